This design comes from an exercise in tuning for small area and a short achievable clock period on the open sky130 flow, not from production work.
RTL that was checked went through simulation tests only; none was proved equivalent to the original.
The runs stand in the order in which they began. Some may have run side by side, so a run need not build on the results above it, and the first need not be the original design.
The series may have gaps, and a smaller design here may also do less where the tests do not look.
No functional check of the RTL was part of runs 2 to 6 and 13.
No activity file was given, so power comes from the tool's default toggle rates.

<file path="design.v">
module riscv_ex_mem_wb #(
   parameter int DMEM_WORDS = 64
) (
   input  logic        clk,
   input  logic        reset,
   input  logic [31:0] PC_ID,
   input  logic [31:0] IMM_ID,
   input  logic [31:0] REG_DATA1_ID,
   input  logic [31:0] REG_DATA2_ID,
   input  logic [2:0]  FUNCT3_ID,
   input  logic [6:0]  FUNCT7_ID,
   input  logic [6:0]  OPCODE_ID,
   input  logic [4:0]  RD_ID,
   input  logic [4:0]  RS1_ID,
   input  logic [4:0]  RS2_ID,
   output logic        IF_ID_write,
   output logic        PC_write,
   output logic        PCSrc,
   output logic [31:0] PC_Branch,
   output logic        RegWrite_WB,
   output logic [31:0] ALU_DATA_WB,
   output logic [4:0]  RD_WB
);
   localparam int AW = $clog2(DMEM_WORDS);
   localparam logic [6:0] OP_R  = 7'b0110011;
   localparam logic [6:0] OP_I  = 7'b0010011;
   localparam logic [6:0] OP_LW = 7'b0000011;
   localparam logic [6:0] OP_SW = 7'b0100011;
   localparam logic [6:0] OP_BR = 7'b1100011;
   typedef enum logic [2:0] {
      ALU_ADD, ALU_SUB, ALU_AND, ALU_OR, ALU_XOR, ALU_SLT, ALU_SLL, ALU_SRL
   } alu_op_t;
   alu_op_t     id_alu;
   logic        id_wr, id_ld, id_st, id_br, id_bne, id_imm_sel, uses_rs2;
   logic [31:0] id_a, id_b;
   logic        load_use, stall, load_id, squash;
   logic        idex_valid, idex_wr, idex_ld, idex_st, idex_br, idex_bne, idex_imm_sel;
   alu_op_t     idex_alu;
   logic [31:0] idex_pc, idex_imm, idex_a, idex_b;
   logic [4:0]  idex_rd, idex_rs1, idex_rs2;
   logic [31:0] fwd_a, fwd_b, alu_b, alu_res;
   logic        taken;
   logic        exmem_valid, exmem_wr, exmem_ld, exmem_st, exmem_taken;
   logic [31:0] exmem_alu, exmem_store, exmem_target;
   logic [4:0]  exmem_rd;
   logic [31:0]   dmem [DMEM_WORDS];
   logic [AW-1:0] mem_addr;
   logic [31:0]   load_data;
   logic          memwb_valid, memwb_wr;
   logic [31:0]   memwb_data;
   logic [4:0]    memwb_rd;
   always_comb begin
      id_alu     = ALU_ADD;
      id_wr      = 1'b0;
      id_ld      = 1'b0;
      id_st      = 1'b0;
      id_br      = 1'b0;
      id_bne     = 1'b0;
      id_imm_sel = 1'b0;
      case (OPCODE_ID)
         OP_R: begin
            id_wr = 1'b1;
            case (FUNCT3_ID)
               3'b000:  id_alu = (FUNCT7_ID == 7'b0100000) ? ALU_SUB : ALU_ADD;
               3'b111:  id_alu = ALU_AND;
               3'b110:  id_alu = ALU_OR;
               3'b100:  id_alu = ALU_XOR;
               3'b010:  id_alu = ALU_SLT;
               3'b001:  id_alu = ALU_SLL;
               3'b101:  id_alu = ALU_SRL;
               default: id_wr  = 1'b0;
            endcase
         end
         OP_I: begin
            id_wr      = 1'b1;
            id_imm_sel = 1'b1;
            case (FUNCT3_ID)
               3'b000:  id_alu = ALU_ADD;
               3'b111:  id_alu = ALU_AND;
               3'b110:  id_alu = ALU_OR;
               3'b100:  id_alu = ALU_XOR;
               3'b010:  id_alu = ALU_SLT;
               default: id_wr  = 1'b0;
            endcase
         end
         OP_LW: begin
            if (FUNCT3_ID == 3'b010) begin
               id_wr      = 1'b1;
               id_ld      = 1'b1;
               id_imm_sel = 1'b1;
            end
         end
         OP_SW: begin
            if (FUNCT3_ID == 3'b010) begin
               id_st      = 1'b1;
               id_imm_sel = 1'b1;
            end
         end
         OP_BR: begin
            case (FUNCT3_ID)
               3'b000:  id_br = 1'b1;
               3'b001:  begin id_br = 1'b1; id_bne = 1'b1; end
               default: id_br = 1'b0;
            endcase
         end
         default: id_wr = 1'b0;
      endcase
   end
   always_comb begin
      uses_rs2    = (OPCODE_ID == OP_R) || (OPCODE_ID == OP_SW) || (OPCODE_ID == OP_BR);
      load_use    = idex_valid && idex_ld && (idex_rd != 5'd0) &&
                    ((idex_rd == RS1_ID) || (uses_rs2 && (idex_rd == RS2_ID)));
      stall       = load_use && !PCSrc && !squash;
      load_id     = !(PCSrc || squash || stall);
      IF_ID_write = !stall;
      PC_write    = !stall;
      id_a        = (RegWrite_WB && (RD_WB == RS1_ID)) ? ALU_DATA_WB : REG_DATA1_ID;
      id_b        = (RegWrite_WB && (RD_WB == RS2_ID)) ? ALU_DATA_WB : REG_DATA2_ID;
   end
   always_ff @(posedge clk or negedge reset) begin
      if (!reset) begin
         idex_valid <= 1'b0; idex_wr <= 1'b0; idex_ld <= 1'b0; idex_st <= 1'b0;
         idex_br <= 1'b0; idex_bne <= 1'b0; idex_imm_sel <= 1'b0; idex_alu <= ALU_ADD;
         idex_pc <= '0; idex_imm <= '0; idex_a <= '0; idex_b <= '0;
         idex_rd <= '0; idex_rs1 <= '0; idex_rs2 <= '0;
         squash <= 1'b0;
      end else begin
         idex_valid   <= load_id;
         idex_wr      <= load_id && id_wr;
         idex_ld      <= load_id && id_ld;
         idex_st      <= load_id && id_st;
         idex_br      <= load_id && id_br;
         idex_bne     <= id_bne;
         idex_imm_sel <= id_imm_sel;
         idex_alu     <= id_alu;
         idex_pc      <= PC_ID;
         idex_imm     <= IMM_ID;
         idex_a       <= id_a;
         idex_b       <= id_b;
         idex_rd      <= RD_ID;
         idex_rs1     <= RS1_ID;
         idex_rs2     <= RS2_ID;
         squash       <= PCSrc;
      end
   end
   always_comb begin
      fwd_a = idex_a;
      if (idex_rs1 != 5'd0 && exmem_valid && exmem_wr && !exmem_ld && exmem_rd == idex_rs1)
         fwd_a = exmem_alu;
      else if (idex_rs1 != 5'd0 && RegWrite_WB && RD_WB == idex_rs1)
         fwd_a = ALU_DATA_WB;
      fwd_b = idex_b;
      if (idex_rs2 != 5'd0 && exmem_valid && exmem_wr && !exmem_ld && exmem_rd == idex_rs2)
         fwd_b = exmem_alu;
      else if (idex_rs2 != 5'd0 && RegWrite_WB && RD_WB == idex_rs2)
         fwd_b = ALU_DATA_WB;
      alu_b = idex_imm_sel ? idex_imm : fwd_b;
      case (idex_alu)
         ALU_ADD: alu_res = fwd_a + alu_b;
         ALU_SUB: alu_res = fwd_a - alu_b;
         ALU_AND: alu_res = fwd_a & alu_b;
         ALU_OR:  alu_res = fwd_a | alu_b;
         ALU_XOR: alu_res = fwd_a ^ alu_b;
         ALU_SLT: alu_res = {31'd0, $signed(fwd_a) < $signed(alu_b)};
         ALU_SLL: alu_res = fwd_a << alu_b[4:0];
         ALU_SRL: alu_res = fwd_a >> alu_b[4:0];
         default: alu_res = '0;
      endcase
      taken = idex_br && (idex_bne ? (fwd_a != fwd_b) : (fwd_a == fwd_b));
   end
   always_ff @(posedge clk or negedge reset) begin
      if (!reset) begin
         exmem_valid <= 1'b0; exmem_wr <= 1'b0; exmem_ld <= 1'b0; exmem_st <= 1'b0;
         exmem_taken <= 1'b0; exmem_alu <= '0; exmem_store <= '0; exmem_rd <= '0;
         exmem_target <= '0;
      end else begin
         exmem_valid <= idex_valid && !PCSrc;
         exmem_wr    <= idex_valid && !PCSrc && idex_wr;
         exmem_ld    <= idex_valid && !PCSrc && idex_ld;
         exmem_st    <= idex_valid && !PCSrc && idex_st;
         exmem_taken <= idex_valid && !PCSrc && taken;
         exmem_alu   <= alu_res;
         exmem_store <= fwd_b;
         exmem_rd    <= idex_rd;
         if (idex_valid && !PCSrc && taken)
            exmem_target <= idex_pc + idex_imm;
      end
   end
   assign PCSrc     = exmem_valid && exmem_taken;
   assign PC_Branch = exmem_target;
   assign mem_addr  = exmem_alu[AW+1:2];
   assign load_data = dmem[mem_addr];
   always_ff @(posedge clk or negedge reset) begin
      if (!reset) begin
         for (int i = 0; i < DMEM_WORDS; i++) dmem[i] <= '0;
      end else if (exmem_valid && exmem_st) begin
         dmem[mem_addr] <= exmem_store;
      end
   end
   always_ff @(posedge clk or negedge reset) begin
      if (!reset) begin
         memwb_valid <= 1'b0; memwb_wr <= 1'b0; memwb_data <= '0; memwb_rd <= '0;
      end else begin
         memwb_valid <= exmem_valid;
         memwb_wr    <= exmem_valid && exmem_wr;
         memwb_data  <= exmem_ld ? load_data : exmem_alu;
         memwb_rd    <= exmem_rd;
      end
   end
   assign RegWrite_WB = memwb_valid && memwb_wr && (memwb_rd != 5'd0);
   assign ALU_DATA_WB = memwb_data;
   assign RD_WB       = memwb_rd;
endmodule
</file>
<file path="constraint.sdc">
create_clock -name core_clock -period 7.2 [get_ports {clk}]
set_input_delay 1.4400 -clock core_clock [delete_from_list [all_inputs] [get_ports {clk}]]
set_output_delay 1.4400 -clock core_clock [all_outputs]
set_load 0.01 [all_outputs]
</file>
<file path="config.mk">
export PLATFORM = sky130hd
export DESIGN_NAME = riscv_ex_mem_wb
export DESIGN_NICKNAME = riscv_ex_mem_wb
export VERILOG_FILES = /design/flow/design.v
export SDC_FILE = /design/flow/constraint.sdc
export NUM_CORES = 4
export LEC_CHECK = 0
export CAP_MARGIN = 20
export CORE_MARGIN = 2
export CORE_UTILIZATION = 40
export SLEW_MARGIN = 20
</file>
<file path="run.sh">
#!/bin/bash
# synth_recipe.tcl (not shown) runs the flow's synth.tcl, then flattens the netlist and writes it again
# the make line also repeats each setting of config.mk as NAME=value (left out here)
make -C /OpenROAD-flow-scripts/flow DESIGN_CONFIG=/design/flow/config.mk WORK_HOME=/design/flow/orfs CLKGATE_MAP_FILE= SYNTH_SCRIPT=/design/flow/synth_recipe.tcl finish
</file>
==> results of run 1 <==
==> logic make-up after synthesis <==
kind of cell,count (synthesis),share of synthesized area [%]
multiplexers,2384,24.6
flip-flops,2347,53.9
AO/OA/AOI/OAI,1647,10.9
AND/OR/NAND/NOR,1057,4.79
buffers and inverters,888,3.24
XOR/XNOR,133,1.09
adder cells (fa/ha/maj),131,1.52
==> cell usage after synthesis (all sizes together) (6+ instances only) <==
| master | number |
|---|---|
| nand3 | 104 |
| or3 | 12 |
| nand4 | 215 |
| inv | 123 |
| a22oi | 890 |
| dfrtp | 2347 |
| a221oi | 71 |
| nor4 | 68 |
| nor2 | 329 |
| o21ai | 122 |
| or4 | 20 |
| nand2 | 182 |
| nor2b | 12 |
| and2 | 7 |
| a21boi | 8 |
| o21bai | 11 |
| nor3 | 68 |
| a21o | 28 |
| o211ai | 32 |
| buf | 246 |
| a22o | 60 |
| o21a | 10 |
| a31oi | 16 |
| o221ai | 26 |
| o41ai | 6 |
| xnor2 | 82 |
| a222oi | 9 |
| o22ai | 15 |
| nand2b | 11 |
| xor2 | 51 |
| ha | 128 |
| a211oi | 26 |
| o31ai | 8 |
| mux2 | 2253 |
| and3 | 13 |
| a21oi | 250 |
| mux2i | 131 |
| clkbuf | 517 |
==> stage by stage <==
step                      hold slack (ns)  instances  instance area (sq um)  utilization [%]  setup WS, ns
after floorplan                     0.411       8587                 109000                -          1.64
after global placement              0.448      12000                 117000             43.1         0.373
after detailed placement            0.450      12000                 117000             43.1         0.407
after CTS                           0.433      12500                 126000             46.5         0.361
after global routing                0.435      12500                 126000             46.6         0.276
final                               0.377      12500                 126000             46.6         0.449
==> power by group through the flow <==
stage	Combinational, mW	Sequential [mW]	Clock (mW)
global placement	2.51	14.0	0
floorplan	1.08	13.7	0
finish	2.60	13.8	14.5
detailed placement	2.51	14.0	0
CTS	2.52	13.8	14.5
global route	2.67	13.8	15.1
==> flip-flops by register name, indices dropped and copies added (netlist names), 32 cells and up <==
signal / cells
dmem: 2048
exmem_alu: 32
exmem_store: 32
exmem_target: 32
idex_a: 32
idex_b: 32
idex_imm: 32
idex_pc: 32
memwb_data: 32
==> worst min path at each step <==
stage	to	depth (start not counted)	slack, ns	start
floorplan	memwb_rd[0]	0	0.41	exmem_rd[0]
global placement	memwb_valid	0	0.45	exmem_valid
detailed placement	memwb_rd[0]	0	0.45	exmem_rd[0]
CTS	idex_pc[7]	1	0.43	reset
global route	idex_pc[7]	1	0.43	reset
finish	idex_pc[7]	1	0.38	reset
==> final cells by class <==
cell class	instances	area, sq um	share of cell area (%)
Antenna cell	26	65.1	0.0515
Clock buffer	376	7630	6.04
Clock inverter	101	1580	1.25
Inverter	125	469	0.371
Multi-Input combinational cell	5352	47800	37.8
Sequential cell	2347	58800	46.6
Tap cell	3570	4470	3.54
Timing Repair Buffer	590	5490	4.35
==> what timing repair did <==
item                                   in CTS  in global routing
hold buffers                                0                  0
endpoints found under the hold margin       0                  0
setup buffers                               0                  0
setup endpoints to repair                   0                  1
gates resized for setup                     0                  1
==> routing by layer <==
layer  GRT usage, %  vias to the layer above
met4           22.0                       34
met2           53.3                     6053
met3           10.2                     1712
met5              0                        -
met1           48.5                    44400
li1               -                    32100
==> reports/qor.yml, run 1 <==
timing:
  setup_tns_ns: 0
  rsz0062_at_grt: "false"
  fmax_mhz: 148
  hold_viol_final: 0
  min_period_over_period_pct: 93.8
  fin_skew_ns: 0.0561
  fin_crit_ns: 6.75
  relSlewSlack_pct: 13.8
  setup_viol: 0
  tightest_slew_ns: 1.29
  drv_slew: 0
setup_path:
  rrSetupSlack_ns: 0.45
  cp_data_arrival_time_ns: 7.55
  crit_slowest_cell: "a211oi_1"
  cp_top_family: "compound AO/OA/AOI/OAI gates"
  r2r_cells: 18
  crit_top_cell: "o21ai_0"
  cp.depth: 18
  rr_endpoint: "exmem_alu[28]"
  cp_max_fo: 16
  cp-end-kind: "flip-flop"
  endpoint: "exmem_alu[28]"
  crit_start: "memwb_rd[3]"
  startpoint_type: "flip-flop"
  critical_path_buf_inv_count: 1
  criticalPathCategory: "reg2reg"
  slowest_delay_ns: 0.80
  path_cells: "xnor2_1, nor3b_1, nand3_4, o221ai_2, ha_1, nor2b_1, o21ai_0, a21oi_1, o21ai_0, a31oi_1, a211o_1, a21oi_1, o21ai_0, buf_4, a211oi_1, o21ai_0, xnor2_1, a221o_1"
  r2r_start: "memwb_rd[3]"
  required_ns: 8.00
drt:
  vias: 84300
  top_layer: "met5"
  wl_met1_microns: 200000
  wl_per_cell_microns: 41.5
  wl_microns: 518000
  dr.first_iter.drc_count: 12000
  ant_nets: 0
  viasPerCell: 6.75
  wl_met2_microns: 218000
  drc: 0
  first_pass_iters: 6
  wl_met3_microns: 61300
clock_tree:
  clkLatencyLatePin_ns: 0.94
  cts_sinks: 2347
  clkTransAtPathRegs_ns: 0.06
  cts_tree: "done"
  cts.path.max_buffers: 4
  cts_buffers: 267
  cts_root_buffer: "clkbuf_16"
  cts_max_level: 5
synth:
  synth-seq-area-share_pct: 53.9
  synth_top_cell_by_area: "dfrtp_1"
  synth_edf_count: 0
  synth_top_flop_cell: "dfrtp_1"
  synth_cells: 8587
  synth.ff_latch_count: 2347
  synthArstFlopShare_pct: 100
  synth_fp_nets: 8880
  netlist_area_sq_mm: 0.109
  synth.top_cell.area_share_pct: 53.9
  syn_avg_cell_area_sq_um: 12.7
  synth_cell_types: 96
  synth.area.top_cells: "dfrtp_1 54%, mux2_2 23%, a22oi_1 6.1%"
  ys_warn_count: 2
pwr:
  p_leak_nw: 60.6
  switching_power_mw: 8.33
  combPwrFrac_pct: 8.4
  clock_power_share_pct: 46.9
  switching_share_pct: 27.0
  ir_worst_vdd_uv: 246
  p_per_area_mw_per_mm2: 244
  p_seq_share_pct: 44.7
  internal-power_mw: 22.5
  power.total_mw: 30.8
layout:
  fillers: 24000
  layout_common_cells: "2,317 x dfrtp_1, 2,212 x mux2_2, 890 x a22oi_1, 321 x buf_4, 269 x clkbuf_16"
  syn2layout_area_growth_pct: 15.8
  fin_nets: 8976
  drive_gt1_share_pct: 36.5
  layout_commonest_cell: "dfrtp_1"
outcome:
  status: "finished clean"
die:
  die_y_microns: 526
  die-area_sq_mm: 0.277
  fp-row-count: 191
  io_pins: 235
  core_area_sq_mm: 0.271
  initial_core_util_pct: 40.2
  die_w_microns: 526
grt:
  grt_usage_pct: 36.6
  antenna_found_initial: 41
  gr-total-overflow: 0
  grt_pass1_vias: 82200
  grt_max_degree: 192
  grt_pass1_wl_microns: 702000
run:
  drv_cap: 0
worst_hold_path:
  hold_path_class: "in2async"
placement:
  io_buffers: 234
  place_congestion: 0.996
  hpwl_microns: 323000
==> run 2: changes to the inputs <==
==> design.v (replaced) <==
module riscv_ex_mem_wb #(
   parameter int DMEM_WORDS = 64
) (
   input  logic        clk,
   input  logic        reset,
   input  logic [31:0] PC_ID,
   input  logic [31:0] IMM_ID,
   input  logic [31:0] REG_DATA1_ID,
   input  logic [31:0] REG_DATA2_ID,
   input  logic [2:0]  FUNCT3_ID,
   input  logic [6:0]  FUNCT7_ID,
   input  logic [6:0]  OPCODE_ID,
   input  logic [4:0]  RD_ID,
   input  logic [4:0]  RS1_ID,
   input  logic [4:0]  RS2_ID,
   output logic        IF_ID_write,
   output logic        PC_write,
   output logic        PCSrc,
   output logic [31:0] PC_Branch,
   output logic        RegWrite_WB,
   output logic [31:0] ALU_DATA_WB,
   output logic [4:0]  RD_WB
);
   localparam int AW = $clog2(DMEM_WORDS);
   localparam logic [6:0] OP_R  = 7'b0110011;
   localparam logic [6:0] OP_I  = 7'b0010011;
   localparam logic [6:0] OP_LW = 7'b0000011;
   localparam logic [6:0] OP_SW = 7'b0100011;
   localparam logic [6:0] OP_BR = 7'b1100011;
   logic        id_wr, id_ld, id_st, id_br, id_bne, id_imm_sel, uses_rs2;
   logic        id_add, id_sub, id_and, id_or, id_xor, id_slt, id_sll, id_srl;
   logic [31:0] id_a, id_b;
   logic        stall, load_id;
   logic        idex_wr, idex_wa, idex_ld, idex_st, idex_br, idex_bne;
   logic        idex_sub, idex_and, idex_or, idex_xor, idex_slt, idex_sh, idex_srl;
   logic        idex_hz;                  
   logic        fa_ex, fa_wb, fb_ex, fb_wb, ob_ex, ob_wb;
   logic [31:0] idex_a, idex_b, idex_opb, idex_tgt;
   logic [4:0]  idex_rd;
   logic [31:0] fwd_a, fwd_b, alu_b, alu_res, sum, sh_in, sh_out;
   logic        slt, taken;
   logic        exmem_wr, exmem_ld, exmem_st, pcsrc_q, squash;
   logic [31:0] exmem_alu, exmem_store, exmem_target;
   logic [4:0]  exmem_rd;
   logic [31:0]          dmem [DMEM_WORDS];
   logic [DMEM_WORDS-1:0] dvalid;
   logic [AW-1:0]        mem_addr;
   logic [31:0]          load_data;
   logic                 rw_q;
   logic [31:0]          memwb_data;
   logic [4:0]           memwb_rd;
   always_comb begin
      id_wr = 1'b0; id_ld = 1'b0; id_st = 1'b0; id_br = 1'b0; id_bne = 1'b0;
      id_imm_sel = 1'b0;
      id_add = 1'b0; id_sub = 1'b0; id_and = 1'b0; id_or = 1'b0; id_xor = 1'b0;
      id_slt = 1'b0; id_sll = 1'b0; id_srl = 1'b0;
      case (OPCODE_ID)
         OP_R: begin
            id_wr = 1'b1;
            case (FUNCT3_ID)
               3'b000:  if (FUNCT7_ID == 7'b0100000) id_sub = 1'b1; else id_add = 1'b1;
               3'b111:  id_and = 1'b1;
               3'b110:  id_or  = 1'b1;
               3'b100:  id_xor = 1'b1;
               3'b010:  id_slt = 1'b1;
               3'b001:  id_sll = 1'b1;
               3'b101:  id_srl = 1'b1;
               default: id_wr  = 1'b0;
            endcase
         end
         OP_I: begin
            id_wr      = 1'b1;
            id_imm_sel = 1'b1;
            case (FUNCT3_ID)
               3'b000:  id_add = 1'b1;
               3'b111:  id_and = 1'b1;
               3'b110:  id_or  = 1'b1;
               3'b100:  id_xor = 1'b1;
               3'b010:  id_slt = 1'b1;
               default: id_wr  = 1'b0;
            endcase
         end
         OP_LW: begin
            id_imm_sel = 1'b1;
            id_add     = 1'b1;
            if (FUNCT3_ID == 3'b010) begin
               id_wr = 1'b1;
               id_ld = 1'b1;
            end
         end
         OP_SW: begin
            id_imm_sel = 1'b1;
            id_add     = 1'b1;
            id_st      = (FUNCT3_ID == 3'b010);
         end
         OP_BR: begin
            id_br  = (FUNCT3_ID == 3'b000) || (FUNCT3_ID == 3'b001);
            id_bne = FUNCT3_ID[0];
         end
         default: ;
      endcase
   end
   always_comb begin
      uses_rs2    = (OPCODE_ID == OP_R) || (OPCODE_ID == OP_SW) || (OPCODE_ID == OP_BR);
      stall       = idex_hz && !pcsrc_q &&
                    ((idex_rd == RS1_ID) || (uses_rs2 && (idex_rd == RS2_ID)));
      load_id     = !(pcsrc_q || squash || stall);
      IF_ID_write = !stall;
      PC_write    = !stall;
      id_a        = (RegWrite_WB && (RD_WB == RS1_ID)) ? ALU_DATA_WB : REG_DATA1_ID;
      id_b        = (RegWrite_WB && (RD_WB == RS2_ID)) ? ALU_DATA_WB : REG_DATA2_ID;
   end
   always_ff @(posedge clk or negedge reset) begin
      if (!reset) begin
         idex_wr <= 1'b0; idex_wa <= 1'b0; idex_ld <= 1'b0; idex_st <= 1'b0;
         idex_br <= 1'b0; idex_hz <= 1'b0;
         fa_ex <= 1'b0; fa_wb <= 1'b0; fb_ex <= 1'b0; fb_wb <= 1'b0;
         ob_ex <= 1'b0; ob_wb <= 1'b0;
         exmem_wr <= 1'b0; exmem_ld <= 1'b0; exmem_st <= 1'b0;
         pcsrc_q <= 1'b0; squash <= 1'b0; rw_q <= 1'b0;
      end else begin
         idex_wr <= load_id && id_wr;
         idex_wa <= load_id && id_wr && !id_ld;
         idex_ld <= load_id && id_ld;
         idex_st <= load_id && id_st;
         idex_br <= load_id && id_br;
         idex_hz <= load_id && id_ld && (RD_ID != 5'd0) && !pcsrc_q;
         fa_ex <= (RS1_ID != 5'd0) && idex_wa && !pcsrc_q && (idex_rd == RS1_ID);
         fa_wb <= (RS1_ID != 5'd0) && exmem_wr && (exmem_rd == RS1_ID);
         fb_ex <= (RS2_ID != 5'd0) && idex_wa && !pcsrc_q && (idex_rd == RS2_ID);
         fb_wb <= (RS2_ID != 5'd0) && exmem_wr && (exmem_rd == RS2_ID);
         ob_ex <= !id_imm_sel && (RS2_ID != 5'd0) && idex_wa && !pcsrc_q && (idex_rd == RS2_ID);
         ob_wb <= !id_imm_sel && (RS2_ID != 5'd0) && exmem_wr && (exmem_rd == RS2_ID);
         exmem_wr <= idex_wr && !pcsrc_q;
         exmem_ld <= idex_ld && !pcsrc_q;
         exmem_st <= idex_st && !pcsrc_q;
         pcsrc_q  <= idex_br && !pcsrc_q && taken;
         squash   <= pcsrc_q;
         rw_q     <= exmem_wr && (exmem_rd != 5'd0);
      end
   end
   always_ff @(posedge clk) begin
      idex_bne <= id_bne;
      idex_sub <= id_sub || id_slt;
      idex_and <= id_and;
      idex_or  <= id_or;
      idex_xor <= id_xor;
      idex_slt <= id_slt;
      idex_sh  <= id_sll || id_srl;
      idex_srl <= id_srl;
      idex_a   <= id_a;
      idex_b   <= id_b;
      idex_opb <= id_imm_sel ? IMM_ID : id_b;
      idex_tgt <= PC_ID + IMM_ID;
      idex_rd  <= RD_ID;
   end
   always_comb begin
      fwd_a = fa_ex ? exmem_alu : fa_wb ? ALU_DATA_WB : idex_a;
      fwd_b = fb_ex ? exmem_alu : fb_wb ? ALU_DATA_WB : idex_b;
      alu_b = ob_ex ? exmem_alu : ob_wb ? ALU_DATA_WB : idex_opb;
      sum   = fwd_a + (alu_b ^ {32{idex_sub}}) + {31'd0, idex_sub};
      slt   = (fwd_a[31] ^ alu_b[31]) ? fwd_a[31] : sum[31];
      for (int i = 0; i < 32; i++) sh_in[i] = idex_srl ? fwd_a[31-i] : fwd_a[i];
      sh_out = sh_in << alu_b[4:0];
      if (idex_and)      alu_res = fwd_a & alu_b;
      else if (idex_or)  alu_res = fwd_a | alu_b;
      else if (idex_xor) alu_res = fwd_a ^ alu_b;
      else if (idex_slt) alu_res = {31'd0, slt};
      else if (idex_sh)  for (int i = 0; i < 32; i++) alu_res[i] = idex_srl ? sh_out[31-i] : sh_out[i];
      else               alu_res = sum;
      taken = idex_bne ^ (fwd_a == fwd_b);
   end
   always_ff @(posedge clk) begin
      exmem_alu    <= alu_res;
      exmem_store  <= fwd_b;
      exmem_rd     <= idex_rd;
      exmem_target <= idex_tgt;
   end
   assign PCSrc     = pcsrc_q;
   assign PC_Branch = exmem_target;
   assign mem_addr  = exmem_alu[AW+1:2];
   always_comb begin
      load_data = '0;
      for (int i = 0; i < DMEM_WORDS; i++)
         if (mem_addr == i[AW-1:0] && dvalid[i]) load_data = load_data | dmem[i];
   end
   for (genvar i = 0; i < DMEM_WORDS; i++) begin : g_word
      always_ff @(posedge clk or negedge reset) begin
         if (!reset)                                     dvalid[i] <= 1'b0;
         else if (exmem_st && mem_addr == i[AW-1:0])     dvalid[i] <= 1'b1;
      end
      always_ff @(posedge clk) begin
         if (exmem_st && mem_addr == i[AW-1:0]) dmem[i] <= exmem_store;
      end
   end
   always_ff @(posedge clk) begin
      memwb_data <= exmem_ld ? load_data : exmem_alu;
      memwb_rd   <= exmem_rd;
   end
   assign RegWrite_WB = rw_q;
   assign ALU_DATA_WB = memwb_data;
   assign RD_WB       = memwb_rd;
endmodule
==> reports/qor.yml, run 2 <==
outcome:
  status: "finished clean"
worst_hold_path:
  hold_path_end: "exmem_target[6]"
  hold_start: "idex_tgt[6]"
  hold_path_class: "reg2reg"
  whs_path_depth: 0
pwr:
  ir_worst_vdd_uv: 273  # +11%
  p_leak_nw: 36.0  # -41%
  p_per_area_mw_per_mm2: 274  # +12%
layout:
  regMostFlops: "dmem"
  fin_nets: 6631  # -26%
  reg.largest.list: "dmem (2048), dvalid (64)"
  layout_commonest_cell: "edfxtp_1"
  drive_gt1_share_pct: 15.2  # -21 points
  largest_reg_flops: 2048  # unchanged
  layout_common_cells: "2,048 x edfxtp_1, 528 x a22oi_1, 244 x dfxtp_1, 236 x clkbuf_16, 233 x clkdlybuf4s50_1"
  fillers: 19900  # -17%
  syn2layout_area_growth_pct: 16.2
drt:
  first_pass_iters: 9  # +3
  wl_met1_microns: 152000  # -24%
  wl_met3_microns: 68900  # +12%
  vias: 66800  # -21%
  wl_met2_microns: 181000  # -17%
  drc: 0  # unchanged
  top_layer: "met5"
  dr.first_iter.drc_count: 12900  # +7.4%
  viasPerCell: 6.87  # +1.7%
  wl_microns: 435000  # -16%
  wl_per_cell_microns: 44.8  # +7.8%
  ant_nets: 0  # unchanged
clock_tree:
  cts_hold_buf: 0  # unchanged
  cts_setup_buffers: 0  # unchanged
  clkLatencyLatePin_ns: 0.97  # +0.03 ns
  cts_max_level: 4  # -1
  cts.path.max_buffers: 3  # -1
  cts_root_buffer: "clkbuf_16"
  cts_tree: "done"
  cts_sinks: 2409  # +2.6%
  cts_buffers: 235  # -12%
  clkTransAtPathRegs_ns: 0.06  # about the same
  cts_resized: 0  # unchanged
synth:
  synth_edf_count: 2048  # +2,048
  synth-seq-area-share_pct: 73.2  # +19 points
  synth_commonest_cells: "2,048 x edfxtp_1, 528 x a22oi_1, 325 x clkbuf_1, 279 x dfxtp_1, 231 x a221oi_1"
  synth_top_cell_by_area: "edfxtp_1"
  synth.ff_latch_count: 2409  # +2.6%
  syn_avg_cell_area_sq_um: 15.7  # +23%
  netlist_area_sq_mm: 0.0944  # -13%
  synth.top_cell.area_share_pct: 65.1  # +11 points
  synthArstFlopShare_pct: 3.40  # -97 points
  synth_cells: 6022  # -30%
  synth.area.top_cells: "edfxtp_1 65%, dfxtp_1 5.9%, a22oi_1 4.2%"
  synth_cell_types: 83  # -14%
  synth_top_flop_cell: "edfxtp_1"
  ys_warn_count: 2  # unchanged
  synth_fp_nets: 6311  # -29%
  yosysMostFrequentCell: "edfxtp_1"
grt:
  grt_pass1_vias: 61400  # -25%
  grt_usage_pct: 35.5  # -1.1 points
  gr-total-overflow: 0  # unchanged
  grt_max_degree: 65  # -66%
  grt_pass1_wl_microns: 567000  # -19%
  antenna_found_initial: 48  # +17%
setup_path:
  cp-end-kind: "flip-flop"
  rr_endpoint: "memwb_data[5]"
  r2r_start: "exmem_alu[6]"
  criticalPathCategory: "reg2reg"
  cp_max_fo: 17  # +1
  cp_data_arrival_time_ns: 5.93  # -1.62 ns
  r2r_cells: 9  # -9
  required_ns: 7.89  # -0.11 ns
  startpoint_type: "flip-flop"
  rrSetupSlack_ns: 1.96  # +1.51 ns
timing:
  setup_viol: 0  # unchanged
  relSlewSlack_pct: 10.8  # -3.0 points
  rsz0062_at_grt: "false"
  fmax_mhz: 191  # +29%
  tightest_slew_ns: 1.34  # +0.0448 ns
  min_period_over_period_pct: 72.8  # -21 points
  fin_ws_ns: 1.96  # +1.51 ns
  fin_skew_ns: 0.116  # +0.0596 ns
  setup_tns_ns: 0  # unchanged
  fin_crit_ns: 5.24  # -1.51 ns
  drv_slew: 0  # unchanged
  hold_viol_final: 0  # unchanged
placement:
  place_congestion: 0.982  # -1.4%
  io_buffers: 234  # unchanged
  pre_cts_slack_ns: 2.13  # +1.73 ns
  hpwl_microns: 264000  # -18%
die:
  die_y_microns: 490  # -6.9%
  die-area_sq_mm: 0.240  # -13%
  fp-row-count: 178  # -6.8%
  die_w_microns: 490  # -6.9%
  io_pins: 235  # unchanged
  core_area_sq_mm: 0.235  # -13%
  initial_core_util_pct: 40.2  # -0.059 points
run:
  drv_cap: 0  # unchanged
==> run 2: changes by cell type in the layout (fill, tap and decap cells not counted), moves of 70 or more <==
| cell | delta |
|---|---|
| a21oi_1 | -78 |
| a221oi_1 | +160 |
| a22o_1 | +158 |
| a22oi_1 | -362 |
| buf_4 | -94 |
| dfrtp_1 | -2242 |
| dfxtp_1 | +244 |
| edfxtp_1 | +2048 |
| mux2_2 | -2100 |
| nand2_1 | +81 |
| nor2_1 | -139 |
| or2_2 | +70 |
==> run 2: cell families (layout without fill, tap and decap cells) <==
family / count (synthesis) / after routing / synth area share [%]
adders and majority gates: 127 / 127 / 1.70
other: 0 / 27 / 0
DFF: 2409 / 2409 / 73.2
buffers and inverters: 493 / 1021 / 2.04
muxes: 334 / 334 / 4.13
AOI/OAI and AO/OA: 1507 / 1507 / 12.1
and+or+nand+nor: 1006 / 1006 / 5.44
xor gates and xnor gates: 146 / 146 / 1.35
==> run 2: how the worst max path moves through the flow <==
stage | start | end | slack, ns | depth (start not counted)
floorplan | ob_wb | exmem_alu[30] | 2.90 | 18
global placement | OPCODE_ID[3] | IF_ID_write | 2.14 | 9
detailed placement | OPCODE_ID[3] | IF_ID_write | 2.13 | 9
CTS | OPCODE_ID[3] | IF_ID_write | 2.12 | 9
global route | ob_wb | exmem_alu[28] | 1.87 | 16
finish | exmem_alu[6] | memwb_data[5] | 1.96 | 9
==> run 2: where the power goes <==
| part | leakage, nW | internal (mW) | switching (mW) |
|---|---|---|---|
| Sequential | 21.9 | 15.3 | 0.546 |
| Combinational | 10.3 | 0.631 | 0.990 |
| Clock | 3.79 | 6.95 | 5.59 |
==> run 2: cell type report <==
class	count	area (sq um)	share of cell area (%)
clock inverters	108	1260	1.15
well taps	3150	3940	3.59
inverters	100	378	0.344
diodes	27	67.6	0.0616
repair buffers	476	4370	3.98
multi-input cells	3120	23900	21.8
flip-flops and latches	2409	69300	63.1
clock buffers	337	6550	5.96
==> run 2: through the flow <==
stage / cell area (sq um) / cells / power, mW / hold WS (ns) / utilization, %
CTS: 110000 / 9698 / 29.9 / 0.327 / 46.6
floorplan: 94400 / 6022 / 16.6 / 0.310 / -
detailed placement: 102000 / 9253 / 17.7 / 0.312 / 43.3
finish: 110000 / 9727 / 30.0 / 0.325 / 46.7
global placement: 102000 / 9250 / 17.7 / 0.312 / 43.3
global route: 110000 / 9709 / 30.6 / 0.329 / 46.7
==> run 2: worst max-delay path, stage by stage (launching register included) <==
cell and delay (ns):
dfxtp_1 0.97, and2_0 0.96, and3_2 0.93, buf_4 0.60
buf_4 0.27, a22oi_1 0.11, nand4_1 0.16, nor4_1 0.09
nand4_1 0.12, o32a_1 0.71
==> run 2: layer usage <==
layer / up-vias / GRT usage, %
li1: 24900 / -
met1: 33800 / 45.4
met3: 1590 / 13.3
met2: 6503 / 51.0
met4: 42 / 21.6
met5: - / 1.43
==> run 3: changes to the inputs <==
--- a/config.mk
+++ b/config.mk
@@ -9,3 +9,4 @@
 export CORE_MARGIN = 2
 export CORE_UTILIZATION = 40
+export SETUP_SLACK_MARGIN = 3.0
 export SLEW_MARGIN = 20
==> reports/qor.yml, run 3 <==
outcome:
  status: "finished clean"
die:
  initial_core_util_pct: 40.2  # unchanged
  die_y_microns: 490  # unchanged
  io_pins: 235  # unchanged
  die_w_microns: 490  # unchanged
  die-area_sq_mm: 0.240  # unchanged
  core_area_sq_mm: 0.235  # unchanged
  fp-row-count: 178  # unchanged
synth:
  synth_top_cell_by_area: "edfxtp_1"
  synth_cell_types: 83  # unchanged
  synth_fp_nets: 6311  # unchanged
  synth_adder_area_share_pct: 1.70  # unchanged
  synth_edf_count: 2048  # unchanged
  ys_warn_count: 2  # unchanged
  synth.ff_latch_count: 2409  # unchanged
  synth_xor_area_share_pct: 1.35  # unchanged
  synth-seq-area-share_pct: 73.2  # unchanged
  synth_commonest_cells: "2,048 x edfxtp_1, 528 x a22oi_1, 325 x clkbuf_1, 279 x dfxtp_1, 231 x a221oi_1"
  synth_top_flop_cell: "edfxtp_1"
  synth_compound_area_share_pct: 12.1  # unchanged
  netlist_area_sq_mm: 0.0944  # unchanged
  yosysMostFrequentCell: "edfxtp_1"
  synth_comb_area_leader: "compound AO/OA/AOI/OAI gates"
  syn_avg_cell_area_sq_um: 15.7  # unchanged
  synth.area.top_cells: "edfxtp_1 65%, dfxtp_1 5.9%, a22oi_1 4.2%"
  synth_cells: 6022  # unchanged
  synthSimpleGateAreaFrac_pct: 5.44  # unchanged
  synth.top_cell.area_share_pct: 65.1  # unchanged
  synthArstFlopShare_pct: 3.40  # unchanged
  synth_mux_area_share_pct: 4.13  # unchanged
drt:
  wl_microns: 437000  # +0.31%
  ant_nets: 0  # unchanged
  wl_per_cell_microns: 44.6  # -0.33%
  dr.first_iter.drc_count: 13500  # +4.6%
  first_pass_iters: 8  # -1
  drc: 0  # unchanged
  viasPerCell: 6.90  # +0.39%
  vias: 67500  # +1.0%
setup_path:
  slowest_delay_ns: 0.96  # about the same
  cp.depth: 9  # unchanged
  cp_max_fo: 18  # +1
  required_ns: 7.87  # -0.02 ns
  crit_top_cell: "buf_4"
  r2r_cells: 9  # unchanged
  critical_path_buf_inv_count: 2  # unchanged
  cp_data_arrival_time_ns: 5.07  # -0.86 ns
  crit_slowest_cell: "and3_2"
  cp_top_family: "simple AND/OR/NAND/NOR gates"
  startpoint_type: "flip-flop"
  path_cells: "buf_4, nand2b_1, nor3_1, and3_2, buf_4, a22o_1, a221oi_1, nand4_1, o32a_1"
  criticalPathCategory: "reg2reg"
  cp-end-kind: "flip-flop"
pwr:
  p_leak_nw: 36.4  # +1.1%
  p_per_area_mw_per_mm2: 271  # -1.1%
  ir_worst_vdd_uv: 217  # -20%
layout:
  drive_gt1_share_pct: 17.1  # +1.9 points
  fillers: 20000  # +0.27%
  reg.largest.list: "dmem (2048), dvalid (64)"
  layout_common_cells: "2,048 x edfxtp_1, 527 x a22oi_1, 271 x buf_4, 240 x clkbuf_16, 238 x dfxtp_1"
  layout_commonest_cell: "edfxtp_1"
  largest_reg_flops: 2048  # unchanged
  finalInstanceArea_sq_mm: 0.111  # +0.82%
  regMostFlops: "dmem"
  fin_cells: 9790  # +0.65%
  fin_nets: 6694  # +0.95%
  syn2layout_area_growth_pct: 17.2
clock_tree:
  cts_sinks: 2409  # unchanged
  clkLatencyLatePin_ns: 0.95  # -0.02 ns
  cts_tree: "done"
  cts_root_buffer: "clkbuf_16"
  cts_max_level: 4  # unchanged
  cts_buffers: 238  # +1.3%
  cts.path.max_buffers: 3  # unchanged
  clkTransAtPathRegs_ns: 0.07  # about the same
  cts_hold_buf: 0  # unchanged
timing:
  min_period_over_period_pct: 61.1  # -12 points
  fin_ws_ns: 2.80  # +0.840 ns
  setup_tns_ns: 0  # unchanged
  relSlewSlack_pct: 13.8  # +3.1 points
  fin_crit_ns: 4.40  # -0.840 ns
  tightest_slew_ns: 1.28  # -0.0516 ns
  drv_slew: 0  # unchanged
  fmax_mhz: 227  # +19%
  fin_skew_ns: 0.113  # -0.00287 ns
  hold_viol_final: 0  # unchanged
  rsz0062_at_grt: "true"
  setup_viol: 0  # unchanged
grt:
  grt_usage_pct: 35.6  # +0.12 points
  grt_pass1_vias: 61600  # +0.20%
  gr-total-overflow: 0  # unchanged
  grt_pass1_wl_microns: 570000  # +0.44%
  grt_max_degree: 65  # unchanged
  antenna_found_initial: 41  # -15%
worst_hold_path:
  hold_path_class: "reg2reg"
  whs_path_depth: 0  # unchanged
placement:
  pre_cts_slack_ns: 1.83  # -0.306 ns
  io_buffers: 234  # unchanged
  hpwl_microns: 264000  # +0.22%
  place_area_sq_mm: 0.102  # +0.17%
  place_inst: 9273  # +0.22%
  place_congestion: 0.970  # -1.2%
run:
  drv_cap: 0  # unchanged
==> run 3: cell counts after synthesis <==
No cell type changed its count.
==> run 3: final timing paths <==
| check | start | to | slack [ns] |
|---|---|---|---|
| hold / removal | idex_tgt[0] | exmem_target[0] | 0.32 |
| setup reg to reg | exmem_alu[3] | memwb_data[4] | 2.80 |
| setup / recovery | exmem_alu[3] | memwb_data[4] | 2.80 |
| hold reg to reg | idex_tgt[0] | exmem_target[0] | 0.32 |
| max in group asynchronous | reset | exmem_ld | 5.21 |
| min in group asynchronous | reset | dvalid[22] | 0.53 |
==> run 3: stage by stage <==
stage	utilization [%]	power [mW]	hold slack [ns]
2_1_floorplan	-	16.6	0.310
3_3_place_gp	43.3	17.7	0.310
3_5_place_dp	43.4	17.7	0.312
4_1_cts	46.9	29.8	0.325
5_1_grt	47.1	30.5	0.327
6_report	47.1	29.9	0.325
==> run 3: where the power goes <==
part / leakage (nW) / switching [mW] / total (mW) / internal, mW
Combinational: 10.7 / 1.06 / 1.72 / 0.657
Sequential: 21.9 / 0.492 / 15.8 / 15.3
Clock: 3.77 / 5.57 / 12.4 / 6.83
==> run 3: kinds of logic after synthesis <==
logic type / count (synthesis)
AND/OR/NAND/NOR: 1006
adder cells (fa/ha/maj): 127
AO/OA/AOI/OAI: 1507
buffers and inverters: 493
multiplexers: 334
XOR/XNOR: 146
flip-flops: 2409
==> run 3: area by class of cell <==
type,count,area [sq um],share of cell area [%]
clock buffers,311,6420,5.80
multi-input cells,3121,24300,21.9
clock inverters,134,1290,1.16
inverters,100,419,0.379
well taps,3150,3940,3.56
flip-flops and latches,2409,69300,62.6
diodes,30,75.1,0.0678
repair buffers,535,4960,4.49
==> run 3: layer usage <==
layer,vias to the layer above,share of wire (%),track usage [%],wire (microns)
li1,25100,-,-,-
met1,34200,35,45.9,152000
met2,6722,41,51.0,181000
met3,1541,16,13.7,71200
met4,42,7.3,20.8,31900
met5,-,0.11,0.523,487
==> run 3: what timing repair did <==
| item | in CTS | in global routing |
|---|---|---|
| endpoints found under the setup margin | 204 | 29 |
| gates cloned | 1 | 0 |
| setup buffers | 24 | 13 |
| pin swaps | 17 | 19 |
| resized for setup | 103 | 59 |
| endpoints found under the hold margin | 0 | 0 |
==> run 4: changes to the inputs <==
--- a/config.mk
+++ b/config.mk
@@ -9,4 +9,4 @@
 export CORE_MARGIN = 2
 export CORE_UTILIZATION = 40
-export SETUP_SLACK_MARGIN = 3.0
+export SETUP_SLACK_MARGIN = 4.0
 export SLEW_MARGIN = 20
==> reports/qor.yml, run 4 <==
die:
  die_w_microns: 490  # unchanged
  die_y_microns: 490  # unchanged
  die-area_sq_mm: 0.240  # unchanged
  initial_core_util_pct: 40.2  # unchanged
  core_area_sq_mm: 0.235  # unchanged
  io_pins: 235  # unchanged
  fp-row-count: 178  # unchanged
clock_tree:
  cts_sinks: 2409  # unchanged
  cts_buffers: 237  # -0.42%
  cts_root_buffer: "clkbuf_16"
  cts_tree: "done"
  clkLatencyLatePin_ns: 0.95  # about the same
  clkTransAtPathRegs_ns: 0.06  # about the same
  cts_max_level: 4  # unchanged
  cts.path.max_buffers: 3  # unchanged
  cts_hold_buf: 0  # unchanged
synth:
  synth_cell_types: 83  # unchanged
  synth_top_cell_by_area: "edfxtp_1"
  synth_commonest_cells: "2,048 x edfxtp_1, 528 x a22oi_1, 325 x clkbuf_1, 279 x dfxtp_1, 231 x a221oi_1"
  synth_edf_count: 2048  # unchanged
  yosysMostFrequentCell: "edfxtp_1"
  netlist_area_sq_mm: 0.0944  # unchanged
  synth_fp_nets: 6311  # unchanged
  syn_avg_cell_area_sq_um: 15.7  # unchanged
  synth.ff_latch_count: 2409  # unchanged
  synthArstFlopShare_pct: 3.40  # unchanged
  synth.area.top_cells: "edfxtp_1 65%, dfxtp_1 5.9%, a22oi_1 4.2%"
  synth_cells: 6022  # unchanged
  synth_top_flop_cell: "edfxtp_1"
  synth-seq-area-share_pct: 73.2  # unchanged
  ys_warn_count: 2  # unchanged
  synth.top_cell.area_share_pct: 65.1  # unchanged
drt:
  viasPerCell: 6.92  # +0.26%
  dr.first_iter.drc_count: 13100  # -2.7%
  first_pass_iters: 9  # +1
  vias: 70100  # +3.8%
  wl_per_cell_microns: 44.9  # +0.60%
  ant_nets: 0  # unchanged
  wl_microns: 455000  # +4.2%
  drc: 0  # unchanged
grt:
  gr-total-overflow: 0  # unchanged
  grt_max_degree: 66  # +1.5%
  grt_pass1_wl_microns: 587000  # +2.9%
  grt_pass1_vias: 63000  # +2.3%
  antenna_found_initial: 49  # +20%
  grt_usage_pct: 36.8  # +1.2 points
placement:
  io_buffers: 234  # unchanged
  place_inst: 9283  # +0.11%
  hpwl_microns: 272000  # +2.9%
  place_congestion: 0.980  # +1.1%
layout:
  syn2layout_area_growth_pct: 24.0
  drive_gt1_share_pct: 26.4  # +9.3 points
  fin_nets: 7029  # +5.0%
  fin_cells: 10100  # +3.6%
  regMostFlops: "dmem"
  layout_common_cells: "2,048 x edfxtp_1, 510 x a22oi_1, 472 x buf_4, 244 x clkbuf_16, 218 x a22o_1"
  layout_commonest_cell: "edfxtp_1"
  final_core_util_pct: 49.8  # +2.7 points
  largest_reg_flops: 2048  # unchanged
  reg.largest.list: "dmem (2048), dvalid (64)"
pwr:
  clock_power_share_pct: 41.7  # +0.3 points
  switching_share_pct: 24.2  # +0.38 points
  internal-power_mw: 23.6  # +3.3%
  switching_power_mw: 7.51  # +5.5%
  ir_worst_vdd_uv: 275  # +27%
  p_leak_nw: 39.1  # +7.4%
  p_seq_share_pct: 51.1  # -1.7 points
  combPwrFrac_pct: 7.3  # +1.6 points
  p_per_area_mw_per_mm2: 266  # -1.8%
timing:
  relSlewSlack_pct: 12.3  # -1.6 points
  setup_tns_ns: 0  # unchanged
  tightest_slew_ns: 1.31  # +0.0273 ns
  fmax_mhz: 247  # +8.5%
  rsz0062_at_grt: "true"
  min_period_over_period_pct: 56.3  # -4.8 points
  fin_skew_ns: 0.101  # -0.0114 ns
  drv_slew: 0  # unchanged
  fin_crit_ns: 4.06  # -0.345 ns
  setup_viol: 0  # unchanged
  hold_viol_final: 0  # unchanged
setup_path:
  required_ns: 5.76  # -2.11 ns
  slowest_delay_ns: 0.24  # -0.72 ns
  cp_data_arrival_time_ns: 2.62  # -2.45 ns
  criticalPathCategory: "in2out"
  r2r_cells: 12  # +3
  crit_slowest_cell: "dlygate4sd2_1"
  cp_max_fo: 3  # -15
  cp-end-kind: "output port"
  path_cells: "dlygate4sd2_1, nand3_4, nor3_4, a21oi_2, o21ai_1, and2_1, nand2b_1, buf_2"
  startpoint_type: "input port"
worst_hold_path:
  whs_path_depth: 0  # unchanged
  hold_path_class: "reg2reg"
outcome:
  status: "finished clean"
run:
  drv_cap: 0  # unchanged
[run 4: changes by cell type in the layout (fill, tap and decap cells not counted), moves of 30 or more]
cell and delta:
and3_2 -55, clkdlybuf4s50_1 -101, buf_6 +77, dlygate4sd2_1 +65, and3_4 +56, a21oi_1 -38, buf_12 +47, buf_4 +201
mux2i_1 -36, dfxtp_1 -30
[run 4: path summary, 6_finish.rpt]
path | startpoint | to | slack, ns
worst max-delay path | OPCODE_ID[1] | PC_write | 3.14
worst min-delay path | idex_tgt[10] | exmem_target[10] | 0.33
worst max register to register | exmem_alu[19] | exmem_alu[26] | 3.19
worst min register to register | idex_tgt[10] | exmem_target[10] | 0.33
max in group asynchronous | reset | exmem_ld | 5.49
min in group asynchronous | reset | exmem_st | 0.39
[run 4: power groups by stage]
stage / registers, mW / clock network [mW] / logic, mW
after detailed placement: 16.2 / 0 / 1.68
after floorplan: 15.9 / 0 / 0.760
final: 15.9 / 13.0 / 2.25
after CTS: 15.9 / 12.9 / 2.01
after global routing: 15.9 / 13.5 / 2.31
after global placement: 16.2 / 0 / 1.69
[run 4: final cells by class]
cell class / instances / area, sq um
fillers: 19500 / 118000
flip-flops and latches: 2409 / 69400
multi-input cells: 3120 / 26600
repair buffers: 870 / 8430
clock buffers: 288 / 6240
well taps: 3150 / 3940
clock inverters: 164 / 1880
inverters: 100 / 458
diodes: 36 / 90.1
repair inverters: 2 / 27.5
[run 4: timing repair]
action | in CTS | in global routing
endpoints found under the setup margin | 1425 | 270
gates cloned | 6 | 5
gates resized for setup | 730 | 246
setup buffers | 227 | 130
pin swaps | 177 | 141
[run 4: critical path, delay by kind of cell]
kind                   cells  cell delay [ns]
buffers and inverters      2             0.38
and+or+nand+nor            4             0.58
AOI/OAI and AO/OA          2             0.22
[run 4: logic make-up after synthesis]
family,Yosys count,share of synthesized area (%)
flops,2409,73.2
compound gates,1507,12.1
simple gates,1006,5.44
buf+inv,493,2.04
mux,334,4.13
xor+xnor,146,1.35
fa+ha+maj,127,1.70
[run 4: metrics by stage]
stage	power [mW]	worst slack (ns)	cell area (sq um)	hold WS, ns
finish	31.1	3.14	117000	0.326
global route	31.7	3.10	117000	0.330
CTS	30.8	3.11	115000	0.326
detailed placement	17.8	2.18	102000	0.312
global placement	17.8	2.05	102000	0.310
floorplan	16.6	3.40	94800	0.310
[run 4: routing by layer]
| layer | wire length [microns] | vias up | global-route usage, % |
|---|---|---|---|
| met4 | 36100 | 20 | 22.7 |
| met3 | 72500 | 1794 | 14.0 |
| li1 | - | 25800 | - |
| met2 | 190000 | 6996 | 53.3 |
| met5 | 194 | - | 0 |
| met1 | 156000 | 35500 | 46.6 |
==> run 5: changes to the inputs <==
--- a/config.mk
+++ b/config.mk
@@ -9,4 +9,6 @@
 export CORE_MARGIN = 2
 export CORE_UTILIZATION = 40
+export CTS_BUF_LIST = sky130_fd_sc_hd__clkbuf_8
+export CTS_CLUSTER_SIZE = 24
 export SETUP_SLACK_MARGIN = 4.0
 export SLEW_MARGIN = 20
==> reports/qor.yml, run 5 <==
drt:
  drc: 0  # unchanged
  wl_microns: 457000  # +0.51%
  vias: 70600  # +0.64%
  viasPerCell: 6.78  # -2.0%
  wl_per_cell_microns: 43.9  # -2.2%
  ant_nets: 0  # unchanged
  first_pass_iters: 6  # -3
  dr.first_iter.drc_count: 13200  # +0.76%
synth:
  synth.ff_latch_count: 2409  # unchanged
  synth.top_cell.area_share_pct: 65.1  # unchanged
  synth_top_cell_by_area: "edfxtp_1"
  synth_fp_nets: 6311  # unchanged
  synthArstFlopShare_pct: 3.40  # unchanged
  synth_cell_types: 83  # unchanged
  syn_avg_cell_area_sq_um: 15.7  # unchanged
  synth_cells: 6022  # unchanged
  ys_warn_count: 2  # unchanged
  synth_commonest_cells: "2,048 x edfxtp_1, 528 x a22oi_1, 325 x clkbuf_1, 279 x dfxtp_1, 231 x a221oi_1"
  synth_top_flop_cell: "edfxtp_1"
  netlist_area_sq_mm: 0.0944  # unchanged
  synth_edf_count: 2048  # unchanged
  synth-seq-area-share_pct: 73.2  # unchanged
  synth.area.top_cells: "edfxtp_1 65%, dfxtp_1 5.9%, a22oi_1 4.2%"
  yosysMostFrequentCell: "edfxtp_1"
placement:
  place_congestion: 0.980  # unchanged
  hpwl_microns: 272000  # unchanged
  io_buffers: 234  # unchanged
timing:
  min_period_over_period_pct: 56.3  # -0.071 points
  setup_tns_ns: 0  # unchanged
  drv_slew: 0  # unchanged
  tightest_slew_ns: 1.17  # -0.145 ns
  fin_crit_ns: 4.05  # -0.00513 ns
  relSlewSlack_pct: 22.1  # +9.8 points
  hold_viol_final: 0  # unchanged
  fmax_mhz: 247  # +0.13%
  fin_skew_ns: 0.162  # +0.0605 ns
  setup_viol: 0  # unchanged
  rsz0062_at_grt: "true"
clock_tree:
  cts_buffers: 395  # +67%
  cts_tree: "done"
  cts_sinks: 2409  # unchanged
  cts_root_buffer: "clkbuf_8"
  clkLatencyLatePin_ns: 1.19  # +0.24 ns
  cts_max_level: 5  # +1
  cts.path.max_buffers: 4  # +1
  cts_hold_buf: 0  # unchanged
  clkTransAtPathRegs_ns: 0.06  # about the same
setup_path:
  startpoint_type: "input port"
  cp_max_fo: 3  # unchanged
  criticalPathCategory: "in2out"
  cp_data_arrival_time_ns: 2.61  # about the same
  path_cells: "dlygate4sd2_1, nand3_4, nor3_4, a21oi_2, o21ai_1, and2_1, nand2b_1, buf_2"
  slowest_delay_ns: 0.24  # about the same
  crit_slowest_cell: "dlygate4sd2_1"
  cp-end-kind: "output port"
  required_ns: 5.76  # about the same
die:
  die_y_microns: 490  # unchanged
  initial_core_util_pct: 40.2  # unchanged
  die-area_sq_mm: 0.240  # unchanged
  io_pins: 235  # unchanged
  core_area_sq_mm: 0.235  # unchanged
  die_w_microns: 490  # unchanged
  fp-row-count: 178  # unchanged
layout:
  layout_commonest_cell: "edfxtp_1"
  largest_reg_flops: 2048  # unchanged
  layout_common_cells: "2,048 x edfxtp_1, 510 x a22oi_1, 480 x buf_4, 425 x clkbuf_8"
  fin_nets: 7210  # +2.6%
  syn2layout_area_growth_pct: 23.6
  fillers: 19700  # +0.97%
  drive_gt1_share_pct: 28.0  # +1.6 points
  reg.largest.list: "dmem (2048), dvalid (64)"
  regMostFlops: "dmem"
grt:
  gr-total-overflow: 0  # unchanged
  grt_usage_pct: 37.1  # +0.29 points
  grt_pass1_wl_microns: 592000  # +0.96%
  grt_pass1_vias: 64800  # +2.9%
  antenna_found_initial: 49  # unchanged
  grt_max_degree: 66  # unchanged
pwr:
  power.total_mw: 29.9  # -3.7%
  ir_worst_vdd_uv: 195  # -29%
  p_leak_nw: 39.6  # +1.4%
  p_per_area_mw_per_mm2: 257  # -3.4%
worst_hold_path:
  hold_path_class: "in2async"
outcome:
  status: "finished clean"
run:
  drv_cap: 0  # unchanged
-- run 5: cell counts after synthesis --
No cell type changed its count.
-- run 5: through the flow --
step / setup slack, ns / cell area, sq um / util [%] / hold WS [ns] / instances
global placement: 2.05 / 102000 / 43.5 / 0.310 / 9280
global route: 3.10 / 117000 / 49.6 / 0.131 / 10400
CTS: 3.11 / 114000 / 48.7 / 0.105 / 10300
detailed placement: 2.18 / 102000 / 43.5 / 0.312 / 9283
finish: 3.15 / 117000 / 49.7 / 0.137 / 10400
floorplan: 3.40 / 94800 / - / 0.310 / 6022
-- run 5: path summary, 6_finish.rpt --
path	startpoint	endpoint	slack (ns)	cells past startpoint
min	reset	exmem_st	0.14	1
min reg2reg	idex_rd[2]	exmem_rd[2]	0.32	0
max reg2reg	ob_wb	exmem_alu[26]	3.34	17
max	OPCODE_ID[1]	PC_write	3.15	8
max in group asynchronous	reset	dvalid[8]	5.79	2
min in group core_clock	idex_rd[2]	exmem_rd[2]	0.32	0
-- run 5: cell families after synthesis --
logic type,count (synthesis),synth area share [%]
flip-flops,2409,73.2
AND/OR/NAND/NOR,1006,5.44
adder cells (fa/ha/maj),127,1.70
buffers and inverters,493,2.04
XOR/XNOR,146,1.35
multiplexers,334,4.13
AO/OA/AOI/OAI,1507,12.1
-- run 5: worst max-delay path, delay by kind of cell --
| kind | cells | cell delay (ns) |
|---|---|---|
| buffers and inverters | 2 | 0.38 |
| AO/OA/AOI/OAI | 2 | 0.22 |
| AND/OR/NAND/NOR | 4 | 0.58 |
-- run 5: power breakdown --
group	total (mW)	internal [mW]	leakage, nW	switching (mW)
clock network	11.7	6.06	4.32	5.63
logic	2.40	1.01	13.4	1.38
registers	15.9	15.4	21.9	0.505
-- run 5: routing by layer --
metal	global-route usage [%]	part of all wire [%]	vias up	wire length [microns]
met3	13.9	16	1743	73400
met1	47.1	34	35600	157000
li1	-	-	26200	-
met2	53.1	42	7010	190000
met4	24.1	7.9	32	36300
met5	0.262	0.066	-	304
-- run 5: repair_timing --
item                       4_1_cts  5_1_grt
cloned                           5        4
pin swaps                      145      149
gates resized for setup        893      217
setup buffers                  258      124
setup endpoints to repair     1329      256
-- run 5: cell type report --
cell class,instances,area (sq um),share of cell area (%)
inverter,100,454,0.389
tap,3150,3940,3.38
timing repair inverter,2,25.0,0.0214
clock inverter,279,1620,1.39
sequential,2409,69400,59.5
timing repair buffer,893,8810,7.55
antenna,37,92.6,0.0794
clock buffer,425,5850,5.01
multi-input combinational,3120,26500,22.7
==> run 6: changes to the inputs <==
--- a/design.v
+++ b/design.v
@@ -22,5 +22,9 @@
    output logic [4:0]  RD_WB
 );
-   localparam int AW = $clog2(DMEM_WORDS);
+   localparam int AW  = $clog2(DMEM_WORDS);
+   localparam int LO  = (AW + 1) / 2;      
+   localparam int HI  = AW - LO;           
+   localparam int NLO = 1 << LO;
+   localparam int NHI = 1 << HI;
    localparam logic [6:0] OP_R  = 7'b0110011;
    localparam logic [6:0] OP_I  = 7'b0010011;
@@ -33,17 +37,18 @@
    logic        stall, load_id;
    logic        idex_wr, idex_wa, idex_ld, idex_st, idex_br, idex_bne;
-   logic        idex_sub, idex_and, idex_or, idex_xor, idex_slt, idex_sh, idex_srl;
+   logic        idex_sub, idex_and, idex_or, idex_xor, idex_slt, idex_sh, idex_srl, idex_tgo;
    logic        idex_hz;                  
    logic        fa_ex, fa_wb, fb_ex, fb_wb, ob_ex, ob_wb;
-   logic [31:0] idex_a, idex_b, idex_opb, idex_tgt;
+   logic [31:0] idex_a, idex_b, idex_opb;
    logic [4:0]  idex_rd;
    logic [31:0] fwd_a, fwd_b, alu_b, alu_res, sum, sh_in, sh_out;
    logic        slt, taken;
    logic        exmem_wr, exmem_ld, exmem_st, pcsrc_q, squash;
-   logic [31:0] exmem_alu, exmem_store, exmem_target;
+   logic [31:0] exmem_alu, exmem_store;
+   logic [NHI-1:0] rd_hi, wr_hi;
+   logic [NLO-1:0] wd_lo;      
    logic [4:0]  exmem_rd;
    logic [31:0]          dmem [DMEM_WORDS];
    logic [DMEM_WORDS-1:0] dvalid;
-   logic [AW-1:0]        mem_addr;
    logic [31:0]          load_data;
    logic                 rw_q;
@@ -119,4 +124,5 @@
          exmem_wr <= 1'b0; exmem_ld <= 1'b0; exmem_st <= 1'b0;
          pcsrc_q <= 1'b0; squash <= 1'b0; rw_q <= 1'b0;
+         rd_hi <= '0; wr_hi <= '0;
       end else begin
          idex_wr <= load_id && id_wr;
@@ -138,4 +144,8 @@
          squash   <= pcsrc_q;
          rw_q     <= exmem_wr && (exmem_rd != 5'd0);
+         for (int k = 0; k < NHI; k++) begin
+            rd_hi[k] <= idex_ld && !pcsrc_q && (sum[2+LO +: HI] == k[HI-1:0]);
+            wr_hi[k] <= idex_st && !pcsrc_q && (sum[2+LO +: HI] == k[HI-1:0]);
+         end
       end
    end
@@ -151,6 +161,6 @@
       idex_a   <= id_a;
       idex_b   <= id_b;
-      idex_opb <= id_imm_sel ? IMM_ID : id_b;
-      idex_tgt <= PC_ID + IMM_ID;
+      idex_tgo <= id_br;
+      idex_opb <= id_br ? PC_ID + IMM_ID : id_imm_sel ? IMM_ID : id_b;
       idex_rd  <= RD_ID;
    end
@@ -167,4 +177,5 @@
       else if (idex_xor) alu_res = fwd_a ^ alu_b;
       else if (idex_slt) alu_res = {31'd0, slt};
+      else if (idex_tgo) alu_res = idex_opb;
       else if (idex_sh)  for (int i = 0; i < 32; i++) alu_res[i] = idex_srl ? sh_out[31-i] : sh_out[i];
       else               alu_res = sum;
@@ -175,25 +186,24 @@
       exmem_store  <= fwd_b;
       exmem_rd     <= idex_rd;
-      exmem_target <= idex_tgt;
+      for (int k = 0; k < NLO; k++) wd_lo[k] <= (sum[2 +: LO] == k[LO-1:0]);
    end
    assign PCSrc     = pcsrc_q;
-   assign PC_Branch = exmem_target;
-   assign mem_addr  = exmem_alu[AW+1:2];
+   assign PC_Branch = exmem_alu;
    always_comb begin
       load_data = '0;
       for (int i = 0; i < DMEM_WORDS; i++)
-         if (mem_addr == i[AW-1:0] && dvalid[i]) load_data = load_data | dmem[i];
+         if (rd_hi[i/NLO] && wd_lo[i%NLO] && dvalid[i]) load_data = load_data | dmem[i];
    end
    for (genvar i = 0; i < DMEM_WORDS; i++) begin : g_word
       always_ff @(posedge clk or negedge reset) begin
          if (!reset)                                     dvalid[i] <= 1'b0;
-         else if (exmem_st && mem_addr == i[AW-1:0])     dvalid[i] <= 1'b1;
+         else if (wr_hi[i/NLO] && wd_lo[i%NLO])              dvalid[i] <= 1'b1;
       end
       always_ff @(posedge clk) begin
-         if (exmem_st && mem_addr == i[AW-1:0]) dmem[i] <= exmem_store;
+         if (wr_hi[i/NLO] && wd_lo[i%NLO]) dmem[i] <= exmem_store;
       end
    end
    always_ff @(posedge clk) begin
-      memwb_data <= exmem_ld ? load_data : exmem_alu;
+      memwb_data <= load_data | (exmem_ld ? 32'd0 : exmem_alu);
       memwb_rd   <= exmem_rd;
    end
--- a/config.mk
+++ b/config.mk
@@ -9,6 +9,4 @@
 export CORE_MARGIN = 2
 export CORE_UTILIZATION = 40
-export CTS_BUF_LIST = sky130_fd_sc_hd__clkbuf_8
-export CTS_CLUSTER_SIZE = 24
-export SETUP_SLACK_MARGIN = 4.0
+export SETUP_SLACK_MARGIN = 3.2
 export SLEW_MARGIN = 20
==> reports/qor.yml, run 6 <==
placement:
  hpwl_microns: 267000  # -1.8%
  io_buffers: 234  # unchanged
  place_inst: 9380  # +1.0%
  place_congestion: 0.990  # +0.98%
  place_area_sq_mm: 0.101  # -0.78%
grt:
  gr-total-overflow: 0  # unchanged
  antenna_found_initial: 38  # -22%
  grt_usage_pct: 36.2  # -0.91 points
  grt_pass1_vias: 62200  # -3.9%
  grt_use_met3_pct: 13.3  # -0.51 points
  grt_max_degree: 65  # -1.5%
  grt_util_met2_pct: 52.9  # -0.26 points
  grtUsageMet1_pct: 46.1  # -1.1 points
  grt.busiest_layer: "met2"
  grt_pass1_wl_microns: 584000  # -1.3%
layout:
  finalInstanceArea_sq_mm: 0.111  # -5.2%
  fin_cells: 9898  # -5.0%
  drive_gt1_share_pct: 17.0  # -11 points
  fillers: 20200  # +2.7%
  layout_common_cells: "2,048 x edfxtp_1, 462 x a22oi_1, 263 x a221oi_1, 262 x buf_4, 251 x a22o_1"
  reg.largest.list: "dmem (2048), dvalid (64)"
  syn2layout_area_growth_pct: 16.9
  fin_nets: 6800  # -5.7%
  regMostFlops: "dmem"
  largest_reg_flops: 2048  # unchanged
  layout_commonest_cell: "edfxtp_1"
synth:
  synth_cell_types: 95  # +14%
  yosysMostFrequentCell: "edfxtp_1"
  netlist_area_sq_mm: 0.0946  # +0.18%
  ys_warn_count: 2  # unchanged
  syn_avg_cell_area_sq_um: 15.4  # -1.9%
  synth_commonest_cells: "2,048 x edfxtp_1, 463 x a22oi_1, 317 x clkbuf_1, 267 x a221oi_1, 251 x a22o_1"
  synth.area.top_cells: "edfxtp_1 65%, dfxtp_1 4.7%, a22oi_1 3.7%"
  synth_cells: 6152  # +2.2%
  synth_top_cell_by_area: "edfxtp_1"
  synth.ff_latch_count: 2369  # -1.7%
  synth_edf_count: 2048  # unchanged
  synthArstFlopShare_pct: 4.09  # +0.69 points
  synth_fp_nets: 6441  # +2.1%
  synth_top_flop_cell: "edfxtp_1"
  synth-seq-area-share_pct: 72.3  # -0.90 points
  synth.top_cell.area_share_pct: 65.0  # -0.12 points
drt:
  viasPerCell: 6.90  # +1.8%
  ant_nets: 0  # unchanged
  wl_microns: 449000  # -1.7%
  wl_per_cell_microns: 45.4  # +3.4%
  vias: 68300  # -3.2%
  first_pass_iters: 6  # unchanged
  drc: 0  # unchanged
  dr.first_iter.drc_count: 13100  # -1.2%
clock_tree:
  cts_root_buffer: "clkbuf_16"
  clkTransAtPathRegs_ns: 0.06  # about the same
  cts_max_level: 4  # -1
  cts_hold_buf: 0  # unchanged
  clkLatencyLatePin_ns: 0.95  # -0.24 ns
  cts.path.max_buffers: 3  # -1
  cts_sinks: 2369  # -1.7%
  cts_buffers: 232  # -41%
  cts_tree: "done"
setup_path:
  startpoint_type: "input port"
  path_cells: "clkdlybuf4s15_1, xor2_1, nor3_4, o21ai_2, or2_4, buf_6"
  required_ns: 5.76  # about the same
  cp_max_fo: 4  # +1
  cp-end-kind: "output port"
  criticalPathCategory: "in2out"
  cp_data_arrival_time_ns: 2.78  # +0.17 ns
  slowest_delay_ns: 0.34  # +0.10 ns
  crit_slowest_cell: "nor3_4"
timing:
  rsz0062_at_grt: "true"
  tightest_slew_ns: 1.31  # +0.145 ns
  relSlewSlack_pct: 12.6  # -9.5 points
  fin_hold_ws_ns: 0.414  # +0.277 ns
  min_period_over_period_pct: 58.6  # +2.3 points
  fin_crit_ns: 4.22  # +0.166 ns
  fin_skew_ns: 0.115  # -0.0474 ns
  hold_viol_final: 0  # unchanged
  fmax_mhz: 237  # -3.9%
  setup_viol: 0  # unchanged
  drv_slew: 0  # unchanged
  setup_tns_ns: 0  # unchanged
worst_hold_path:
  hold_path_class: "reg2reg"
die:
  die-area_sq_mm: 0.240  # +0.18%
  io_pins: 235  # unchanged
  core_area_sq_mm: 0.235  # about the same
  initial_core_util_pct: 40.2  # about the same
  die_y_microns: 490  # about the same
  die_w_microns: 490  # about the same
  fp-row-count: 178  # unchanged
run:
  drv_cap: 0  # unchanged
pwr:
  ir_worst_vdd_uv: 236  # +21%
  p_per_area_mw_per_mm2: 274  # +6.8%
  p_leak_nw: 36.8  # -7.2%
outcome:
  status: "finished clean"
==> run 6: changes by cell type after synthesis, sizes merged, moves of 33 or more <==
cell | before | now
a22oi | 528 | 463
and2 | 11 | 70
dfxtp | 279 | 224
mux2 | 115 | 72
a221oi | 231 | 269
o21ai | 115 | 151
a22o | 218 | 251
==> run 6: where the power goes <==
part / switching [mW] / internal, mW / total (mW)
registers: 0.586 / 15.0 / 15.6
logic: 1.23 / 0.744 / 1.98
clock network: 5.59 / 7.12 / 12.7
total: 7.41 / 22.9 / 30.3
==> run 6: cell type report <==
class / instances / area (sq um) / share of cell area [%]
repair inverters: 1 / 5.00 / 0.00452
clock inverters: 148 / 1700 / 1.53
repair buffers: 526 / 4850 / 4.38
multi-input cells: 3284 / 24900 / 22.5
diodes: 30 / 75.1 / 0.0679
well taps: 3150 / 3940 / 3.56
clock buffers: 293 / 6230 / 5.63
flip-flops and latches: 2369 / 68500 / 62.0
inverters: 97 / 394 / 0.356
==> run 6: worst paths after layout <==
check,startpoint,endpoint,slack [ns],cells past startpoint
worst max-delay path,RS1_ID[3],PC_write,2.98,6
worst min-delay path,idex_rd[3],exmem_rd[3],0.41,0
worst max register to register,rd_hi[0],memwb_data[12],3.07,7
worst min register to register,idex_rd[3],exmem_rd[3],0.41,0
max in group asynchronous,reset,dvalid[15],5.22,2
min in group asynchronous,reset,idex_wa,0.60,1
==> run 6: what timing repair did <==
action	CTS	global route
pin swaps	21	36
setup buffers	34	12
cloned	0	1
gates resized for setup	142	71
setup endpoints to repair	41	38
==> run 6: per-stage QoR <==
step | worst slack [ns] | power (mW) | util [%]
6_report | 2.98 | 30.3 | 47.0
4_1_cts | 2.91 | 30.2 | 46.8
2_1_floorplan | 3.22 | 16.4 | -
3_3_place_gp | 1.66 | 17.7 | 43.1
3_5_place_dp | 1.80 | 17.7 | 43.1
5_1_grt | 2.95 | 30.8 | 47.0
==> run 6: logic make-up (layout without fill, tap and decap cells) <==
logic type	after synthesis	in the layout	share of synthesized area, %
flops	2369	2369	72.3
compound gates	1596	1596	12.8
simple gates	1112	1112	6.09
buf+inv	499	1065	2.12
mux	302	302	3.62
xor+xnor	147	147	1.36
fa+ha+maj	127	127	1.70
other cells	0	30	0
==> run 6: per-layer routing <==
metal	vias up	share of wire [%]
met5	-	0.061
met1	34600	35
li1	25500	-
met3	1473	16
met2	6692	42
met4	32	7.5
==> run 6: critical path: cells and delay by family <==
family / cells / cell delay, ns
AOI/OAI and AO/OA: 1 / 0.11
buffers and inverters: 2 / 0.39
and+or+nand+nor: 2 / 0.59
xor gates and xnor gates: 1 / 0.23
==> run 7: changes to the inputs <==
--- a/design.v
+++ b/design.v
@@ -108,6 +108,5 @@
    always_comb begin
       uses_rs2    = (OPCODE_ID == OP_R) || (OPCODE_ID == OP_SW) || (OPCODE_ID == OP_BR);
-      stall       = idex_hz && !pcsrc_q &&
-                    ((idex_rd == RS1_ID) || (uses_rs2 && (idex_rd == RS2_ID)));
+      stall       = idex_hz && ((idex_rd == RS1_ID) || (uses_rs2 && (idex_rd == RS2_ID)));
       load_id     = !(pcsrc_q || squash || stall);
       IF_ID_write = !stall;
@@ -131,5 +130,6 @@
          idex_st <= load_id && id_st;
          idex_br <= load_id && id_br;
-         idex_hz <= load_id && id_ld && (RD_ID != 5'd0) && !pcsrc_q;
+         idex_hz <= load_id && id_ld && (RD_ID != 5'd0) && !pcsrc_q &&
+                    !(idex_br && taken);
          fa_ex <= (RS1_ID != 5'd0) && idex_wa && !pcsrc_q && (idex_rd == RS1_ID);
          fa_wb <= (RS1_ID != 5'd0) && exmem_wr && (exmem_rd == RS1_ID);
--- a/config.mk
+++ b/config.mk
@@ -9,4 +9,6 @@
 export CORE_MARGIN = 2
 export CORE_UTILIZATION = 40
+export CTS_CLUSTER_DIAMETER = 80
+export CTS_CLUSTER_SIZE = 26
 export SETUP_SLACK_MARGIN = 3.2
 export SLEW_MARGIN = 20
==> reports/qor.yml, run 7 <==
placement:
  place_inst: 9386  # +0.064%
  pre_cts_slack_ns: 1.86  # +0.0598 ns
  hpwl_microns: 277000  # +3.8%
  place_congestion: 1.01  # +1.7%
  io_buffers: 234  # unchanged
synth:
  synth_cells: 6132  # -0.33%
  synth_top_cell_by_area: "edfxtp_1"
  synth-seq-area-share_pct: 72.4  # +0.090 points
  ys_warn_count: 2  # unchanged
  syn_avg_cell_area_sq_um: 15.4  # +0.20%
  synth_commonest_cells: "2,048 x edfxtp_1, 470 x a22oi_1, 306 x clkbuf_1, 258 x a221oi_1, 251 x a22o_1"
  synth.top_cell.area_share_pct: 65.1  # +0.081 points
  synth.ff_latch_count: 2369  # unchanged
  synth_cell_types: 81  # -15%
  synth.area.top_cells: "edfxtp_1 65%, dfxtp_1 4.7%, a22oi_1 3.7%"
  synth_fp_nets: 6421  # -0.31%
  synthArstFlopShare_pct: 4.09  # unchanged
  yosysMostFrequentCell: "edfxtp_1"
  netlist_area_sq_mm: 0.0945  # -0.12%
  synth_edf_count: 2048  # unchanged
  synth_top_flop_cell: "edfxtp_1"
die:
  initial_core_util_pct: 40.2  # about the same
  io_pins: 235  # unchanged
  fp-row-count: 178  # unchanged
  die_y_microns: 490  # about the same
  die-area_sq_mm: 0.240  # -0.12%
  core_area_sq_mm: 0.235  # about the same
  die_w_microns: 490  # about the same
setup_path:
  criticalPathCategory: "reg2reg"
  cp_max_fo: 16  # +12
  cp.depth: 6  # unchanged
  r2r_cells: 6  # -1
  crit_slowest_cell: "nor4_1"
  cp-end-kind: "flip-flop"
  startpoint_type: "flip-flop"
  rr_endpoint: "memwb_data[31]"
  r2r_start: "wd_lo[5]"
  required_ns: 7.72  # +1.96 ns
  crit_top_cell: "nand4_1"
  rrSetupSlack_ns: 2.91  # -0.16 ns
  cp_data_arrival_time_ns: 4.82  # +2.04 ns
  critical_path_buf_inv_count: 1  # -1
  slowest_delay_ns: 0.87  # +0.53 ns
  path_cells: "and3_2, buf_4, a221oi_1, nand4_1, nor4_1, nand4_1"
  cp_top_family: "simple AND/OR/NAND/NOR gates"
worst_hold_path:
  hold_start: "exmem_rd[3]"
  hold_path_class: "reg2reg"
  whs_path_depth: 0  # unchanged
  hold_path_end: "memwb_rd[3]"
timing:
  fin_hold_ws_ns: 0.409  # -0.00554 ns
  drv_slew: 0  # unchanged
  relSlewSlack_pct: 13.9  # +1.4 points
  min_period_over_period_pct: 59.6  # +1.1 points
  hold_viol_final: 0  # unchanged
  tightest_slew_ns: 1.29  # -0.0205 ns
  fin_skew_ns: 0.0654  # -0.0492 ns
  setup_tns_ns: 0  # unchanged
  fmax_mhz: 233  # -1.8%
  fin_crit_ns: 4.29  # +0.0787 ns
  rsz0062_at_grt: "true"
  fin_ws_ns: 2.91  # -0.0787 ns
  setup_viol: 0  # unchanged
clock_tree:
  cts_tree: "done"
  clkLatencyLatePin_ns: 0.87  # -0.08 ns
  cts_sinks: 2369  # unchanged
  cts_max_level: 4  # unchanged
  cts_root_buffer: "clkbuf_16"
  cts.path.max_buffers: 3  # unchanged
  clkTransAtPathRegs_ns: 0.10  # +0.04 ns
  cts_buffers: 132  # -43%
  cts_hold_buf: 0  # unchanged
grt:
  antenna_found_initial: 29  # -24%
  grt_usage_pct: 37.2  # +1.0 points
  grt_util_met2_pct: 55.1  # +2.2 points
  grt_use_met3_pct: 10.7  # -2.7 points
  grtUsageMet1_pct: 47.6  # +1.5 points
  gr-total-overflow: 0  # unchanged
  grt.busiest_layer: "met2"
  grt_pass1_wl_microns: 598000  # +2.3%
  grt_pass1_vias: 61800  # -0.78%
  grt_max_degree: 76  # +17%
drt:
  wl_microns: 459000  # +2.2%
  viasPerCell: 7.02  # +1.7%
  first_pass_iters: 9  # +3
  vias: 68000  # -0.41%
  wl_per_cell_microns: 47.4  # +4.4%
  dr.first_iter.drc_count: 13700  # +4.8%
  ant_nets: 0  # unchanged
  drc: 0  # unchanged
pwr:
  power.total_mw: 26.3  # -13%
  ir_worst_vdd_uv: 272  # +15%
  p_per_area_mw_per_mm2: 245  # -11%
  p_leak_nw: 35.7  # -3.1%
layout:
  drive_gt1_share_pct: 15.9  # -1.1 points
  layout_commonest_cell: "edfxtp_1"
  largest_reg_flops: 2048  # unchanged
  fin_cells: 9689  # -2.1%
  fin_nets: 6720  # -1.2%
  reg.largest.list: "dmem (2048), dvalid (64)"
  syn2layout_area_growth_pct: 13.8
  layout_common_cells: "2,048 x edfxtp_1, 469 x a22oi_1, 289 x buf_4, 257 x a221oi_1, 251 x a22o_1"
  regMostFlops: "dmem"
outcome:
  status: "finished clean"
run:
  drv_cap: 0  # unchanged
## run 7: final cells by class
class / count / area (sq um)
tap: 3150 / 3940
multi-input combinational: 3266 / 25000
clock inverter: 52 / 815
inverter: 101 / 438
sequential: 2369 / 68500
timing repair buffer: 561 / 5190
clock buffer: 164 / 3510
antenna: 26 / 65.1
fill: 20400 / 127000
## run 7: worst reg2reg max path, stage by stage, from the launching register on
cell and delay [ns]:
dfxtp_1 0.62, and3_2 0.60, buf_4 0.41, a221oi_1 0.69, nand4_1 0.24, nor4_1 0.87
nand4_1 0.55
## run 7: cell families (layout without fill, tap and decap cells)
logic type | after synthesis | in the layout | share of synthesized area (%)
multiplexers | 328 | 328 | 4.01
flip-flops | 2369 | 2369 | 72.4
AND/OR/NAND/NOR | 1079 | 1079 | 5.91
XOR/XNOR | 148 | 148 | 1.37
other | 0 | 26 | 0
buffers and inverters | 497 | 878 | 2.06
AO/OA/AOI/OAI | 1584 | 1584 | 12.5
adder cells (fa/ha/maj) | 127 | 127 | 1.70
## run 7: through the flow
stage / cell area [sq um] / utilization (%)
finish: 108000 / 45.8
global route: 107000 / 45.7
CTS: 107000 / 45.5
detailed placement: 102000 / 43.3
global placement: 102000 / 43.2
floorplan: 94500 / -
## run 7: worst max-delay path by stage
stage,from,end,slack (ns)
CTS,RS2_ID[1],PC_write,3.16
floorplan,ob_wb,exmem_alu[30],3.18
global placement,fa_wb,exmem_alu[30],1.77
global route,fa_wb,exmem_alu[26],3.08
detailed placement,fa_wb,exmem_alu[30],1.86
finish,wd_lo[5],memwb_data[31],2.91
## run 7: power breakdown
| part | switching, mW | internal, mW | leakage, nW |
|---|---|---|---|
| Sequential | 0.575 | 15.0 | 21.6 |
| Clock | 4.90 | 3.83 | 2.06 |
| Combinational | 1.25 | 0.770 | 12.0 |
| Total | 6.72 | 19.6 | 35.7 |
## run 7: routing by layer
layer | up-vias | part of all wire [%]
met4 | 16 | 8.3
met2 | 6611 | 43
met5 | - | 0.021
li1 | 25100 | -
met1 | 34800 | 35
met3 | 1482 | 14
## run 7: timing repair
item,in CTS,in global routing
resized for setup,184,91
pin swaps,21,20
endpoints found under the setup margin,52,47
setup buffers,41,19
==> run 8: changes to the inputs <==
==> flow/run.sh (new file) <==
#!/bin/bash
# The standard layout, with plain buffers (buf_2) on the ports instead of the delay-cell
# buffers buffer_ports picks by default. Every port still gets its own buffer.
set -euo pipefail
export BUFFER_PORTS_ARGS="-buffer_cell sky130_fd_sc_hd__buf_2"
bash standard.sh > standard_flow.log 2>&1
==> standard.sh (new file) <==
#!/bin/bash
# synth_recipe.tcl (not shown) runs the flow's synth.tcl, then flattens the netlist and writes it again
# the make line also repeats each setting of config.mk as NAME=value (left out here)
make -C /OpenROAD-flow-scripts/flow DESIGN_CONFIG=/design/flow/config.mk WORK_HOME=/design/flow/orfs CLKGATE_MAP_FILE= SYNTH_SCRIPT=/design/flow/synth_recipe.tcl "${@:-finish}"
removed: run.sh
==> reports/qor.yml, run 8 <==
setup_path:
  required_ns: 7.97  # +0.25 ns
  cp_max_fo: 21  # +5
  path_cells: "buf_4, buf_16, o21a_1, buf_4, inv_1, ha_2, nand3_1, nor2_2, and4_1, a311oi_4, a31oi_4, o221ai_1, a21oi_1, xnor2_1, a221oi_1, o21bai_1"
  cp-end-kind: "flip-flop"
  endpoint: "exmem_alu[30]"
  crit_start: "fa_ex"
  crit_slowest_cell: "dfrtp_4"
  rrSetupSlack_ns: 3.14  # +0.23 ns
  cp_data_arrival_time_ns: 4.84  # +0.02 ns
  criticalPathCategory: "reg2reg"
  startpoint_type: "flip-flop"
  crit_top_cell: "buf_4"
  slowest_delay_ns: 0.50  # -0.37 ns
  rr_endpoint: "exmem_alu[30]"
  r2r_start: "fa_ex"
  r2r_cells: 16  # +10
drt:
  wl_per_cell_microns: 47.0  # -0.92%
  dr.first_iter.drc_count: 12800  # -6.5%
  wl_microns: 457000  # -0.56%
  viasPerCell: 6.94  # -1.1%
  drc: 0  # unchanged
  ant_nets: 0  # unchanged
  first_pass_iters: 6  # -3
  vias: 67500  # -0.71%
clock_tree:
  cts_buffers: 117  # -11%
  cts_root_buffer: "clkbuf_16"
  clkTransAtPathRegs_ns: 0.10  # about the same
  cts_sinks: 2369  # unchanged
  cts_max_level: 3  # -1
  cts_tree: "done"
  clkLatencyLatePin_ns: 0.87  # about the same
  cts.path.max_buffers: 3  # unchanged
synth:
  synth_cells: 6132  # unchanged
  synth_top_flop_cell: "edfxtp_1"
  synth.ff_latch_count: 2369  # unchanged
  synth.area.top_cells: "edfxtp_1 65%, dfxtp_1 4.7%, a22oi_1 3.7%"
  synth_commonest_cells: "2,048 x edfxtp_1, 470 x a22oi_1, 306 x clkbuf_1, 258 x a221oi_1, 251 x a22o_1"
  synth-seq-area-share_pct: 72.4  # unchanged
  synthArstFlopShare_pct: 4.09  # unchanged
  synth_edf_count: 2048  # unchanged
  yosysMostFrequentCell: "edfxtp_1"
  syn_avg_cell_area_sq_um: 15.4  # unchanged
  netlist_area_sq_mm: 0.0945  # unchanged
  synth.top_cell.area_share_pct: 65.1  # unchanged
  synth_fp_nets: 6421  # unchanged
  ys_warn_count: 2  # unchanged
  synth_top_cell_by_area: "edfxtp_1"
  synth_cell_types: 81  # unchanged
worst_hold_path:
  hold_start: "idex_rd[4]"
  hold_path_class: "reg2reg"
timing:
  rsz0062_at_grt: "true"
  drv_slew: 0  # unchanged
  min_period_over_period_pct: 56.5  # -3.2 points
  setup_tns_ns: 0  # unchanged
  fin_hold_ws_ns: 0.399  # -0.00997 ns
  fin_ws_ns: 3.14  # +0.230 ns
  tightest_slew_ns: 1.27  # -0.0187 ns
  setup_viol: 0  # unchanged
  fmax_mhz: 246  # +5.7%
  hold_viol_final: 0  # unchanged
  fin_crit_ns: 4.06  # -0.230 ns
  fin_skew_ns: 0.113  # +0.0479 ns
  relSlewSlack_pct: 15.2  # +1.2 points
die:
  die_y_microns: 490  # unchanged
  core_area_sq_mm: 0.235  # unchanged
  initial_core_util_pct: 40.2  # unchanged
  io_pins: 235  # unchanged
  fp-row-count: 178  # unchanged
  die_w_microns: 490  # unchanged
  die-area_sq_mm: 0.240  # unchanged
layout:
  layout_commonest_cell: "edfxtp_1"
  fin_nets: 6730  # +0.15%
  layout_common_cells: "2,048 x edfxtp_1, 470 x a22oi_1, 320 x buf_4, 257 x a221oi_1, 251 x a22o_1"
  largest_reg_flops: 2048  # unchanged
  fillers: 20500  # +0.41%
  regMostFlops: "dmem"
  fin_cells: 9725  # +0.37%
  syn2layout_area_growth_pct: 12.2
  drive_gt1_share_pct: 18.9  # +3.0 points
  reg.largest.list: "dmem (2048), dvalid (64)"
pwr:
  combPwrFrac_pct: 8.0  # +0.3 points
  switching_power_mw: 6.63  # -1.4%
  p_per_area_mw_per_mm2: 242  # -1.3%
  internal-power_mw: 19.0  # -3.1%
  p_leak_nw: 35.6  # -0.26%
  switching_share_pct: 25.9  # +0.34 points
  p_seq_share_pct: 60.5  # +1.3 points
  clock_power_share_pct: 31.5  # -1.6 points
  ir_worst_vdd_uv: 263  # -3.2%
grt:
  grt_pass1_vias: 61300  # -0.74%
  grt_usage_pct: 36.9  # -0.30 points
  grt_max_degree: 67  # -12%
  gr-total-overflow: 0  # unchanged
  grt_pass1_wl_microns: 593000  # -0.81%
  antenna_found_initial: 47  # +62%
placement:
  pre_cts_slack_ns: 1.66  # -0.203 ns
  io_buffers: 234  # unchanged
  place_congestion: 1.03  # +2.6%
  place_inst: 9410  # +0.26%
  hpwl_microns: 277000  # +0.15%
run:
  drv_cap: 0  # unchanged
outcome:
  status: "finished clean"
## run 8: cells by family (layout without fill, tap and decap cells)
| group | count (synthesis) | after routing | synth area share, % |
|---|---|---|---|
| AOI/OAI and AO/OA | 1584 | 1584 | 12.5 |
| xor gates and xnor gates | 148 | 148 | 1.37 |
| adders and majority gates | 127 | 127 | 1.70 |
| buffers and inverters | 497 | 909 | 2.06 |
| DFF | 2369 | 2369 | 72.4 |
| muxes | 328 | 328 | 4.01 |
| other | 0 | 31 | 0 |
| and+or+nand+nor | 1079 | 1079 | 5.91 |
## run 8: cell type report
type                            instances  area [sq um]  area share (%)
Antenna cell                           31          77.6          0.0732
Tap cell                             3150          3940            3.72
Multi-Input combinational cell       3266         25000            23.5
Clock buffer                          182          3240            3.06
Timing Repair Buffer                  586          4190            3.95
Inverter                              101           435           0.411
Clock inverter                         40           614           0.580
Sequential cell                      2369         68500            64.7
## run 8: metrics by stage
stage	util [%]	total power [mW]	instance area (sq um)
finish	45.1	25.6	106000
global route	45.1	26.1	106000
CTS	44.8	25.5	105000
detailed placement	42.8	17.7	101000
global placement	42.8	17.7	101000
floorplan	-	16.4	94500
## run 8: what timing repair did
item / CTS / global route
gates resized for setup: 81 / 99
hold buffers: 0 / 0
setup buffers: 41 / 21
pin swaps: 10 / 21
endpoints found under the setup margin: 61 / 52
## run 8: worst max-delay path: cells and delay by family, from the launching register on
kind / cells / cell delay [ns]
AOI/OAI and AO/OA: 7 / 1.60
buffers and inverters: 4 / 0.89
DFF: 1 / 0.50
adders and majority gates: 1 / 0.44
and+or+nand+nor: 3 / 0.43
xor gates and xnor gates: 1 / 0.16
## run 8: worst min path at each step
stage                   to  slack [ns]  depth (start not counted)
2_1_floorplan  exmem_rd[0]        0.37                          0
3_3_place_gp   exmem_rd[4]        0.39                          0
3_5_place_dp   exmem_rd[4]        0.39                          0
4_1_cts        exmem_rd[4]        0.40                          0
5_1_grt        exmem_rd[4]        0.41                          0
6_report       exmem_rd[4]        0.40                          0
## run 8: power groups by stage
stage          clock [mW]  sequential [mW]  combinational (mW)
4_1_cts              8.05             15.5                1.92
3_5_place_dp            0             15.8                1.86
3_3_place_gp            0             15.8                1.87
2_1_floorplan           0             15.6               0.784
6_report             8.07             15.5                2.05
5_1_grt              8.48             15.5                2.10
## run 8: metal layers
metal / vias up / track usage [%] / part of all wire [%]
li1: 25100 / - / -
met4: 26 / 21.0 / 7.2
met1: 34700 / 48.6 / 36
met3: 1420 / 10.7 / 14
met5: - / 0 / 0.040
met2: 6210 / 54.6 / 43
==> run 9: changes to the inputs <==
--- a/config.mk
+++ b/config.mk
@@ -8,5 +8,5 @@
 export CAP_MARGIN = 20
 export CORE_MARGIN = 2
-export CORE_UTILIZATION = 40
+export CORE_UTILIZATION = 55
 export CTS_CLUSTER_DIAMETER = 80
 export CTS_CLUSTER_SIZE = 26
==> reports/qor.yml, run 9 <==
die:
  die_w_microns: 418  # -15%
  initial_core_util_pct: 55.2  # +15 points
  die-area_sq_mm: 0.175  # -27%
  core_area_sq_mm: 0.171  # -27%
  io_pins: 235  # unchanged
  die_y_microns: 418  # -15%
  fp-row-count: 152  # -15%
clock_tree:
  cts.path.max_buffers: 3  # unchanged
  cts_sinks: 2369  # unchanged
  clkTransAtPathRegs_ns: 0.10  # about the same
  cts_hold_buf: 0  # unchanged
  clkLatencyLatePin_ns: 0.88  # about the same
  cts_root_buffer: "clkbuf_16"
  cts_max_level: 3  # unchanged
  cts_tree: "done"
  cts_buffers: 116  # -0.85%
grt:
  grt_pass1_vias: 61300  # +0.088%
  grt_util_met2_pct: 72.9  # +18 points
  gr-total-overflow: 0  # unchanged
  grt_max_degree: 65  # -3.0%
  grt.busiest_layer: "met2"
  grt_pass1_wl_microns: 571000  # -3.7%
  grtUsageMet1_pct: 61.1  # +12 points
  grt_use_met3_pct: 17.9  # +7.1 points
  grt_usage_pct: 49.8  # +13 points
  antenna_found_initial: 43  # -8.5%
timing:
  min_period_over_period_pct: 57.8  # +1.3 points
  setup_tns_ns: 0  # unchanged
  drv_slew: 0  # unchanged
  setup_viol: 0  # unchanged
  rsz0062_at_grt: "true"
  fin_ws_ns: 3.04  # -0.0946 ns
  fin_crit_ns: 4.16  # +0.0946 ns
  fin_skew_ns: 0.110  # -0.00330 ns
  hold_viol_final: 0  # unchanged
  tightest_slew_ns: 1.34  # +0.0697 ns
  relSlewSlack_pct: 10.5  # -4.6 points
  fmax_mhz: 240  # -2.3%
placement:
  hpwl_microns: 260000  # -6.2%
  place_congestion: 1.02  # -0.87%
  io_buffers: 234  # unchanged
  place_area_sq_mm: 0.0992  # -1.4%
  place_inst: 8460  # -10%
  pre_cts_slack_ns: 2.11  # +0.446 ns
drt:
  vias: 68100  # +0.86%
  dr.first_iter.drc_count: 13700  # +7.0%
  wl_microns: 440000  # -3.7%
  viasPerCell: 7.75  # +12%
  ant_nets: 0  # unchanged
  wl_per_cell_microns: 50.0  # +6.6%
  drc: 0  # unchanged
  first_pass_iters: 10  # +4
setup_path:
  cp-end-kind: "flip-flop"
  path_cells: "and3_2, buf_4, buf_4, a222oi_1, nand4_1, nor4_1, nand4_1"
  r2r_cells: 7  # -9
  rrSetupSlack_ns: 3.04  # -0.09 ns
  startpoint_type: "flip-flop"
  cp_max_fo: 16  # -24%
  rr_endpoint: "memwb_data[25]"
  crit_slowest_cell: "nor4_1"
  r2r_start: "wd_lo[6]"
  required_ns: 7.81  # -0.16 ns
  cp_data_arrival_time_ns: 4.77  # -0.07 ns
  slowest_delay_ns: 0.83  # +0.33 ns
  criticalPathCategory: "reg2reg"
synth:
  synth_edf_count: 2048  # unchanged
  synth_top_flop_cell: "edfxtp_1"
  netlist_area_sq_mm: 0.0945  # unchanged
  ys_warn_count: 2  # unchanged
  synth.ff_latch_count: 2369  # unchanged
  synth.area.top_cells: "edfxtp_1 65%, dfxtp_1 4.7%, a22oi_1 3.7%"
  synth_fp_nets: 6421  # unchanged
  syn_avg_cell_area_sq_um: 15.4  # unchanged
  synth-seq-area-share_pct: 72.4  # unchanged
  synthArstFlopShare_pct: 4.09  # unchanged
  synth_cell_types: 81  # unchanged
  synth_commonest_cells: "2,048 x edfxtp_1, 470 x a22oi_1, 306 x clkbuf_1, 258 x a221oi_1, 251 x a22o_1"
  yosysMostFrequentCell: "edfxtp_1"
  synth.top_cell.area_share_pct: 65.1  # unchanged
  synth_cells: 6132  # unchanged
  synth_top_cell_by_area: "edfxtp_1"
layout:
  layout_common_cells: "2,048 x edfxtp_1, 470 x a22oi_1, 310 x buf_4, 256 x a221oi_1, 251 x a22o_1"
  finalInstanceArea_sq_mm: 0.105  # -1.2%
  reg.largest.list: "dmem (2048), dvalid (64)"
  syn2layout_area_growth_pct: 10.8
  layout_commonest_cell: "edfxtp_1"
  largest_reg_flops: 2048  # unchanged
  drive_gt1_share_pct: 18.8  # -0.13 points
  regMostFlops: "dmem"
  fin_nets: 6714  # -0.24%
  fin_cells: 8784  # -9.7%
worst_hold_path:
  hold_start: "exmem_rd[3]"
  hold_path_end: "memwb_rd[3]"
  hold_path_class: "reg2reg"
  whs_path_depth: 0  # unchanged
pwr:
  p_leak_nw: 35.5  # -0.22%
  ir_worst_vdd_uv: 293  # +11%
  p_per_area_mw_per_mm2: 243  # +0.65%
outcome:
  status: "finished clean"
run:
  drv_cap: 0  # unchanged
[run 9: cell counts after synthesis]
No cell type changed its count.
[run 9: power by group]
part	internal, mW	leakage, nW	switching (mW)
logic	0.644	12.0	1.25
registers	15.0	21.6	0.581
clock network	3.40	1.83	4.59
total	19.1	35.5	6.42
[run 9: logic make-up after synthesis]
group                    synth area share, %
AND/OR/NAND/NOR                         5.91
multiplexers                            4.01
AO/OA/AOI/OAI                           12.5
flip-flops                              72.4
buffers and inverters                   2.06
XOR/XNOR                                1.37
adder cells (fa/ha/maj)                 1.70
[run 9: worst max-delay path: cells and delay by family (launching register included)]
kind            cells  cell delay (ns)
simple gates        4             2.12
flops               1             0.62
buf+inv             2             0.73
compound gates      1             0.40
[run 9: what timing repair did]
action,CTS,global route
setup buffers,28,47
gates cloned,2,1
pin swaps,6,27
resized for setup,90,109
endpoints found under the setup margin,52,47
[run 9: area by class of cell]
type	instances	area, sq um
flip-flops and latches	2369	68500
fillers	12800	66400
multi-input cells	3266	25000
repair buffers	571	4040
clock buffers	178	3260
well taps	2233	2790
clock inverters	40	567
inverters	101	447
diodes	26	65.1
[run 9: metrics by stage]
step / util (%) / power (mW) / hold WS, ns
floorplan: - / 16.4 / 0.373
global placement: 58.0 / 17.6 / 0.401
detailed placement: 58.0 / 17.5 / 0.396
CTS: 60.6 / 25.2 / 0.412
global route: 61.2 / 25.9 / 0.419
finish: 61.2 / 25.5 / 0.415
[run 9: routing by layer]
layer	vias to the layer above	wire, microns	part of all wire [%]
met1	34200	140000	32
met5	-	280	0.064
li1	25100	-	-
met2	6900	187000	43
met3	1880	69300	16
met4	38	42400	9.7
[run 9: worst max-delay path by stage]
| stage | startpoint | end | slack, ns | cells past startpoint |
|---|---|---|---|---|
| floorplan | ob_wb | exmem_alu[30] | 3.18 | 19 |
| global placement | ob_ex | exmem_alu[2] | 2.10 | 12 |
| detailed placement | ob_ex | exmem_alu[2] | 2.11 | 12 |
| CTS | fa_wb | exmem_alu[30] | 3.07 | 15 |
| global route | ob_wb | exmem_alu[30] | 3.11 | 16 |
| finish | wd_lo[6] | memwb_data[25] | 3.04 | 7 |
==> run 10: changes to the inputs <==
--- a/design.v
+++ b/design.v
@@ -32,4 +32,23 @@
    localparam logic [6:0] OP_SW = 7'b0100011;
    localparam logic [6:0] OP_BR = 7'b1100011;
+   function automatic logic [31:0] add32(input logic [31:0] a, input logic [31:0] b,
+                                         input logic cin);
+      logic [31:0] x, g, p;
+      int          j;
+      x = a ^ b;
+      g = a & b;
+      p = x;
+      g[0] = g[0] | (p[0] & cin);
+      for (int l = 0; l < 5; l++) begin
+         for (int i = 0; i < 32; i++) begin
+            if (((i >> l) & 1) == 1) begin
+               j    = ((i >> l) << l) - 1;
+               g[i] = g[i] | (p[i] & g[j]);
+               p[i] = p[i] & p[j];
+            end
+         end
+      end
+      add32 = x ^ {g[30:0], cin};
+   endfunction
    logic        id_wr, id_ld, id_st, id_br, id_bne, id_imm_sel, uses_rs2;
    logic        id_add, id_sub, id_and, id_or, id_xor, id_slt, id_sll, id_srl;
@@ -162,5 +181,5 @@
       idex_b   <= id_b;
       idex_tgo <= id_br;
-      idex_opb <= id_br ? PC_ID + IMM_ID : id_imm_sel ? IMM_ID : id_b;
+      idex_opb <= id_br ? add32(PC_ID, IMM_ID, 1'b0) : id_imm_sel ? IMM_ID : id_b;
       idex_rd  <= RD_ID;
    end
@@ -169,5 +188,5 @@
       fwd_b = fb_ex ? exmem_alu : fb_wb ? ALU_DATA_WB : idex_b;
       alu_b = ob_ex ? exmem_alu : ob_wb ? ALU_DATA_WB : idex_opb;
-      sum   = fwd_a + (alu_b ^ {32{idex_sub}}) + {31'd0, idex_sub};
+      sum   = add32(fwd_a, alu_b ^ {32{idex_sub}}, idex_sub);
       slt   = (fwd_a[31] ^ alu_b[31]) ? fwd_a[31] : sum[31];
       for (int i = 0; i < 32; i++) sh_in[i] = idex_srl ? fwd_a[31-i] : fwd_a[i];
==> flow/run.sh (replaced) <==
#!/bin/bash
# The standard layout, with two changes to how it is made:
#  - plain buffers (buf_2) on the ports instead of the delay-cell buffers buffer_ports picks
#    by default (every port still gets its own buffer);
#  - no adder-cell mapping in synthesis (ADDER_MAP_FILE empty), so ABC maps the RTL's
#    prefix adders itself. Registers are untouched by this.
set -euo pipefail
export BUFFER_PORTS_ARGS="-buffer_cell sky130_fd_sc_hd__buf_2"
export ADDER_MAP_FILE=""
bash standard.sh > standard_flow.log 2>&1
--- a/config.mk
+++ b/config.mk
@@ -8,7 +8,7 @@
 export CAP_MARGIN = 20
 export CORE_MARGIN = 2
-export CORE_UTILIZATION = 55
+export CORE_UTILIZATION = 40
 export CTS_CLUSTER_DIAMETER = 80
 export CTS_CLUSTER_SIZE = 26
-export SETUP_SLACK_MARGIN = 3.2
+export SETUP_SLACK_MARGIN = 3.3
 export SLEW_MARGIN = 20
==> reports/qor.yml, run 10 <==
outcome:
  status: "finished clean"
setup_path:
  rrSetupSlack_ns: 3.17  # +0.13 ns
  criticalPathCategory: "reg2reg"
  critical_path_buf_inv_count: 1  # -1
  cp_top_family: "simple AND/OR/NAND/NOR gates"
  crit_slowest_cell: "nor4_2"
  crit_top_cell: "nand4_1"
  r2r_cells: 7  # unchanged
  cp_max_fo: 16  # unchanged
  cp-end-kind: "flip-flop"
  r2r_start: "wd_lo[4]"
  required_ns: 7.70  # -0.11 ns
  slowest_delay_ns: 0.77  # -0.06 ns
  path_cells: "and3_2, buf_4, a22o_1, a221oi_1, nand4_1, nor4_2, nand4_1"
  startpoint_type: "flip-flop"
  cp_data_arrival_time_ns: 4.52  # -0.25 ns
  rr_endpoint: "memwb_data[15]"
synth:
  ys_warn_count: 2  # unchanged
  synth.top_cell.area_share_pct: 65.7  # +0.63 points
  synthArstFlopShare_pct: 4.09  # unchanged
  netlist_area_sq_mm: 0.0936  # -0.96%
  synth_top_cell_by_area: "edfxtp_1"
  synth_fp_nets: 6288  # -2.1%
  syn_avg_cell_area_sq_um: 15.3  # -0.86%
  synth_edf_count: 2048  # unchanged
  synth-seq-area-share_pct: 73.1  # +0.70 points
  synth_cells: 6126  # -0.098%
  synth_cell_types: 91  # +12%
  synth.ff_latch_count: 2369  # unchanged
  synth_commonest_cells: "2,048 x edfxtp_1, 465 x a22oi_1, 326 x clkbuf_1, 257 x a221oi_1, 252 x a22o_1"
  synth.area.top_cells: "edfxtp_1 66%, dfxtp_1 4.8%, a22oi_1 3.7%"
  synth_top_flop_cell: "edfxtp_1"
  yosysMostFrequentCell: "edfxtp_1"
layout:
  largest_reg_flops: 2048  # unchanged
  reg.largest.list: "dmem (2048), dvalid (64)"
  layout_commonest_cell: "edfxtp_1"
  drive_gt1_share_pct: 19.4  # +0.58 points
  fin_nets: 6539  # -2.6%
  fillers: 20300  # +58%
  final_core_util_pct: 45.0  # -16 points
  layout_common_cells: "2,048 x edfxtp_1, 465 x a22oi_1, 279 x buf_4, 253 x a221oi_1, 252 x a22o_1"
  syn2layout_area_growth_pct: 11.8
  regMostFlops: "dmem"
clock_tree:
  cts_sinks: 2369  # unchanged
  cts_tree: "done"
  clkTransAtPathRegs_ns: 0.09  # about the same
  cts_buffers: 119  # +2.6%
  clkLatencyLatePin_ns: 0.89  # about the same
  cts_max_level: 3  # unchanged
  cts_root_buffer: "clkbuf_16"
  cts.path.max_buffers: 3  # unchanged
placement:
  place_congestion: 0.957  # -6.5%
  hpwl_microns: 252000  # -3.0%
  io_buffers: 234  # unchanged
drt:
  wl_per_cell_microns: 45.2  # -9.8%
  first_pass_iters: 8  # -2
  viasPerCell: 6.99  # -9.9%
  vias: 66500  # -2.4%
  top_layer: "met5"
  wl_met3_microns: 63500  # -8.3%
  wl_met2_microns: 185000  # -1.2%
  wl_met1_microns: 146000  # +4.5%
  ant_nets: 0  # unchanged
  drc: 0  # unchanged
  dr.first_iter.drc_count: 12600  # -7.7%
  wl_microns: 429000  # -2.3%
timing:
  fin_skew_ns: 0.132  # +0.0223 ns
  setup_tns_ns: 0  # unchanged
  hold_viol_final: 0  # unchanged
  min_period_over_period_pct: 55.9  # -1.9 points
  relSlewSlack_pct: 13.2  # +2.7 points
  tightest_slew_ns: 1.30  # -0.0403 ns
  setup_viol: 0  # unchanged
  fin_crit_ns: 4.03  # -0.134 ns
  fmax_mhz: 248  # +3.3%
  rsz0062_at_grt: "true"
  drv_slew: 0  # unchanged
pwr:
  clock_power_share_pct: 31.6  # +0.3 points
  internal-power_mw: 18.9  # -0.93%
  combPwrFrac_pct: 6.6  # -0.8 points
  p_seq_share_pct: 61.8  # +0.6 points
  switching_share_pct: 25.1  # -0.13 points
  ir_worst_vdd_uv: 213  # -27%
  p_leak_nw: 33.9  # -4.4%
  switching_power_mw: 6.32  # -1.6%
  p_per_area_mw_per_mm2: 241  # -0.97%
grt:
  grt_usage_pct: 35.2  # -15 points
  antenna_found_initial: 43  # unchanged
  grt_pass1_vias: 60100  # -2.1%
  grt_max_degree: 65  # unchanged
  grt_pass1_wl_microns: 560000  # -1.9%
  gr-total-overflow: 0  # unchanged
die:
  initial_core_util_pct: 40.2  # -15 points
  die-area_sq_mm: 0.238  # +36%
  die_w_microns: 488  # +17%
  io_pins: 235  # unchanged
  die_y_microns: 488  # +17%
  core_area_sq_mm: 0.233  # +36%
  fp-row-count: 177  # +16%
worst_hold_path:
  hold_start: "idex_rd[3]"
  hold_path_class: "reg2reg"
  whs_path_depth: 0  # unchanged
  hold_path_end: "exmem_rd[3]"
run:
  drv_cap: 0  # unchanged
==> run 10: cell count changes after synthesis, moves of 19 or more <==
cell	previous run	this run
a211o_1	4	23
a21o_1	32	6
a21oi_1	198	217
clkbuf_1	306	326
ha_1	125	0
inv_1	90	19
maj3_1	0	30
mux2i_1	217	140
nand2_1	204	244
nand3_1	74	101
nor2_1	223	242
o21ai_0	139	164
xnor2_1	114	143
==> run 10: layer usage <==
layer	vias to the layer above	GRT usage, %
li1	25000	-
met1	33900	44.3
met2	6016	53.0
met3	1479	11.2
met4	52	21.5
met5	-	0
==> run 10: per-stage QoR <==
stage                     area (sq um)  total power [mW]  hold WS, ns  worst slack (ns)  cells
after floorplan                  93600              16.3        0.373              3.05   6126
after global placement           99100              17.4        0.389              2.30   9241
after detailed placement         99200              17.4        0.388              2.36   9242
after CTS                       104000              25.0        0.366              3.16   9467
after global routing            105000              25.7        0.367              3.10   9492
final                           105000              25.2        0.345              3.17   9509
==> run 10: power groups by stage <==
stage	combinational, mW	clock (mW)	sequential (mW)
global placement	1.51	0	15.8
global route	1.76	8.35	15.6
floorplan	0.758	0	15.6
detailed placement	1.51	0	15.9
CTS	1.56	7.93	15.5
finish	1.68	7.97	15.6
==> run 10: what timing repair did <==
item                       in CTS  in global routing
setup buffers                  31                 22
setup endpoints to repair      56                 36
cloned                          1                  2
hold buffers                    0                  0
resized for setup             119                118
pin swaps                      20                 32
==> run 10: final cells by class <==
cell class	instances	area [sq um]	share of cell area [%]
antenna	17	42.5	0.0407
clock buffer	150	3120	2.98
clock inverter	43	619	0.592
inverter	24	96.3	0.0921
multi-input combinational	3313	24400	23.3
sequential	2369	68500	65.5
tap	3043	3810	3.64
timing repair buffer	550	3970	3.80
==> run 10: cell families (layout without fill, tap and decap cells) <==
group / Yosys count / count (layout) / share of synthesized area [%]
other: 0 / 17 / 0
AND/OR/NAND/NOR: 1186 / 1186 / 6.48
XOR/XNOR: 179 / 179 / 1.68
buffers and inverters: 444 / 767 / 1.93
AO/OA/AOI/OAI: 1660 / 1660 / 13.2
flip-flops: 2369 / 2369 / 73.1
adder cells (fa/ha/maj): 34 / 34 / 0.369
multiplexers: 254 / 254 / 3.28
==> run 10: worst register-to-register path, cell delays in order, from the launching register on <==
cell and delay [ns]:
dfxtp_1 0.58, and3_2 0.54, buf_4 0.37, a22o_1 0.34, a221oi_1 0.22, nand4_1 0.21, nor4_2 0.77, nand4_1 0.65
==> run 10: how the worst max path moves through the flow <==
stage	from	end	slack, ns	depth (start not counted)
6_report	wd_lo[4]	memwb_data[15]	3.17	7
5_1_grt	ob_wb	exmem_alu[26]	3.10	16
4_1_cts	RS2_ID[4]	PC_write	3.16	7
3_5_place_dp	fa_ex	exmem_alu[17]	2.36	13
3_3_place_gp	fa_ex	exmem_alu[17]	2.30	13
2_1_floorplan	IMM_ID[16]	idex_opb[31]	3.05	13
==> run 11: changes to the inputs <==
--- a/config.mk
+++ b/config.mk
@@ -11,4 +11,4 @@
 export CTS_CLUSTER_DIAMETER = 80
 export CTS_CLUSTER_SIZE = 26
-export SETUP_SLACK_MARGIN = 3.3
+export SETUP_SLACK_MARGIN = 3.6
 export SLEW_MARGIN = 20
==> reports/qor.yml, run 11 <==
outcome:
  status: "finished clean"
timing:
  drv_slew: 0  # unchanged
  setup_viol: 0  # unchanged
  fin_crit_ns: 4.10  # +0.0722 ns
  hold_viol_final: 0  # unchanged
  fin_skew_ns: 0.0748  # -0.0574 ns
  relSlewSlack_pct: 15.3  # +2.1 points
  tightest_slew_ns: 1.27  # -0.0313 ns
  fin_hold_ws_ns: 0.398  # +0.0525 ns
  rsz0062_at_grt: "true"
  min_period_over_period_pct: 56.9  # +1.0 points
  fin_ws_ns: 3.10  # -0.0722 ns
  fmax_mhz: 244  # -1.8%
  setup_tns_ns: 0  # unchanged
synth:
  synth_cell_types: 91  # unchanged
  synth.ff_latch_count: 2369  # unchanged
  synth_commonest_cells: "2,048 x edfxtp_1, 465 x a22oi_1, 326 x clkbuf_1, 257 x a221oi_1, 252 x a22o_1"
  synth.top_cell.area_share_pct: 65.7  # unchanged
  synth_cells: 6126  # unchanged
  yosysMostFrequentCell: "edfxtp_1"
  synth_edf_count: 2048  # unchanged
  synth_top_flop_cell: "edfxtp_1"
  ys_warn_count: 2  # unchanged
  syn_avg_cell_area_sq_um: 15.3  # unchanged
  synth-seq-area-share_pct: 73.1  # unchanged
  synthArstFlopShare_pct: 4.09  # unchanged
  netlist_area_sq_mm: 0.0936  # unchanged
  synth.area.top_cells: "edfxtp_1 66%, dfxtp_1 4.8%, a22oi_1 3.7%"
  synth_fp_nets: 6288  # unchanged
  synth_top_cell_by_area: "edfxtp_1"
setup_path:
  cp_max_fo: 37  # +21
  critical_path_buf_inv_count: 1  # unchanged
  rrSetupSlack_ns: 3.10  # -0.07 ns
  r2r_start: "exmem_alu[4]"
  cp_top_family: "compound AO/OA/AOI/OAI gates"
  crit_slowest_cell: "dfxtp_1"
  cp_data_arrival_time_ns: 4.88  # +0.36 ns
  rr_endpoint: "exmem_alu[26]"
  slowest_delay_ns: 0.70  # -0.07 ns
  startpoint_type: "flip-flop"
  r2r_cells: 14  # +7
  crit_top_cell: "a211oi_4"
  required_ns: 7.98  # +0.28 ns
  path_cells: "nand2_1, o21ai_2, buf_8, xnor2_1, or3_4, a211oi_4, a211oi_4, o22a_2, o21a_4, a22oi_2, o2bb2ai_2, or3_1, a311o_1, a21oi_1"
  criticalPathCategory: "reg2reg"
  cp-end-kind: "flip-flop"
pwr:
  switching_power_mw: 6.45  # +2.0%
  ir_worst_vdd_uv: 224  # +4.8%
  switching_share_pct: 25.2  # +0.13 points
  p_leak_nw: 34.9  # +2.7%
  combPwrFrac_pct: 7.3  # +0.7 points
  internal-power_mw: 19.1  # +1.3%
  p_seq_share_pct: 60.9  # -0.9 points
  power.total_mw: 25.6  # +1.4%
  clock_power_share_pct: 31.8  # +0.2 points
  p_per_area_mw_per_mm2: 240  # -0.62%
placement:
  place_congestion: 0.954  # -0.31%
  hpwl_microns: 251000  # -0.37%
  io_buffers: 234  # unchanged
  pre_cts_slack_ns: 2.12  # -0.233 ns
layout:
  reg.largest.list: "dmem (2048), dvalid (64)"
  largest_reg_flops: 2048  # unchanged
  syn2layout_area_growth_pct: 14.1
  layout_commonest_cell: "edfxtp_1"
  regMostFlops: "dmem"
  fin_nets: 6638  # +1.5%
  drive_gt1_share_pct: 22.5  # +3.1 points
  layout_common_cells: "2,048 x edfxtp_1, 465 x a22oi_1, 321 x buf_4, 254 x a221oi_1, 252 x a22o_1"
  final_core_util_pct: 45.9  # +0.93 points
clock_tree:
  cts_hold_buf: 0  # unchanged
  cts_max_level: 3  # unchanged
  cts.path.max_buffers: 3  # unchanged
  cts_sinks: 2369  # unchanged
  clkTransAtPathRegs_ns: 0.09  # about the same
  cts_root_buffer: "clkbuf_16"
  cts_tree: "done"
  clkLatencyLatePin_ns: 0.86  # -0.03 ns
  cts_buffers: 116  # -2.5%
worst_hold_path:
  hold_start: "idex_rd[0]"
  hold_path_class: "reg2reg"
  hold_path_end: "exmem_rd[0]"
  whs_path_depth: 0  # unchanged
drt:
  first_pass_iters: 8  # unchanged
  wl_per_cell_microns: 45.0  # -0.26%
  ant_nets: 0  # unchanged
  vias: 67200  # +1.1%
  dr.first_iter.drc_count: 12100  # -3.9%
  viasPerCell: 6.98  # -0.19%
  drc: 0  # unchanged
  wl_microns: 434000  # +1.0%
run:
  drv_cap: 0  # unchanged
grt:
  grt_pass1_wl_microns: 565000  # +0.90%
  gr-total-overflow: 0  # unchanged
  grt_max_degree: 66  # +1.5%
  grt_usage_pct: 35.5  # +0.29 points
  grt_pass1_vias: 60700  # +1.1%
  antenna_found_initial: 30  # -30%
die:
  io_pins: 235  # unchanged
  die_y_microns: 488  # unchanged
  core_area_sq_mm: 0.233  # unchanged
  initial_core_util_pct: 40.2  # unchanged
  die_w_microns: 488  # unchanged
  die-area_sq_mm: 0.238  # unchanged
  fp-row-count: 177  # unchanged
-- run 11: cell families after synthesis --
logic type / synth area share, %
flops: 73.1
buf+inv: 1.93
compound gates: 13.2
xor+xnor: 1.68
mux: 3.28
simple gates: 6.48
fa+ha+maj: 0.369
-- run 11: power by group through the flow --
stage / Combinational [mW] / Clock, mW / Sequential (mW)
2_1_floorplan: 0.762 / 0 / 15.6
5_1_grt: 1.96 / 8.52 / 15.6
3_3_place_gp: 1.54 / 0 / 15.8
3_5_place_dp: 1.53 / 0 / 15.9
6_report: 1.88 / 8.12 / 15.6
4_1_cts: 1.71 / 8.07 / 15.6
-- run 11: worst max-delay path by stage --
| stage | cells past startpoint | slack [ns] | start | endpoint |
|---|---|---|---|---|
| global placement | 14 | 2.08 | ob_wb | exmem_alu[26] |
| detailed placement | 14 | 2.12 | ob_wb | exmem_alu[26] |
| finish | 14 | 3.10 | exmem_alu[4] | exmem_alu[26] |
| CTS | 7 | 3.16 | RS2_ID[4] | IF_ID_write |
| global route | 16 | 3.03 | fa_wb | exmem_alu[19] |
| floorplan | 13 | 3.05 | IMM_ID[16] | idex_opb[31] |
-- run 11: per-layer routing --
layer / global-route usage, % / vias to the layer above / routed length (microns)
li1: - / 25200 / -
met1: 44.6 / 34300 / 149000
met2: 53.2 / 6107 / 187000
met3: 10.7 / 1461 / 62300
met4: 23.3 / 24 / 35500
met5: 0.204 / - / 193
-- run 11: layout make-up --
cell class | count | area (sq um)
inverter | 24 | 96.3
clock buffer | 165 | 3170
fill | 20200 | 126000
antenna | 25 | 62.6
multi-input combinational | 3314 | 25400
sequential | 2369 | 68500
clock inverter | 40 | 662
tap | 3043 | 3810
timing repair buffer | 651 | 5060
-- run 11: metrics by stage --
stage,std cells,instance area [sq um]
3_3_place_gp,9236,99200
2_1_floorplan,6126,93600
6_report,9631,107000
3_5_place_dp,9236,99300
4_1_cts,9561,105000
5_1_grt,9609,107000
-- run 11: timing repair --
| action | 4_1_cts | 5_1_grt |
|---|---|---|
| pin swaps | 88 | 95 |
| gates resized for setup | 323 | 174 |
| endpoints found under the setup margin | 77 | 66 |
| setup buffers | 115 | 43 |
| cloned | 5 | 0 |
==> run 12: changes to the inputs <==
--- a/config.mk
+++ b/config.mk
@@ -11,4 +11,4 @@
 export CTS_CLUSTER_DIAMETER = 80
 export CTS_CLUSTER_SIZE = 26
-export SETUP_SLACK_MARGIN = 3.6
+export SETUP_SLACK_MARGIN = 3.45
 export SLEW_MARGIN = 20
==> reports/qor.yml, run 12 <==
timing:
  setup_tns_ns: 0  # unchanged
  hold_viol_final: 0  # unchanged
  fmax_mhz: 253  # +3.7%
  relSlewSlack_pct: 16.1  # +0.77 points
  rsz0062_at_grt: "true"
  fin_skew_ns: 0.0741  # -0.000720 ns
  fin_ws_ns: 3.25  # +0.147 ns
  fin_crit_ns: 3.95  # -0.147 ns
  setup_viol: 0  # unchanged
  tightest_slew_ns: 1.25  # -0.0248 ns
  drv_slew: 0  # unchanged
  min_period_over_period_pct: 54.9  # -2.0 points
grt:
  grt_pass1_wl_microns: 562000  # -0.55%
  gr-total-overflow: 0  # unchanged
  grt_usage_pct: 35.2  # -0.26 points
  antenna_found_initial: 30  # unchanged
  grt_max_degree: 66  # unchanged
  grt_pass1_vias: 60400  # -0.56%
clock_tree:
  cts.path.max_buffers: 3  # unchanged
  cts_max_level: 3  # unchanged
  cts_sinks: 2369  # unchanged
  cts_buffers: 116  # unchanged
  cts_tree: "done"
  clkTransAtPathRegs_ns: 0.10  # about the same
  cts_root_buffer: "clkbuf_16"
  cts_hold_buf: 0  # unchanged
  clkLatencyLatePin_ns: 0.86  # about the same
layout:
  fin_cells: 9595  # -0.37%
  largest_reg_flops: 2048  # unchanged
  multi_input_area_sq_mm: 0.0251  # -1.1%
  layout_common_cells: "2,048 x edfxtp_1, 465 x a22oi_1, 320 x buf_4, 254 x a221oi_1, 252 x a22o_1"
  fin_nets: 6596  # -0.63%
  regMostFlops: "dmem"
  fillers: 20300  # +0.63%
  register_area_sq_mm: 0.0685  # about the same
  layout_commonest_cell: "edfxtp_1"
  syn2layout_area_growth_pct: 13.3
  drive_gt1_share_pct: 21.5  # -1.0 points
  reg.largest.list: "dmem (2048), dvalid (64)"
synth:
  synth_edf_count: 2048  # unchanged
  synth.top_cell.area_share_pct: 65.7  # unchanged
  synth_top_cell_by_area: "edfxtp_1"
  synth.ff_latch_count: 2369  # unchanged
  synth_compound_area_share_pct: 13.2  # unchanged
  synth_adder_area_share_pct: 0.369  # unchanged
  synth_mux_area_share_pct: 3.28  # unchanged
  yosysMostFrequentCell: "edfxtp_1"
  synthSimpleGateAreaFrac_pct: 6.48  # unchanged
  netlist_area_sq_mm: 0.0936  # unchanged
  synthArstFlopShare_pct: 4.09  # unchanged
  synth_cells: 6126  # unchanged
  synth.area.top_cells: "edfxtp_1 66%, dfxtp_1 4.8%, a22oi_1 3.7%"
  synth_top_flop_cell: "edfxtp_1"
  ys_warn_count: 2  # unchanged
  synth_fp_nets: 6288  # unchanged
  synth_cell_types: 91  # unchanged
  syn_avg_cell_area_sq_um: 15.3  # unchanged
  synth_commonest_cells: "2,048 x edfxtp_1, 465 x a22oi_1, 326 x clkbuf_1, 257 x a221oi_1, 252 x a22o_1"
  synth-seq-area-share_pct: 73.1  # unchanged
  synth_xor_area_share_pct: 1.68  # unchanged
  synth_comb_area_leader: "compound AO/OA/AOI/OAI gates"
die:
  die_y_microns: 488  # unchanged
  die_w_microns: 488  # unchanged
  die-area_sq_mm: 0.238  # unchanged
  io_pins: 235  # unchanged
  fp-row-count: 177  # unchanged
  initial_core_util_pct: 40.2  # unchanged
  core_area_sq_mm: 0.233  # unchanged
setup_path:
  rrSetupSlack_ns: 3.25  # +0.15 ns
  startpoint_type: "flip-flop"
  critical_path_buf_inv_count: 1  # unchanged
  cp_max_fo: 6  # -84%
  path_cells: "mux2i_1, a211o_1, nand2_1, o2bb2ai_1, o32ai_4, a211oi_4, buf_6, o22a_4, o21ai_4, o31ai_2, a2bb2oi_2, or3_1, a311o_1, a21oi_1"
  cp-end-kind: "flip-flop"
  cp_data_arrival_time_ns: 4.72  # -0.16 ns
  required_ns: 7.97  # about the same
  cp_top_family: "compound AO/OA/AOI/OAI gates"
  crit_slowest_cell: "dfxtp_1"
  slowest_delay_ns: 0.79  # +0.09 ns
  criticalPathCategory: "reg2reg"
pwr:
  internal-power_mw: 19.1  # -0.28%
  switching_share_pct: 25.1  # -0.15 points
  p_leak_nw: 34.5  # -1.1%
  combPwrFrac_pct: 7.2  # about the same
  p_per_area_mw_per_mm2: 240  # +0.26%
  power.total_mw: 25.5  # -0.47%
  switching_power_mw: 6.38  # -1.1%
  p_seq_share_pct: 61.0  # about the same
  ir_worst_vdd_uv: 214  # -4.5%
  clock_power_share_pct: 31.8  # about the same
placement:
  hpwl_microns: 251000  # -0.28%
  pre_cts_slack_ns: 2.37  # +0.245 ns
  place_congestion: 1.01  # +5.4%
  io_buffers: 234  # unchanged
  place_inst: 9251  # +0.16%
drt:
  ant_nets: 0  # unchanged
  vias: 67300  # +0.14%
  drc: 0  # unchanged
  dr.first_iter.drc_count: 13500  # +11%
  wl_microns: 431000  # -0.74%
  first_pass_iters: 8  # unchanged
  wl_per_cell_microns: 44.9  # -0.36%
  viasPerCell: 7.01  # +0.52%
worst_hold_path:
  hold_path_class: "reg2reg"
run:
  drv_cap: 0  # unchanged
outcome:
  status: "finished clean"
-- run 12: cell counts after synthesis --
No cell type changed its count.
-- run 12: cell families after synthesis --
logic type               Yosys count
AO/OA/AOI/OAI                   1660
XOR/XNOR                         179
adder cells (fa/ha/maj)           34
buffers and inverters            444
flip-flops                      2369
multiplexers                     254
AND/OR/NAND/NOR                 1186
-- run 12: layer usage --
layer	vias to the layer above	part of all wire, %	track usage (%)
met4	20	8.6	22.9
met2	6473	43	53.6
li1	25200	-	-
met1	34000	33	44.2
met3	1619	15	9.88
met5	-	0.032	0
-- run 12: what timing repair did --
action	in CTS	in global routing
resized for setup	208	179
setup buffers	63	37
endpoints found under the setup margin	52	58
gates cloned	4	2
pin swaps	48	57
-- run 12: area by class of cell --
type | count | share of cell area [%]
multi-input cells | 3314 | 23.7
flip-flops and latches | 2369 | 64.6
clock buffers | 173 | 3.03
well taps | 3043 | 3.59
diodes | 23 | 0.0543
clock inverters | 40 | 0.589
inverters | 24 | 0.0909
repair buffers | 609 | 4.32
-- run 12: final timing paths --
kind,startpoint,to,cells past startpoint
worst max-delay path,memwb_data[7],exmem_alu[26],14
worst min-delay path,idex_rd[1],exmem_rd[1],0
worst max register to register,memwb_data[7],exmem_alu[26],14
worst min register to register,idex_rd[1],exmem_rd[1],0
max in group asynchronous,reset,fb_ex,2
min in group asynchronous,reset,dvalid[62],1
-- run 12: power groups by stage --
stage                     Combinational (mW)  Clock [mW]  Sequential (mW)
after floorplan                        0.762           0             15.6
after global placement                  1.55           0             15.8
after detailed placement                1.55           0             15.8
after CTS                               1.65        8.03             15.5
after global routing                    1.91        8.47             15.5
final                                   1.83        8.09             15.5
-- run 12: per-stage QoR --
step / utilization (%) / instance area (sq um) / hold WS, ns
after floorplan: - / 93600 / 0.373
after global placement: 42.7 / 99300 / 0.389
after detailed placement: 42.7 / 99300 / 0.390
after CTS: 45.0 / 105000 / 0.397
after global routing: 45.6 / 106000 / 0.401
final: 45.6 / 106000 / 0.398
==> run 13: changes to the inputs <==
--- a/design.v
+++ b/design.v
@@ -65,6 +65,7 @@
    logic        exmem_wr, exmem_ld, exmem_st, pcsrc_q, squash;
    logic [31:0] exmem_alu, exmem_store;
-   logic [NHI-1:0] rd_hi, wr_hi;
-   logic [NLO-1:0] wd_lo;      
+   logic [NHI-1:0] rd_hi, wr_hi, wr_hi_n;
+   logic [NLO-1:0] wd_lo, wd_lo_n;
+   logic [DMEM_WORDS-1:0] wsel, wsel_n;  
    logic [4:0]  exmem_rd;
    logic [31:0]          dmem [DMEM_WORDS];
@@ -142,5 +143,5 @@
          exmem_wr <= 1'b0; exmem_ld <= 1'b0; exmem_st <= 1'b0;
          pcsrc_q <= 1'b0; squash <= 1'b0; rw_q <= 1'b0;
-         rd_hi <= '0; wr_hi <= '0;
+         rd_hi <= '0; wr_hi <= '0; wr_hi_n <= '1;
       end else begin
          idex_wr <= load_id && id_wr;
@@ -165,5 +166,6 @@
          for (int k = 0; k < NHI; k++) begin
             rd_hi[k] <= idex_ld && !pcsrc_q && (sum[2+LO +: HI] == k[HI-1:0]);
-            wr_hi[k] <= idex_st && !pcsrc_q && (sum[2+LO +: HI] == k[HI-1:0]);
+            wr_hi[k]   <= idex_st && !pcsrc_q && (sum[2+LO +: HI] == k[HI-1:0]);
+            wr_hi_n[k] <= !(idex_st && !pcsrc_q && (sum[2+LO +: HI] == k[HI-1:0]));
          end
       end
@@ -205,5 +207,8 @@
       exmem_store  <= fwd_b;
       exmem_rd     <= idex_rd;
-      for (int k = 0; k < NLO; k++) wd_lo[k] <= (sum[2 +: LO] == k[LO-1:0]);
+      for (int k = 0; k < NLO; k++) begin
+         wd_lo[k]   <= (sum[2 +: LO] == k[LO-1:0]);
+         wd_lo_n[k] <= (sum[2 +: LO] != k[LO-1:0]);
+      end
    end
    assign PCSrc     = pcsrc_q;
@@ -215,10 +220,12 @@
    end
    for (genvar i = 0; i < DMEM_WORDS; i++) begin : g_word
+      assign wsel[i]   = wr_hi[i/NLO] && wd_lo[i%NLO];
+      assign wsel_n[i] = wr_hi_n[i/NLO] || wd_lo_n[i%NLO];
       always_ff @(posedge clk or negedge reset) begin
-         if (!reset)                                     dvalid[i] <= 1'b0;
-         else if (wr_hi[i/NLO] && wd_lo[i%NLO])              dvalid[i] <= 1'b1;
+         if (!reset)       dvalid[i] <= 1'b0;
+         else if (wsel[i]) dvalid[i] <= 1'b1;
       end
       always_ff @(posedge clk) begin
-         if (wr_hi[i/NLO] && wd_lo[i%NLO]) dmem[i] <= exmem_store;
+         dmem[i] <= ({32{wsel[i]}} & exmem_store) | ({32{wsel_n[i]}} & dmem[i]);
       end
    end
==> reports/qor.yml, run 13 <==
clock_tree:
  cts_buffers: 117  # +0.86%
  cts_tree: "done"
  cts_hold_buf: 0  # unchanged
  cts_max_level: 3  # unchanged
  cts.path.max_buffers: 3  # unchanged
  clkLatencyLatePin_ns: 0.92  # +0.06 ns
  cts_sinks: 2385  # +0.68%
  cts_root_buffer: "clkbuf_16"
  clkTransAtPathRegs_ns: 0.10  # about the same
drt:
  drc: 0  # unchanged
  dr.first_iter.drc_count: 19200  # +42%
  first_pass_iters: 12  # +4
  wl_microns: 575000  # +34%
  viasPerCell: 7.92  # +13%
  wl_per_cell_microns: 48.4  # +7.9%
  vias: 94100  # +40%
  ant_nets: 0  # unchanged
timing:
  drv_slew: 0  # unchanged
  fmax_mhz: 244  # -3.7%
  tightest_slew_ns: 1.39  # +0.146 ns
  min_period_over_period_pct: 57.0  # +2.1 points
  rsz0062_at_grt: "true"
  fin_crit_ns: 4.10  # +0.151 ns
  hold_viol_final: 0  # unchanged
  relSlewSlack_pct: 7.22  # -8.9 points
  fin_skew_ns: 0.0762  # +0.00215 ns
  setup_tns_ns: 0  # unchanged
  setup_viol: 0  # unchanged
layout:
  final_core_util_pct: 44.8  # -0.74 points
  fin_nets: 8763  # +33%
  reg.largest.list: "dmem (2048), dvalid (64)"
  layout_commonest_cell: "a22o_1"
  largest_reg_flops: 2048  # unchanged
  fillers: 22000  # +8.0%
  layout_common_cells: "2,296 x a22o_1, 2,237 x dfxtp_1, 475 x a22oi_1, 356 x buf_4, 250 x a221oi_1"
  drive_gt1_share_pct: 18.4  # -3.1 points
  regMostFlops: "dmem"
  syn2layout_area_growth_pct: 11.6
pwr:
  switching_share_pct: 27.7  # +2.6 points
  internal-power_mw: 17.6  # -7.6%
  combPwrFrac_pct: 8.3  # +1.1 points
  p_leak_nw: 40.0  # +16%
  clock_power_share_pct: 34.9  # +3.1 points
  ir_worst_vdd_uv: 240  # +12%
  power.total_mw: 24.4  # -4.2%
  switching_power_mw: 6.75  # +5.9%
  p_seq_share_pct: 56.8  # -4.2 points
  p_per_area_mw_per_mm2: 231  # -3.8%
grt:
  grt_pass1_vias: 83500  # +38%
  gr-total-overflow: 0  # unchanged
  grt_pass1_wl_microns: 751000  # +34%
  grt_usage_pct: 45.2  # +9.9 points
  grt_max_degree: 71  # +7.6%
  antenna_found_initial: 84  # +180%
synth:
  synth_cells: 8969  # +46%
  synth.ff_latch_count: 2385  # +0.68%
  synth.area.top_cells: "dfxtp_1 48%, a22o_1 21%, clkbuf_1 4.1%"
  ys_warn_count: 2  # unchanged
  synth_top_cell_by_area: "dfxtp_1"
  synth.top_cell.area_share_pct: 48.3  # -17 points
  synth_top_flop_cell: "dfxtp_1"
  synth-seq-area-share_pct: 51.1  # -22 points
  synthArstFlopShare_pct: 4.40  # +0.31 points
  synth_fp_nets: 9131  # +45%
  netlist_area_sq_mm: 0.0945  # +1.0%
  synth_commonest_cells: "2,296 x a22o_1, 2,280 x dfxtp_1, 1,021 x clkbuf_1, 475 x a22oi_1, 254 x a221oi_1"
  synth_edf_count: 0  # -100%
  yosysMostFrequentCell: "a22o_1"
  syn_avg_cell_area_sq_um: 10.5  # -31%
  synth_cell_types: 85  # -6.6%
setup_path:
  crit_start: "ob_wb"
  cp-end-kind: "flip-flop"
  criticalPathCategory: "reg2reg"
  r2r_cells: 16  # +2
  rrSetupSlack_ns: 3.10  # -0.15 ns
  r2r_start: "ob_wb"
  rr_endpoint: "exmem_alu[25]"
  startpoint_type: "flip-flop"
  required_ns: 7.97  # about the same
  cp_max_fo: 8  # +2
  endpoint: "exmem_alu[25]"
  cp_data_arrival_time_ns: 4.88  # +0.16 ns
die:
  die-area_sq_mm: 0.240  # +1.0%
  fp-row-count: 178  # +0.56%
  die_w_microns: 490  # +0.50%
  io_pins: 235  # unchanged
  core_area_sq_mm: 0.235  # +1.1%
  die_y_microns: 490  # +0.50%
  initial_core_util_pct: 40.2  # -0.049 points
outcome:
  status: "finished clean"
worst_hold_path:
  hold_path_class: "reg2reg"
  whs_path_depth: 0  # unchanged
placement:
  place_congestion: 0.971  # -3.4%
  hpwl_microns: 319000  # +27%
  io_buffers: 234  # unchanged
run:
  drv_cap: 0  # unchanged
==> run 13: cell types whose count changed after synthesis, moves of 13 or more <==
cell | before | now
a21oi_1 | 217 | 204
a22o_1 | 252 | 2296
buf_1 | 59 | 89
clkbuf_1 | 326 | 1021
dfxtp_1 | 224 | 2280
edfxtp_1 | 2048 | 0
inv_1 | 19 | 34
nor2_1 | 242 | 224
or2_2 | 79 | 154
==> run 13: per-layer routing <==
metal / part of all wire [%] / global-route usage [%]
met5: 0.21 / 2.98
met4: 11 / 37.3
met3: 18 / 24.2
met2: 38 / 60.0
met1: 34 / 52.7
==> run 13: final cells by class <==
class	instances	area (sq um)	share of cell area, %
Tap cell	3150	3940	3.74
Sequential cell	2385	48400	45.9
Timing Repair Buffer	651	5050	4.79
Multi-Input combinational cell	5407	43800	41.6
Antenna cell	70	175	0.166
Clock buffer	131	3150	2.98
Inverter	39	154	0.146
Clock inverter	48	786	0.745
==> run 13: power groups by stage <==
stage	clock (mW)	sequential, mW	combinational [mW]
floorplan	0	13.8	0.910
global placement	0	14.1	1.64
detailed placement	0	14.1	1.64
CTS	8.37	13.8	1.82
global route	8.82	13.8	2.08
finish	8.52	13.8	2.01
==> run 13: worst min path at each step <==
stage	slack, ns	start	endpoint
after global routing	0.41	idex_rd[3]	exmem_rd[3]
after floorplan	0.37	idex_rd[0]	exmem_rd[0]
after global placement	0.38	idex_rd[3]	exmem_rd[3]
final	0.40	idex_rd[3]	exmem_rd[3]
after CTS	0.40	idex_rd[3]	exmem_rd[3]
after detailed placement	0.39	idex_rd[3]	exmem_rd[3]
==> run 13: metrics by stage <==
step                      instances  instance area (sq um)  hold slack (ns)  worst slack, ns
final                         11900                 105000            0.400             3.10
after global routing          11800                 105000            0.411             2.98
after CTS                     11800                 104000            0.400             3.16
after detailed placement      11500                  98100            0.386             1.81
after global placement        11500                  98100            0.382             1.84
after floorplan                8969                  94600            0.373             3.02
==> run 13: repair_timing <==
action,CTS,global route
endpoints found under the setup margin,90,78
resized for setup,285,165
pin swaps,74,97
hold endpoints to repair,0,0
setup buffers,72,45
gates cloned,5,7
==> run 13: cell families after synthesis <==
kind of cell,share of synthesized area [%]
buffers and inverters,4.76
AND/OR/NAND/NOR,6.73
XOR/XNOR,1.66
multiplexers,3.29
AO/OA/AOI/OAI,32.1
adder cells (fa/ha/maj),0.373
flip-flops,51.1
==> run 13: critical path: stages (launching register included) <==
cell and delay (ns):
dfrtp_4 0.61, buf_12 0.18, buf_16 0.15, mux2_4 0.31
mux2i_4 0.23, xnor2_2 0.12, nor2_1 0.17, o21ai_1 0.10
maj3_2 0.33, o21bai_1 0.18, maj3_2 0.41, buf_4 0.18
or2_4 0.25, o21ai_0 0.40, a211oi_2 0.09, nor3_1 0.20
a211oi_1 0.07
==> run 14: changes to the inputs <==
--- a/design.v
+++ b/design.v
@@ -65,7 +65,6 @@
    logic        exmem_wr, exmem_ld, exmem_st, pcsrc_q, squash;
    logic [31:0] exmem_alu, exmem_store;
-   logic [NHI-1:0] rd_hi, wr_hi, wr_hi_n;
-   logic [NLO-1:0] wd_lo, wd_lo_n;
-   logic [DMEM_WORDS-1:0] wsel, wsel_n;  
+   logic [NHI-1:0] rd_hi, wr_hi;
+   logic [NLO-1:0] wd_lo;      
    logic [4:0]  exmem_rd;
    logic [31:0]          dmem [DMEM_WORDS];
@@ -143,5 +142,5 @@
          exmem_wr <= 1'b0; exmem_ld <= 1'b0; exmem_st <= 1'b0;
          pcsrc_q <= 1'b0; squash <= 1'b0; rw_q <= 1'b0;
-         rd_hi <= '0; wr_hi <= '0; wr_hi_n <= '1;
+         rd_hi <= '0; wr_hi <= '0;
       end else begin
          idex_wr <= load_id && id_wr;
@@ -166,6 +165,5 @@
          for (int k = 0; k < NHI; k++) begin
             rd_hi[k] <= idex_ld && !pcsrc_q && (sum[2+LO +: HI] == k[HI-1:0]);
-            wr_hi[k]   <= idex_st && !pcsrc_q && (sum[2+LO +: HI] == k[HI-1:0]);
-            wr_hi_n[k] <= !(idex_st && !pcsrc_q && (sum[2+LO +: HI] == k[HI-1:0]));
+            wr_hi[k] <= idex_st && !pcsrc_q && (sum[2+LO +: HI] == k[HI-1:0]);
          end
       end
@@ -207,8 +205,5 @@
       exmem_store  <= fwd_b;
       exmem_rd     <= idex_rd;
-      for (int k = 0; k < NLO; k++) begin
-         wd_lo[k]   <= (sum[2 +: LO] == k[LO-1:0]);
-         wd_lo_n[k] <= (sum[2 +: LO] != k[LO-1:0]);
-      end
+      for (int k = 0; k < NLO; k++) wd_lo[k] <= (sum[2 +: LO] == k[LO-1:0]);
    end
    assign PCSrc     = pcsrc_q;
@@ -220,12 +215,10 @@
    end
    for (genvar i = 0; i < DMEM_WORDS; i++) begin : g_word
-      assign wsel[i]   = wr_hi[i/NLO] && wd_lo[i%NLO];
-      assign wsel_n[i] = wr_hi_n[i/NLO] || wd_lo_n[i%NLO];
       always_ff @(posedge clk or negedge reset) begin
-         if (!reset)       dvalid[i] <= 1'b0;
-         else if (wsel[i]) dvalid[i] <= 1'b1;
+         if (!reset)                                     dvalid[i] <= 1'b0;
+         else if (wr_hi[i/NLO] && wd_lo[i%NLO])              dvalid[i] <= 1'b1;
       end
       always_ff @(posedge clk) begin
-         dmem[i] <= ({32{wsel[i]}} & exmem_store) | ({32{wsel_n[i]}} & dmem[i]);
+         if (wr_hi[i/NLO] && wd_lo[i%NLO]) dmem[i] <= exmem_store;
       end
    end
--- a/config.mk
+++ b/config.mk
@@ -6,4 +6,5 @@
 export NUM_CORES = 4
 export LEC_CHECK = 0
+export ABC_AREA = 1
 export CAP_MARGIN = 20
 export CORE_MARGIN = 2
==> reports/qor.yml, run 14 <==
layout:
  syn2layout_area_growth_pct: 11.0
  regMostFlops: "dmem"
  layout_common_cells: "2,048 x edfxtp_1, 1,556 x nand2_1, 612 x nand3_1, 553 x a22oi_1, 364 x nor2_1"
  largest_reg_flops: 2048  # unchanged
  fillers: 21500  # -2.0%
  final_core_util_pct: 44.7  # -0.17 points
  finalInstanceArea_sq_mm: 0.105  # -0.38%
  fin_cells: 11100  # -6.5%
  fin_nets: 8019  # -8.5%
  drive_gt1_share_pct: 12.6  # -5.8 points
  reg.largest.list: "dmem (2048), dvalid (64)"
  layout_commonest_cell: "edfxtp_1"
placement:
  place_congestion: 0.995  # +2.5%
  io_buffers: 234  # unchanged
  hpwl_microns: 256000  # -20%
  place_area_sq_mm: 0.101  # +2.5%
  place_inst: 10900  # -5.5%
  pre_cts_slack_ns: 2.63  # +0.822 ns
clock_tree:
  cts_tree: "done"
  cts.path.max_buffers: 3  # unchanged
  cts_hold_buf: 0  # unchanged
  clkTransAtPathRegs_ns: 0.09  # about the same
  clkLatencyLatePin_ns: 0.87  # -0.05 ns
  cts_buffers: 117  # unchanged
  cts_sinks: 2369  # -0.67%
  cts_max_level: 3  # unchanged
  cts_root_buffer: "clkbuf_16"
die:
  io_pins: 235  # unchanged
  die_w_microns: 490  # about the same
  fp-row-count: 178  # unchanged
  initial_core_util_pct: 40.2  # +0.047 points
  die-area_sq_mm: 0.240  # +0.11%
  core_area_sq_mm: 0.235  # unchanged
  die_y_microns: 490  # about the same
setup_path:
  crit_top_cell: "nor2_4"
  rrSetupSlack_ns: 3.36  # +0.26 ns
  rr_endpoint: "memwb_data[26]"
  r2r_cells: 9  # -7
  cp_max_fo: 3  # -5
  cp-end-kind: "output port"
  r2r_start: "rd_hi[6]"
  required_ns: 5.76  # -2.21 ns
  slowest_delay_ns: 0.25  # -0.36 ns
  cp_data_arrival_time_ns: 2.69  # -2.19 ns
  startpoint_type: "input port"
  path_cells: "buf_6, nor2_4, and3_4, inv_4, nor2_4, inv_2, nor2_4, inv_2, nor2_4, o21ai_2, nand2_2, nand2_4, buf_6"
  criticalPathCategory: "in2out"
  crit_slowest_cell: "and3_4"
synth:
  netlist_area_sq_mm: 0.0946  # +0.12%
  synth.area.top_cells: "edfxtp_1 65%, nand2_1 6.2%, dfxtp_1 4.7%"
  synth_top_flop_cell: "edfxtp_1"
  ys_warn_count: 2  # unchanged
  synth_cells: 7589  # -15%
  synthArstFlopShare_pct: 4.09  # -0.31 points
  synth.top_cell.area_share_pct: 65.0  # +17 points
  synth_commonest_cells: "2,048 x edfxtp_1, 1,559 x nand2_1, 618 x nand3_1, 553 x a22oi_1, 453 x inv_1"
  synth-seq-area-share_pct: 72.3  # +21 points
  syn_avg_cell_area_sq_um: 12.5  # +18%
  synth_fp_nets: 7751  # -15%
  synth_edf_count: 2048  # +2,048
  yosysMostFrequentCell: "edfxtp_1"
  synth_cell_types: 64  # -25%
  synth.ff_latch_count: 2369  # -0.67%
  synth_top_cell_by_area: "edfxtp_1"
pwr:
  clock_power_share_pct: 32.3  # -2.6 points
  ir_worst_vdd_uv: 210  # -13%
  p_seq_share_pct: 61.6  # +4.8 points
  power.total_mw: 24.8  # +1.9%
  p_leak_nw: 37.7  # -5.8%
  combPwrFrac_pct: 6.1  # -2.2 points
  switching_share_pct: 24.5  # -3.2 points
  internal-power_mw: 18.8  # +6.4%
  p_per_area_mw_per_mm2: 236  # +2.3%
  switching_power_mw: 6.09  # -9.8%
grt:
  grt_usage_pct: 33.3  # -12 points
  grt_pass1_wl_microns: 552000  # -26%
  gr-total-overflow: 0  # unchanged
  grt_pass1_vias: 64700  # -22%
  grt_max_degree: 65  # -8.5%
  antenna_found_initial: 28  # -67%
timing:
  fin_skew_ns: 0.112  # +0.0361 ns
  tightest_slew_ns: 1.21  # -0.179 ns
  fin_ws_ns: 3.07  # -0.0258 ns
  drv_slew: 0  # unchanged
  min_period_over_period_pct: 57.3  # +0.36 points
  setup_tns_ns: 0  # unchanged
  hold_viol_final: 0  # unchanged
  fin_crit_ns: 4.13  # +0.0258 ns
  fmax_mhz: 242  # -0.62%
  rsz0062_at_grt: "true"
  setup_viol: 0  # unchanged
  fin_hold_ws_ns: 0.400  # -0.000361 ns
  relSlewSlack_pct: 18.3  # +11 points
run:
  drv_cap: 0  # unchanged
drt:
  first_pass_iters: 7  # -5
  ant_nets: 0  # unchanged
  wl_microns: 412000  # -28%
  viasPerCell: 6.31  # -20%
  wl_per_cell_microns: 37.1  # -23%
  drc: 0  # unchanged
  vias: 70100  # -26%
  dr.first_iter.drc_count: 11500  # -40%
worst_hold_path:
  whs_path_depth: 0  # unchanged
  hold_path_end: "exmem_rd[2]"
  hold_start: "idex_rd[2]"
  hold_path_class: "reg2reg"
outcome:
  status: "finished clean"
## run 14: what timing repair did
action	CTS	global route
cloned	1	1
pin swaps	6	9
setup buffers	7	8
endpoints found under the setup margin	59	60
gates resized for setup	36	66
endpoints found under the hold margin	0	0
## run 14: logic make-up after synthesis
| logic type | count (synthesis) | share of synthesized area, % |
|---|---|---|
| xor gates and xnor gates | 54 | 0.500 |
| DFF | 2369 | 72.3 |
| and+or+nand+nor | 2964 | 13.7 |
| AOI/OAI and AO/OA | 1346 | 9.94 |
| buffers and inverters | 856 | 3.60 |
## run 14: worst max path at each step
stage,start,endpoint,slack (ns),cells past startpoint
2_1_floorplan,OPCODE_ID[3],PC_write,3.22,12
3_3_place_gp,ob_ex,exmem_alu[4],2.61,17
3_5_place_dp,ob_ex,exmem_alu[5],2.63,19
4_1_cts,OPCODE_ID[2],PC_write,2.97,13
5_1_grt,OPCODE_ID[2],PC_write,3.00,13
6_report,OPCODE_ID[2],PC_write,3.07,13
## run 14: per-layer routing
layer	vias up	routed length, microns	global-route usage, %
met5	-	348	0
li1	28300	-	-
met4	20	29400	18.8
met2	5447	179000	50.2
met1	35100	149000	43.4
met3	1145	54300	9.13
## run 14: power by group through the flow
stage / Clock, mW / Sequential (mW) / Combinational [mW]
after global routing: 8.46 / 15.3 / 1.62
after global placement: 0 / 15.6 / 1.43
after CTS: 8.02 / 15.3 / 1.44
final: 8.02 / 15.3 / 1.52
after detailed placement: 0 / 15.6 / 1.43
after floorplan: 0 / 15.5 / 0.671
## run 14: critical path, delay by kind of cell
kind,cells,cell delay [ns]
compound gates,1,0.06
simple gates,7,0.77
buf+inv,5,0.40
## run 14: area by class of cell
class | count | area (sq um) | area share, %
sequential | 2369 | 68500 | 65.2
multi-input combinational | 4364 | 23300 | 22.1
tap | 3150 | 3940 | 3.75
timing repair buffer | 501 | 3460 | 3.30
clock buffer | 160 | 3180 | 3.02
inverter | 502 | 2020 | 1.93
clock inverter | 40 | 626 | 0.596
antenna | 17 | 42.5 | 0.0405
timing repair inverter | 2 | 10.0 | 0.00953
==> run 15: changes to the inputs <==
--- a/config.mk
+++ b/config.mk
@@ -6,5 +6,4 @@
 export NUM_CORES = 4
 export LEC_CHECK = 0
-export ABC_AREA = 1
 export CAP_MARGIN = 20
 export CORE_MARGIN = 2
@@ -14,2 +13,3 @@
 export SETUP_SLACK_MARGIN = 3.45
 export SLEW_MARGIN = 20
+export TNS_END_PERCENT = 10
==> reports/qor.yml, run 15 <==
setup_path:
  r2r_start: "wd_lo[1]"
  cp_max_fo: 16  # +13
  cp_top_family: "simple AND/OR/NAND/NOR gates"
  crit_slowest_cell: "and3_2"
  crit_start: "wd_lo[1]"
  slowest_delay_ns: 0.70  # +0.45 ns
  cp_data_arrival_time_ns: 4.61  # +1.92 ns
  path_cells: "and3_2, buf_4, a22o_1, a221oi_1, nand4_1, nor4_1, nand4_1"
  crit_top_cell: "nand4_1"
  required_ns: 7.63  # +1.87 ns
  criticalPathCategory: "reg2reg"
  startpoint_type: "flip-flop"
  critical_path_buf_inv_count: 1  # -4
  cp-end-kind: "flip-flop"
timing:
  setup_tns_ns: 0  # unchanged
  fmax_mhz: 239  # -1.4%
  drv_slew: 0  # unchanged
  fin_crit_ns: 4.19  # +0.0606 ns
  setup_viol: 0  # unchanged
  rsz0062_at_grt: "true"
  min_period_over_period_pct: 58.2  # +0.84 points
  hold_viol_final: 0  # unchanged
  relSlewSlack_pct: 16.3  # -2.1 points
  fin_skew_ns: 0.115  # +0.00273 ns
  fin_ws_ns: 3.01  # -0.0606 ns
  fin_hold_ws_ns: 0.396  # -0.00418 ns
  tightest_slew_ns: 1.26  # +0.0436 ns
clock_tree:
  cts_tree: "done"
  cts.path.max_buffers: 3  # unchanged
  cts_sinks: 2369  # unchanged
  clkTransAtPathRegs_ns: 0.09  # about the same
  cts_root_buffer: "clkbuf_16"
  cts_max_level: 3  # unchanged
  clkLatencyLatePin_ns: 0.87  # about the same
  cts_hold_buf: 0  # unchanged
  cts_buffers: 114  # -2.6%
die:
  initial_core_util_pct: 40.2  # about the same
  io_pins: 235  # unchanged
  die_y_microns: 488  # -0.56%
  die_w_microns: 488  # -0.56%
  core_area_sq_mm: 0.233  # -1.1%
  die-area_sq_mm: 0.238  # -1.1%
  fp-row-count: 177  # -0.56%
synth:
  yosysMostFrequentCell: "edfxtp_1"
  synth_top_cell_by_area: "edfxtp_1"
  synth_fp_nets: 6288  # -19%
  synth.area.top_cells: "edfxtp_1 66%, dfxtp_1 4.8%, a22oi_1 3.7%"
  synth_top_flop_cell: "edfxtp_1"
  synthArstFlopShare_pct: 4.09  # unchanged
  synth_cells: 6126  # -19%
  synth.ff_latch_count: 2369  # unchanged
  ys_warn_count: 2  # unchanged
  synth_edf_count: 2048  # unchanged
  synth.top_cell.area_share_pct: 65.7  # +0.74 points
  syn_avg_cell_area_sq_um: 15.3  # +22%
  synth_cell_types: 91  # +42%
  synth_commonest_cells: "2,048 x edfxtp_1, 465 x a22oi_1, 326 x clkbuf_1, 257 x a221oi_1, 252 x a22o_1"
  synth-seq-area-share_pct: 73.1  # +0.82 points
  netlist_area_sq_mm: 0.0936  # -1.1%
drt:
  wl_per_cell_microns: 44.7  # +20%
  first_pass_iters: 7  # unchanged
  vias: 66200  # -5.6%
  ant_nets: 0  # unchanged
  wl_microns: 425000  # +3.2%
  viasPerCell: 6.95  # +10%
  drc: 0  # unchanged
  dr.first_iter.drc_count: 12500  # +8.2%
layout:
  syn2layout_area_growth_pct: 11.6
  largest_reg_flops: 2048  # unchanged
  layout_common_cells: "2,048 x edfxtp_1, 465 x a22oi_1, 277 x buf_4, 255 x a221oi_1, 252 x a22o_1"
  fin_nets: 6542  # -18%
  final_core_util_pct: 44.9  # +0.25 points
  layout_commonest_cell: "edfxtp_1"
  regMostFlops: "dmem"
  drive_gt1_share_pct: 19.0  # +6.4 points
  reg.largest.list: "dmem (2048), dvalid (64)"
placement:
  pre_cts_slack_ns: 2.25  # -0.381 ns
  place_congestion: 1.01  # +1.4%
  hpwl_microns: 248000  # -2.9%
  io_buffers: 234  # unchanged
worst_hold_path:
  hold_path_class: "reg2reg"
  hold_start: "idex_rd[1]"
outcome:
  status: "finished clean"
grt:
  grt_pass1_vias: 59300  # -8.4%
  gr-total-overflow: 0  # unchanged
  grt_max_degree: 65  # unchanged
  antenna_found_initial: 32  # +14%
  grt_pass1_wl_microns: 555000  # +0.47%
  grt_usage_pct: 34.8  # +1.5 points
pwr:
  p_per_area_mw_per_mm2: 239  # +1.3%
  p_leak_nw: 33.9  # -10%
  power.total_mw: 25.0  # +0.71%
  ir_worst_vdd_uv: 212  # +0.80%
run:
  drv_cap: 0  # unchanged
[run 15: cell count changes after synthesis, moves of 135 or more]
cell | before | now
nand2_1 | 1559 | 244
nand3_1 | 618 | 101
inv_1 | 453 | 19
a221oi_1 | 77 | 257
mux2i_1 | 0 | 140
xnor2_1 | 8 | 143
[run 15: layout make-up]
cell class,instances,area (sq um)
Fill cell,20300,128000
Sequential cell,2369,68500
Multi-Input combinational cell,3313,24300
Timing Repair Buffer,558,4170
Tap cell,3043,3810
Clock buffer,160,3070
Clock inverter,32,482
Inverter,24,98.8
Antenna cell,15,37.5
[run 15: path summary, 6_finish.rpt]
check	end	slack (ns)	cells after the start
worst max-delay path	memwb_data[3]	3.01	7
worst min-delay path	exmem_rd[1]	0.40	0
worst max register to register	memwb_data[3]	3.01	7
worst min register to register	exmem_rd[1]	0.40	0
max in group asynchronous	fb_wb	5.19	2
min in group asynchronous	dvalid[53]	0.65	1
[run 15: metal layers]
layer  vias up  track usage (%)  share of wire [%]
met2      6013             52.5                 43
met3      1283             9.86                 14
li1      25000                -                  -
met4        24             21.9                8.0
met5         -            0.245              0.053
met1     33800             44.3                 34
[run 15: through the flow]
step                instances  area (sq um)
floorplan                6126         93600
global placement         9240         99200
detailed placement       9241         99200
CTS                      9472        104000
global route             9500        104000
finish                   9514        104000
[run 15: timing repair]
| action | CTS | global route |
|---|---|---|
| gates resized for setup | 114 | 76 |
| cloned | 2 | 2 |
| endpoints found under the setup margin | 55 | 49 |
| setup buffers | 37 | 23 |
| pin swaps | 22 | 31 |
[run 15: report_power, final]
| group | total, mW | internal, mW | switching (mW) | leakage [nW] |
|---|---|---|---|---|
| Combinational | 1.69 | 0.601 | 1.09 | 10.6 |
| Clock | 7.75 | 3.25 | 4.50 | 1.72 |
| Sequential | 15.6 | 15.0 | 0.543 | 21.6 |
[run 15: cells by family (layout without fill, tap and decap cells)]
kind of cell / after synthesis / count (layout) / synth area share (%)
buf+inv: 444 / 774 / 1.93
simple gates: 1186 / 1186 / 6.48
mux: 254 / 254 / 3.28
fa+ha+maj: 34 / 34 / 0.369
compound gates: 1660 / 1660 / 13.2
flops: 2369 / 2369 / 73.1
other cells: 0 / 15 / 0
xor+xnor: 179 / 179 / 1.68

[re-timing with driven ports]
Ports are ideal in the flow. The routed layouts listed here were re-timed in OpenROAD.
Step 1 sets driving cells, clkbuf_16 on the clock port and buf_2 on the other inputs (assumed; they add their load-dependent delay and slew).
Step 2 adds t to the input delays and takes it off the output delays; t is the mean of the earliest and latest rising clock arrival at the registers after step 1. Input paths then give back, and output paths get back, about the clock's delay inside the block.
Three values: ideal ports, drivers, drivers and shift; two values: the first two.
run | shift t [ns] | setup slack, ns | latest minus earliest clock arrival (ns)
run 1 | 1.008 | 0.449 / 0.449 / 0.449 | 0.057 / 0.057
run 2 | 1.016 | 1.960 / 1.960 / 1.960 | 0.116 / 0.116
run 3 | 0.980 | 2.800 / 2.800 / 2.332 | 0.115 / 0.116
run 4 | 0.994 | 3.145 / 3.063 / 3.063 | 0.102 / 0.102
run 5 | 1.204 | 3.150 / 3.066 / 2.897 | 0.163 / 0.163
run 6 | 0.990 | 2.984 / 2.950 / 2.390 | 0.115 / 0.115
run 7 | 0.932 | 2.905 / 2.905 / 2.590 | 0.066 / 0.066
run 8 | 0.908 | 3.135 / 3.135 / 2.579 | 0.121 / 0.120
run 9 | 0.917 | 3.041 / 3.041 / 2.694 | 0.120 / 0.120
run 10 | 0.922 | 3.174 / 3.174 / 2.610 | 0.132 / 0.132
run 11 | 0.915 | 3.102 / 3.102 / 2.491 | 0.082 / 0.082
run 12 | 0.915 | 3.250 / 3.232 / 2.588 | 0.076 / 0.076
run 13 | 0.995 | 3.098 / 3.098 / 2.624 | 0.078 / 0.078
run 14 | 0.914 | 3.072 / 3.040 / 2.807 | 0.119 / 0.119
run 15 | 0.915 | 3.012 / 3.012 / 2.489 | 0.118 / 0.118
After both steps every run listed still meets setup and hold. For run 12, which loses most, drivers alone change the setup slack by -0.018 ns; drivers and shift together by -0.662 ns.
